Source: an optimization exercise on an open RTL-to-GDS flow (aim: small area, a short achievable clock period and few clock cycles). Production flows keep margins and buffers that such runs may drop. RTL that was checked went through simulation tests only; none was proved equivalent to the original. Runs are listed by start time; runs that overlapped did not see each other's results, and the first one shown may already differ from the original design. Some runs may be left out. An edit can pass the tests and still lose a function that they never use. Only the layout flow was run in runs 2, 3 and 5; the RTL was not checked for function there.

`flow/config.mk`:
```
export PLATFORM = sky130hd
export DESIGN_NAME = exec_stage_md
export DESIGN_NICKNAME = exec_stage_md
export VERILOG_FILES = /design/flow/design.v
export SDC_FILE = /design/flow/constraint.sdc
export NUM_CORES = 4
export LEC_CHECK = 0
export CAP_MARGIN = 20
export CORE_MARGIN = 2
export CORE_UTILIZATION = 40
export SETUP_SLACK_MARGIN = 0.2
export SLEW_MARGIN = 20
```
`flow/run.sh`:
```
#!/bin/bash
# synth_recipe.tcl (not shown) runs the flow's synth.tcl, then flattens the netlist and writes it again
# the make line also repeats each setting of config.mk as NAME=value (left out here)
make -C /OpenROAD-flow-scripts/flow DESIGN_CONFIG=/design/flow/config.mk WORK_HOME=/design/flow/orfs CLKGATE_MAP_FILE= SYNTH_SCRIPT=/design/flow/synth_recipe.tcl finish
```
`flow/constraint.sdc`:
```
create_clock -name core_clock -period 11.5 [get_ports {clk}]
set_input_delay 2.3000 -clock core_clock [delete_from_list [all_inputs] [get_ports {clk}]]
set_output_delay 2.3000 -clock core_clock [all_outputs]
set_load 0.01 [all_outputs]
```
`flow/design.v`:
```
`default_nettype none
module exec_stage_md #(
    parameter int XLEN     = 32,
    parameter int MUL_LAT  = 2,
    parameter int DIV_ITER = 32
) (
    input  wire logic            clk,
    input  wire logic            rst_n,
    input  wire logic            in_valid,
    output      logic            in_ready,
    input  wire logic            flush,
    input  wire logic            md_en,
    input  wire logic [2:0]      md_op,
    input  wire logic [4:0]      alu_ctrl,
    input  wire logic            jump,
    input  wire logic            branch,
    input  wire logic            sel_a_pc,
    input  wire logic            sel_b_imm,
    input  wire logic            tgt_rs1,
    input  wire logic [XLEN-1:0] rd1,
    input  wire logic [XLEN-1:0] rd2,
    input  wire logic [XLEN-1:0] pc,
    input  wire logic [XLEN-1:0] imm,
    input  wire logic [1:0]      fwd_a,
    input  wire logic [1:0]      fwd_b,
    input  wire logic [XLEN-1:0] result_w,
    input  wire logic [XLEN-1:0] alu_result_m,
    output      logic            out_valid,
    input  wire logic            out_ready,
    output      logic [XLEN-1:0] result,
    output      logic [XLEN-1:0] write_data,
    output      logic [XLEN-1:0] pc_target,
    output      logic            redirect,
    output      logic            stall_o
);
    localparam int SH_W    = $clog2(XLEN);
    localparam int CNT_MAX = (DIV_ITER > MUL_LAT) ? DIV_ITER : MUL_LAT;
    localparam int CNT_W   = $clog2(CNT_MAX + 1);
    localparam logic [CNT_W-1:0] MUL_LAST = CNT_W'(MUL_LAT - 1);
    localparam logic [CNT_W-1:0] DIV_LAST = CNT_W'(DIV_ITER - 1);
    localparam logic [CNT_W-1:0] CNT_ONE  = CNT_W'(1);
    localparam logic [XLEN-1:0]  INT_MIN  = {1'b1, {(XLEN-1){1'b0}}};
    localparam logic [4:0] ALU_ADD  = 5'd0;
    localparam logic [4:0] ALU_SUB  = 5'd1;
    localparam logic [4:0] ALU_SLL  = 5'd2;
    localparam logic [4:0] ALU_SLT  = 5'd3;
    localparam logic [4:0] ALU_SLTU = 5'd4;
    localparam logic [4:0] ALU_XOR  = 5'd5;
    localparam logic [4:0] ALU_SRL  = 5'd6;
    localparam logic [4:0] ALU_SRA  = 5'd7;
    localparam logic [4:0] ALU_OR   = 5'd8;
    localparam logic [4:0] ALU_AND  = 5'd9;
    localparam logic [4:0] ALU_EQ   = 5'd10;
    localparam logic [4:0] ALU_NE   = 5'd11;
    localparam logic [4:0] ALU_LT   = 5'd12;
    localparam logic [4:0] ALU_GE   = 5'd13;
    localparam logic [4:0] ALU_LTU  = 5'd14;
    localparam logic [4:0] ALU_GEU  = 5'd15;
    localparam logic [4:0] ALU_PASSB = 5'd16;
    localparam logic [2:0] OP_MUL    = 3'd0;
    localparam logic [2:0] OP_MULH   = 3'd1;
    localparam logic [2:0] OP_MULHSU = 3'd2;
    typedef enum logic [1:0] {
        S_IDLE = 2'd0,
        S_MUL  = 2'd1,
        S_DIV  = 2'd2,
        S_DONE = 2'd3
    } state_t;
    state_t          state_q, state_d;
    logic [CNT_W-1:0] cnt_q, cnt_d;
    logic [2:0]      op_q, op_d;
    logic [XLEN-1:0] op_a_q, op_a_d;
    logic [XLEN-1:0] op_b_q, op_b_d;
    logic [XLEN-1:0] rem_q, rem_d;
    logic            neg_quo_q, neg_quo_d;
    logic            neg_rem_q, neg_rem_d;
    logic [XLEN-1:0] res_q, res_d;
    logic [XLEN-1:0] wd_q, wd_d;
    logic [XLEN-1:0] pct_q, pct_d;
    logic [XLEN-1:0] rs1, rs2, alu_a, alu_b, alu_out;
    logic [XLEN-1:0] tgt_sum, pc_tgt;
    logic [SH_W-1:0] shamt;
    always_comb begin
        case (fwd_a)
            2'b01:   rs1 = result_w;
            2'b10:   rs1 = alu_result_m;
            default: rs1 = rd1;
        endcase
        case (fwd_b)
            2'b01:   rs2 = result_w;
            2'b10:   rs2 = alu_result_m;
            default: rs2 = rd2;
        endcase
    end
    assign alu_a = sel_a_pc  ? pc  : rs1;
    assign alu_b = sel_b_imm ? imm : rs2;
    assign shamt = alu_b[SH_W-1:0];
    always_comb begin
        alu_out = '0;
        case (alu_ctrl)
            ALU_ADD:   alu_out = alu_a + alu_b;
            ALU_SUB:   alu_out = alu_a - alu_b;
            ALU_SLL:   alu_out = alu_a << shamt;
            ALU_SLT:   alu_out = {{(XLEN-1){1'b0}}, $signed(alu_a) < $signed(alu_b)};
            ALU_SLTU:  alu_out = {{(XLEN-1){1'b0}}, alu_a < alu_b};
            ALU_XOR:   alu_out = alu_a ^ alu_b;
            ALU_SRL:   alu_out = alu_a >> shamt;
            ALU_SRA:   alu_out = $unsigned($signed(alu_a) >>> shamt);
            ALU_OR:    alu_out = alu_a | alu_b;
            ALU_AND:   alu_out = alu_a & alu_b;
            ALU_EQ:    alu_out = {{(XLEN-1){1'b0}}, alu_a == alu_b};
            ALU_NE:    alu_out = {{(XLEN-1){1'b0}}, alu_a != alu_b};
            ALU_LT:    alu_out = {{(XLEN-1){1'b0}}, $signed(alu_a) < $signed(alu_b)};
            ALU_GE:    alu_out = {{(XLEN-1){1'b0}}, $signed(alu_a) >= $signed(alu_b)};
            ALU_LTU:   alu_out = {{(XLEN-1){1'b0}}, alu_a < alu_b};
            ALU_GEU:   alu_out = {{(XLEN-1){1'b0}}, alu_a >= alu_b};
            ALU_PASSB: alu_out = alu_b;
            default:   alu_out = '0;
        endcase
    end
    assign tgt_sum = (tgt_rs1 ? rs1 : pc) + imm;
    assign pc_tgt  = {tgt_sum[XLEN-1:1], tgt_sum[0] & ~tgt_rs1};
    logic            mul_a_signed, mul_b_signed;
    logic [2*XLEN-1:0] mul_a_ext, mul_b_ext, prod;
    logic [XLEN-1:0] mul_res;
    assign mul_a_signed = (op_q == OP_MULH) || (op_q == OP_MULHSU);
    assign mul_b_signed = (op_q == OP_MULH);
    assign mul_a_ext = {{XLEN{mul_a_signed & op_a_q[XLEN-1]}}, op_a_q};
    assign mul_b_ext = {{XLEN{mul_b_signed & op_b_q[XLEN-1]}}, op_b_q};
    assign prod      = mul_a_ext * mul_b_ext;
    assign mul_res   = (op_q == OP_MUL) ? prod[XLEN-1:0] : prod[2*XLEN-1:XLEN];
    logic            in_signed, a_neg, b_neg, div_zero, div_ovf;
    logic [XLEN-1:0] a_mag, b_mag, special_res;
    assign in_signed = ~md_op[0];
    assign a_neg     = in_signed & rs1[XLEN-1];
    assign b_neg     = in_signed & rs2[XLEN-1];
    assign a_mag     = a_neg ? -rs1 : rs1;
    assign b_mag     = b_neg ? -rs2 : rs2;
    assign div_zero  = (rs2 == '0);
    assign div_ovf   = in_signed & (rs1 == INT_MIN) & (rs2 == '1);
    assign special_res = div_zero ? (md_op[1] ? rs1 : '1)
                                  : (md_op[1] ? '0  : rs1);
    logic [XLEN:0]   rem_sh, rem_sub;
    logic            q_bit;
    logic [XLEN-1:0] rem_nxt, quo_nxt, div_res;
    assign rem_sh  = {rem_q, op_a_q[XLEN-1]};
    assign rem_sub = rem_sh - {1'b0, op_b_q};
    assign q_bit   = ~rem_sub[XLEN];
    assign rem_nxt = q_bit ? rem_sub[XLEN-1:0] : rem_sh[XLEN-1:0];
    assign quo_nxt = {op_a_q[XLEN-2:0], q_bit};
    assign div_res = op_q[1] ? (neg_rem_q ? -rem_nxt : rem_nxt)
                             : (neg_quo_q ? -quo_nxt : quo_nxt);
    always_comb begin
        state_d   = state_q;
        cnt_d     = cnt_q;
        op_d      = op_q;
        op_a_d    = op_a_q;
        op_b_d    = op_b_q;
        rem_d     = rem_q;
        neg_quo_d = neg_quo_q;
        neg_rem_d = neg_rem_q;
        res_d     = res_q;
        wd_d      = wd_q;
        pct_d     = pct_q;
        case (state_q)
            S_IDLE: begin
                if (in_valid && md_en) begin
                    op_d  = md_op;
                    wd_d  = rs2;
                    pct_d = pc_tgt;
                    cnt_d = '0;
                    rem_d = '0;
                    if (!md_op[2]) begin
                        state_d = S_MUL;
                        op_a_d  = rs1;
                        op_b_d  = rs2;
                    end else if (div_zero || div_ovf) begin
                        state_d = S_DONE;
                        res_d   = special_res;
                    end else begin
                        state_d   = S_DIV;
                        op_a_d    = a_mag;
                        op_b_d    = b_mag;
                        neg_quo_d = a_neg ^ b_neg;
                        neg_rem_d = a_neg;
                    end
                end
            end
            S_MUL: begin
                cnt_d = cnt_q + CNT_ONE;
                if (cnt_q == MUL_LAST) begin
                    res_d   = mul_res;
                    state_d = S_DONE;
                end
            end
            S_DIV: begin
                op_a_d = quo_nxt;
                rem_d  = rem_nxt;
                cnt_d  = cnt_q + CNT_ONE;
                if (cnt_q == DIV_LAST) begin
                    res_d   = div_res;
                    state_d = S_DONE;
                end
            end
            S_DONE: begin
                if (out_ready) state_d = S_IDLE;
            end
            default: state_d = S_IDLE;
        endcase
        if (flush) state_d = S_IDLE;
    end
    always_ff @(posedge clk or negedge rst_n) begin
        if (!rst_n) begin
            state_q   <= S_IDLE;
            cnt_q     <= '0;
            op_q      <= '0;
            op_a_q    <= '0;
            op_b_q    <= '0;
            rem_q     <= '0;
            neg_quo_q <= 1'b0;
            neg_rem_q <= 1'b0;
            res_q     <= '0;
            wd_q      <= '0;
            pct_q     <= '0;
        end else begin
            state_q   <= state_d;
            cnt_q     <= cnt_d;
            op_q      <= op_d;
            op_a_q    <= op_a_d;
            op_b_q    <= op_b_d;
            rem_q     <= rem_d;
            neg_quo_q <= neg_quo_d;
            neg_rem_q <= neg_rem_d;
            res_q     <= res_d;
            wd_q      <= wd_d;
            pct_q     <= pct_d;
        end
    end
    logic is_idle, is_busy, is_done, live;
    assign is_idle = (state_q == S_IDLE);
    assign is_done = (state_q == S_DONE);
    assign is_busy = (state_q == S_MUL) || (state_q == S_DIV);
    assign live    = rst_n & ~flush;
    assign in_ready   = is_idle;
    assign out_valid  = live & (is_idle ? (in_valid & ~md_en) : is_done);
    assign redirect   = live & is_idle & in_valid & ~md_en
                            & (jump | (branch & alu_out[0]));
    assign stall_o    = live & (is_busy | (is_done & ~out_ready));
    assign result     = (rst_n & is_idle) ? alu_out : res_q;
    assign write_data = (rst_n & is_idle) ? rs2     : wd_q;
    assign pc_target  = (rst_n & is_idle) ? pc_tgt  : pct_q;
endmodule
`default_nettype wire
```
==> impl_results.md, run 1 <==
- TritonCTS Sinks: 205
- Mapped Area: 65160 µm²
- Synth warnings: 1
- Critical Path Start Type: input pin
- Worst Skew: 48.10 ps
- Crit path arrival time: 8810 ps
- Clock Path Buffers: 3
- Pre-Repair DR Iteration Count: 6
- Tmin final: 11110 ps
- Depth of the CTS H-tree: 1
- Endpoint type of the worst setup path: output pin
- Worst path slowest cell: clkdlybuf4s50_1
- Die X-Extent: 407.6 µm
- Max cap viols: 0
- Worst path most repeated cell: buf_4
- Nets@finish: 10020
- Worst-Margin Slew: 1270 ps
- Syn Inst Count: 8158
- Number of setup violations in the final report: 0
- Max Freq: 90.04 MHz
- Largest net degree at the start of global routing: 139
- Total track usage: 35.48%
- Final worst-path cycle share: 96.58%
- Die Height: 407.6 µm
- Required @ worst endpoint: 9200 ps
- Yosys cell types: 109
- Setup TNS: 0 ps
- Die ar.: 166200 µm²
- Std cell rows: 148
- Worst-path maximum fanout: 13
- Share of cells above drive strength 1: 6.221%
- Vias: 60680
- Initial antenna violation count: 22
- Commonest non-fill, non-tap cell in the layout: inv_1
- DR iter-0 viols: 5751
- Core ar.: 162200 µm²
- Via/cell ratio: 5.782
- Post-route DRC: 0
- Yosys reg bits: 205
- Ys flop type: dfrtp_1
- # IOs: 315
- Total gr overflow: 0
- Status: timing/DRC/antenna clean
- Gpl congestion: 1.059
- Most frequent cells in the layout: 1344 x inv_1, 1343 x nand2_1, 1129 x fa_1, 559 x o21ai_0, 423 x nor2_1
- Count of final max-slew check failures: 0
- Async set or reset register ratio after synthesis: 100.0%
- Worst Hold Class: reg -> reg
- Crit Path Class: in -> out
- CP max stage delay: 640 ps
- Root buffer cell: clkbuf_16
- First-pass GRT wire length: 433400 µm
- Post-route ant nets: 0
- Vias in the first global route: 61930
- Unrepaired setup endpoints after global routing: false
- Avg Inst Size Synth: 7.988 µm²
- Routed length per instance: 28.35 µm
- Hold Vio Cnt, Final: 0
- Drt total wl: 297500 µm
- CTS tree: done
- Dpl hpwl: 248800 µm
- Starting Density: 40.17%
- Seq/Total Area, Yosys: 7.872%
- Synth-to-Final Area Change: 11.29%
- Post-synth EDFFs: 0
- Cts hold-fix bufs: 0
- Clk slew on worst S/H paths: 60 ps
- Total CTS buffers: 28
- Crit-path cells: clkdlybuf4s50_1, ha_2, buf_4, buf_4, a221oi_1, or2_2, o21ai_1, ha_1, inv_1, o21bai_1, a31o_2, a311oi_2, o31ai_1, a21oi_1, buf_4, o21ai_1, a211o_1, a31o_2, o2bb2ai_1, o21ai_0, buf_4, o2111ai_1, a22o_1, clkdlybuf4s50_1
- Clk latency of the worst-skew pair: 650 ps
- Relative slew slack: 14.44%
- Port buffer count: 314
what timing repair did:
item                       in CTS  in global routing
cloned                          0                  1
setup endpoints to repair       1                  7
setup buffers                   0                  0
resized for setup               2                 10
flip-flops by register name, indices dropped and copies added, names as in the netlist:
name,flops
op_a_q,32
op_b_q,32
pct_q,32
rem_q,32
res_q,32
wd_q,32
cnt_q,6
op_q,3
state_q,2
neg_quo_q,1
neg_rem_q,1
per-stage QoR:
| stage | worst slack, ps | std cells | util, % | instance area [µm²] | hold slack [ps] |
|---|---|---|---|---|---|
| final | 393.8 | 10500 | 44.71 | 72520 | 481.6 |
| after global routing | 202.2 | 10490 | 44.69 | 72500 | 504.1 |
| after CTS | 207.5 | 10480 | 44.67 | 72460 | 482.1 |
| after detailed placement | 96.90 | 10430 | 44.06 | 71480 | 468.7 |
| after global placement | 95.67 | 10430 | 44.06 | 71480 | 462.8 |
| after floorplan | 1371 | 8158 | - | 65170 | 449.7 |
Yosys cell counts (14+ instances only):
cell	count	share of area, %
a211oi_1	39	0.45
a21o_1	71	0.82
a21oi_1	397	3.0
a221o_1	48	0.74
a221oi_1	71	0.95
a22o_1	22	0.30
a22oi_1	38	0.44
a31oi_1	46	0.44
and2_1	283	2.7
and3_1	17	0.16
buf_1	54	0.31
buf_2	39	0.30
clkbuf_1	419	2.4
dfrtp_1	205	7.9
fa_1	1129	35
ha_1	388	7.4
inv_1	1345	7.7
maj3_1	16	0.25
mux2_2	34	0.59
mux2i_1	96	1.5
nand2_1	1347	7.8
nand2b_1	34	0.33
nand3_1	61	0.47
nand4_1	21	0.20
nor2_1	425	2.4
nor2b_1	37	0.36
nor3_1	96	0.74
nor4_1	28	0.27
o2111ai_1	15	0.20
o211ai_1	31	0.36
o21a_1	39	0.45
o21ai_0	566	4.3
o21ai_1	49	0.38
o21bai_1	30	0.35
o221ai_1	28	0.38
o22ai_1	28	0.27
o31a_1	14	0.19
o31ai_1	33	0.38
or2_2	26	0.25
or3_1	30	0.29
or4_1	14	0.16
xnor2_1	167	2.2
xor2_1	80	1.1
worst max-delay path: cells and delay by family:
family / cells / cell delay, ps
simple gates: 1 / 370
buf+inv: 7 / 2020
compound gates: 14 / 3290
fa+ha+maj: 2 / 790
worst paths after layout:
path,end,startpoint,cells after the start,slack [ps]
setup / recovery,result[27],fwd_a[1],24,390
hold / removal,wd_q[0]$_DFFE_PN0P_,wd_q[0]$_DFFE_PN0P_,2,480
setup reg to reg,res_q[27]$_DFFE_PN0P_,op_q[0]$_DFFE_PN0P_,31,870
hold reg to reg,wd_q[0]$_DFFE_PN0P_,wd_q[0]$_DFFE_PN0P_,2,480
max in group asynchronous,op_b_q[23]$_DFFE_PN0P_,rst_n,2,8430
min in group asynchronous,pct_q[31]$_DFFE_PN0P_,rst_n,1,1630
cell type report:
class | instances | area [µm²]
diodes | 10 | 25.02
clock buffers | 37 | 794.5
clock inverters | 14 | 182.7
fillers | 16450 | 89690
inverters | 1357 | 5097
multi-input cells | 6074 | 53050
flip-flops and latches | 205 | 5137
well taps | 2175 | 2721
repair buffers | 622 | 5512
repair inverters | 1 | 5.005
layer usage:
| metal | routed length, µm | part of all wire, % | GRT usage (%) | vias up |
|---|---|---|---|---|
| met1 | 116400 | 39 | 44.42 | 30890 |
| met4 | 22280 | 7.5 | 21.59 | 20 |
| li1 | - | - | - | 26360 |
| met5 | 131 | 0.044 | 0 | - |
| met3 | 22840 | 7.7 | 6.079 | 640 |
| met2 | 135900 | 46 | 57.26 | 2771 |
cells by family after synthesis:
group                    Yosys count  share of synthesized area, %
buffers and inverters           1879                         10.98
XOR/XNOR                         247                         3.320
AO/OA/AOI/OAI                   1690                         16.40
multiplexers                     133                         2.166
flip-flops                       205                         7.872
adder cells (fa/ha/maj)         1533                         42.38
AND/OR/NAND/NOR                 2471                         16.88
Testbench counts, summed over its fixed seeds: cycles 25,609.
Power of run 1 is not shown: default switching activity piles up to over one toggle a cycle in this logic, so the estimate is an artifact.
==> run 2, diff against run 1 <==
==> flow/design.v (replaced) <==
`default_nettype none
module lzc32 (
    input  wire logic [31:0] x,
    output      logic [5:0]  z
);
    logic [15:0] v1; logic [15:0]      p1;
    logic [7:0]  v2; logic [7:0][1:0]  p2;
    logic [3:0]  v3; logic [3:0][2:0]  p3;
    logic [1:0]  v4; logic [1:0][3:0]  p4;
    always_comb begin
        for (int i = 0; i < 16; i++) begin
            v1[i] = x[2*i+1] | x[2*i];
            p1[i] = ~x[2*i+1];
        end
        for (int i = 0; i < 8; i++) begin
            v2[i] = v1[2*i+1] | v1[2*i];
            p2[i] = v1[2*i+1] ? {1'b0, p1[2*i+1]} : {1'b1, p1[2*i]};
        end
        for (int i = 0; i < 4; i++) begin
            v3[i] = v2[2*i+1] | v2[2*i];
            p3[i] = v2[2*i+1] ? {1'b0, p2[2*i+1]} : {1'b1, p2[2*i]};
        end
        for (int i = 0; i < 2; i++) begin
            v4[i] = v3[2*i+1] | v3[2*i];
            p4[i] = v3[2*i+1] ? {1'b0, p3[2*i+1]} : {1'b1, p3[2*i]};
        end
        if (v4[1])      z = {2'b00, p4[1]};
        else if (v4[0]) z = {2'b01, p4[0]};
        else            z = 6'd32;
    end
endmodule
module exec_stage_md (
    input  wire logic        clk,
    input  wire logic        rst_n,
    input  wire logic        in_valid,
    output      logic        in_ready,
    input  wire logic        flush,
    input  wire logic        md_en,
    input  wire logic [2:0]  md_op,
    input  wire logic [4:0]  alu_ctrl,
    input  wire logic        jump,
    input  wire logic        branch,
    input  wire logic        sel_a_pc,
    input  wire logic        sel_b_imm,
    input  wire logic        tgt_rs1,
    input  wire logic [31:0] rd1,
    input  wire logic [31:0] rd2,
    input  wire logic [31:0] pc,
    input  wire logic [31:0] imm,
    input  wire logic [1:0]  fwd_a,
    input  wire logic [1:0]  fwd_b,
    input  wire logic [31:0] result_w,
    input  wire logic [31:0] alu_result_m,
    output      logic        out_valid,
    input  wire logic        out_ready,
    output      logic [31:0] result,
    output      logic [31:0] write_data,
    output      logic [31:0] pc_target,
    output      logic        redirect,
    output      logic        stall_o
);
    logic [31:0] rs1, rs2, alu_a, alu_b, alu_out;
    always_comb begin
        case (fwd_a)
            2'b01:   rs1 = result_w;
            2'b10:   rs1 = alu_result_m;
            default: rs1 = rd1;
        endcase
        case (fwd_b)
            2'b01:   rs2 = result_w;
            2'b10:   rs2 = alu_result_m;
            default: rs2 = rd2;
        endcase
    end
    assign alu_a = sel_a_pc  ? pc  : rs1;
    assign alu_b = sel_b_imm ? imm : rs2;
    logic        do_sub;
    logic [32:0] sum;
    logic        lt_u, lt_s, eq;
    assign do_sub = (alu_ctrl != 5'd0);
    assign sum    = {1'b0, alu_a} + {1'b0, alu_b ^ {32{do_sub}}} + {32'd0, do_sub};
    assign lt_u   = ~sum[32];
    assign lt_s   = (alu_a[31] ^ alu_b[31]) ? alu_a[31] : sum[31];
    assign eq     = (alu_a == alu_b);
    logic        is_sll;
    logic [31:0] sh_in, sh_out, sh_rev;
    logic [4:0]  shamt;
    assign is_sll = (alu_ctrl[2:0] == 3'd2);
    assign shamt  = alu_b[4:0];
    always_comb begin
        for (int i = 0; i < 32; i++) sh_in[i] = is_sll ? alu_a[31-i] : alu_a[i];
    end
    assign sh_out = 32'($signed({alu_ctrl[0] & alu_a[31], sh_in}) >>> shamt);
    always_comb begin
        for (int i = 0; i < 32; i++) sh_rev[i] = sh_out[31-i];
    end
    always_comb begin
        case (alu_ctrl)
            5'd0, 5'd1:   alu_out = sum[31:0];
            5'd2:         alu_out = sh_rev;
            5'd3, 5'd12:  alu_out = {31'd0, lt_s};
            5'd4, 5'd14:  alu_out = {31'd0, lt_u};
            5'd5:         alu_out = alu_a ^ alu_b;
            5'd6, 5'd7:   alu_out = sh_out;
            5'd8:         alu_out = alu_a | alu_b;
            5'd9:         alu_out = alu_a & alu_b;
            5'd10:        alu_out = {31'd0, eq};
            5'd11:        alu_out = {31'd0, ~eq};
            5'd13:        alu_out = {31'd0, ~lt_s};
            5'd15:        alu_out = {31'd0, ~lt_u};
            5'd16:        alu_out = alu_b;
            default:      alu_out = 32'd0;
        endcase
    end
    logic [31:0] tgt_sum, pc_tgt;
    assign tgt_sum = (tgt_rs1 ? rs1 : pc) + imm;
    assign pc_tgt  = {tgt_sum[31:1], tgt_sum[0] & ~tgt_rs1};
    typedef enum logic [2:0] {
        S_IDLE = 3'd0,
        S_MUL  = 3'd1,
        S_DIVN = 3'd2,
        S_DIV  = 3'd3,
        S_DONE = 3'd4
    } state_t;
    state_t      state_q, state_d;
    logic [2:0]  op_q;
    logic [3:0]  cnt_q;
    logic [31:0] A_q, H_q, BL_q;
    logic        neg_q_q, neg_r_q;
    logic [31:0] wd_q, pct_q;
    logic live, accept;
    assign live   = rst_n & ~flush;
    assign accept = live & (state_q == S_IDLE) & in_valid & md_en;
    logic        in_sgn, a_neg, b_neg;
    logic [31:0] a_mag, b_mag;
    assign in_sgn = ~md_op[0];
    assign a_neg  = in_sgn & rs1[31];
    assign b_neg  = in_sgn & rs2[31];
    assign a_mag  = a_neg ? -rs1 : rs1;
    assign b_mag  = b_neg ? -rs2 : rs2;
    logic               m_a_sgn, m_b_sgn;
    logic signed [32:0] m_a, m_h;
    logic signed [8:0]  m_c;
    logic signed [41:0] m_sum;
    assign m_a_sgn = (op_q[1:0] == 2'd1) | (op_q[1:0] == 2'd2);
    assign m_b_sgn = (op_q[1:0] == 2'd1);
    assign m_a     = {m_a_sgn & A_q[31], A_q};
    assign m_h     = {m_a_sgn & H_q[31], H_q};
    assign m_c     = {m_b_sgn & (cnt_q[1:0] == 2'd3) & BL_q[7], BL_q[7:0]};
    assign m_sum   = m_a * m_c + m_h;
    logic [5:0]  za, zb;
    logic        d_zero, q_zero;
    logic [4:0]  s_amt;
    logic [31:0] n_hi, n_lo;
    lzc32 u_lza (.x(BL_q), .z(za));
    lzc32 u_lzb (.x(A_q),  .z(zb));
    assign d_zero = (A_q == 32'd0);
    assign q_zero = (zb < za);
    assign s_amt  = 5'(6'd31 - zb + za) & 5'b11110;
    assign n_lo   = BL_q << s_amt;
    assign n_hi   = (s_amt == 5'd0) ? 32'd0 : (BL_q >> (6'd32 - {1'b0, s_amt}));
    logic [32:0] t1, t2;
    logic        q1, q2;
    logic [31:0] r1, r2;
    assign t1 = {H_q, BL_q[31]} - {1'b0, A_q};
    assign q1 = ~t1[32];
    assign r1 = q1 ? t1[31:0] : {H_q[30:0], BL_q[31]};
    assign t2 = {r1, BL_q[30]} - {1'b0, A_q};
    assign q2 = ~t2[32];
    assign r2 = q2 ? t2[31:0] : {r1[30:0], BL_q[30]};
    always_comb begin
        state_d = state_q;
        case (state_q)
            S_IDLE: if (in_valid && md_en) state_d = md_op[2] ? S_DIVN : S_MUL;
            S_MUL:  if (cnt_q[1:0] == 2'd3) state_d = S_DONE;
            S_DIVN: state_d = (d_zero || q_zero) ? S_DONE : S_DIV;
            S_DIV:  if (cnt_q == 4'd0) state_d = S_DONE;
            S_DONE: if (out_ready) state_d = S_IDLE;
            default: state_d = S_IDLE;
        endcase
        if (flush) state_d = S_IDLE;
    end
    always_ff @(posedge clk or negedge rst_n) begin
        if (!rst_n) state_q <= S_IDLE;
        else        state_q <= state_d;
    end
    always_ff @(posedge clk) begin
        case (state_q)
            S_IDLE: if (in_valid && md_en) begin
                op_q  <= md_op;
                wd_q  <= rs2;
                pct_q <= pc_tgt;
                cnt_q <= 4'd0;
                H_q   <= 32'd0;
                if (md_op[2]) begin
                    A_q     <= b_mag;
                    BL_q    <= a_mag;
                    neg_q_q <= a_neg ^ b_neg;
                    neg_r_q <= a_neg;
                end else begin
                    A_q  <= rs1;
                    BL_q <= rs2;
                end
            end
            S_MUL: begin
                H_q   <= m_sum[39:8];
                BL_q  <= {m_sum[7:0], BL_q[31:8]};
                cnt_q <= cnt_q + 4'd1;
            end
            S_DIVN: begin
                if (d_zero) begin
                    H_q     <= BL_q;
                    BL_q    <= 32'hFFFF_FFFF;
                    neg_q_q <= 1'b0;
                end else if (q_zero) begin
                    H_q  <= BL_q;
                    BL_q <= 32'd0;
                end else begin
                    H_q   <= n_hi;
                    BL_q  <= n_lo;
                    cnt_q <= ~s_amt[4:1];
                end
            end
            S_DIV: begin
                H_q   <= r2;
                BL_q  <= {BL_q[29:0], q1, q2};
                cnt_q <= cnt_q - 4'd1;
            end
            default: ;
        endcase
    end
    logic        is_div, sel_hi, neg_res;
    logic [31:0] md_raw, md_res;
    assign is_div  = op_q[2];
    assign sel_hi  = is_div ? op_q[1] : (op_q[1:0] != 2'd0);
    assign neg_res = is_div & (op_q[1] ? neg_r_q : neg_q_q);
    assign md_raw  = sel_hi ? H_q : BL_q;
    assign md_res  = (md_raw ^ {32{neg_res}}) + {31'd0, neg_res};
    logic is_idle, is_done;
    assign is_idle = (state_q == S_IDLE);
    assign is_done = (state_q == S_DONE);
    assign in_ready   = is_idle;
    assign out_valid  = live & (is_idle ? (in_valid & ~md_en) : is_done);
    assign redirect   = live & is_idle & in_valid & ~md_en & (jump | (branch & alu_out[0]));
    assign stall_o    = live & ~is_idle & ~(is_done & out_ready);
    assign result     = is_idle ? alu_out : md_res;
    assign write_data = is_idle ? rs2     : wd_q;
    assign pc_target  = is_idle ? pc_tgt  : pct_q;
endmodule
`default_nettype wire
==> run 2 against run 1 <==
Via count is 29% lower. Clock skew is 21 ps lower. Critical endpoint is now result[30]. Count of clock-buffer cells in the layout is 20 lower.
==> impl_results.md, run 2 <==
- Count of buffer and inverter cells on the critical path: 3 (-4)
- Number of gates resized after CTS: 0 (-2)
- CP max stage delay: 900 ps (+260 ps)
- Crit path arrival time: 8770 ps (-40 ps)
- Worst Skew: 27.27 ps (-20.82 ps)
- Dpl hpwl: 159100 µm (-36%)
- Clk slew on worst S/H paths: 90 ps (+30 ps)
- Mapped Area: 41000 µm² (-37%)
- Routed length per instance: 29.22 µm (+3.1%)
- Post-CTS setup buffer count: 0 (unchanged)
- R2R Path Start: BL_q[31]$_DFFE_PP_
- Max Freq: 90.35 MHz (+0.35%)
- Synth warnings: 2 (+1)
- CTS tree: done
- Starting Density: 40.30% (+0.13 points)
- Critical Path Start Type: input pin
- Number of setup violations in the final report: 0 (unchanged)
- Initial antenna violation count: 9 (-59%)
- Unrepaired setup endpoints after global routing: false
- Top area cells in the synthesized netlist: fa_1 13%, edfxtp_1 12%, ha_1 9.2%, nand2_1 5.4%, mux2i_1 5.2%
- Gpl congestion: 1.081 (+2.1%)
- Crit-path cells: clkdlybuf4s50_1, ha_1, a22o_1, a21boi_0, o21ai_0, ha_1, nor2b_1, o31a_1, o41a_1, o2111ai_1, a31oi_1, o41a_1, a41oi_1, buf_4, o21bai_1, xnor2_1, o21ai_1, clkdlybuf4s50_1
- Synth area leader: fa_1
- Most frequent cells in the layout: 586 x nand2_1, 531 x inv_1, 341 x o21ai_0, 330 x a21oi_1, 311 x nor2_1
- Root buffer cell: clkbuf_16
- Tmin final: 11070 ps (-38.52 ps)
- FF-to-FF End: H_q[3]$_DFFE_PP_
- Core ar.: 101700 µm² (-37%)
- Commonest non-fill, non-tap cell in the layout: nand2_1
- Count of final max-slew check failures: 0 (unchanged)
- Worst r2r path cells: 27 (-13%)
- Nets@finish: 6176 (-38%)
- Hold Vio Cnt, Final: 0 (unchanged)
- First-pass GRT wire length: 284300 µm (-34%)
- Ys flop type: edfxtp_1
- Post-synth top cells: 586 x nand2_1, 532 x inv_1, 342 x o21ai_0, 330 x a21oi_1, 314 x nor2_1
- Std cell rows: 117 (-21%)
- Die ar.: 105100 µm² (-37%)
- Endpoint type of the worst setup path: output pin
- Vias in the first global route: 41110 (-34%)
- Yosys reg bits: 172 (-16%)
- Required @ worst endpoint: 9200 ps (about the same)
- DR iter-0 viols: 5515 (-4.1%)
- Avg Inst Size Synth: 7.834 µm² (-1.9%)
- Max cap viols: 0 (unchanged)
- Via/cell ratio: 6.333 (+9.5%)
- Crit-path leading delay family: compound AO/OA/AOI/OAI gates
- Yosys cell types: 100 (-8.3%)
- Post-route ant nets: 0 (unchanged)
- Async set or reset register ratio after synthesis: 1.744% (-98 points)
- Synth top area share: 13.28% (-21 points)
- Syn Inst Count: 5234 (-36%)
- Final worst-path cycle share: 96.24% (-0.33 points)
- Depth of the CTS H-tree: 4 (+3)
- End of the worst hold path: state_q[1]$_DFFE_PN0P_
- Largest net degree at the start of global routing: 95 (-32%)
- Seq/Total Area, Yosys: 12.56% (+4.7 points)
- Status: timing/DRC/antenna clean
- Relative slew slack: 21.90% (+7.5 points)
- WHS Path Cells: 3 (+1)
- Worst-path maximum fanout: 23 (+10)
- Die X-Extent: 324.2 µm (-20%)
- Post-route DRC: 0 (unchanged)
- Min-delay src: cnt_q[2]$_DFFE_PP_
- Setup TNS: 0 ps (unchanged)
- Setup slack, reg-to-reg: 2600 ps (+1730 ps)
- # IOs: 315 (unchanged)
- Worst Hold Class: reg -> reg
- Most frequent cell after synthesis: nand2_1
- Worst-Margin Slew: 1159 ps (-110.8 ps)
- Vias: 42890 (-29%)
- Total CTS buffers: 17 (-39%)
- Total track usage: 37.03% (+1.5 points)
- Die Height: 324.2 µm (-20%)
- Clock Path Buffers: 2 (-1)
- Port buffer count: 314 (unchanged)
- Drt total wl: 197900 µm (-33%)
- Post-synth EDFFs: 169 (+169)
- Crit Path Class: in -> out
- Share of cells above drive strength 1: 7.537% (+1.3 points)
- Synth-to-Final Area Change: 13.25%
- Clk latency of the worst-skew pair: 520 ps (-130 ps)
- Pre-Repair DR Iteration Count: 9 (+3)
- Worst path slowest cell: ha_1
- Final hold slack: 728.0 ps (+246.5 ps)
- Total gr overflow: 0 (unchanged)
- TritonCTS Sinks: 172 (-16%)
- Cts hold-fix bufs: 0 (unchanged)
[run 2: cell types whose count changed after synthesis, sizes merged, moves of 86 or more]
cell and delta:
mux2i +116, edfxtp +169, fa -857, dfrtp -202
inv -816, clkbuf -164, and2 -89, nand2 -760
ha -86, o21ai -252, nor2 -111
[run 2: layout make-up]
cell class,instances,area (µm²)
flip-flops and latches,172,5151
repair buffers,473,4332
diodes,4,10.01
inverters,542,2034
well taps,1368,1712
fillers,10340,55310
multi-input cells,4181,32560
clock inverters,15,209.0
clock buffers,17,425.4
[run 2: how the worst max path moves through the flow]
stage          startpoint         end  cells past startpoint
6_report         fwd_a[0]  result[30]                     18
5_1_grt          fwd_b[0]    redirect                     21
4_1_cts          fwd_a[0]  result[30]                     18
3_5_place_dp     fwd_a[0]  result[30]                     18
3_3_place_gp     fwd_b[0]    redirect                     21
2_1_floorplan    fwd_b[0]   result[0]                     20
[run 2: metrics by stage]
| step | util, % | std cells | setup WS [ps] | instance area [µm²] |
|---|---|---|---|---|
| finish | 45.64 | 6772 | 432.3 | 46440 |
| global route | 45.63 | 6769 | 270.1 | 46430 |
| CTS | 45.63 | 6768 | 592.7 | 46420 |
| detailed placement | 45.00 | 6736 | 631.5 | 45790 |
| global placement | 45.00 | 6736 | 657.5 | 45790 |
| floorplan | - | 5234 | 2003 | 41000 |
[run 2: per-layer routing]
layer  share of wire, %  vias to the layer above  global-route usage [%]
li1                   -                    18780                       -
met1                 39                    20950                   45.96
met2                 45                     2554                   59.30
met3                9.3                      603                   7.274
met4                7.3                        0                   22.44
met5                  0                        -                       0
[run 2: worst min-delay path, delay by kind of cell, from the launching register on]
kind / cells / cell delay [ps]
simple gates: 2 / 200
flops: 1 / 360
compound gates: 1 / 130
[run 2: cell families (layout without fill, tap and decap cells)]
| logic type | count (synthesis) | after routing | synth area share (%) |
|---|---|---|---|
| compound gates | 1463 | 1463 | 23.66 |
| xor+xnor | 290 | 290 | 6.213 |
| mux | 315 | 315 | 8.697 |
| buf+inv | 881 | 1047 | 8.343 |
| simple gates | 1539 | 1539 | 18.03 |
| fa+ha+maj | 574 | 574 | 22.50 |
| other cells | 0 | 4 | 0 |
| flops | 172 | 172 | 12.56 |
Power of run 2 is left out for the same reason.
==> run 3, diff against run 2 <==
--- a/flow/design.v
+++ b/flow/design.v
@@ -115,65 +115,87 @@
     logic [31:0] tgt_sum, pc_tgt;
     assign tgt_sum = (tgt_rs1 ? rs1 : pc) + imm;
     assign pc_tgt  = {tgt_sum[31:1], tgt_sum[0] & ~tgt_rs1};
-    typedef enum logic [2:0] {
-        S_IDLE = 3'd0,
-        S_MUL  = 3'd1,
-        S_DIVN = 3'd2,
-        S_DIV  = 3'd3,
-        S_DONE = 3'd4
+    typedef enum logic [1:0] {
+        S_IDLE = 2'd0,
+        S_MUL  = 2'd1,
+        S_DIV  = 2'd2,
+        S_DONE = 2'd3
     } state_t;
     state_t      state_q, state_d;
     logic [2:0]  op_q;
     logic [3:0]  cnt_q;
-    logic [31:0] A_q, H_q, BL_q;
-    logic        neg_q_q, neg_r_q;
-    logic [31:0] wd_q, pct_q;
-    logic live, accept;
-    assign live   = rst_n & ~flush;
-    assign accept = live & (state_q == S_IDLE) & in_valid & md_en;
-    logic        in_sgn, a_neg, b_neg;
-    logic [31:0] a_mag, b_mag;
-    assign in_sgn = ~md_op[0];
-    assign a_neg  = in_sgn & rs1[31];
-    assign b_neg  = in_sgn & rs2[31];
-    assign a_mag  = a_neg ? -rs1 : rs1;
-    assign b_mag  = b_neg ? -rs2 : rs2;
-    logic               m_a_sgn, m_b_sgn;
-    logic signed [32:0] m_a, m_h;
+    logic [1:0]  jm1_q;
+    logic [31:0] B_q, H_q, BL_q;
+    logic        bneg_q, neg_q_q, neg_r_q;
+    logic [31:0] pct_q;
+    logic live, is_idle;
+    assign live    = rst_n & ~flush;
+    assign is_idle = (state_q == S_IDLE);
+    logic [2:0]  mop;
+    logic        ma_sgn, mb_sgn;
+    assign mop    = is_idle ? md_op : op_q;
+    assign ma_sgn = (mop[1:0] == 2'd1) | (mop[1:0] == 2'd2);
+    assign mb_sgn = (mop[1:0] == 2'd1);
+    logic       in_ma_sgn;
+    logic [1:0] in_jm1;
+    logic       ext8, ext16, ext24;
+    assign in_ma_sgn = (md_op[1:0] == 2'd1) | (md_op[1:0] == 2'd2);
+    assign ext8  = (rs1[31:8]  == {24{in_ma_sgn & rs1[7]}});
+    assign ext16 = (rs1[31:16] == {16{in_ma_sgn & rs1[15]}});
+    assign ext24 = (rs1[31:24] == {8{in_ma_sgn & rs1[23]}});
+    assign in_jm1 = ext8 ? 2'd0 : ext16 ? 2'd1 : ext24 ? 2'd2 : 2'd3;
+    logic               m_last;
+    logic [31:0]        m_b_src, m_h_src;
+    logic [7:0]         m_c_src;
+    logic signed [32:0] m_b, m_h;
     logic signed [8:0]  m_c;
     logic signed [41:0] m_sum;
-    assign m_a_sgn = (op_q[1:0] == 2'd1) | (op_q[1:0] == 2'd2);
-    assign m_b_sgn = (op_q[1:0] == 2'd1);
-    assign m_a     = {m_a_sgn & A_q[31], A_q};
-    assign m_h     = {m_a_sgn & H_q[31], H_q};
-    assign m_c     = {m_b_sgn & (cnt_q[1:0] == 2'd3) & BL_q[7], BL_q[7:0]};
-    assign m_sum   = m_a * m_c + m_h;
+    assign m_last  = is_idle ? (in_jm1 == 2'd0) : (cnt_q[1:0] == jm1_q);
+    assign m_b_src = is_idle ? rs2      : B_q;
+    assign m_c_src = is_idle ? rs1[7:0] : BL_q[7:0];
+    assign m_h_src = is_idle ? 32'd0    : H_q;
+    assign m_b     = {mb_sgn & m_b_src[31], m_b_src};
+    assign m_h     = {mb_sgn & m_h_src[31], m_h_src};
+    assign m_c     = {ma_sgn & m_last & m_c_src[7], m_c_src};
+    assign m_sum   = m_b * m_c + m_h;
+    logic        d_sgn, a_neg, b_neg, d_zero, q_zero;
+    logic [31:0] a_mag, b_x;
     logic [5:0]  za, zb;
-    logic        d_zero, q_zero;
-    logic [4:0]  s_amt;
-    logic [31:0] n_hi, n_lo;
-    lzc32 u_lza (.x(BL_q), .z(za));
-    lzc32 u_lzb (.x(A_q),  .z(zb));
-    assign d_zero = (A_q == 32'd0);
+    logic [6:0]  s_raw;
+    logic [5:0]  s_amt;
+    logic [63:0] n_sh;
+    assign d_sgn  = ~md_op[0];
+    assign a_neg  = d_sgn & rs1[31];
+    assign b_neg  = d_sgn & rs2[31];
+    assign a_mag  = a_neg ? -rs1 : rs1;
+    assign b_x    = rs2 ^ {32{b_neg}};        
+    assign d_zero = (rs2 == 32'd0);
+    lzc32 u_lza (.x(a_mag), .z(za));
+    lzc32 u_lzb (.x(b_x),   .z(zb));
     assign q_zero = (zb < za);
-    assign s_amt  = 5'(6'd31 - zb + za) & 5'b11110;
-    assign n_lo   = BL_q << s_amt;
-    assign n_hi   = (s_amt == 5'd0) ? 32'd0 : (BL_q >> (6'd32 - {1'b0, s_amt}));
-    logic [32:0] t1, t2;
+    assign s_raw  = 7'd31 + {1'b0, za} - {1'b0, zb};
+    assign s_amt  = (q_zero | d_zero) ? 6'd32 : (s_raw[6] ? 6'd0 : {s_raw[5:1], 1'b0});
+    assign n_sh   = {32'd0, a_mag} << s_amt;
+    logic [32:0] dv;
+    logic [33:0] t1, t2;
     logic        q1, q2;
     logic [31:0] r1, r2;
-    assign t1 = {H_q, BL_q[31]} - {1'b0, A_q};
-    assign q1 = ~t1[32];
+    assign dv = {1'b1, B_q ^ {32{~bneg_q}}};
+    assign t1 = {1'b0, H_q, BL_q[31]} + {1'b0, dv} + {33'd0, ~bneg_q};
+    assign q1 = t1[33];
     assign r1 = q1 ? t1[31:0] : {H_q[30:0], BL_q[31]};
-    assign t2 = {r1, BL_q[30]} - {1'b0, A_q};
-    assign q2 = ~t2[32];
+    assign t2 = {1'b0, r1, BL_q[30]} + {1'b0, dv} + {33'd0, ~bneg_q};
+    assign q2 = t2[33];
     assign r2 = q2 ? t2[31:0] : {r1[30:0], BL_q[30]};
+    logic accept;
+    assign accept = is_idle & in_valid & md_en;
     always_comb begin
         state_d = state_q;
         case (state_q)
-            S_IDLE: if (in_valid && md_en) state_d = md_op[2] ? S_DIVN : S_MUL;
-            S_MUL:  if (cnt_q[1:0] == 2'd3) state_d = S_DONE;
-            S_DIVN: state_d = (d_zero || q_zero) ? S_DONE : S_DIV;
+            S_IDLE: if (in_valid && md_en)
+                        state_d = md_op[2] ? ((q_zero || d_zero) ? S_DONE : S_DIV)
+                                           : ((in_jm1 == 2'd0) ? S_DONE : S_MUL);
+            S_MUL:  if (m_last) state_d = S_DONE;
             S_DIV:  if (cnt_q == 4'd0) state_d = S_DONE;
             S_DONE: if (out_ready) state_d = S_IDLE;
             default: state_d = S_IDLE;
@@ -187,19 +209,22 @@
     always_ff @(posedge clk) begin
         case (state_q)
             S_IDLE: if (in_valid && md_en) begin
-                op_q  <= md_op;
-                wd_q  <= rs2;
-                pct_q <= pc_tgt;
-                cnt_q <= 4'd0;
-                H_q   <= 32'd0;
+                op_q   <= md_op;
+                B_q    <= rs2;
+                pct_q  <= pc_tgt;
                 if (md_op[2]) begin
-                    A_q     <= b_mag;
-                    BL_q    <= a_mag;
-                    neg_q_q <= a_neg ^ b_neg;
+                    H_q     <= n_sh[63:32];
+                    BL_q    <= n_sh[31:0] | {32{d_zero}};
+                    cnt_q   <= ~s_amt[4:1];
+                    jm1_q   <= 2'd3;
+                    bneg_q  <= b_neg;
+                    neg_q_q <= (a_neg ^ b_neg) & ~d_zero;
                     neg_r_q <= a_neg;
                 end else begin
-                    A_q  <= rs1;
-                    BL_q <= rs2;
+                    H_q   <= m_sum[39:8];
+                    BL_q  <= {m_sum[7:0], rs1[31:8]};
+                    cnt_q <= 4'd1;
+                    jm1_q <= in_jm1;
                 end
             end
             S_MUL: begin
@@ -207,20 +232,6 @@
                 BL_q  <= {m_sum[7:0], BL_q[31:8]};
                 cnt_q <= cnt_q + 4'd1;
             end
-            S_DIVN: begin
-                if (d_zero) begin
-                    H_q     <= BL_q;
-                    BL_q    <= 32'hFFFF_FFFF;
-                    neg_q_q <= 1'b0;
-                end else if (q_zero) begin
-                    H_q  <= BL_q;
-                    BL_q <= 32'd0;
-                end else begin
-                    H_q   <= n_hi;
-                    BL_q  <= n_lo;
-                    cnt_q <= ~s_amt[4:1];
-                end
-            end
             S_DIV: begin
                 H_q   <= r2;
                 BL_q  <= {BL_q[29:0], q1, q2};
@@ -229,22 +240,26 @@
             default: ;
         endcase
     end
-    logic        is_div, sel_hi, neg_res;
+    logic        is_div, sel_hi, neg_res, p_ext;
+    logic [2:0]  k;
+    logic [95:0] v;
     logic [31:0] md_raw, md_res;
     assign is_div  = op_q[2];
     assign sel_hi  = is_div ? op_q[1] : (op_q[1:0] != 2'd0);
     assign neg_res = is_div & (op_q[1] ? neg_r_q : neg_q_q);
-    assign md_raw  = sel_hi ? H_q : BL_q;
+    assign p_ext   = ~is_div & ((op_q[1:0] == 2'd1) | (op_q[1:0] == 2'd2)) & H_q[31];
+    assign k       = {sel_hi, ~jm1_q};
+    assign v       = {{32{p_ext}}, H_q, BL_q};
+    assign md_raw  = v[{k, 3'b000} +: 32];
     assign md_res  = (md_raw ^ {32{neg_res}}) + {31'd0, neg_res};
-    logic is_idle, is_done;
-    assign is_idle = (state_q == S_IDLE);
+    logic is_done;
     assign is_done = (state_q == S_DONE);
     assign in_ready   = is_idle;
     assign out_valid  = live & (is_idle ? (in_valid & ~md_en) : is_done);
     assign redirect   = live & is_idle & in_valid & ~md_en & (jump | (branch & alu_out[0]));
     assign stall_o    = live & ~is_idle & ~(is_done & out_ready);
     assign result     = is_idle ? alu_out : md_res;
-    assign write_data = is_idle ? rs2     : wd_q;
+    assign write_data = is_idle ? rs2     : B_q;
     assign pc_target  = is_idle ? pc_tgt  : pct_q;
 endmodule
 `default_nettype wire
--- a/flow/config.mk
+++ b/flow/config.mk
@@ -7,6 +7,6 @@
 export LEC_CHECK = 0
 export CAP_MARGIN = 20
 export CORE_MARGIN = 2
-export CORE_UTILIZATION = 40
-export SETUP_SLACK_MARGIN = 0.2
+export CORE_UTILIZATION = 50
+export SETUP_SLACK_MARGIN = 3.0
 export SLEW_MARGIN = 20
==> run 3 against run 2 <==
Clock skew down 10 ps. Count of clock-buffer cells in the layout stayed put. Setup slack better by 760 ps. Fmax up 7.4%. Routed wire length down 1.2%. Critical path type is now in -> reg. Utilization rose by 23 points. Via count grew 4.8%. Cell area up 16%. Sequential cell count decreased by 30.
==> impl_results.md, run 3 <==
- Status: timing/DRC/antenna clean
- TritonCTS Sinks: 142 (-17%)
- Yosys cell types: 111 (+11%)
- Vias in the first global route: 41250 (+0.33%)
- Die X-Extent: 285.7 µm (-12%)
- Share of cells above drive strength 1: 27.30% (+20 points)
- R2R Path Start: bneg_q$_DFFE_PP_
- Worst path slowest cell: fa_1
- Mux contribution to synthesized area: 12.21% (+3.5 points)
- Adder-cell share of the synthesized area: 23.57% (+1.1 points)
- Synth warnings: 2 (unchanged)
- Max cap viols: 0 (unchanged)
- Setup slack, reg-to-reg: 2230 ps (-370 ps)
- Final worst-path cycle share: 89.60% (-6.6 points)
- FF-to-FF End: H_q[10]$_DFFE_PP_
- First-pass GRT wire length: 276100 µm (-2.9%)
- Post-synth EDFFs: 140 (-17%)
- Total track usage: 45.76% (+8.7 points)
- CTS tree: done
- Main combinational cell family by area after synthesis: adder cells
- Synth area leader: fa_1
- Ys flop type: edfxtp_1
- Vias: 44950 (+4.8%)
- Worst-path maximum fanout: 7 (-70%)
- Post-layout instance area: 53810 µm² (+16%)
- Drt total wl: 195500 µm (-1.2%)
- Clock Path Buffers: 2 (unchanged)
- Syn Inst Count: 4970 (-5.0%)
- Synth top area share: 13.73% (+0.45 points)
- Crit path arrival time: 10550 ps (+1780 ps)
- Hold Vio Cnt, Final: 0 (unchanged)
- Top area cells in the synthesized netlist: fa_1 14%, edfxtp_1 11%, ha_1 9.8%, mux2i_1 6.1%, xnor2_1 5.1%
- Unrepaired setup endpoints after global routing: true
- Count of final max-slew check failures: 0 (unchanged)
- Core ar.: 78740 µm² (-23%)
- Tmin final: 10300 ps (-763.9 ps)
- Starting Density: 50.38% (+10 points)
- Commonest non-fill, non-tap cell in the layout: inv_1
- Crit Path Class: in -> reg
- Root buffer cell: clkbuf_16
- Yosys reg bits: 142 (-17%)
- Port buffer count: 314 (unchanged)
- Compound-Gate Fraction of Synth Area: 21.84% (-1.8 points)
- Synth-to-Final Area Change: 35.66%
- Via/cell ratio: 6.639 (+4.8%)
- M2 GR Usage: 65.86% (+6.6 points)
- GR Util met1: 61.87% (+16 points)
- Critical Path Start Type: input pin
- Worst setup path endpoint: H_q[31]$_DFFE_PP_
- Total gr overflow: 0 (unchanged)
- Gpl congestion: 1.053 (-2.5%)
- Worst-Margin Slew: 1134 ps (-25.32 ps)
- Cell area after placement: 46110 µm² (+0.72%)
- Dpl hpwl: 152100 µm (-4.4%)
- Required @ worst endpoint: 11740 ps (+2540 ps)
- Die ar.: 81610 µm² (-22%)
- Max Freq: 97.05 MHz (+7.4%)
- Most frequent cells in the layout: 483 x inv_1, 472 x buf_4, 470 x nor2_1, 410 x nand2_1, 283 x ha_1
- Endpoint type of the worst setup path: flip-flop
- Post-synth top cells: 513 x nor2_1, 499 x inv_1, 423 x nand2_1, 312 x ha_1, 295 x a21oi_1
- Clk latency of the worst-skew pair: 500 ps (-20 ps)
- Relative slew slack: 24.22% (+2.3 points)
- Area of the multi-input gates: 36720 µm² (+13%)
- Routing usage on met3: 13.23% (+6.0 points)
- Depth of the CTS H-tree: 4 (unchanged)
- Pre-Repair DR Iteration Count: 7 (-2)
- Seq/Total Area, Yosys: 10.72% (-1.8 points)
- Worst r2r path cells: 33 (+22%)
- Place WS: 67.73 ps (-563.7 ps)
- Worst Skew: 17.01 ps (-10.26 ps)
- Post-synthesis xor/xnor area fraction: 7.043% (+0.83 points)
- DR iter-0 viols: 6226 (+13%)
- Clk slew on worst S/H paths: 80 ps (about the same)
- Routed length per instance: 28.88 µm (-1.2%)
- CP startpoint: fwd_a[1]
- Std cell rows: 103 (-12%)
- Async set or reset register ratio after synthesis: 1.408% (-0.34 points)
- Total CTS buffers: 17 (unchanged)
- Initial antenna violation count: 18 (+9)
- Register area: 4254 µm² (-17%)
- Simple-gate share of the synthesized area: 17.02% (-1.0 points)
- Worst Hold Class: reg -> reg
- Worst setup margin: 1196 ps (+763.9 ps)
- Number of setup violations in the final report: 0 (unchanged)
- Mapped Area: 39670 µm² (-3.2%)
- Fill count: 6478 (-37%)
- Largest net degree at the start of global routing: 69 (-27%)
- GRT busiest layer: met2
- CP max stage delay: 510 ps (-390 ps)
- Post-route DRC: 0 (unchanged)
- Post-route ant nets: 0 (unchanged)
- Setup TNS: 0 ps (unchanged)
- # IOs: 315 (unchanged)
- Nets@finish: 6493 (+5.1%)
- Worst path most repeated cell: fa_1
- Avg Inst Size Synth: 7.982 µm² (+1.9%)
- Die Height: 285.7 µm (-12%)
- Most frequent cell after synthesis: nor2_1
## run 3: logic make-up (layout without fill, tap and decap cells)
family,Yosys count,count (layout)
AND/OR/NAND/NOR,1461,1463
AO/OA/AOI/OAI,1275,1277
buffers and inverters,774,1507
adder cells (fa/ha/maj),584,584
multiplexers,415,415
XOR/XNOR,319,319
flip-flops,142,142
other,0,13
## run 3: how the worst min path moves through the flow
stage / start / endpoint / slack (ps) / depth (start not counted)
floorplan: state_q[1]$_DFFE_PN0P_ / state_q[1]$_DFFE_PN0P_ / 530 / 2
CTS: state_q[0]$_DFFE_PN0P_ / state_q[0]$_DFFE_PN0P_ / 580 / 2
global route: state_q[0]$_DFFE_PN0P_ / state_q[0]$_DFFE_PN0P_ / 610 / 2
finish: state_q[0]$_DFFE_PN0P_ / state_q[0]$_DFFE_PN0P_ / 580 / 2
global placement: state_q[1]$_DFFE_PN0P_ / state_q[1]$_DFFE_PN0P_ / 570 / 2
detailed placement: state_q[0]$_DFFE_PN0P_ / state_q[0]$_DFFE_PN0P_ / 570 / 2
## run 3: what timing repair did
action,CTS,global route
hold buffers,0,0
cloned,11,2
setup buffers,220,97
pin swaps,257,204
gates resized for setup,825,365
setup endpoints to repair,128,123
endpoints found under the hold margin,0,0
## run 3: per-stage QoR
stage	hold slack, ps	util [%]	instances
global placement	565.5	58.54	6394
global route	612.6	68.31	6761
CTS	579.5	65.17	6658
finish	577.5	68.34	6770
detailed placement	569.2	58.56	6395
floorplan	532.0	-	4970
## run 3: cell type report
cell class,count,area share (%)
clock buffers,17,0.7905
diodes,13,0.06045
repair buffers,970,16.74
flip-flops and latches,142,7.905
clock inverters,15,0.2511
inverters,505,3.567
well taps,1050,2.441
multi-input cells,4058,68.24
## run 3: routing by layer
layer | share of wire [%] | vias up | wire (µm)
li1 | - | 19160 | -
met1 | 38 | 21610 | 74020
met2 | 41 | 3354 | 80380
met3 | 14 | 808 | 27220
met4 | 7.0 | 10 | 13640
met5 | 0.12 | - | 233
## run 3: critical path, delay by kind of cell
kind	cells	cell delay, ps
XOR/XNOR	1	140
AND/OR/NAND/NOR	6	1220
AO/OA/AOI/OAI	15	3190
adder cells (fa/ha/maj)	7	2740
buffers and inverters	8	920
Power of run 3 is left out for the same reason.
==> run 4, diff against run 3 <==
--- a/flow/design.v
+++ b/flow/design.v
@@ -28,6 +28,62 @@
         else if (v4[0]) z = {2'b01, p4[0]};
         else            z = 6'd32;
     end
+endmodule
+module bk_add #(parameter int W = 33) (
+    input  wire logic [W-1:0] a, b,
+    input  wire logic         ci,
+    output      logic [W-1:0] s,
+    output      logic         co
+);
+    localparam int L = $clog2(W);
+    logic [W-1:0] p, G, P;
+    always_comb begin
+        p = a ^ b;
+        G = a & b;
+        P = p;
+        G[0] = G[0] | (p[0] & ci);
+        for (int l = 0; l < L; l++)
+            for (int i = (2 << l) - 1; i < W; i += (2 << l)) begin
+                G[i] = G[i] | (P[i] & G[i - (1 << l)]);
+                P[i] = P[i] & P[i - (1 << l)];
+            end
+        for (int l = L - 2; l >= 0; l--)
+            for (int i = 3 * (1 << l) - 1; i < W; i += (2 << l)) begin
+                G[i] = G[i] | (P[i] & G[i - (1 << l)]);
+                P[i] = P[i] & P[i - (1 << l)];
+            end
+        s  = p ^ {G[W-2:0], ci};
+        co = G[W-1];
+    end
+endmodule
+module booth_macc (
+    input  wire logic [32:0] m,
+    input  wire logic [8:0]  c,
+    input  wire logic [32:0] h,
+    output      logic [39:0] o
+);
+    logic [10:0]        cx;
+    logic signed [41:0] pp [0:4];
+    logic [41:0]        negs;
+    always_comb begin
+        cx   = {c[8], c, 1'b0};
+        negs = '0;
+        for (int i = 0; i < 5; i++) begin
+            logic b0, b1, b2, one, two, neg;
+            logic [33:0] mi;
+            b0  = cx[2*i]; b1 = cx[2*i+1]; b2 = cx[2*i+2];
+            one = b0 ^ b1;
+            two = (b2 & ~b1 & ~b0) | (~b2 & b1 & b0);
+            neg = b2 & ~(b1 & b0);
+            mi  = one ? {m[32], m} : two ? {m, 1'b0} : 34'd0;
+            mi  = neg ? ~mi : mi;
+            pp[i] = $signed(42'($signed(mi))) <<< (2*i);
+            negs[2*i] = neg;
+        end
+    end
+    logic signed [41:0] s;
+    assign s = pp[0] + pp[1] + pp[2] + pp[3] + pp[4] + 42'($signed(h)) + $signed(negs);
+    assign o = s[39:0];
 endmodule
 module exec_stage_md (
     input  wire logic        clk,
@@ -140,24 +196,24 @@
     logic [1:0] in_jm1;
     logic       ext8, ext16, ext24;
     assign in_ma_sgn = (md_op[1:0] == 2'd1) | (md_op[1:0] == 2'd2);
-    assign ext8  = (rs1[31:8]  == {24{in_ma_sgn & rs1[7]}});
+    assign ext8  = (rs1[31:8]  == 24'd0);
     assign ext16 = (rs1[31:16] == {16{in_ma_sgn & rs1[15]}});
     assign ext24 = (rs1[31:24] == {8{in_ma_sgn & rs1[23]}});
     assign in_jm1 = ext8 ? 2'd0 : ext16 ? 2'd1 : ext24 ? 2'd2 : 2'd3;
     logic               m_last;
     logic [31:0]        m_b_src, m_h_src;
     logic [7:0]         m_c_src;
-    logic signed [32:0] m_b, m_h;
-    logic signed [8:0]  m_c;
-    logic signed [41:0] m_sum;
-    assign m_last  = is_idle ? (in_jm1 == 2'd0) : (cnt_q[1:0] == jm1_q);
+    logic [32:0] m_b, m_h;
+    logic [8:0]  m_c;
+    logic [39:0] m_sum;
+    assign m_last  = ~is_idle & (cnt_q[1:0] == jm1_q);
     assign m_b_src = is_idle ? rs2      : B_q;
     assign m_c_src = is_idle ? rs1[7:0] : BL_q[7:0];
     assign m_h_src = is_idle ? 32'd0    : H_q;
     assign m_b     = {mb_sgn & m_b_src[31], m_b_src};
     assign m_h     = {mb_sgn & m_h_src[31], m_h_src};
     assign m_c     = {ma_sgn & m_last & m_c_src[7], m_c_src};
-    assign m_sum   = m_b * m_c + m_h;
+    booth_macc u_macc (.m(m_b), .c(m_c), .h(m_h), .o(m_sum));
     logic        d_sgn, a_neg, b_neg, d_zero, q_zero;
     logic [31:0] a_mag, b_x;
     logic [5:0]  za, zb;
@@ -181,10 +237,10 @@
     logic        q1, q2;
     logic [31:0] r1, r2;
     assign dv = {1'b1, B_q ^ {32{~bneg_q}}};
-    assign t1 = {1'b0, H_q, BL_q[31]} + {1'b0, dv} + {33'd0, ~bneg_q};
+    bk_add #(33) u_t1 (.a({H_q, BL_q[31]}), .b(dv), .ci(~bneg_q), .s(t1[32:0]), .co(t1[33]));
     assign q1 = t1[33];
     assign r1 = q1 ? t1[31:0] : {H_q[30:0], BL_q[31]};
-    assign t2 = {1'b0, r1, BL_q[30]} + {1'b0, dv} + {33'd0, ~bneg_q};
+    bk_add #(33) u_t2 (.a({r1, BL_q[30]}), .b(dv), .ci(~bneg_q), .s(t2[32:0]), .co(t2[33]));
     assign q2 = t2[33];
     assign r2 = q2 ? t2[31:0] : {r1[30:0], BL_q[30]};
     logic accept;
@@ -247,7 +303,8 @@
     assign is_div  = op_q[2];
     assign sel_hi  = is_div ? op_q[1] : (op_q[1:0] != 2'd0);
     assign neg_res = is_div & (op_q[1] ? neg_r_q : neg_q_q);
-    assign p_ext   = ~is_div & ((op_q[1:0] == 2'd1) | (op_q[1:0] == 2'd2)) & H_q[31];
+    assign p_ext   = ~is_div & H_q[31]
+                   & ((op_q[1:0] == 2'd1) | ((op_q[1:0] == 2'd2) & (jm1_q != 2'd0)));
     assign k       = {sel_hi, ~jm1_q};
     assign v       = {{32{p_ext}}, H_q, BL_q};
     assign md_raw  = v[{k, 3'b000} +: 32];
--- a/flow/config.mk
+++ b/flow/config.mk
@@ -8,5 +8,5 @@
 export CAP_MARGIN = 20
 export CORE_MARGIN = 2
 export CORE_UTILIZATION = 50
-export SETUP_SLACK_MARGIN = 3.0
+export SETUP_SLACK_MARGIN = 0.2
 export SLEW_MARGIN = 20
==> run 4 against run 3 <==
Sequential share of layout area is 1.9 points higher. Critical path depth is 11 lower. Non-clock buffer count is 381 lower. Sequential cell count stayed put. First-iteration DRC count is 2.8% lower. Die area is 6.1% lower. Via count is 8.2% lower. Cell area is 20% lower. Count of clock-buffer cells in the layout is 1 higher. Critical path type is now in -> out. Highest routed layer unchanged.
==> impl_results.md, run 4 <==
- Die ar.: 76640 µm² (-6.1%)
- R2R Path Start: bneg_q$_DFFE_PP_
- FF-to-FF End: H_q[6]$_DFFE_PP_
- Synth top area share: 11.29% (-2.4 points)
- Adder-cell share of the synthesized area: 19.26% (-4.3 points)
- Starting Density: 50.25% (-0.13 points)
- Worst Skew: 17.94 ps (+0.9245 ps)
- Synth-to-Final Area Change: 16.17%
- Seq/Total Area, Yosys: 11.43% (+0.71 points)
- Most frequent cells in the layout: 411 x nor2_1, 404 x a21oi_1, 356 x nand2_1, 331 x inv_1, 311 x clkdlybuf4s50_1
- Yosys reg bits: 142 (unchanged)
- Post-route DRC: 0 (unchanged)
- Tmin final: 11070 ps (+769.7 ps)
- Drt total wl: 188800 µm (-3.4%)
- Commonest non-fill, non-tap cell in the layout: nor2_1
- Routed length per instance: 31.12 µm (+7.8%)
- Syn Inst Count: 4772 (-4.0%)
- Post-synth EDFFs: 140 (unchanged)
- Final worst-path cycle share: 96.29% (+6.7 points)
- Std cell rows: 100 (-2.9%)
- Total CTS buffers: 17 (unchanged)
- Core ar.: 74070 µm² (-5.9%)
- Dpl hpwl: 153800 µm (+1.2%)
- Vias: 41280 (-8.2%)
- Unrepaired setup endpoints after global routing: true
- Count of buffer and inverter cells on the critical path: 6 (-2)
- Min-delay src: state_q[1]$_DFFE_PN0P_
- CTS tree: done
- Max Freq: 90.31 MHz (-7.0%)
- Number of setup violations in the final report: 0 (unchanged)
- Depth of the CTS H-tree: 4 (unchanged)
- Mapped Area: 37220 µm² (-6.2%)
- Total gr overflow: 0 (unchanged)
- Clk latency of the worst-skew pair: 510 ps (about the same)
- Synth warnings: 5 (+3)
- Synth area leader: edfxtp_1
- Largest net degree at the start of global routing: 71 (+2.9%)
- Async set or reset register ratio after synthesis: 1.408% (unchanged)
- Total track usage: 47.95% (+2.2 points)
- Vias in the first global route: 39180 (-5.0%)
- Die Height: 276.8 µm (-3.1%)
- Top area cells in the synthesized netlist: edfxtp_1 11%, ha_1 10%, fa_1 9.3%, xnor2_1 7.1%, mux2i_1 5.7%
- Relative slew slack: 21.20% (-3.0 points)
- Avg Inst Size Synth: 7.800 µm² (-2.3%)
- Root buffer cell: clkbuf_16
- Clock Path Buffers: 2 (unchanged)
- Worst r2r path cells: 32 (-3.0%)
- Worst path most repeated cell: o21ai_0
- Simple-gate share of the synthesized area: 16.43% (-0.59 points)
- Share of cells above drive strength 1: 11.22% (-16 points)
- Endpoint type of the worst setup path: output pin
- Via/cell ratio: 6.802 (+2.5%)
- TritonCTS Sinks: 142 (unchanged)
- Nets@finish: 5763 (-11%)
- End of the worst hold path: state_q[1]$_DFFE_PN0P_
- Crit-path leading delay family: compound AO/OA/AOI/OAI gates
- Compound-Gate Fraction of Synth Area: 25.83% (+4.0 points)
- Ys flop type: edfxtp_1
- Worst-path maximum fanout: 12 (+5)
- Crit path arrival time: 8770 ps (-1780 ps)
- Worst-Margin Slew: 1149 ps (+15.20 ps)
- Yosys cell types: 107 (-3.6%)
- Required @ worst endpoint: 9200 ps (-2540 ps)
- Port buffer count: 314 (unchanged)
- Initial antenna violation count: 9 (-9)
- Die X-Extent: 276.8 µm (-3.1%)
- Main combinational cell family by area after synthesis: compound AO/OA/AOI/OAI gates
- Hold Vio Cnt, Final: 0 (unchanged)
- Worst Hold Class: reg -> reg
- Mux contribution to synthesized area: 10.85% (-1.4 points)
- WHS Path Cells: 2 (unchanged)
- Crit Path Class: in -> out
- Fill count: 6954 (+7.3%)
- Post-synth top cells: 421 x nor2_1, 407 x a21oi_1, 356 x nand2_1, 332 x inv_1, 302 x xnor2_1
- Status: timing/DRC/antenna clean
- Post-synthesis xor/xnor area fraction: 9.379% (+2.3 points)
- First-pass GRT wire length: 270600 µm (-2.0%)
- Gpl congestion: 1.093 (+3.8%)
- Count of final max-slew check failures: 0 (unchanged)
- Clk slew on worst S/H paths: 60 ps (-20 ps)
- # IOs: 315 (unchanged)
- Post-route ant nets: 0 (unchanged)
- DR iter-0 viols: 6054 (-2.8%)
- Worst path slowest cell: clkdlybuf4s50_1
- Setup TNS: 0 ps (unchanged)
- Most frequent cell after synthesis: nor2_1
- Setup slack, reg-to-reg: 1390 ps (-840 ps)
- Max cap viols: 0 (unchanged)
- CP max stage delay: 500 ps (about the same)
- Critical Path Start Type: input pin
- Pre-Repair DR Iteration Count: 6 (-1)
run 4: changes by cell type after synthesis, sizes merged, moves of 64 or more:
| cell | delta |
|---|---|
| nor2 | -93 |
| a21oi | +114 |
| inv | -166 |
| nand2 | -64 |
| fa | -99 |
| xnor2 | +71 |
run 4: layout make-up:
class,count,area [µm²],area share [%]
Sequential cell,142,4254,9.839
Multi-Input combinational cell,3988,30710,71.02
Tap cell,969,1212,2.804
Clock buffer,18,429.2,0.9926
Clock inverter,13,130.1,0.3010
Antenna cell,8,20.02,0.04630
Inverter,341,1280,2.960
Timing Repair Buffer,589,5205,12.04
run 4: what timing repair did:
item,4_1_cts,5_1_grt
setup buffers,0,1
gates resized for setup,0,23
setup endpoints to repair,0,22
endpoints found under the hold margin,0,0
hold buffers,0,0
run 4: tightest hold or removal path, cell delays in order, from the launching register on:
cell     delay [ps]
dfrtp_1         410
nand2_1          70
a21oi_1          50
run 4: worst max-delay path by stage:
stage / startpoint / end / slack (ps) / cells past startpoint
detailed placement: fwd_a[0] / H_q[30]$_DFFE_PP_ / -90 / 37
global placement: fwd_a[0] / H_q[30]$_DFFE_PP_ / 50 / 37
CTS: fwd_a[0] / pc_target[31] / 240 / 24
floorplan: fwd_a[0] / H_q[30]$_DFFE_PP_ / 1150 / 33
finish: fwd_a[0] / result[0] / 430 / 26
global route: fwd_a[1] / pc_target[30] / 140 / 27
run 4: logic make-up after synthesis:
family / count (synthesis)
other cells: 1
fa+ha+maj: 469
flops: 142
xor+xnor: 396
buf+inv: 642
simple gates: 1311
compound gates: 1459
mux: 352
run 4: routing by layer:
metal	global-route usage (%)	routed length [µm]
met1	57.27	68540
met2	72.28	79620
met3	12.62	21690
met4	39.60	18930
met5	0.9381	41
run 4: per-stage QoR:
stage | util, % | hold WS [ps] | setup WS (ps) | instances | cell area, µm²
after floorplan | - | 532.0 | 1154 | 4772 | 37220
after global placement | 57.45 | 560.6 | 52.46 | 6028 | 42550
after detailed placement | 57.45 | 567.6 | -89.29 | 6028 | 42550
after CTS | 58.20 | 575.9 | 243.7 | 6059 | 43110
after global routing | 58.35 | 603.3 | 142.7 | 6061 | 43220
final | 58.37 | 569.4 | 426.6 | 6068 | 43240
Testbench counts for the RTL of run 4, summed over its fixed seeds: cycles 7,810.
Power of run 4 is left out for the same reason.
==> run 5, diff against run 4 <==
--- a/flow/design.v
+++ b/flow/design.v
@@ -85,17 +85,8 @@
     assign s = pp[0] + pp[1] + pp[2] + pp[3] + pp[4] + 42'($signed(h)) + $signed(negs);
     assign o = s[39:0];
 endmodule
-module exec_stage_md (
-    input  wire logic        clk,
-    input  wire logic        rst_n,
-    input  wire logic        in_valid,
-    output      logic        in_ready,
-    input  wire logic        flush,
-    input  wire logic        md_en,
-    input  wire logic [2:0]  md_op,
+module ex_alu (
     input  wire logic [4:0]  alu_ctrl,
-    input  wire logic        jump,
-    input  wire logic        branch,
     input  wire logic        sel_a_pc,
     input  wire logic        sel_b_imm,
     input  wire logic        tgt_rs1,
@@ -107,15 +98,12 @@
     input  wire logic [1:0]  fwd_b,
     input  wire logic [31:0] result_w,
     input  wire logic [31:0] alu_result_m,
-    output      logic        out_valid,
-    input  wire logic        out_ready,
-    output      logic [31:0] result,
-    output      logic [31:0] write_data,
-    output      logic [31:0] pc_target,
-    output      logic        redirect,
-    output      logic        stall_o
+    output      logic [31:0] rs1,
+    output      logic [31:0] rs2,
+    output      logic [31:0] alu_out,
+    output      logic [31:0] pc_tgt
 );
-    logic [31:0] rs1, rs2, alu_a, alu_b, alu_out;
+    logic [31:0] alu_a, alu_b;
     always_comb begin
         case (fwd_a)
             2'b01:   rs1 = result_w;
@@ -168,9 +156,47 @@
             default:      alu_out = 32'd0;
         endcase
     end
-    logic [31:0] tgt_sum, pc_tgt;
+    logic [31:0] tgt_sum;
     assign tgt_sum = (tgt_rs1 ? rs1 : pc) + imm;
     assign pc_tgt  = {tgt_sum[31:1], tgt_sum[0] & ~tgt_rs1};
+endmodule
+module exec_stage_md (
+    input  wire logic        clk,
+    input  wire logic        rst_n,
+    input  wire logic        in_valid,
+    output      logic        in_ready,
+    input  wire logic        flush,
+    input  wire logic        md_en,
+    input  wire logic [2:0]  md_op,
+    input  wire logic [4:0]  alu_ctrl,
+    input  wire logic        jump,
+    input  wire logic        branch,
+    input  wire logic        sel_a_pc,
+    input  wire logic        sel_b_imm,
+    input  wire logic        tgt_rs1,
+    input  wire logic [31:0] rd1,
+    input  wire logic [31:0] rd2,
+    input  wire logic [31:0] pc,
+    input  wire logic [31:0] imm,
+    input  wire logic [1:0]  fwd_a,
+    input  wire logic [1:0]  fwd_b,
+    input  wire logic [31:0] result_w,
+    input  wire logic [31:0] alu_result_m,
+    output      logic        out_valid,
+    input  wire logic        out_ready,
+    output      logic [31:0] result,
+    output      logic [31:0] write_data,
+    output      logic [31:0] pc_target,
+    output      logic        redirect,
+    output      logic        stall_o
+);
+    logic [31:0] rs1, rs2, alu_out, pc_tgt;
+    ex_alu u_alu (
+        .alu_ctrl(alu_ctrl), .sel_a_pc(sel_a_pc), .sel_b_imm(sel_b_imm), .tgt_rs1(tgt_rs1),
+        .rd1(rd1), .rd2(rd2), .pc(pc), .imm(imm), .fwd_a(fwd_a), .fwd_b(fwd_b),
+        .result_w(result_w), .alu_result_m(alu_result_m),
+        .rs1(rs1), .rs2(rs2), .alu_out(alu_out), .pc_tgt(pc_tgt)
+    );
     typedef enum logic [1:0] {
         S_IDLE = 2'd0,
         S_MUL  = 2'd1,
--- a/flow/config.mk
+++ b/flow/config.mk
@@ -8,5 +8,6 @@
 export CAP_MARGIN = 20
 export CORE_MARGIN = 2
 export CORE_UTILIZATION = 50
-export SETUP_SLACK_MARGIN = 0.2
+export SETUP_SLACK_MARGIN = 1.5
 export SLEW_MARGIN = 20
+export SYNTH_HIERARCHICAL = 1
==> run 5 against run 4 <==
Cell area up 13%. Die area rose by 11%. Sequential share of layout area decreased by 1.1 points. First-iteration DRC count up 23%. Global-route usage down 1.3 points. Cell count is 9.9% higher. Sequential cell count is the same. Setup slack gained 1100 ps. Critical path type is now in -> reg. Critical endpoint is now H_q[13]$_DFFE_PP_. Highest routed layer unchanged.
==> impl_results.md, run 5 <==
- Routed length per instance: 30.94 µm (-0.57%)
- TritonCTS Sinks: 142 (unchanged)
- Syn Inst Count: 5282 (+11%)
- Mapped Area: 41210 µm² (+11%)
- Place WS: 244.0 ps (+333.3 ps)
- Drt total wl: 206400 µm (+9.3%)
- CTS tree: done
- Via/cell ratio: 6.865 (+0.92%)
- Status: timing/DRC/antenna clean
- Vias in the first global route: 42130 (+7.5%)
- Share of cells above drive strength 1: 15.47% (+4.3 points)
- Nets@finish: 6258 (+8.6%)
- Clk slew on worst S/H paths: 70 ps (about the same)
- Starting Density: 50.35% (+0.10 points)
- Worst Hold Class: reg -> reg
- # IOs: 315 (unchanged)
- Most frequent cells in the layout: 472 x nand2_1, 420 x inv_1, 349 x nor2_1, 333 x a21oi_1, 332 x buf_4
- Hold Vio Cnt, Final: 0 (unchanged)
- Worst path slowest cell: nor4_1
- Total CTS buffers: 17 (unchanged)
- Total track usage: 46.62% (-1.3 points)
- Endpoint type of the worst setup path: flip-flop
- Port buffer count: 314 (unchanged)
- Max Freq: 100.6 MHz (+11%)
- Tmin final: 9945 ps (-1128 ps)
- First-pass GRT wire length: 292400 µm (+8.1%)
- Commonest non-fill, non-tap cell in the layout: nand2_1
- Required @ worst endpoint: 11730 ps (+2530 ps)
- Unrepaired setup endpoints after global routing: true
- Final worst-path cycle share: 86.48% (-9.8 points)
- Cts hold-fix bufs: 0 (unchanged)
- Worst-Margin Slew: 1063 ps (-86.47 ps)
- Root buffer cell: clkbuf_16
- Worst Skew: 17.65 ps (-0.2884 ps)
- Clk latency of the worst-skew pair: 470 ps (-40 ps)
- Post-route ant nets: 0 (unchanged)
- Setup TNS: 0 ps (unchanged)
- Crit Path Class: in -> reg
- Avg Inst Size Synth: 7.803 µm² (about the same)
- Crit path arrival time: 10170 ps (+1400 ps)
- Worst-path maximum fanout: 20 (+8)
- Clock Path Buffers: 2 (unchanged)
- Die X-Extent: 291.1 µm (+5.2%)
- Fill count: 7612 (+9.5%)
- Number of setup violations in the final report: 0 (unchanged)
- Dpl hpwl: 160300 µm (+4.2%)
- Std cell rows: 105 (+5.0%)
- Die Height: 291.1 µm (+5.2%)
- Pre-Repair DR Iteration Count: 10 (+4)
- Initial antenna violation count: 23 (+14)
- Worst setup margin: 1555 ps (+1128 ps)
- Relative slew slack: 29.15% (+8.0 points)
- DR iter-0 viols: 7418 (+23%)
- CP max stage delay: 620 ps (+120 ps)
- Core ar.: 81850 µm² (+10%)
- Depth of the CTS H-tree: 4 (unchanged)
- Largest net degree at the start of global routing: 69 (-2.8%)
- Total gr overflow: 0 (unchanged)
- Gpl congestion: 1.089 (-0.40%)
- Final hold slack: 585.1 ps (+15.69 ps)
- Count of final max-slew check failures: 0 (unchanged)
- Vias: 45800 (+11%)
- Fin util: 59.45% (+1.1 points)
- Post-route DRC: 0 (unchanged)
- Synth warnings: 12 (+7)
- Die ar.: 84740 µm² (+11%)
- Synth-to-Final Area Change: 18.06%
- Max cap viols: 0 (unchanged)
- Critical Path Start Type: input pin
==> run 5: routing by layer <==
layer / vias up / GRT usage, % / share of wire, %
met2: 3512 / 66.32 / 41
met1: 21890 / 63.20 / 39
met3: 692 / 14.03 / 14
met4: 8 / 24.40 / 6.2
li1: 19700 / - / -
met5: - / 0 / 0.083
==> run 5: path summary, 6_finish.rpt <==
check                      depth (start not counted)                endpoint  slack (ps)                    from
max                                               30       H_q[13]$_DFFE_PP_        1550                fwd_a[0]
min                                                2  state_q[0]$_DFFE_PN0P_         590  state_q[0]$_DFFE_PN0P_
max reg2reg                                       30       H_q[15]$_DFFE_PP_        2800        bneg_q$_DFFE_PP_
min reg2reg                                        2  state_q[0]$_DFFE_PN0P_         590  state_q[0]$_DFFE_PN0P_
max in group asynchronous                          1  state_q[1]$_DFFE_PN0P_        9350                   rst_n
min in group asynchronous                          1  state_q[0]$_DFFE_PN0P_        2010                   rst_n
==> run 5: repair_timing <==
action,in CTS,in global routing
setup buffers,17,54
pin swaps,13,50
resized for setup,75,152
setup endpoints to repair,92,90
gates cloned,4,2
==> run 5: per-stage QoR <==
stage / area [µm²] / instances
2_1_floorplan: 41220 / 5283
3_3_place_gp: 46250 / 6540
3_5_place_dp: 46250 / 6540
4_1_cts: 47440 / 6592
5_1_grt: 48630 / 6660
6_report: 48660 / 6671
==> run 5: area by class of cell <==
type | instances | area, µm² | share of cell area (%)
diodes | 23 | 57.56 | 0.1183
multi-input cells | 4293 | 34500 | 70.92
clock inverters | 14 | 182.7 | 0.3754
clock buffers | 17 | 425.4 | 0.8743
repair buffers | 682 | 6279 | 12.90
flip-flops and latches | 142 | 4254 | 8.743
inverters | 430 | 1614 | 3.317
well taps | 1070 | 1339 | 2.752
==> run 5: critical path, delay by kind of cell <==
kind | cells | cell delay [ps]
AO/OA/AOI/OAI | 6 | 1490
XOR/XNOR | 1 | 380
adder cells (fa/ha/maj) | 3 | 860
buffers and inverters | 9 | 1910
multiplexers | 2 | 460
AND/OR/NAND/NOR | 9 | 2740
Power of run 5 is left out for the same reason.
==> run 6, diff against run 5 <==
--- a/flow/design.v
+++ b/flow/design.v
@@ -241,8 +241,8 @@
     assign m_c     = {ma_sgn & m_last & m_c_src[7], m_c_src};
     booth_macc u_macc (.m(m_b), .c(m_c), .h(m_h), .o(m_sum));
     logic        d_sgn, a_neg, b_neg, d_zero, q_zero;
-    logic [31:0] a_mag, b_x;
-    logic [5:0]  za, zb;
+    logic [31:0] a_mag, a_x, b_x;
+    logic [5:0]  za_x, za, zb;
     logic [6:0]  s_raw;
     logic [5:0]  s_amt;
     logic [63:0] n_sh;
@@ -250,10 +250,12 @@
     assign a_neg  = d_sgn & rs1[31];
     assign b_neg  = d_sgn & rs2[31];
     assign a_mag  = a_neg ? -rs1 : rs1;
-    assign b_x    = rs2 ^ {32{b_neg}};        
+    assign a_x    = rs1 ^ {32{a_neg}};
+    assign b_x    = rs2 ^ {32{b_neg}};
     assign d_zero = (rs2 == 32'd0);
-    lzc32 u_lza (.x(a_mag), .z(za));
-    lzc32 u_lzb (.x(b_x),   .z(zb));
+    lzc32 u_lza (.x(a_x), .z(za_x));
+    lzc32 u_lzb (.x(b_x), .z(zb));
+    assign za     = za_x - {5'd0, a_neg};
     assign q_zero = (zb < za);
     assign s_raw  = 7'd31 + {1'b0, za} - {1'b0, zb};
     assign s_amt  = (q_zero | d_zero) ? 6'd32 : (s_raw[6] ? 6'd0 : {s_raw[5:1], 1'b0});
--- a/flow/config.mk
+++ b/flow/config.mk
@@ -8,6 +8,6 @@
 export CAP_MARGIN = 20
 export CORE_MARGIN = 2
 export CORE_UTILIZATION = 50
-export SETUP_SLACK_MARGIN = 1.5
+export SETUP_SLACK_MARGIN = 2.5
 export SLEW_MARGIN = 20
 export SYNTH_HIERARCHICAL = 1
==> run 6 against run 5 <==
Cell count is essentially flat. Global-route usage is 0.20 points lower. Via count decreased by 0.68%. Critical path type is now in -> out.
==> impl_results.md, run 6 <==
- Status: timing/DRC/antenna clean
- Largest net degree at the start of global routing: 86 (+25%)
- Worst r2r path cells: 28 (-6.7%)
- Total CTS buffers: 17 (unchanged)
- Post-route DRC: 0 (unchanged)
- Via/cell ratio: 6.819 (-0.66%)
- Worst Skew: 15.09 ps (-2.564 ps)
- Port buffer count: 314 (unchanged)
- Tmin final: 9210 ps (-734.7 ps)
- Min-delay src: state_q[0]$_DFFE_PN0P_
- Max Freq: 108.6 MHz (+8.0%)
- Unrepaired setup endpoints after global routing: true
- Critical Path Start Type: input pin
- Clock Path Buffers: 2 (unchanged)
- Crit-path cells: clkdlybuf4s50_1, a22oi_2, o21ai_4, buf_4, nand2_1, nand2_1, ha_1, and3_1, a221oi_4, o21ai_2, o311a_1, o211a_1, o21ai_4, o31ai_4, a311oi_2, mux2i_1, nand4_1, buf_6, a21oi_4, buf_6, nor4_2, buf_2
- Root buffer cell: clkbuf_16
- Fill count: 7269 (-4.5%)
- Syn Inst Count: 5252 (-0.57%)
- Final worst-path cycle share: 80.09% (-6.4 points)
- CP max stage delay: 510 ps (-110 ps)
- Cts hold-fix bufs: 0 (unchanged)
- Die Height: 291.1 µm (about the same)
- Worst path slowest cell: clkdlybuf4s50_1
- CTS tree: done
- Nets@finish: 6272 (+0.22%)
- TritonCTS Sinks: 142 (unchanged)
- Depth of the CTS H-tree: 4 (unchanged)
- Most frequent cells in the layout: 453 x nand2_1, 399 x inv_1, 330 x nor2_1, 320 x buf_4, 291 x a21oi_1
- FF-to-FF End: H_q[16]$_DFFE_PP_
- Mapped Area: 41230 µm² (about the same)
- Count of final max-slew check failures: 0 (unchanged)
- Setup TNS: 0 ps (unchanged)
- Drt total wl: 207200 µm (+0.40%)
- Die ar.: 84770 µm² (about the same)
- Relative slew slack: 19.80% (-9.4 points)
- Crit Path Class: in -> out
- Number of setup violations in the final report: 0 (unchanged)
- CP Depth: 22 (-27%)
- Synth warnings: 12 (unchanged)
- Setup slack, reg-to-reg: 3020 ps (+220 ps)
- Avg Inst Size Synth: 7.850 µm² (+0.60%)
- Max cap viols: 0 (unchanged)
- Routed wl met2: 84570 µm (+1.1%)
- Routed length per instance: 31.07 µm (+0.42%)
- # IOs: 315 (unchanged)
- Max layer used: met5
- Area of the multi-input gates: 36120 µm² (+4.7%)
- WHS Path Cells: 2 (unchanged)
- Std cell rows: 105 (unchanged)
- Register area: 4254 µm² (unchanged)
- Crit path arrival time: 6910 ps (-3260 ps)
- Crit-path leading delay family: compound AO/OA/AOI/OAI gates
- Worst Hold Class: reg -> reg
- Commonest non-fill, non-tap cell in the layout: nand2_1
- Gpl congestion: 1.054 (-3.2%)
- Total track usage: 46.42% (-0.20 points)
- DR iter-0 viols: 6263 (-16%)
- Synth-to-Final Area Change: 23.78%
- Total gr overflow: 0 (unchanged)
- Clk slew on worst S/H paths: 80 ps (about the same)
- Dpl hpwl: 156500 µm (-2.4%)
- Worst-path maximum fanout: 3 (-85%)
- Starting Density: 50.37% (about the same)
- First-pass GRT wire length: 290900 µm (-0.50%)
- Initial antenna violation count: 16 (-30%)
- Met3 WL post-DR: 28270 µm (-1.1%)
- Hold Vio Cnt, Final: 0 (unchanged)
- Post-layout instance area: 51030 µm² (+4.9%)
- Die X-Extent: 291.1 µm (about the same)
- Worst-Margin Slew: 1187 ps (+124.8 ps)
- Count of buffer and inverter cells on the critical path: 5 (-4)
- R2R Path Start: state_q[0]$_DFFE_PN0P_
- Cell area after placement: 45820 µm² (-0.93%)
- Final hold slack: 582.3 ps (-2.784 ps)
- Share of cells above drive strength 1: 20.53% (+5.1 points)
- Vias: 45490 (-0.68%)
- Core ar.: 81850 µm² (unchanged)
- WL met1: 80710 µm (-0.53%)
- Pre-Repair DR Iteration Count: 7 (-3)
- Clk latency of the worst-skew pair: 500 ps (+30 ps)
- Endpoint type of the worst setup path: output pin
- Post-route ant nets: 0 (unchanged)
- Vias in the first global route: 41600 (-1.3%)
- Required @ worst endpoint: 9200 ps (-2530 ps)
- End of the worst hold path: state_q[0]$_DFFE_PN0P_
==> run 6: repair_timing <==
action                                  in CTS  in global routing
pin swaps                                   81                105
resized for setup                          329                315
setup buffers                              105                 99
gates cloned                                 7                  9
endpoints found under the setup margin     125                105
==> run 6: metrics by stage <==
| step | setup WS, ps | std cells | utilization [%] |
|---|---|---|---|
| floorplan | 2304 | 5253 | - |
| global placement | 513.7 | 6409 | 55.97 |
| detailed placement | 372.9 | 6409 | 55.98 |
| CTS | 2280 | 6553 | 59.44 |
| global route | 2143 | 6669 | 62.34 |
| finish | 2290 | 6670 | 62.35 |
==> run 6: layer usage <==
| metal | vias to the layer above | track usage, % |
|---|---|---|
| met1 | 21940 | 63.74 |
| met3 | 671 | 12.65 |
| li1 | 19550 | - |
| met2 | 3317 | 66.16 |
| met4 | 4 | 24.19 |
| met5 | - | 0 |
==> run 6: how the worst max path moves through the flow <==
stage	start	to	slack [ps]
CTS	fwd_b[0]	redirect	2280
detailed placement	fwd_a[0]	H_q[31]$_DFFE_PP_	370
global route	fwd_a[0]	H_q[31]$_DFFE_PP_	2140
global placement	fwd_a[0]	H_q[31]$_DFFE_PP_	510
floorplan	fwd_a[0]	H_q[31]$_DFFE_PP_	2300
finish	alu_result_m[5]	redirect	2290
==> run 6: area by class of cell <==
class                   instances  area share (%)
clock inverters                15          0.2844
clock buffers                  17          0.8337
diodes                          9         0.04413
well taps                    1070           2.624
inverters                     423           3.163
multi-input cells            4266           70.79
repair buffers                727           13.91
flip-flops and latches        142           8.337
repair inverters                1         0.01471
==> run 6: worst min-delay path: stages (launching register included) <==
cell and delay [ps]:
dfrtp_1 420, nand2_1 70, a21oi_1 50
Testbench counts for the RTL of run 6, summed over its fixed seeds: cycles 7,835.
Power of run 6 is left out for the same reason.
==> run 7, diff against run 6 <==
==> flow/design.v: back to that of run 4 <==
--- a/flow/config.mk
+++ b/flow/config.mk
@@ -8,6 +8,5 @@
 export CAP_MARGIN = 20
 export CORE_MARGIN = 2
 export CORE_UTILIZATION = 50
-export SETUP_SLACK_MARGIN = 2.5
+export SETUP_SLACK_MARGIN = 1.5
 export SLEW_MARGIN = 20
-export SYNTH_HIERARCHICAL = 1
==> run 7 against run 6 <==
Still clean on timing, DRC and antenna. First-iteration DRC count rose by 4.5%. Global-route usage up 2.0 points. Die area decreased by 9.6%. Setup slack got worse by 660 ps. Synthesized cell count down 9.1%. Critical path type unchanged. Critical endpoint unchanged. Largest cell class unchanged. Highest routed layer unchanged.
==> impl_results.md, run 7 <==
- R2R Path Start: bneg_q$_DFFE_PP_
- End of the worst hold path: state_q[0]$_DFFE_PN0P_
- Setup TNS: 0 ps (unchanged)
- Pre-Repair DR Iteration Count: 8 (+1)
- Share of cells above drive strength 1: 15.50% (-5.0 points)
- Min-delay src: state_q[0]$_DFFE_PN0P_
- Syn Inst Count: 4772 (-9.1%)
- Adder-cell share of the synthesized area: 19.26%
- Worst r2r path cells: 34 (+21%)
- CP max stage delay: 500 ps (about the same)
- DR iter-0 viols: 6546 (+4.5%)
- Mux contribution to synthesized area: 10.85%
- Port buffer count: 314 (unchanged)
- Die ar.: 76640 µm² (-9.6%)
- Total CTS buffers: 17 (unchanged)
- Nets@finish: 5838 (-6.9%)
- Count of final max-slew check failures: 0 (unchanged)
- Vias: 42170 (-7.3%)
- Mapped Area: 37220 µm² (-9.7%)
- Clk latency of the worst-skew pair: 510 ps (about the same)
- Simple-gate share of the synthesized area: 16.43%
- Vias in the first global route: 39210 (-5.8%)
- Die Height: 276.8 µm (-4.9%)
- Dpl hpwl: 154800 µm (-1.1%)
- Post-synth EDFFs: 140
- Seq/Total Area, Yosys: 11.43%
- Max Freq: 101.3 MHz (-6.7%)
- Crit Path Class: in -> out
- Post-route DRC: 0 (unchanged)
- Crit path arrival time: 7580 ps (+670 ps)
- Most frequent cells in the layout: 400 x nor2_1, 385 x a21oi_1, 353 x nand2_1, 322 x inv_1, 312 x buf_4
- FF-to-FF End: H_q[18]$_DFFE_PP_
- Total track usage: 48.39% (+2.0 points)
- Hold Vio Cnt, Final: 0 (unchanged)
- Yosys cell types: 107
- Gpl congestion: 1.119 (+6.2%)
- Main combinational cell family by area after synthesis: compound AO/OA/AOI/OAI gates
- Synth warnings: 5 (-7)
- Root buffer cell: clkbuf_16
- Max cap viols: 0 (unchanged)
- Cts hold-fix bufs: 0 (unchanged)
- Commonest non-fill, non-tap cell in the layout: nor2_1
- CTS tree: done
- Die X-Extent: 276.8 µm (-4.9%)
- TritonCTS Sinks: 142 (unchanged)
- Initial antenna violation count: 9 (-7)
- Top area cells in the synthesized netlist: edfxtp_1 11%, ha_1 10%, fa_1 9.3%, xnor2_1 7.1%, mux2i_1 5.7%
- Endpoint type of the worst setup path: output pin
- Post-synth top cells: 421 x nor2_1, 407 x a21oi_1, 356 x nand2_1, 332 x inv_1, 302 x xnor2_1
- WHS Path Cells: 2 (unchanged)
- Final worst-path cycle share: 85.87% (+5.8 points)
- Yosys reg bits: 142
- Worst-Margin Slew: 1223 ps (+35.10 ps)
- Routed length per instance: 31.36 µm (+0.94%)
- Unrepaired setup endpoints after global routing: false
- Status: timing/DRC/antenna clean
- Ys flop type: edfxtp_1
- Avg Inst Size Synth: 7.800 µm² (-0.63%)
- # IOs: 315 (unchanged)
- Post-route ant nets: 0 (unchanged)
- Critical Path Start Type: input pin
- Tmin final: 9875 ps (+664.8 ps)
- Number of setup violations in the final report: 0 (unchanged)
- Worst Hold Class: reg -> reg
- Required @ worst endpoint: 9200 ps (about the same)
- Synth top area share: 11.29%
- Crit-path cells: clkbuf_2, inv_1, ha_4, buf_4, buf_6, nor2_1, a21oi_2, o21ai_0, ha_1, nor4_1, nand4_1, nor2_2, xnor2_1, nor4b_1, or4_1, a221o_1, a311o_1, buf_4, a21oi_1, nor4_1, clkdlybuf4s15_2
- Compound-Gate Fraction of Synth Area: 25.83%
- Total gr overflow: 0 (unchanged)
- Post-synthesis xor/xnor area fraction: 9.379%
- Core ar.: 74070 µm² (-9.5%)
- Synth area leader: edfxtp_1
- Worst-path maximum fanout: 43 (+40)
- Drt total wl: 192700 µm (-7.0%)
- Largest net degree at the start of global routing: 71 (-17%)
- First-pass GRT wire length: 272600 µm (-6.3%)
- Clock Path Buffers: 2 (unchanged)
- Async set or reset register ratio after synthesis: 1.408%
- Clk slew on worst S/H paths: 60 ps (-20 ps)
- Worst Skew: 25.78 ps (+10.69 ps)
- Worst path slowest cell: or4_1
- Synth-to-Final Area Change: 21.06%
- Depth of the CTS H-tree: 4 (unchanged)
- Place WS: 152.6 ps (-220.3 ps)
- Std cell rows: 100 (-4.8%)
- Starting Density: 50.25% (-0.12 points)
- Worst setup margin: 1625 ps (-664.8 ps)
- Setup slack, reg-to-reg: 1950 ps (-1070 ps)
- Relative slew slack: 16.16% (-3.6 points)
- Via/cell ratio: 6.863 (+0.64%)
- Most frequent cell after synthesis: nor2_1
-- run 7: area by class of cell --
| cell class | instances | area [µm²] |
|---|---|---|
| diodes | 8 | 20.02 |
| clock buffers | 17 | 425.4 |
| clock inverters | 15 | 148.9 |
| fillers | 6851 | 29010 |
| inverters | 341 | 1300 |
| multi-input cells | 3989 | 31660 |
| flip-flops and latches | 142 | 4254 |
| well taps | 969 | 1212 |
| repair buffers | 663 | 6035 |
-- run 7: cells by family (layout without fill, tap and decap cells) --
group                    Yosys count  count (layout)
other                              1               9
flip-flops                       142             142
multiplexers                     352             352
AO/OA/AOI/OAI                   1459            1459
XOR/XNOR                         396             396
buffers and inverters            642            1036
AND/OR/NAND/NOR                 1311            1312
adder cells (fa/ha/maj)          469             469
-- run 7: how the worst max path moves through the flow --
stage,end,slack [ps],cells past startpoint,from
global route,H_q[30]$_DFFE_PP_,1440,38,fwd_a[0]
finish,redirect,1620,21,fwd_a[0]
CTS,pc_target[30],1390,26,fwd_a[0]
global placement,BL_q[22]$_DFFE_PP_,280,38,fwd_a[0]
detailed placement,H_q[30]$_DFFE_PP_,150,36,fwd_a[1]
floorplan,H_q[30]$_DFFE_PP_,1500,35,fwd_a[0]
-- run 7: through the flow --
step | utilization [%] | hold WS (ps) | std cells | instance area (µm²)
final | 60.83 | 599.8 | 6144 | 45060
after global routing | 60.81 | 613.2 | 6136 | 45040
after CTS | 59.45 | 594.9 | 6091 | 44040
after detailed placement | 57.41 | 588.3 | 6022 | 42520
after global placement | 57.41 | 564.6 | 6022 | 42520
after floorplan | - | 532.0 | 4772 | 37250
-- run 7: per-layer routing --
layer  global-route usage [%]  routed length, µm  up-vias
met3                    12.96              23340      910
met4                    40.97              20780        8
met1                    57.85              68450    19820
met5                        0                 61        -
li1                         -                  -    18200
met2                    72.36              80050     3228
-- run 7: critical path, delay by kind of cell --
family	cells	cell delay, ps
compound gates	5	1640
buf+inv	6	1070
fa+ha+maj	2	810
xor+xnor	1	170
simple gates	7	1540
-- run 7: timing repair --
action	4_1_cts	5_1_grt
setup buffers	37	42
gates resized for setup	152	138
pin swaps	27	49
setup endpoints to repair	105	94
cloned	0	3
Testbench counts for the RTL of run 7, summed over its fixed seeds: cycles 7,810.
Power of run 7 is left out for the same reason.
==> run 8, diff against run 7 <==
==> flow/design.v: back to that of run 6 <==
--- a/flow/config.mk
+++ b/flow/config.mk
@@ -8,5 +8,5 @@
 export CAP_MARGIN = 20
 export CORE_MARGIN = 2
 export CORE_UTILIZATION = 50
-export SETUP_SLACK_MARGIN = 1.5
+export SETUP_SLACK_MARGIN = 2.0
 export SLEW_MARGIN = 20
==> run 8 against run 7 <==
Routed wire length increased by 3.4%. Highest routed layer unchanged. Setup slack improved by 330 ps. Utilization increased by 1.2 points. Critical endpoint unchanged. Die area increased by 2.1%. Count of clock-buffer cells in the layout unchanged. Cell count increased by 2.1%. Global-route usage increased by 0.71 points. Critical path type unchanged.
==> impl_results.md, run 8 <==
- # IOs: 315 (unchanged)
- Worst Hold Class: reg -> reg
- Final worst-path cycle share: 83.04% (-2.8 points)
- Via/cell ratio: 7.014 (+2.2%)
- Max Freq: 104.7 MHz (+3.4%)
- Pre-Repair DR Iteration Count: 11 (+3)
- Vias: 44020 (+4.4%)
- Number of setup violations in the final report: 0 (unchanged)
- Synth warnings: 6 (+1)
- Root buffer cell: clkbuf_16
- Core ar.: 75570 µm² (+2.0%)
- Starting Density: 50.28% (about the same)
- Most frequent cells in the layout: 418 x nand2_1, 392 x a21oi_1, 362 x nor2_1, 323 x buf_4, 305 x inv_1
- Async set or reset register ratio after synthesis: 1.408% (unchanged)
- Setup TNS: 0 ps (unchanged)
- Post-route DRC: 0 (unchanged)
- Fin cells: 6276 (+2.1%)
- Clk latency of the worst-skew pair: 490 ps (-20 ps)
- Vias in the first global route: 40430 (+3.1%)
- Worst-path maximum fanout: 7 (-84%)
- Routed length per instance: 31.76 µm (+1.3%)
- Worst setup margin: 1950 ps (+325.1 ps)
- Std cell rows: 101 (+1.0%)
- Largest net degree at the start of global routing: 71 (unchanged)
- Share of cells above drive strength 1: 17.95% (+2.5 points)
- Die ar.: 78210 µm² (+2.1%)
- First-pass GRT wire length: 280800 µm (+3.0%)
- Hold Vio Cnt, Final: 0 (unchanged)
- Status: timing/DRC/antenna clean
- Nets@finish: 5959 (+2.1%)
- Synth area leader: edfxtp_1
- Die Height: 279.7 µm (+1.0%)
- DR iter-0 viols: 7283 (+11%)
- Port buffer count: 314 (unchanged)
- R2R Path Start: bneg_q$_DFFE_PP_
- Synth-to-Final Area Change: 23.40%
- Depth of the CTS H-tree: 4 (unchanged)
- Setup slack, reg-to-reg: 2450 ps (+500 ps)
- Top area cells in the synthesized netlist: edfxtp_1 11%, ha_1 9.8%, fa_1 9.1%, xnor2_1 6.7%, a21oi_1 5.6%
- Yosys reg bits: 142 (unchanged)
- Total CTS buffers: 17 (unchanged)
- Syn Inst Count: 4874 (+2.1%)
- End of the worst hold path: state_q[1]$_DFFE_PN0P_
- Clk slew on worst S/H paths: 70 ps (about the same)
- Commonest non-fill, non-tap cell in the layout: nand2_1
- Die X-Extent: 279.7 µm (+1.0%)
- Place WS: 200.4 ps (+47.77 ps)
- Worst-Margin Slew: 1093 ps (-130.0 ps)
- Fill count: 6805 (-0.67%)
- Drt total wl: 199300 µm (+3.4%)
- Clock Path Buffers: 2 (unchanged)
- Total track usage: 49.09% (+0.71 points)
- Relative slew slack: 26.24% (+10 points)
- Post-synth top cells: 423 x a21oi_1, 421 x nand2_1, 382 x nor2_1, 310 x inv_1, 307 x o21ai_0
- Post-placement cell count: 6104 (+1.4%)
- Dpl hpwl: 157600 µm (+1.8%)
- Crit Path Class: in -> out
- Final hold slack: 662.8 ps (+63.04 ps)
- Max cap viols: 0 (unchanged)
- CTS tree: done
- Post-synth EDFFs: 140 (unchanged)
- Most frequent cell after synthesis: a21oi_1
- Endpoint type of the worst setup path: output pin
- WHS Path Cells: 2 (unchanged)
- TritonCTS Sinks: 142 (unchanged)
- Yosys cell types: 105 (-1.9%)
- FF-to-FF End: H_q[12]$_DFFE_PP_
- Worst r2r path cells: 30 (-12%)
- Total gr overflow: 0 (unchanged)
- Tmin final: 9550 ps (-325.1 ps)
- Critical Path Start Type: input pin
- Crit path arrival time: 7250 ps (-330 ps)
- Avg Inst Size Synth: 7.795 µm² (about the same)
- Gpl congestion: 1.137 (+1.6%)
- Worst Skew: 20.87 ps (-4.904 ps)
- Initial antenna violation count: 18 (+9)
- Seq/Total Area, Yosys: 11.20% (-0.23 points)
- Ys flop type: edfxtp_1
- Min-delay src: state_q[1]$_DFFE_PN0P_
- Synth top area share: 11.06% (-0.23 points)
- Post-route ant nets: 0 (unchanged)
- Cts hold-fix bufs: 0 (unchanged)
- Required @ worst endpoint: 9200 ps (about the same)
- Count of final max-slew check failures: 0 (unchanged)
- Mapped Area: 38000 µm² (+2.1%)
- Unrepaired setup endpoints after global routing: true
## run 8: cell type report
cell class	instances	area (µm²)	share of cell area (%)
well taps	978	1224	2.610
inverters	321	1212	2.586
repair buffers	695	6481	13.82
multi-input cells	4096	33100	70.60
flip-flops and latches	142	4254	9.073
clock inverters	15	156.4	0.3336
clock buffers	17	425.4	0.9073
diodes	12	30.03	0.06404
## run 8: routing by layer
layer / wire length (µm) / vias up / track usage [%]
met4: 15240 / 8 / 28.88
met2: 80350 / 3705 / 70.17
met1: 73790 / 20850 / 63.56
met3: 29890 / 814 / 17.33
met5: 65 / - / 0
li1: - / 18640 / -
## run 8: worst max-delay path by stage
stage             start                end  slack [ps]
5_1_grt        fwd_b[1]  H_q[27]$_DFFE_PP_        1750
2_1_floorplan  fwd_a[0]  H_q[27]$_DFFE_PP_        1980
3_3_place_gp   fwd_b[0]           redirect         280
3_5_place_dp   fwd_a[0]  H_q[20]$_DFFE_PP_         200
6_report       fwd_b[0]           redirect        1950
4_1_cts        fwd_b[0]           redirect        1830
## run 8: kinds of logic after synthesis
family	after synthesis	share of synthesized area, %
flip-flops	142	11.20
XOR/XNOR	389	8.967
other	1	0.009870
buffers and inverters	636	6.645
adder cells (fa/ha/maj)	471	18.93
AO/OA/AOI/OAI	1551	26.78
multiplexers	333	10.89
AND/OR/NAND/NOR	1351	16.59
## run 8: what timing repair did
item / in CTS / in global routing
setup buffers: 75 / 49
endpoints found under the setup margin: 115 / 96
cloned: 2 / 1
gates resized for setup: 241 / 179
pin swaps: 50 / 95
## run 8: critical path, stage by stage
cell	delay, ps
clkdlybuf4s15_2	230
inv_1	90
ha_4	360
buf_6	180
a221oi_1	70
buf_4	190
o31ai_4	210
buf_6	160
mux2i_4	270
fa_2	250
nor2b_1	50
o21ai_1	210
a21boi_2	100
o21ai_2	160
a31oi_2	130
a31o_2	290
o22a_1	210
a2111o_1	400
a21oi_2	190
buf_4	140
mux2i_2	280
a211oi_4	110
nor2b_4	350
o21a_1	160
dlymetal6s2s_1	150
## run 8: metrics by stage
stage	util, %	instance area (µm²)
5_1_grt	62.03	46880
3_5_place_dp	57.26	43270
6_report	62.05	46890
4_1_cts	60.29	45560
2_1_floorplan	-	38260
3_3_place_gp	57.26	43270
Testbench counts for the RTL of run 8, summed over its fixed seeds: cycles 7,835.
Power of run 8 is left out for the same reason.
==> run 9, diff against run 8 <==
==> flow/flow/run.sh (new file) <==
#!/bin/bash
# Standard layout, except that the port buffers are buf_2 cells rather
# than the delay-buffer cells buffer_ports picks by default.
set -euo pipefail
export BUFFER_PORTS_ARGS="-buffer_cell sky130_fd_sc_hd__buf_2"
bash standard.sh > standard_flow.log 2>&1
==> flow/standard.sh (new file) <==
#!/bin/bash
# synth_recipe.tcl (not shown) runs the flow's synth.tcl, then flattens the netlist and writes it again
# the make line also repeats each setting of config.mk as NAME=value (left out here)
make -C /OpenROAD-flow-scripts/flow DESIGN_CONFIG=/design/flow/config.mk WORK_HOME=/design/flow/orfs CLKGATE_MAP_FILE= SYNTH_SCRIPT=/design/flow/synth_recipe.tcl "${@:-finish}"
--- a/flow/config.mk
+++ b/flow/config.mk
@@ -8,5 +8,5 @@
 export CAP_MARGIN = 20
 export CORE_MARGIN = 2
 export CORE_UTILIZATION = 50
-export SETUP_SLACK_MARGIN = 2.0
+export SETUP_SLACK_MARGIN = 1.5
 export SLEW_MARGIN = 20
removed: flow/run.sh
==> run 9 against run 8 <==
Global-route usage down 0.30 points. Setup slack worse by 490 ps. Synthesized area unchanged. Cell count down 1.5%. Cell area down 8.2%. Non-clock buffer count down 96. Hold slack worse by 31 ps. Routed wire length down 0.87%. Largest cell class unchanged. Highest routed layer unchanged.
==> impl_results.md, run 9 <==
- Dpl hpwl: 159300 µm (+1.1%)
- Worst Skew: 21.46 ps (+0.5878 ps)
- Post-synth top cells: 423 x a21oi_1, 421 x nand2_1, 382 x nor2_1, 310 x inv_1, 307 x o21ai_0
- Post-layout instance area: 43060 µm² (-8.2%)
- GR Util met1: 64.57% (+1.0 points)
- Min-delay src: state_q[0]$_DFFE_PN0P_
- Vias: 43220 (-1.8%)
- Final worst-path cycle share: 87.34% (+4.3 points)
- TritonCTS Sinks: 142 (unchanged)
- Die ar.: 78210 µm² (unchanged)
- Total gr overflow: 0 (unchanged)
- Total CTS buffers: 17 (unchanged)
- Critical Path Start Type: input pin
- Yosys cell types: 105 (unchanged)
- Area of the multi-input gates: 31830 µm² (-3.9%)
- Synth warnings: 6 (unchanged)
- Worst path slowest cell: a221oi_1
- DR iter-0 viols: 7142 (-1.9%)
- Status: timing/DRC/antenna clean
- Crit Path Class: in -> out
- GRT busiest layer: met2
- Ys flop type: edfxtp_1
- Fill count: 7278 (+7.0%)
- Die Height: 279.7 µm (unchanged)
- Routing usage on met3: 15.89% (-1.4 points)
- Gpl congestion: 1.101 (-3.1%)
- Largest net degree at the start of global routing: 69 (-2.8%)
- Count of buffer and inverter cells on the critical path: 4 (-3)
- Async set or reset register ratio after synthesis: 1.408% (unchanged)
- Vias in the first global route: 39360 (-2.6%)
- Port buffer count: 314 (unchanged)
- M2 GR Usage: 69.57% (-0.60 points)
- WHS Path Cells: 2 (unchanged)
- Avg Inst Size Synth: 7.795 µm² (unchanged)
- Setup slack, reg-to-reg: 2290 ps (-160 ps)
- Initial antenna violation count: 18 (unchanged)
- Clk slew on worst S/H paths: 80 ps (about the same)
- Post-route DRC: 0 (unchanged)
- Number of setup violations in the final report: 0 (unchanged)
- Synth top area share: 11.06% (unchanged)
- Max cap viols: 0 (unchanged)
- Mapped Area: 38000 µm² (unchanged)
- Die X-Extent: 279.7 µm (unchanged)
- R2R Path Start: bneg_q$_DFFE_PP_
- End of the worst hold path: state_q[0]$_DFFE_PN0P_
- CTS tree: done
- Crit path arrival time: 7740 ps (+490 ps)
- Crit-path leading delay family: compound AO/OA/AOI/OAI gates
- # IOs: 315 (unchanged)
- Endpoint type of the worst setup path: output pin
- Drt total wl: 197600 µm (-0.87%)
- Worst-path maximum fanout: 31 (+24)
- Register area: 4254 µm² (unchanged)
- Clk latency of the worst-skew pair: 490 ps (about the same)
- Routed length per instance: 31.96 µm (+0.63%)
- Synth-to-Final Area Change: 13.32%
- Via/cell ratio: 6.992 (-0.32%)
- Core ar.: 75570 µm² (unchanged)
- Nets@finish: 5864 (-1.6%)
- Starting Density: 50.28% (unchanged)
- Clock Path Buffers: 2 (unchanged)
- Total track usage: 48.79% (-0.30 points)
- Hold Vio Cnt, Final: 0 (unchanged)
- Std cell rows: 101 (unchanged)
- Share of cells above drive strength 1: 18.99% (+1.0 points)
- FF-to-FF End: H_q[12]$_DFFE_PP_
- Unrepaired setup endpoints after global routing: true
- Post-route ant nets: 0 (unchanged)
- Most frequent cell after synthesis: a21oi_1
- Commonest non-fill, non-tap cell in the layout: nand2_1
- Cell area after placement: 41610 µm² (-3.8%)
- First-pass GRT wire length: 278000 µm (-0.98%)
- Top area cells in the synthesized netlist: edfxtp_1 11%, ha_1 9.8%, fa_1 9.1%, xnor2_1 6.7%, a21oi_1 5.6%
- Post-synth EDFFs: 140 (unchanged)
- Worst Hold Class: reg -> reg
- Count of final max-slew check failures: 0 (unchanged)
- Most frequent cells in the layout: 419 x nand2_1, 407 x a21oi_1, 375 x nor2_1, 314 x buf_2, 308 x inv_1
- Pre-Repair DR Iteration Count: 12 (+1)
- Synth area leader: edfxtp_1
- Seq/Total Area, Yosys: 11.20% (unchanged)
- CP max stage delay: 740 ps (+340 ps)
- Required @ worst endpoint: 9200 ps (about the same)
- Max Freq: 99.57 MHz (-4.9%)
- Relative slew slack: 21.89% (-4.3 points)
- Worst-Margin Slew: 1162 ps (+69.18 ps)
- Depth of the CTS H-tree: 4 (unchanged)
- Worst r2r path cells: 25 (-17%)
- Syn Inst Count: 4874 (unchanged)
- Setup TNS: 0 ps (unchanged)
- Root buffer cell: clkbuf_16
- Crit-path cells: buf_2, inv_1, ha_4, clkbuf_16, a221oi_1, nor2_1, mux2_2, ha_1, nand4_1, a21oi_1, nand3_1, nor3_1, nor3_1, a311oi_1, nor2_1, o211a_1, a31o_2, xnor2_1, mux2_2, buf_2
- Tmin final: 10040 ps (+493.6 ps)
- Yosys reg bits: 142 (unchanged)
[run 9: cell count changes in the layout (fill, tap and decap cells not counted), sizes merged, moves of 2 or more]
cell	before	now
clkdlybuf4s50	282	0
buf	382	597
dlygate4sd2	15	0
dlymetal6s2s	11	0
clkinv	10	7
clkinvlp	1	3
[run 9: cells by family after synthesis]
logic type      synth area share [%]
fa+ha+maj                      18.93
mux                            10.89
simple gates                   16.59
compound gates                 26.78
flops                          11.20
buf+inv                        6.645
other cells                 0.009870
xor+xnor                       8.967
[run 9: cell type report]
type	count	share of cell area [%]
tap	978	2.842
inverter	321	2.819
sequential	142	9.881
clock buffer	17	0.9881
timing repair inverter	1	0.01162
multi-input combinational	4096	73.92
clock inverter	15	0.4533
timing repair buffer	599	9.006
antenna	13	0.07556
[run 9: routing by layer]
layer  vias up  part of all wire, %
met5         -                0.017
met4         6                  7.0
met3       709                   14
met2      3394                   40
met1     20630                   38
li1      18480                    -
[run 9: worst max-delay path by stage]
| stage | slack [ps] | cells after the start | start | end |
|---|---|---|---|---|
| after floorplan | 1500 | 30 | fwd_a[0] | H_q[27]$_DFFE_PP_ |
| after global placement | 530 | 30 | fwd_b[0] | H_q[27]$_DFFE_PP_ |
| after detailed placement | 560 | 35 | fwd_a[0] | H_q[27]$_DFFE_PP_ |
| after CTS | 1470 | 37 | fwd_a[1] | H_q[12]$_DFFE_PP_ |
| after global routing | 1440 | 20 | fwd_a[0] | pc_target[31] |
| final | 1460 | 20 | fwd_a[0] | pc_target[31] |
[run 9: tightest hold or removal path, delay by kind of cell (launching register included)]
family	cells	cell delay, ps
flops	1	400
mux	1	110
simple gates	1	90
[run 9: timing repair]
action	CTS	global route
resized for setup	34	77
setup buffers	2	27
endpoints found under the hold margin	0	0
pin swaps	3	9
setup endpoints to repair	22	73
gates cloned	0	3
hold buffers	0	0
[run 9: stage by stage]
| stage | cells | hold WS [ps] | setup slack, ps | utilization [%] |
|---|---|---|---|---|
| after floorplan | 4874 | 542.5 | 1503 | - |
| after global placement | 6105 | 597.3 | 534.0 | 55.04 |
| after detailed placement | 6105 | 601.9 | 563.8 | 55.06 |
| after CTS | 6139 | 622.1 | 1472 | 56.11 |
| after global routing | 6179 | 680.7 | 1443 | 56.96 |
| final | 6182 | 632.0 | 1456 | 56.97 |
Power of run 9 is left out for the same reason.
==> run 10, diff against run 9 <==
--- a/flow/config.mk
+++ b/flow/config.mk
@@ -7,6 +7,6 @@
 export LEC_CHECK = 0
 export CAP_MARGIN = 20
 export CORE_MARGIN = 2
-export CORE_UTILIZATION = 50
+export CORE_UTILIZATION = 65
 export SETUP_SLACK_MARGIN = 1.5
 export SLEW_MARGIN = 20
==> run 10 against run 9 <==
Die area fell by 23%. Critical path depth did not move. Fmax fell by 0.87%. Hold slack got worse by 18 ps. Utilization rose by 16 points. First-iteration DRC count rose by 41%. Global-route usage rose by 11 points. Critical endpoint is now redirect. Cell count fell by 4.6%. Synthesized area did not move. Critical path type unchanged. Non-clock buffer count fell by 71.
==> impl_results.md, run 10 <==
- Clk latency of the worst-skew pair: 460 ps (-30 ps)
- Setup slack, reg-to-reg: 1750 ps (-540 ps)
- Pre-Repair DR Iteration Count: 17 (+5)
- Die ar.: 60400 µm² (-23%)
- Count of final max-slew check failures: 0 (unchanged)
- Clk slew on worst S/H paths: 70 ps (about the same)
- Worst Hold Class: reg -> reg
- End of the worst hold path: state_q[0]$_DFFE_PN0P_
- Endpoint type of the worst setup path: output pin
- Unrepaired setup endpoints after global routing: true
- Total CTS buffers: 17 (unchanged)
- Worst path most repeated cell: buf_2
- Syn Inst Count: 4874 (unchanged)
- Cts hold-fix bufs: 0 (unchanged)
- Max cap viols: 0 (unchanged)
- WHS Path Cells: 2 (unchanged)
- Required @ worst endpoint: 9200 ps (about the same)
- Synth top area share: 11.06% (unchanged)
- Std cell rows: 88 (-13%)
- # IOs: 315 (unchanged)
- GRT busiest layer: met2
- Post-layout instance area: 42240 µm² (-1.9%)
- Starting Density: 65.85% (+16 points)
- Initial antenna violation count: 17 (-1)
- Worst Skew: 13.61 ps (-7.852 ps)
- Routed length per instance: 31.66 µm (-0.95%)
- Post-synth EDFFs: 140 (unchanged)
- First-pass GRT wire length: 265000 µm (-4.7%)
- FF-to-FF End: H_q[12]$_DFFE_PP_
- Cell area after placement: 40750 µm² (-2.1%)
- Port buffer count: 314 (unchanged)
- Post-route DRC: 0 (unchanged)
- Clock Path Buffers: 2 (unchanged)
- Yosys reg bits: 142 (unchanged)
- Share of cells above drive strength 1: 18.01% (-0.99 points)
- Avg Inst Size Synth: 7.795 µm² (unchanged)
- Die Height: 245.8 µm (-12%)
- Die X-Extent: 245.8 µm (-12%)
- GR Util met1: 73.74% (+9.2 points)
- CP max stage delay: 730 ps (about the same)
- Via/cell ratio: 7.583 (+8.5%)
- Synth-to-Final Area Change: 11.17%
- Count of buffer and inverter cells on the critical path: 4 (unchanged)
- Seq/Total Area, Yosys: 11.20% (unchanged)
- Core ar.: 57700 µm² (-24%)
- Worst path slowest cell: a221oi_1
- Drt total wl: 186600 µm (-5.5%)
- Final worst-path cycle share: 88.10% (+0.76 points)
- Ys flop type: edfxtp_1
- CP Depth: 20 (unchanged)
- Worst-Margin Slew: 1333 ps (+171.5 ps)
- Crit Path Class: in -> out
- Most frequent cell after synthesis: a21oi_1
- Tmin final: 10130 ps (+87.72 ps)
- Fill count: 4627 (-36%)
- Status: timing/DRC/antenna clean
- Crit-path leading delay family: compound AO/OA/AOI/OAI gates
- Crit-path cells: buf_2, inv_1, ha_4, buf_12, a221oi_1, or2_2, o21ai_0, ha_1, nor4_1, nand4_1, nor2_1, xnor2_1, nor4b_1, a211oi_1, nand3_1, a221o_1, a211oi_2, nor2b_4, o21a_1, buf_2
- Synth area leader: edfxtp_1
- CTS tree: done
- Synth warnings: 6 (unchanged)
- Depth of the CTS H-tree: 4 (unchanged)
- Vias: 44700 (+3.4%)
- Critical Path Start Type: input pin
- Dpl hpwl: 146100 µm (-8.3%)
- Total gr overflow: 0 (unchanged)
- Nets@finish: 5793 (-1.2%)
- DR iter-0 viols: 10050 (+41%)
- Yosys cell types: 105 (unchanged)
- Final hold slack: 613.9 ps (-18.08 ps)
- Commonest non-fill, non-tap cell in the layout: nand2_1
- Post-route ant nets: 0 (unchanged)
- Crit path arrival time: 7830 ps (+90 ps)
- TritonCTS Sinks: 142 (unchanged)
- Number of setup violations in the final report: 0 (unchanged)
- R2R Path Start: bneg_q$_DFFE_PP_
- Most frequent cells in the layout: 420 x nand2_1, 410 x a21oi_1, 373 x nor2_1, 314 x buf_2, 310 x inv_1
- Root buffer cell: clkbuf_16
- Largest net degree at the start of global routing: 71 (+2.9%)
- Mapped Area: 38000 µm² (unchanged)
- Top area cells in the synthesized netlist: edfxtp_1 11%, ha_1 9.8%, fa_1 9.1%, xnor2_1 6.7%, a21oi_1 5.6%
- Gpl congestion: 1.205 (+9.4%)
- Vias in the first global route: 40410 (+2.7%)
- M2 GR Usage: 79.29% (+9.7 points)
- Relative slew slack: 10.18% (-12 points)
- Total track usage: 59.34% (+11 points)
- Post-synth top cells: 423 x a21oi_1, 421 x nand2_1, 382 x nor2_1, 310 x inv_1, 307 x o21ai_0
- Async set or reset register ratio after synthesis: 1.408% (unchanged)
- Routing usage on met3: 30.13% (+14 points)
- Worst r2r path cells: 28 (+12%)
- Min-delay src: state_q[0]$_DFFE_PN0P_
- Worst-path maximum fanout: 47 (+52%)
- Hold Vio Cnt, Final: 0 (unchanged)
- Setup TNS: 0 ps (unchanged)
- Max Freq: 98.70 MHz (-0.87%)
==> run 10: cell counts after synthesis <==
Identical to the previous run, type by type.
==> run 10: worst max path at each step <==
| stage | startpoint | end |
|---|---|---|
| global placement | fwd_a[0] | H_q[27]$_DFFE_PP_ |
| floorplan | fwd_a[0] | H_q[27]$_DFFE_PP_ |
| detailed placement | fwd_a[0] | H_q[27]$_DFFE_PP_ |
| global route | fwd_a[0] | H_q[20]$_DFFE_PP_ |
| finish | fwd_a[0] | redirect |
| CTS | fwd_a[0] | redirect |
==> run 10: per-layer routing <==
| layer | wire (µm) | vias to the layer above |
|---|---|---|
| li1 | - | 18330 |
| met1 | 62810 | 20480 |
| met2 | 69680 | 4598 |
| met3 | 36710 | 1277 |
| met4 | 17040 | 22 |
| met5 | 392 | - |
==> run 10: cells by family (layout without fill, tap and decap cells) <==
family | count (synthesis) | count (layout) | synth area share [%]
flip-flops | 142 | 142 | 11.20
multiplexers | 333 | 333 | 10.89
AND/OR/NAND/NOR | 1351 | 1351 | 16.59
AO/OA/AOI/OAI | 1551 | 1552 | 26.78
other | 1 | 11 | 0.009870
buffers and inverters | 636 | 881 | 6.645
XOR/XNOR | 389 | 389 | 8.967
adder cells (fa/ha/maj) | 471 | 471 | 18.93
==> run 10: stage by stage <==
stage	worst slack (ps)	std cells	util [%]
CTS	1407	5848	71.97
floorplan	1503	4874	-
finish	1369	5895	73.21
detailed placement	480.4	5814	70.62
global route	1295	5890	73.19
global placement	689.0	5814	70.62
==> run 10: worst reg2reg max path: cells and delay by family (launching register included) <==
family / cells / cell delay [ps]
fa+ha+maj: 2 / 740
simple gates: 2 / 860
buf+inv: 4 / 1390
compound gates: 17 / 5190
flops: 1 / 580
xor+xnor: 1 / 260
mux: 2 / 490
==> run 10: cell type report <==
type / count / area (µm²) / area share [%]
diodes: 10 / 25.02 / 0.05924
well taps: 765 / 957.2 / 2.266
clock buffers: 17 / 425.4 / 1.007
flip-flops and latches: 142 / 4254 / 10.07
repair buffers: 528 / 3289 / 7.787
clock inverters: 15 / 211.5 / 0.5006
multi-input cells: 4097 / 31860 / 75.44
inverters: 321 / 1214 / 2.873
==> run 10: what timing repair did <==
item	4_1_cts	5_1_grt
resized for setup	31	82
pin swaps	3	9
hold endpoints to repair	0	0
cloned	1	0
setup endpoints to repair	26	73
setup buffers	1	37
Power of run 10 is left out for the same reason.
==> run 11, diff against run 10 <==
--- a/flow/config.mk
+++ b/flow/config.mk
@@ -7,6 +7,6 @@
 export LEC_CHECK = 0
 export CAP_MARGIN = 20
 export CORE_MARGIN = 2
-export CORE_UTILIZATION = 65
-export SETUP_SLACK_MARGIN = 1.5
+export CORE_UTILIZATION = 50
+export SETUP_SLACK_MARGIN = 2.0
 export SLEW_MARGIN = 20
==> run 11 against run 10 <==
Still clean. Critical path depth increased by 2. Sequential cell count unchanged. Sequential share of layout area decreased by 0.59 points. Via count decreased by 1.7%. Register-to-register slack improved by 700 ps. Synthesized area unchanged. Fmax increased by 6.5%. Routed wire length increased by 8.1%. Critical path type unchanged. Critical endpoint unchanged. Highest routed layer unchanged.
==> impl_results.md, run 11 <==
- Clock Path Buffers: 2 (unchanged)
- Clk slew on worst S/H paths: 80 ps (about the same)
- Seq/Total Area, Yosys: 11.20% (unchanged)
- Synth-to-Final Area Change: 18.06%
- Async set or reset register ratio after synthesis: 1.408% (unchanged)
- Worst-Margin Slew: 1135 ps (-198.1 ps)
- Largest net degree at the start of global routing: 76 (+7.0%)
- Post-synth top cells: 423 x a21oi_1, 421 x nand2_1, 382 x nor2_1, 310 x inv_1, 307 x o21ai_0
- Relative slew slack: 23.68% (+13 points)
- Worst Hold Class: reg -> reg
- Endpoint type of the worst setup path: output pin
- Post-synth EDFFs: 140 (unchanged)
- Worst-path maximum fanout: 14 (-70%)
- Synth warnings: 6 (unchanged)
- Syn Inst Count: 4874 (unchanged)
- Post-route ant nets: 0 (unchanged)
- Crit Path Class: in -> out
- TritonCTS Sinks: 142 (unchanged)
- Vias in the first global route: 39960 (-1.1%)
- Vias: 43930 (-1.7%)
- Std cell rows: 101 (+15%)
- Die X-Extent: 279.7 µm (+14%)
- Total gr overflow: 0 (unchanged)
- Root buffer cell: clkbuf_16
- Routed length per instance: 32.15 µm (+1.5%)
- Critical Path Start Type: input pin
- Depth of the CTS H-tree: 4 (unchanged)
- Pre-Repair DR Iteration Count: 10 (-7)
- Required @ worst endpoint: 9200 ps (about the same)
- Max cap viols: 0 (unchanged)
- CTS tree: done
- Nets@finish: 5959 (+2.9%)
- Die Height: 279.7 µm (+14%)
- Commonest non-fill, non-tap cell in the layout: nand2_1
- Core ar.: 75570 µm² (+31%)
- Ys flop type: edfxtp_1
- Share of cells above drive strength 1: 22.46% (+4.4 points)
- Worst Skew: 18.07 ps (+4.456 ps)
- Yosys reg bits: 142 (unchanged)
- Status: timing/DRC/antenna clean
- Clk latency of the worst-skew pair: 490 ps (+30 ps)
- Most frequent cell after synthesis: a21oi_1
- Setup TNS: 0 ps (unchanged)
- Max Freq: 105.1 MHz (+6.5%)
- Unrepaired setup endpoints after global routing: true
- Tmin final: 9512 ps (-619.4 ps)
- Drt total wl: 201800 µm (+8.1%)
- Register area: 4254 µm² (unchanged)
- Fill count: 7066 (+53%)
- Via/cell ratio: 6.998 (-7.7%)
- Final worst-path cycle share: 82.71% (-5.4 points)
- Hold Vio Cnt, Final: 0 (unchanged)
- Number of setup violations in the final report: 0 (unchanged)
- Port buffer count: 314 (unchanged)
- Avg Inst Size Synth: 7.795 µm² (unchanged)
- Starting Density: 50.28% (-16 points)
- Mapped Area: 38000 µm² (unchanged)
- Synth top area share: 11.06% (unchanged)
- Count of final max-slew check failures: 0 (unchanged)
- Dpl hpwl: 159200 µm (+9.0%)
- # IOs: 315 (unchanged)
- Die ar.: 78210 µm² (+29%)
- Most frequent cells in the layout: 419 x nand2_1, 403 x a21oi_1, 366 x nor2_1, 338 x buf_4, 311 x buf_2
- Yosys cell types: 105 (unchanged)
- Post-route DRC: 0 (unchanged)
- Cts hold-fix bufs: 0 (unchanged)
- Area of the multi-input gates: 32670 µm² (+2.5%)
- First-pass GRT wire length: 281700 µm (+6.3%)
- Total CTS buffers: 17 (unchanged)
- Crit path arrival time: 7210 ps (-620 ps)
- Synth area leader: edfxtp_1
- Setup slack, reg-to-reg: 2450 ps (+700 ps)
- Top area cells in the synthesized netlist: edfxtp_1 11%, ha_1 9.8%, fa_1 9.1%, xnor2_1 6.7%, a21oi_1 5.6%
- Total track usage: 49.44% (-9.9 points)
- Gpl congestion: 1.101 (-8.7%)
- Initial antenna violation count: 16 (-1)
- DR iter-0 viols: 7621 (-24%)
run 11: cell families after synthesis:
| kind of cell | Yosys count | synth area share [%] |
|---|---|---|
| AOI/OAI and AO/OA | 1551 | 26.78 |
| xor gates and xnor gates | 389 | 8.967 |
| adders and majority gates | 471 | 18.93 |
| buffers and inverters | 636 | 6.645 |
| DFF | 142 | 11.20 |
| muxes | 333 | 10.89 |
| other | 1 | 0.009870 |
| and+or+nand+nor | 1351 | 16.59 |
run 11: through the flow:
step	cell area, µm²	util, %	hold WS, ps	std cells	setup slack [ps]
floorplan	38260	-	542.5	4874	1983
global placement	41670	55.13	608.7	6098	833.3
detailed placement	41670	55.13	622.0	6098	675.8
CTS	43020	56.93	639.9	6163	1914
global route	44850	59.35	712.9	6274	1939
finish	44860	59.36	627.0	6277	1988
run 11: path summary, 6_finish.rpt:
check                                       start                     end  depth (start not counted)
max                                      fwd_b[0]                redirect                         22
min                        state_q[1]$_DFFE_PN0P_  state_q[1]$_DFFE_PN0P_                          2
max reg2reg                      bneg_q$_DFFE_PP_       H_q[12]$_DFFE_PP_                         28
min reg2reg                state_q[1]$_DFFE_PN0P_  state_q[1]$_DFFE_PN0P_                          2
max in group asynchronous                   rst_n  state_q[1]$_DFFE_PN0P_                          1
min in group asynchronous                   rst_n  state_q[0]$_DFFE_PN0P_                          1
run 11: area by class of cell:
class / instances / area share, %
clock buffer: 17 / 0.9484
multi-input combinational: 4098 / 72.83
timing repair buffer: 693 / 10.85
tap: 978 / 2.728
inverter: 321 / 2.714
clock inverter: 15 / 0.3710
antenna: 13 / 0.07252
sequential: 142 / 9.484
run 11: metal layers:
| layer | GRT usage, % | up-vias | part of all wire, % |
|---|---|---|---|
| met5 | 0 | - | 0.013 |
| met4 | 27.77 | 4 | 7.3 |
| met3 | 16.90 | 809 | 15 |
| met2 | 70.62 | 3642 | 40 |
| met1 | 64.92 | 20800 | 38 |
| li1 | - | 18670 | - |
run 11: what timing repair did:
action	4_1_cts	5_1_grt
setup buffers	31	96
pin swaps	12	79
setup endpoints to repair	83	78
resized for setup	94	197
gates cloned	2	5
run 11: worst max-delay path: stages:
cell	delay, ps
buf_4	110
inv_2	50
ha_4	320
buf_6	210
a221oi_1	730
or2_2	450
o21ai_0	150
buf_4	190
ha_1	330
nor4_1	260
nand4_1	120
nor2_1	280
xnor2_1	160
nor4b_1	80
a211oi_1	260
nand3_1	130
a221o_1	310
a211oi_2	160
buf_4	180
nor2b_4	90
o21a_1	180
buf_2	130
Power of run 11 is left out for the same reason.
==> run 12, diff against run 11 <==
--- a/flow/design.v
+++ b/flow/design.v
@@ -208,7 +208,8 @@
     logic [3:0]  cnt_q;
     logic [1:0]  jm1_q;
     logic [31:0] B_q, H_q, BL_q;
-    logic        bneg_q, neg_q_q, neg_r_q;
+    logic        bneg_q, neg_q_q, neg_r_q, swap_q, norm_q;
+    logic [4:0]  s_q;
     logic [31:0] pct_q;
     logic live, is_idle;
     assign live    = rst_n & ~flush;
@@ -240,12 +241,13 @@
     assign m_h     = {mb_sgn & m_h_src[31], m_h_src};
     assign m_c     = {ma_sgn & m_last & m_c_src[7], m_c_src};
     booth_macc u_macc (.m(m_b), .c(m_c), .h(m_h), .o(m_sum));
-    logic        d_sgn, a_neg, b_neg, d_zero, q_zero;
+    logic        d_sgn, a_neg, b_neg, d_zero, q_zero, b_one, d_fast;
     logic [31:0] a_mag, a_x, b_x;
     logic [5:0]  za_x, za, zb;
     logic [6:0]  s_raw;
     logic [5:0]  s_amt;
     logic [63:0] n_sh;
+    logic [31:0] h_in, bl_in;
     assign d_sgn  = ~md_op[0];
     assign a_neg  = d_sgn & rs1[31];
     assign b_neg  = d_sgn & rs2[31];
@@ -253,31 +255,35 @@
     assign a_x    = rs1 ^ {32{a_neg}};
     assign b_x    = rs2 ^ {32{b_neg}};
     assign d_zero = (rs2 == 32'd0);
+    assign b_one  = (rs2 == 32'd1) | (d_sgn & (rs2 == 32'hFFFF_FFFF));
+    assign d_fast = q_zero | d_zero | b_one;
     lzc32 u_lza (.x(a_x), .z(za_x));
     lzc32 u_lzb (.x(b_x), .z(zb));
     assign za     = za_x - {5'd0, a_neg};
     assign q_zero = (zb < za);
     assign s_raw  = 7'd31 + {1'b0, za} - {1'b0, zb};
-    assign s_amt  = (q_zero | d_zero) ? 6'd32 : (s_raw[6] ? 6'd0 : {s_raw[5:1], 1'b0});
-    assign n_sh   = {32'd0, a_mag} << s_amt;
+    assign s_amt  = d_fast ? 6'd32 : (s_raw[6] ? 6'd0 : {s_raw[5:1], 1'b0});
+    assign n_sh   = {32'd0, H_q} << s_q;
+    assign h_in   = norm_q ? n_sh[63:32] : H_q;
+    assign bl_in  = norm_q ? n_sh[31:0]  : BL_q;
     logic [32:0] dv;
     logic [33:0] t1, t2;
     logic        q1, q2;
     logic [31:0] r1, r2;
     assign dv = {1'b1, B_q ^ {32{~bneg_q}}};
-    bk_add #(33) u_t1 (.a({H_q, BL_q[31]}), .b(dv), .ci(~bneg_q), .s(t1[32:0]), .co(t1[33]));
+    bk_add #(33) u_t1 (.a({h_in, bl_in[31]}), .b(dv), .ci(~bneg_q), .s(t1[32:0]), .co(t1[33]));
     assign q1 = t1[33];
-    assign r1 = q1 ? t1[31:0] : {H_q[30:0], BL_q[31]};
-    bk_add #(33) u_t2 (.a({r1, BL_q[30]}), .b(dv), .ci(~bneg_q), .s(t2[32:0]), .co(t2[33]));
+    assign r1 = q1 ? t1[31:0] : {h_in[30:0], bl_in[31]};
+    bk_add #(33) u_t2 (.a({r1, bl_in[30]}), .b(dv), .ci(~bneg_q), .s(t2[32:0]), .co(t2[33]));
     assign q2 = t2[33];
-    assign r2 = q2 ? t2[31:0] : {r1[30:0], BL_q[30]};
+    assign r2 = q2 ? t2[31:0] : {r1[30:0], bl_in[30]};
     logic accept;
     assign accept = is_idle & in_valid & md_en;
     always_comb begin
         state_d = state_q;
         case (state_q)
             S_IDLE: if (in_valid && md_en)
-                        state_d = md_op[2] ? ((q_zero || d_zero) ? S_DONE : S_DIV)
+                        state_d = md_op[2] ? (d_fast ? S_DONE : S_DIV)
                                            : ((in_jm1 == 2'd0) ? S_DONE : S_MUL);
             S_MUL:  if (m_last) state_d = S_DONE;
             S_DIV:  if (cnt_q == 4'd0) state_d = S_DONE;
@@ -297,13 +303,16 @@
                 B_q    <= rs2;
                 pct_q  <= pc_tgt;
                 if (md_op[2]) begin
-                    H_q     <= n_sh[63:32];
-                    BL_q    <= n_sh[31:0] | {32{d_zero}};
+                    H_q     <= a_mag;
+                    BL_q    <= {32{d_zero}};
+                    s_q     <= s_amt[4:0];
+                    norm_q  <= 1'b1;
                     cnt_q   <= ~s_amt[4:1];
                     jm1_q   <= 2'd3;
                     bneg_q  <= b_neg;
                     neg_q_q <= (a_neg ^ b_neg) & ~d_zero;
                     neg_r_q <= a_neg;
+                    swap_q  <= b_one;
                 end else begin
                     H_q   <= m_sum[39:8];
                     BL_q  <= {m_sum[7:0], rs1[31:8]};
@@ -317,9 +326,10 @@
                 cnt_q <= cnt_q + 4'd1;
             end
             S_DIV: begin
-                H_q   <= r2;
-                BL_q  <= {BL_q[29:0], q1, q2};
-                cnt_q <= cnt_q - 4'd1;
+                H_q    <= r2;
+                BL_q   <= {bl_in[29:0], q1, q2};
+                cnt_q  <= cnt_q - 4'd1;
+                norm_q <= 1'b0;
             end
             default: ;
         endcase
@@ -329,7 +339,7 @@
     logic [95:0] v;
     logic [31:0] md_raw, md_res;
     assign is_div  = op_q[2];
-    assign sel_hi  = is_div ? op_q[1] : (op_q[1:0] != 2'd0);
+    assign sel_hi  = is_div ? (op_q[1] ^ swap_q) : (op_q[1:0] != 2'd0);
     assign neg_res = is_div & (op_q[1] ? neg_r_q : neg_q_q);
     assign p_ext   = ~is_div & H_q[31]
                    & ((op_q[1:0] == 2'd1) | ((op_q[1:0] == 2'd2) & (jm1_q != 2'd0)));
==> run 12 against run 11 <==
Cell area is 3.9% lower. Critical path type unchanged. Still clean on timing, DRC and antenna. Die area rose by 0.82%. Non-clock buffer count decreased by 167. Critical endpoint is now pc_target[31]. Register-to-register slack improved by 90 ps. Highest routed layer unchanged. First-iteration DRC count down 22%. Clock skew about the same.
==> impl_results.md, run 12 <==
- Setup TNS: 0 ps (unchanged)
- Min-delay src: state_q[1]$_DFFE_PN0P_
- WHS Path Cells: 2 (unchanged)
- Die X-Extent: 280.8 µm (+0.41%)
- Avg Inst Size Synth: 7.636 µm² (-2.0%)
- Crit Path Class: in -> out
- First-pass GRT wire length: 267500 µm (-5.1%)
- Final worst-path cycle share: 82.24% (-0.47 points)
- Starting Density: 50.44% (+0.17 points)
- Crit path arrival time: 7160 ps (-50 ps)
- Post-route ant nets: 0 (unchanged)
- CTS tree: done
- Endpoint type of the worst setup path: output pin
- Critical Path Start Type: input pin
- Root buffer cell: clkbuf_16
- Die ar.: 78850 µm² (+0.82%)
- Gpl congestion: 1.039 (-5.6%)
- Drt total wl: 188700 µm (-6.5%)
- Largest net degree at the start of global routing: 81 (+6.6%)
- TritonCTS Sinks: 148 (+4.2%)
- Synth warnings: 6 (unchanged)
- Syn Inst Count: 5017 (+2.9%)
- Vias: 42450 (-3.4%)
- Total gr overflow: 0 (unchanged)
- Top area cells in the synthesized netlist: edfxtp_1 11%, ha_1 9.8%, fa_1 9.0%, xnor2_1 7.4%, a21oi_1 5.6%
- Initial antenna violation count: 9 (-7)
- Vias in the first global route: 39520 (-1.1%)
- Die Height: 280.8 µm (+0.41%)
- Worst-path maximum fanout: 19 (+5)
- Worst r2r path cells: 31 (+11%)
- Port buffer count: 314 (unchanged)
- Nets@finish: 5916 (-0.72%)
- Synth top area share: 11.44% (+0.38 points)
- Total CTS buffers: 17 (unchanged)
- Crit-path leading delay family: compound AO/OA/AOI/OAI gates
- Clk slew on worst S/H paths: 70 ps (about the same)
- Async set or reset register ratio after synthesis: 1.351% (-0.057 points)
- Most frequent cells in the layout: 446 x nand2_1, 426 x inv_1, 423 x a21oi_1, 345 x nor2_1, 326 x o21ai_0
- Clock Path Buffers: 2 (unchanged)
- # IOs: 315 (unchanged)
- Synth area leader: edfxtp_1
- Pre-Repair DR Iteration Count: 7 (-3)
- Depth of the CTS H-tree: 4 (unchanged)
- Dpl hpwl: 148700 µm (-6.6%)
- CP max stage delay: 1000 ps (+270 ps)
- Fill count: 7328 (+3.7%)
- Worst Skew: 18.50 ps (+0.4315 ps)
- Status: timing/DRC/antenna clean
- Worst path slowest cell: o21ai_0
- Max cap viols: 0 (unchanged)
- Relative slew slack: 16.36% (-7.3 points)
- Routed length per instance: 30.06 µm (-6.5%)
- Required @ worst endpoint: 9200 ps (about the same)
- Worst-Margin Slew: 1241 ps (+106.3 ps)
- R2R Path Start: s_q[1]$_DFFE_PP_
- Post-synth EDFFs: 146 (+4.3%)
- Place WS: 456.8 ps (-219.0 ps)
- Commonest non-fill, non-tap cell in the layout: nand2_1
- Max Freq: 105.7 MHz (+0.57%)
- Yosys cell types: 99 (-5.7%)
- Post-synth top cells: 457 x nand2_1, 430 x a21oi_1, 430 x inv_1, 366 x o21ai_0, 349 x nor2_1
- Tmin final: 9458 ps (-54.33 ps)
- Clk latency of the worst-skew pair: 500 ps (about the same)
- Ys flop type: edfxtp_1
- Via/cell ratio: 6.762 (-3.4%)
- Share of cells above drive strength 1: 16.43% (-6.0 points)
- Hold Vio Cnt, Final: 0 (unchanged)
- Worst setup margin: 2042 ps (+54.33 ps)
- Crit-path cells: buf_2, inv_1, ha_4, buf_6, a22oi_1, o21ai_0, mux2_2, ha_1, a21o_1, a21oi_1, o211ai_1, o32a_1, o41ai_4, or3_1, a21oi_1, o21a_1, nor2_1, xnor2_1, mux2_2, buf_2
- Count of buffer and inverter cells on the critical path: 4 (-2)
- Post-route DRC: 0 (unchanged)
- Number of setup violations in the final report: 0 (unchanged)
- Worst Hold Class: reg -> reg
- Unrepaired setup endpoints after global routing: true
- Synth-to-Final Area Change: 12.52%
- End of the worst hold path: state_q[1]$_DFFE_PN0P_
- Std cell rows: 101 (unchanged)
- Mapped Area: 38310 µm² (+0.83%)
- Setup slack, reg-to-reg: 2540 ps (+90 ps)
- Total track usage: 46.34% (-3.1 points)
- Most frequent cell after synthesis: nand2_1
- FF-to-FF End: H_q[22]$_DFFE_PP_
- Count of final max-slew check failures: 0 (unchanged)
- Seq/Total Area, Yosys: 11.57% (+0.38 points)
- Core ar.: 75950 µm² (+0.50%)
- DR iter-0 viols: 5965 (-22%)
- Yosys reg bits: 148 (+4.2%)
==> run 12: changes by cell type in the layout (fill, tap and decap cells not counted), sizes merged, moves of 33 or more <==
cell    before  now
mux2       126   90
nor2       385  349
inv        327  440
buf        688  519
a22oi       52  102
o21ai      323  393
mux2i      156  197
xnor2      291  324
a21o       106   69
a221oi     105   41
nand2      421  458
xor2        98   59
o22ai      105   62
==> run 12: worst max-delay path by stage <==
stage	start	endpoint	slack, ps	depth (start not counted)
global placement	fwd_a[0]	H_q[28]$_DFFE_PP_	550	33
CTS	fwd_a[1]	H_q[28]$_DFFE_PP_	2000	31
floorplan	fwd_a[0]	H_q[28]$_DFFE_PP_	1950	34
global route	fwd_a[0]	H_q[31]$_DFFE_PP_	1950	32
detailed placement	fwd_a[0]	H_q[28]$_DFFE_PP_	460	33
finish	fwd_a[1]	pc_target[31]	2040	20
==> run 12: layer usage <==
metal  track usage [%]  part of all wire, %
met1             56.77                   36
met2             69.82                   42
met3             11.69                   12
met4             35.40                  9.2
met5                 0                0.012
==> run 12: final cells by class <==
type / instances / area [µm²] / area share [%]
Tap cell: 1030 / 1289 / 2.989
Timing Repair inverter: 1 / 7.507 / 0.01741
Clock buffer: 18 / 429.2 / 0.9955
Timing Repair Buffer: 526 / 3447 / 7.996
Sequential cell: 148 / 4434 / 10.29
Inverter: 438 / 1659 / 3.848
Antenna cell: 6 / 15.01 / 0.03483
Multi-Input combinational cell: 4096 / 31670 / 73.47
Clock inverter: 14 / 157.7 / 0.3657
==> run 12: repair_timing <==
| action | CTS | global route |
|---|---|---|
| hold buffers | 0 | 0 |
| resized for setup | 60 | 136 |
| setup buffers | 19 | 37 |
| endpoints found under the setup margin | 65 | 47 |
| cloned | 2 | 6 |
| pin swaps | 6 | 27 |
| hold endpoints to repair | 0 | 0 |
==> run 12: logic make-up (layout without fill, tap and decap cells) <==
kind of cell / Yosys count / count (layout) / synth area share [%]
xor gates and xnor gates: 383 / 383 / 8.756
AOI/OAI and AO/OA: 1581 / 1581 / 26.54
and+or+nand+nor: 1323 / 1323 / 15.91
DFF: 148 / 148 / 11.57
muxes: 334 / 335 / 10.60
other: 1 / 7 / 0.009788
buffers and inverters: 774 / 997 / 7.773
adders and majority gates: 473 / 473 / 18.84
==> run 12: worst register-to-register path, delay by kind of cell, from the launching register on <==
kind / cells / cell delay, ps
buf+inv: 3 / 840
mux: 5 / 1760
fa+ha+maj: 2 / 650
compound gates: 16 / 3880
flops: 1 / 480
simple gates: 5 / 1110
==> run 12: metrics by stage <==
stage | utilization [%] | cells | hold slack, ps | instance area [µm²]
2_1_floorplan | - | 5017 | 532.0 | 38370
3_3_place_gp | 54.16 | 6175 | 559.4 | 41130
3_5_place_dp | 54.16 | 6175 | 570.1 | 41130
4_1_cts | 55.45 | 6228 | 579.8 | 42110
5_1_grt | 56.75 | 6274 | 612.7 | 43100
6_report | 56.76 | 6277 | 575.1 | 43110
Testbench counts for the RTL of run 12, summed over its fixed seeds: cycles 7,586.
Power of run 12 is left out for the same reason.
==> run 13, diff against run 12 <==
--- a/flow/config.mk
+++ b/flow/config.mk
@@ -10,3 +10,4 @@
 export CORE_UTILIZATION = 50
 export SETUP_SLACK_MARGIN = 2.0
 export SLEW_MARGIN = 20
+export TNS_END_PERCENT = 0
==> run 13 against run 12 <==
Die area did not move. Clock skew rose by 11 ps. Critical path depth fell by 1. Highest routed layer unchanged. Via count fell by 0.66%. Cell count fell by 0.61%. Register-to-register slack got worse by 170 ps. Setup slack got worse by 87 ps. Routed wire length fell by 1.2%. Still clean.
==> impl_results.md, run 13 <==
- Status: timing/DRC/antenna clean
- Synth-to-Final Area Change: 10.69%
- Yosys cell types: 99 (unchanged)
- Endpoint type of the worst setup path: output pin
- # IOs: 315 (unchanged)
- Total CTS buffers: 17 (unchanged)
- Die X-Extent: 280.8 µm (unchanged)
- Avg Inst Size Synth: 7.636 µm² (unchanged)
- Commonest non-fill, non-tap cell in the layout: nand2_1
- Die ar.: 78850 µm² (unchanged)
- Worst Skew: 29.40 ps (+10.90 ps)
- Port buffer count: 314 (unchanged)
- Relative slew slack: 24.85% (+8.5 points)
- Largest net degree at the start of global routing: 77 (-4.9%)
- Post-synth top cells: 457 x nand2_1, 430 x a21oi_1, 430 x inv_1, 366 x o21ai_0, 349 x nor2_1
- Share of cells above drive strength 1: 15.31% (-1.1 points)
- Post-synth EDFFs: 146 (unchanged)
- Die Height: 280.8 µm (unchanged)
- Syn Inst Count: 5017 (unchanged)
- Yosys reg bits: 148 (unchanged)
- Clk slew on worst S/H paths: 70 ps (about the same)
- Starting Density: 50.44% (unchanged)
- Clock Path Buffers: 2 (unchanged)
- Tmin final: 9545 ps (+87.15 ps)
- TritonCTS Sinks: 148 (unchanged)
- Total track usage: 45.75% (-0.59 points)
- Mapped Area: 38310 µm² (unchanged)
- Final hold slack: 569.3 ps (-5.835 ps)
- Post-route DRC: 0 (unchanged)
- Required @ worst endpoint: 9200 ps (about the same)
- Critical Path Start Type: input pin
- Place WS: 836.6 ps (+379.9 ps)
- Async set or reset register ratio after synthesis: 1.351% (unchanged)
- Vias: 42160 (-0.66%)
- Max Freq: 104.8 MHz (-0.91%)
- Top area cells in the synthesized netlist: edfxtp_1 11%, ha_1 9.8%, fa_1 9.0%, xnor2_1 7.4%, a21oi_1 5.6%
- Crit Path Class: in -> out
- Vias in the first global route: 38780 (-1.9%)
- Nets@finish: 5883 (-0.56%)
- Depth of the CTS H-tree: 4 (unchanged)
- Number of setup violations in the final report: 0 (unchanged)
- Most frequent cell after synthesis: nand2_1
- Worst setup margin: 1955 ps (-87.15 ps)
- Most frequent cells in the layout: 452 x nand2_1, 429 x inv_1, 425 x a21oi_1, 345 x nor2_1, 326 x o21ai_0
- Root buffer cell: clkbuf_16
- DR iter-0 viols: 6432 (+7.8%)
- Routed length per instance: 29.87 µm (-0.63%)
- Drt total wl: 186300 µm (-1.2%)
- Worst-Margin Slew: 1117 ps (-124.5 ps)
- Synth top area share: 11.44% (unchanged)
- Core ar.: 75950 µm² (unchanged)
- Ys flop type: edfxtp_1
- Hold Vio Cnt, Final: 0 (unchanged)
- Max cap viols: 0 (unchanged)
- Via/cell ratio: 6.758 (about the same)
- Seq/Total Area, Yosys: 11.57% (unchanged)
- CTS tree: done
- Std cell rows: 101 (unchanged)
- Gpl congestion: 1.053 (+1.4%)
- First-pass GRT wire length: 263500 µm (-1.5%)
- Setup TNS: 0 ps (unchanged)
- Crit path arrival time: 7240 ps (+80 ps)
- Synth area leader: edfxtp_1
- Worst Hold Class: reg -> reg
- Worst-path maximum fanout: 18 (-1)
- Synth warnings: 6 (unchanged)
- Dpl hpwl: 148000 µm (-0.52%)
- Count of final max-slew check failures: 0 (unchanged)
- Clk latency of the worst-skew pair: 520 ps (+20 ps)
- Post-route ant nets: 0 (unchanged)
- Final worst-path cycle share: 83.00% (+0.76 points)
- Initial antenna violation count: 5 (-4)
- Unrepaired setup endpoints after global routing: true
- Pre-Repair DR Iteration Count: 8 (+1)
- Total gr overflow: 0 (unchanged)
==> run 13: routing by layer <==
metal | part of all wire (%) | vias to the layer above | GRT usage (%)
li1 | - | 18490 | -
met4 | 8.5 | 8 | 31.99
met1 | 37 | 20090 | 57.05
met3 | 12 | 645 | 10.94
met5 | 0.055 | - | 0.5629
met2 | 42 | 2939 | 69.45
==> run 13: path summary, 6_finish.rpt <==
| check | to | slack, ps | from | cells past startpoint |
|---|---|---|---|---|
| worst max register to register | H_q[12]$_DFFE_PP_ | 2370 | s_q[1]$_DFFE_PP_ | 37 |
| worst min-delay path | state_q[1]$_DFFE_PN0P_ | 570 | state_q[1]$_DFFE_PN0P_ | 2 |
| worst max-delay path | result[0] | 1960 | fwd_a[0] | 19 |
| min in group asynchronous | state_q[0]$_DFFE_PN0P_ | 1640 | rst_n | 1 |
| max in group asynchronous | state_q[1]$_DFFE_PN0P_ | 9690 | rst_n | 1 |
| worst min register to register | state_q[1]$_DFFE_PN0P_ | 570 | state_q[1]$_DFFE_PN0P_ | 2 |
==> run 13: cell type report <==
cell class / count / area (µm²)
antenna: 2 / 5.005
clock buffer: 18 / 429.2
clock inverter: 13 / 122.6
fill: 7464 / 33540
inverter: 438 / 1648
multi-input combinational: 4095 / 31430
sequential: 148 / 4434
tap: 1030 / 1289
timing repair buffer: 495 / 3054
==> run 13: repair_timing <==
action | in CTS | in global routing
setup endpoints to repair | 43 | 50
gates cloned | 0 | 0
pin swaps | 2 | 17
resized for setup | 45 | 84
setup buffers | 8 | 32
hold buffers | 0 | 0
==> run 13: cell families (layout without fill, tap and decap cells) <==
kind of cell,count (synthesis),after routing,share of synthesized area [%]
buffers and inverters,774,964,7.773
muxes,334,334,10.60
and+or+nand+nor,1323,1323,15.91
DFF,148,148,11.57
AOI/OAI and AO/OA,1581,1581,26.54
xor gates and xnor gates,383,383,8.756
adders and majority gates,473,473,18.84
other,1,3,0.009788
==> run 13: critical path, cell delays in order <==
cell and delay [ps]:
buf_2 90, inv_1 60, ha_4 390, buf_4 300
a221o_1 140, o21ai_1 60, buf_4 230, o21ai_0 700
ha_1 450, o21ai_0 120, nand2b_1 120, a311oi_2 400
mux2i_1 140, a311o_1 370, a311oi_4 490, mux2i_1 450
nor2_1 110, a21oi_1 150, buf_2 140
==> run 13: stage by stage <==
step / instance area (µm²) / instances / utilization (%)
final: 42410 / 6239 / 55.84
after CTS: 41830 / 6205 / 55.07
after floorplan: 38370 / 5017 / -
after global routing: 42400 / 6237 / 55.83
after global placement: 41050 / 6166 / 54.06
after detailed placement: 41050 / 6166 / 54.06
Power of run 13 is left out for the same reason.
==> run 14, diff against run 13 <==
--- a/flow/config.mk
+++ b/flow/config.mk
@@ -8,6 +8,6 @@
 export CAP_MARGIN = 20
 export CORE_MARGIN = 2
 export CORE_UTILIZATION = 50
-export SETUP_SLACK_MARGIN = 2.0
+export SETUP_SLACK_MARGIN = 2.5
 export SLEW_MARGIN = 20
 export TNS_END_PERCENT = 0
==> run 14 against run 13 <==
Still clean on timing, DRC and antenna. Synthesized area did not move. Via count rose by 0.70%. Cell count rose by 0.48%. Sequential share of layout area fell by 0.13 points. Non-clock buffer count rose by 19.
==> impl_results.md, run 14 <==
- Synth-to-Final Area Change: 12.06%
- Drt total wl: 189000 µm (+1.4%)
- Worst Skew: 28.18 ps (-1.214 ps)
- Std cell rows: 101 (unchanged)
- Total track usage: 46.70% (+0.96 points)
- Synth warnings: 6 (unchanged)
- Hold Vio Cnt, Final: 0 (unchanged)
- Clk slew on worst S/H paths: 70 ps (about the same)
- Largest net degree at the start of global routing: 77 (unchanged)
- Syn Inst Count: 5017 (unchanged)
- Relative slew slack: 13.62% (-11 points)
- Post-route DRC: 0 (unchanged)
- Synth area leader: edfxtp_1
- Clk latency of the worst-skew pair: 500 ps (-20 ps)
- Core ar.: 75950 µm² (unchanged)
- Yosys reg bits: 148 (unchanged)
- Critical Path Start Type: input pin
- TritonCTS Sinks: 148 (unchanged)
- Unrepaired setup endpoints after global routing: true
- Nets@finish: 5903 (+0.34%)
- Crit Path Class: in -> out
- Root buffer cell: clkbuf_16
- CTS tree: done
- Die ar.: 78850 µm² (unchanged)
- Area of the multi-input gates: 31610 µm² (+0.59%)
- Max Freq: 106.0 MHz (+1.2%)
- Number of setup violations in the final report: 0 (unchanged)
- Most frequent cell after synthesis: nand2_1
- Max cap viols: 0 (unchanged)
- Setup slack, reg-to-reg: 2380 ps (about the same)
- FF-to-FF End: H_q[22]$_DFFE_PP_
- Cell area after placement: 41240 µm² (+0.44%)
- Clock Path Buffers: 2 (unchanged)
- Vias in the first global route: 39630 (+2.2%)
- Dpl hpwl: 149200 µm (+0.85%)
- Setup TNS: 0 ps (unchanged)
- Initial antenna violation count: 16 (+11)
- Endpoint type of the worst setup path: output pin
- Crit path arrival time: 7130 ps (-110 ps)
- Count of final max-slew check failures: 0 (unchanged)
- Avg Inst Size Synth: 7.636 µm² (unchanged)
- Worst r2r path cells: 34 (-8.1%)
- Synth top area share: 11.44% (unchanged)
- Vias: 42460 (+0.70%)
- Worst Hold Class: reg -> reg
- Ys flop type: edfxtp_1
- Tmin final: 9431 ps (-114.1 ps)
- Share of cells above drive strength 1: 16.34% (+1.0 points)
- Most frequent cells in the layout: 449 x nand2_1, 425 x a21oi_1, 423 x inv_1, 344 x nor2_1, 326 x o21ai_0
- Seq/Total Area, Yosys: 11.57% (unchanged)
- Gpl congestion: 1.047 (-0.58%)
- WHS Path Cells: 2 (unchanged)
- Post-synth top cells: 457 x nand2_1, 430 x a21oi_1, 430 x inv_1, 366 x o21ai_0, 349 x nor2_1
- Required @ worst endpoint: 9200 ps (about the same)
- Worst-Margin Slew: 1296 ps (+178.8 ps)
- Async set or reset register ratio after synthesis: 1.351% (unchanged)
- Fill count: 7376 (-1.2%)
- Min-delay src: state_q[0]$_DFFE_PN0P_
- Total CTS buffers: 17 (unchanged)
- Post-layout instance area: 42930 µm² (+1.2%)
- DR iter-0 viols: 5917 (-8.0%)
- Die X-Extent: 280.8 µm (unchanged)
- Post-synth EDFFs: 146 (unchanged)
- Commonest non-fill, non-tap cell in the layout: nand2_1
- Routed length per instance: 30.15 µm (+0.95%)
- Pre-Repair DR Iteration Count: 8 (unchanged)
- Port buffer count: 314 (unchanged)
- First-pass GRT wire length: 268600 µm (+1.9%)
- Yosys cell types: 99 (unchanged)
- Total gr overflow: 0 (unchanged)
- Starting Density: 50.44% (unchanged)
- CP max stage delay: 800 ps (+100 ps)
- Status: timing/DRC/antenna clean
- Register area: 4434 µm² (unchanged)
- Post-route ant nets: 0 (unchanged)
- Worst-path maximum fanout: 30 (+12)
- Via/cell ratio: 6.773 (+0.22%)
- R2R Path Start: s_q[1]$_DFFE_PP_
- Die Height: 280.8 µm (unchanged)
- Depth of the CTS H-tree: 4 (unchanged)
- Top area cells in the synthesized netlist: edfxtp_1 11%, ha_1 9.8%, fa_1 9.0%, xnor2_1 7.4%, a21oi_1 5.6%
- # IOs: 315 (unchanged)
- Worst path slowest cell: or3b_2
- Final worst-path cycle share: 82.01% (-0.99 points)
- End of the worst hold path: state_q[0]$_DFFE_PN0P_
- Mapped Area: 38310 µm² (unchanged)
- Crit-path cells: buf_2, or3b_2, nor2_1, buf_4, a221o_1, o2bb2ai_1, mux2i_1, o21ai_0, mux2i_2, o22ai_1, a221oi_1, o21ai_0, a22o_1, buf_2
run 14: cell count changes in the layout (fill, tap and decap cells not counted), sizes merged:
cell / delta
diode: +9
buf: +21
bufinv: +1
clkbuf: -3
mux2i: +1
inv: +1
run 14: per-stage QoR:
step	std cells	util [%]	worst slack, ps	hold slack, ps
2_1_floorplan	5017	-	2494	532.0
3_3_place_gp	6175	54.29	1132	572.2
3_5_place_dp	6175	54.29	1026	574.8
4_1_cts	6241	56.01	2327	584.7
5_1_grt	6266	56.52	2076	613.4
6_report	6269	56.53	2069	589.2
run 14: kinds of logic after synthesis:
group                      share of synthesized area (%)
other                                           0.009788
adders and majority gates                          18.84
xor gates and xnor gates                           8.756
AOI/OAI and AO/OA                                  26.54
muxes                                              10.60
and+or+nand+nor                                    15.91
DFF                                                11.57
buffers and inverters                              7.773
run 14: critical path, delay by kind of cell:
| kind | cells | cell delay (ps) |
|---|---|---|
| AO/OA/AOI/OAI | 7 | 2320 |
| buffers and inverters | 3 | 830 |
| multiplexers | 2 | 690 |
| AND/OR/NAND/NOR | 2 | 980 |
run 14: worst max-delay path by stage:
stage | from | endpoint | cells after the start
final | alu_ctrl[1] | result[29] | 14
after global routing | fwd_a[0] | H_q[31]$_DFFE_PP_ | 33
after CTS | fwd_a[0] | H_q[31]$_DFFE_PP_ | 32
after detailed placement | fwd_a[0] | H_q[31]$_DFFE_PP_ | 32
after global placement | fwd_a[0] | H_q[31]$_DFFE_PP_ | 32
after floorplan | fwd_a[0] | H_q[28]$_DFFE_PP_ | 33
run 14: area by class of cell:
cell class / count / share of cell area (%)
Antenna cell: 11 / 0.06412
Sequential cell: 148 / 10.33
Clock inverter: 15 / 0.4809
Inverter: 438 / 3.853
Clock buffer: 17 / 0.9909
Tap cell: 1030 / 3.002
Timing Repair Buffer: 514 / 7.650
Multi-Input combinational cell: 4096 / 73.63
run 14: repair_timing:
| item | 4_1_cts | 5_1_grt |
|---|---|---|
| hold buffers | 0 | 0 |
| pin swaps | 16 | 5 |
| cloned | 1 | 0 |
| setup endpoints to repair | 78 | 72 |
| setup buffers | 33 | 17 |
| resized for setup | 94 | 46 |
run 14: layer usage:
layer	up-vias	track usage, %	share of wire, %
li1	18570	-	-
met1	20150	57.45	36
met2	3070	70.80	43
met3	670	11.61	12
met4	8	34.07	8.8
met5	-	1.689	0.16
Power of run 14 is left out for the same reason.
==> run 15, diff against run 14 <==
--- a/flow/config.mk
+++ b/flow/config.mk
@@ -5,9 +5,10 @@
 export SDC_FILE = /design/flow/constraint.sdc
 export NUM_CORES = 4
 export LEC_CHECK = 0
+export ABC_AREA = 1
 export CAP_MARGIN = 20
 export CORE_MARGIN = 2
 export CORE_UTILIZATION = 50
-export SETUP_SLACK_MARGIN = 2.5
+export SETUP_SLACK_MARGIN = 2.0
 export SLEW_MARGIN = 20
 export TNS_END_PERCENT = 0
==> run 15 against run 14 <==
Utilization is 2.0 points lower. Synthesized cell count up 24%. Synthesized area rose by 1.1%. Die area is 1.1% higher. Via count increased by 9.1%. Count of clock-buffer cells in the layout stayed put. Routed wire length grew 2.4%. Sequential cell count unchanged. Critical path depth is 6 higher. Sequential share of layout area rose by 0.21 points. Setup slack got worse by 11 ps. Global-route usage increased by 0.71 points. Largest cell class unchanged.
==> impl_results.md, run 15 <==
- Crit path arrival time: 7140 ps (about the same)
- Worst setup margin: 2059 ps (-10.71 ps)
- Post-synth top cells: 1513 x nand2_1, 774 x inv_1, 766 x o21ai_0, 525 x nand3_1, 383 x nor2_1
- Async set or reset register ratio after synthesis: 1.351% (unchanged)
- Root buffer cell: clkbuf_16
- FF-to-FF End: H_q[31]$_DFFE_PP_
- Avg Inst Size Synth: 6.226 µm² (-18%)
- Depth of the CTS H-tree: 4 (unchanged)
- Worst path most repeated cell: o21ai_0
- Starting Density: 50.27% (-0.18 points)
- Dpl hpwl: 156300 µm (+4.7%)
- Share of cells above drive strength 1: 10.00% (-6.3 points)
- Synth top area share: 14.66% (+3.2 points)
- Worst Skew: 28.61 ps (+0.4294 ps)
- Max Freq: 105.9 MHz (-0.11%)
- Status: timing/DRC/antenna clean
- Commonest non-fill, non-tap cell in the layout: nand2_1
- Crit-path cells: buf_2, inv_1, ha_1, bufinv_16, buf_6, o21ai_2, o21ai_0, ha_1, a21oi_1, o21ai_0, a21oi_1, o21ai_0, a21boi_0, o21bai_1, a21oi_1, o21ai_0, xnor2_1, nand2_1, nand2_1, buf_2
- First-pass GRT wire length: 276800 µm (+3.1%)
- Clk slew on worst S/H paths: 60 ps (about the same)
- Initial antenna violation count: 8 (-8)
- Setup TNS: 0 ps (unchanged)
- Post-synth EDFFs: 146 (unchanged)
- DR iter-0 viols: 6609 (+12%)
- Most frequent cells in the layout: 1509 x nand2_1, 770 x inv_1, 754 x o21ai_0, 523 x nand3_1, 379 x nor2_1
- Worst path slowest cell: o21ai_2
- # IOs: 315 (unchanged)
- Synth-to-Final Area Change: 8.573%
- CP max stage delay: 680 ps (-120 ps)
- Number of setup violations in the final report: 0 (unchanged)
- WHS Path Cells: 2 (unchanged)
- Relative slew slack: 17.88% (+4.3 points)
- Gpl congestion: 1.079 (+3.1%)
- Max cap viols: 0 (unchanged)
- CTS tree: done
- Fill count: 8128 (+10%)
- Syn Inst Count: 6224 (+24%)
- Pre-Repair DR Iteration Count: 10 (+2)
- Core ar.: 77080 µm² (+1.5%)
- Seq/Total Area, Yosys: 11.44% (-0.13 points)
- Die ar.: 79740 µm² (+1.1%)
- Vias: 46320 (+9.1%)
- Post-layout instance area: 42070 µm² (-2.0%)
- Min-delay src: state_q[0]$_DFFE_PN0P_
- Worst-path maximum fanout: 42 (+40%)
- End of the worst hold path: state_q[0]$_DFFE_PN0P_
- Cell area after placement: 41200 µm² (about the same)
- Most frequent cell after synthesis: nand2_1
- Die X-Extent: 282.4 µm (+0.56%)
- Yosys cell types: 74 (-25%)
- Mapped Area: 38750 µm² (+1.1%)
- Place WS: 1376 ps (+349.6 ps)
- Setup slack, reg-to-reg: 2510 ps (+130 ps)
- Final worst-path cycle share: 82.10% (+0.093 points)
- Worst Hold Class: reg -> reg
- Post-route ant nets: 0 (unchanged)
- Post-route DRC: 0 (unchanged)
- Crit Path Class: in -> out
- Die Height: 282.4 µm (+0.56%)
- Final hold slack: 593.7 ps (+4.496 ps)
- Count of final max-slew check failures: 0 (unchanged)
- Endpoint type of the worst setup path: output pin
- GR Util met1: 58.16% (+0.71 points)
- Clk latency of the worst-skew pair: 520 ps (+20 ps)
- Cts hold-fix bufs: 0 (unchanged)
- Required @ worst endpoint: 9200 ps (about the same)
- Top area cells in the synthesized netlist: nand2_1 15%, edfxtp_1 11%, o21ai_0 9.9%, ha_1 9.7%, fa_1 8.9%
- Worst-Margin Slew: 1219 ps (-76.76 ps)
- M2 GR Usage: 71.23% (+0.43 points)
- Critical Path Start Type: input pin
- Largest net degree at the start of global routing: 96 (+25%)
- Std cell rows: 102 (+0.99%)
- Clock Path Buffers: 2 (unchanged)
- Routing usage on met3: 11.34% (-0.27 points)
- Tmin final: 9441 ps (+10.71 ps)
- GRT busiest layer: met2
- Synth area leader: nand2_1
- Synth warnings: 6 (unchanged)
- TritonCTS Sinks: 148 (unchanged)
- Drt total wl: 193600 µm (+2.4%)
- Vias in the first global route: 42490 (+7.2%)
- Total CTS buffers: 17 (unchanged)
- Routed length per instance: 26.04 µm (-14%)
- Worst r2r path cells: 35 (+2.9%)
- Ys flop type: edfxtp_1
- Total track usage: 47.41% (+0.71 points)
- Port buffer count: 314 (unchanged)
- Yosys reg bits: 148 (unchanged)
- Total gr overflow: 0 (unchanged)
- Unrepaired setup endpoints after global routing: true
- Nets@finish: 7063 (+20%)
- Hold Vio Cnt, Final: 0 (unchanged)
- Via/cell ratio: 6.231 (-8.0%)
- R2R Path Start: state_q[0]$_DFFE_PN0P_
run 15: kinds of logic (layout without fill, tap and decap cells):
family,after synthesis,count (layout),share of synthesized area (%)
and+or+nand+nor,2659,2659,29.22
AOI/OAI and AO/OA,1490,1491,21.75
buffers and inverters,1112,1274,11.17
adders and majority gates,473,473,18.63
xor gates and xnor gates,330,330,7.498
DFF,148,148,11.44
muxes,11,11,0.2842
other,1,7,0.009678
run 15: routing by layer:
metal	share of wire, %	vias up
met5	0.023	-
met4	9.6	6
met3	12	685
met2	42	3085
met1	37	21520
li1	-	21020
run 15: critical path, delay by kind of cell:
| kind | cells | cell delay, ps |
|---|---|---|
| compound gates | 10 | 2750 |
| xor+xnor | 1 | 270 |
| fa+ha+maj | 2 | 750 |
| buf+inv | 5 | 760 |
| simple gates | 2 | 230 |
run 15: metrics by stage:
step	cells	util [%]
floorplan	6224	-
global placement	7379	53.45
detailed placement	7379	53.45
CTS	7410	54.22
global route	7428	54.56
finish	7433	54.58
run 15: timing repair:
item	in CTS	in global routing
pin swaps	0	5
setup buffers	0	14
gates resized for setup	8	40
cloned	0	2
endpoints found under the setup margin	28	70
run 15: area by class of cell:
class / count / area, µm² / area share [%]
Multi-Input combinational cell: 4965 / 30140 / 71.65
Sequential cell: 148 / 4434 / 10.54
Inverter: 807 / 3082 / 7.325
Timing Repair Buffer: 435 / 2515 / 5.978
Tap cell: 1040 / 1301 / 3.093
Clock buffer: 17 / 425.4 / 1.011
Clock inverter: 14 / 150.1 / 0.3569
Antenna cell: 6 / 15.01 / 0.03569
Timing Repair inverter: 1 / 5.005 / 0.01190
run 15: how the worst max path moves through the flow:
stage | startpoint | end | slack [ps] | cells past startpoint
finish | fwd_a[0] | pc_target[31] | 2060 | 20
global route | fwd_b[0] | result[24] | 1860 | 28
CTS | fwd_a[0] | result[0] | 1970 | 23
detailed placement | fwd_a[0] | H_q[27]$_DFFE_PP_ | 1380 | 34
global placement | fwd_a[0] | H_q[28]$_DFFE_PP_ | 1400 | 37
floorplan | fwd_a[0] | H_q[27]$_DFFE_PP_ | 2650 | 32
Power of run 15 is left out for the same reason.
==> run 16, diff against run 15 <==
--- a/flow/config.mk
+++ b/flow/config.mk
@@ -5,10 +5,10 @@
 export SDC_FILE = /design/flow/constraint.sdc
 export NUM_CORES = 4
 export LEC_CHECK = 0
-export ABC_AREA = 1
 export CAP_MARGIN = 20
 export CORE_MARGIN = 2
 export CORE_UTILIZATION = 50
+export GPL_TIMING_DRIVEN = 0
 export SETUP_SLACK_MARGIN = 2.0
 export SLEW_MARGIN = 20
 export TNS_END_PERCENT = 0
==> run 16 against run 15 <==
Setup slack worse by 360 ps. Synthesized area shrank 1.1%. Routed wire length up 7.4%. Global-route usage is 4.0 points higher. Synthesized cell count down 19%. Die area shrank 1.1%. Register-to-register slack got worse by 600 ps. Utilization increased by 3.0 points. Non-clock buffer count grew 271. Count of clock-buffer cells in the layout grew 2.
==> impl_results.md, run 16 <==
- Status: timing/DRC/antenna clean
- Die Height: 280.8 µm (-0.56%)
- Synth top area share: 11.44% (-3.2 points)
- Vias in the first global route: 42190 (-0.72%)
- Post-synth top cells: 457 x nand2_1, 430 x a21oi_1, 430 x inv_1, 366 x o21ai_0, 349 x nor2_1
- R2R Path Start: state_q[0]$_DFFE_PN0P_
- Via/cell ratio: 6.988 (+12%)
- Worst r2r path cells: 34 (-2.9%)
- Top area cells in the synthesized netlist: edfxtp_1 11%, ha_1 9.8%, fa_1 9.0%, xnor2_1 7.4%, a21oi_1 5.6%
- Avg Inst Size Synth: 7.636 µm² (+23%)
- Core ar.: 75950 µm² (-1.5%)
- Initial antenna violation count: 7 (-1)
- Syn Inst Count: 5017 (-19%)
- Commonest non-fill, non-tap cell in the layout: nand2_1
- Starting Density: 50.44% (+0.18 points)
- Endpoint type of the worst setup path: flip-flop
- Nets@finish: 6094 (-14%)
- Setup TNS: 0 ps (unchanged)
- Async set or reset register ratio after synthesis: 1.351% (unchanged)
- Relative slew slack: 14.12% (-3.8 points)
- Synth warnings: 6 (unchanged)
- Synth area leader: edfxtp_1
- Post-route ant nets: 0 (unchanged)
- Worst-path maximum fanout: 9 (-79%)
- Max Freq: 102.0 MHz (-3.7%)
- Final worst-path cycle share: 85.27% (+3.2 points)
- Clock Path Buffers: 2 (unchanged)
- Place WS: -1420 ps (-2796 ps)
- Dpl hpwl: 167800 µm (+7.3%)
- Depth of the CTS H-tree: 4 (unchanged)
- Worst path slowest cell: a21boi_2
- CP startpoint: fwd_b[0]
- Crit Path Class: in -> reg
- Pre-Repair DR Iteration Count: 7 (-3)
- Total CTS buffers: 17 (unchanged)
- Synth-to-Final Area Change: 14.16%
- Worst setup margin: 1694 ps (-364.5 ps)
- Seq/Total Area, Yosys: 11.57% (+0.13 points)
- Post-placement cell count: 6365 (-14%)
- Std cell rows: 101 (-0.98%)
- Yosys cell types: 99 (+34%)
- Drt total wl: 207900 µm (+7.4%)
- Die ar.: 78850 µm² (-1.1%)
- Unrepaired setup endpoints after global routing: true
- Root buffer cell: clkbuf_16
- Crit path arrival time: 9990 ps (+2850 ps)
- Worst setup path endpoint: H_q[24]$_DFFE_PP_
- Clk slew on worst S/H paths: 80 ps (+20 ps)
- Final hold slack: 575.5 ps (-18.19 ps)
- DR iter-0 viols: 7570 (+15%)
- Worst Hold Class: reg -> reg
- Critical Path Start Type: input pin
- Routed length per instance: 32.19 µm (+24%)
- Largest net degree at the start of global routing: 41 (-57%)
- Hold Vio Cnt, Final: 0 (unchanged)
- Worst path most repeated cell: inv_1
- Post-synth EDFFs: 146 (unchanged)
- Min-delay src: state_q[1]$_DFFE_PN0P_
- Most frequent cells in the layout: 454 x nand2_1, 423 x inv_1, 417 x a21oi_1, 346 x nor2_1, 338 x buf_2
- Count of final max-slew check failures: 0 (unchanged)
- Ys flop type: edfxtp_1
- Max cap viols: 0 (unchanged)
- Vias: 45130 (-2.6%)
- Required @ worst endpoint: 11680 ps (+2480 ps)
- Gpl congestion: 1.119 (+3.6%)
- Post-route DRC: 0 (unchanged)
- # IOs: 315 (unchanged)
- Worst-Margin Slew: 1288 ps (+69.27 ps)
- Yosys reg bits: 148 (unchanged)
- Fin cells: 6459 (-13%)
- Share of cells above drive strength 1: 16.41% (+6.4 points)
- Worst Skew: 28.49 ps (-0.1201 ps)
- Number of setup violations in the final report: 0 (unchanged)
- CTS tree: done
- Tmin final: 9806 ps (+364.5 ps)
- Port buffer count: 311 (-0.96%)
- First-pass GRT wire length: 293300 µm (+5.9%)
- Total track usage: 51.43% (+4.0 points)
- Setup slack, reg-to-reg: 1910 ps (-600 ps)
- Most frequent cell after synthesis: nand2_1
- Die X-Extent: 280.8 µm (-0.56%)
- Mapped Area: 38310 µm² (-1.1%)
- Total gr overflow: 0 (unchanged)
- TritonCTS Sinks: 148 (unchanged)
- CP max stage delay: 650 ps (-30 ps)
- FF-to-FF End: H_q[24]$_DFFE_PP_
- Clk latency of the worst-skew pair: 530 ps (about the same)
[run 16: cell count changes after synthesis, moves of 79 or more]
cell,delta
nand2_1,-1056
mux2_2,+89
nor3_1,+113
xnor2_1,+257
inv_1,-344
a22oi_1,+79
mux2i_1,+185
a21oi_1,+97
nand3_1,-458
o21ai_0,-400
xor2_1,-202
[run 16: area by class of cell]
type / instances / area [µm²]
multi-input combinational: 4095 / 31840
fill: 7350 / 32210
clock inverter: 13 / 101.3
inverter: 438 / 1648
tap: 1030 / 1289
timing repair buffer: 370 / 2127
buffer: 336 / 1834
clock buffer: 19 / 432.9
sequential: 148 / 4434
antenna: 10 / 25.02
[run 16: worst max-delay path, delay by kind of cell]
kind | cells | cell delay (ps)
adders and majority gates | 7 | 2290
AOI/OAI and AO/OA | 8 | 2250
buffers and inverters | 11 | 1490
and+or+nand+nor | 4 | 580
muxes | 1 | 540
xor gates and xnor gates | 2 | 500
[run 16: timing repair]
item / CTS / global route
gates resized for setup: 311 / 192
endpoints found under the setup margin: 87 / 74
pin swaps: 26 / 17
setup buffers: 42 / 10
hold buffers: 0 / 0
[run 16: kinds of logic (layout without fill, tap and decap cells)]
family,count (synthesis),after routing,share of synthesized area (%)
compound gates,1581,1581,26.54
simple gates,1323,1323,15.91
buf+inv,774,1176,7.773
fa+ha+maj,473,473,18.84
xor+xnor,383,383,8.756
mux,334,334,10.60
flops,148,148,11.57
other cells,1,11,0.009788
[run 16: worst min path at each step]
stage          depth (start not counted)  slack (ps)                      to
6_report                               2         580  state_q[1]$_DFFE_PN0P_
5_1_grt                                2         600  state_q[1]$_DFFE_PN0P_
4_1_cts                                2         570  state_q[1]$_DFFE_PN0P_
3_5_place_dp                           2         560  state_q[1]$_DFFE_PN0P_
3_3_place_gp                           2         560  state_q[1]$_DFFE_PN0P_
2_1_floorplan                          2         530  state_q[1]$_DFFE_PN0P_
[run 16: metrics by stage]
step | instance area (µm²) | util [%]
floorplan | 38370 | -
global placement | 41210 | 54.26
detailed placement | 41400 | 54.51
CTS | 43180 | 56.85
global route | 43710 | 57.55
finish | 43740 | 57.59
[run 16: layer usage]
layer | track usage, % | vias up | wire length (µm)
met1 | 62.74 | 21340 | 73520
met2 | 75.43 | 3854 | 84430
met3 | 15.03 | 990 | 28600
met4 | 41.12 | 2 | 21340
li1 | - | 18950 | -
met5 | 0 | - | 11
Power of run 16 is left out for the same reason.
==> run 17, diff against run 16 <==
--- a/flow/config.mk
+++ b/flow/config.mk
@@ -5,10 +5,11 @@
 export SDC_FILE = /design/flow/constraint.sdc
 export NUM_CORES = 4
 export LEC_CHECK = 0
+export ABC_AREA = 1
 export CAP_MARGIN = 20
 export CORE_MARGIN = 2
 export CORE_UTILIZATION = 50
-export GPL_TIMING_DRIVEN = 0
-export SETUP_SLACK_MARGIN = 2.0
+export PLACE_DENSITY = 0.75
+export SETUP_SLACK_MARGIN = 2.5
 export SLEW_MARGIN = 20
 export TNS_END_PERCENT = 0
==> run 17 against run 16 <==
Routed wire length fell by 0.10%. Critical path depth fell by 14. Largest cell class unchanged. Fmax rose by 9.4%. Die area rose by 1.1%. Synthesized cell count rose by 24%. Clock skew fell by 14 ps. Hold slack improved by 22 ps. Global-route usage fell by 0.80 points. Sequential share of layout area rose by 0.21 points. First-iteration DRC count rose by 1.8%. Via count rose by 5.6%.
==> impl_results.md, run 17 <==
- Post-synthesis xor/xnor area fraction: 7.498% (-1.3 points)
- Clock Path Buffers: 2 (unchanged)
- Avg Inst Size Synth: 6.226 µm² (-18%)
- Fill count: 8028 (+9.2%)
- Depth of the CTS H-tree: 4 (unchanged)
- Synth-to-Final Area Change: 10.54%
- Synth warnings: 6 (unchanged)
- Die X-Extent: 282.4 µm (+0.56%)
- CTS tree: done
- Max Freq: 111.5 MHz (+9.4%)
- Via/cell ratio: 6.405 (-8.3%)
- Worst path slowest cell: o21ai_0
- Unrepaired setup endpoints after global routing: true
- Tmin final: 8965 ps (-841.3 ps)
- Largest net degree at the start of global routing: 98 (+140%)
- Vias in the first global route: 43020 (+2.0%)
- Hold Vio Cnt, Final: 0 (unchanged)
- # IOs: 315 (unchanged)
- Synth top area share: 14.66% (+3.2 points)
- Count of buffer and inverter cells on the critical path: 5 (-6)
- Total CTS buffers: 17 (unchanged)
- Most frequent cell after synthesis: nand2_1
- Nets@finish: 7065 (+16%)
- Die ar.: 79740 µm² (+1.1%)
- Commonest non-fill, non-tap cell in the layout: nand2_1
- Ys flop type: edfxtp_1
- Count of final max-slew check failures: 0 (unchanged)
- Clk latency of the worst-skew pair: 520 ps (about the same)
- Die Height: 282.4 µm (+0.56%)
- Worst-Margin Slew: 1259 ps (-29.56 ps)
- First-pass GRT wire length: 291500 µm (-0.62%)
- Synth area leader: nand2_1
- Endpoint type of the worst setup path: output pin
- Crit-path cells: buf_2, clkinvlp_4, buf_6, o21ai_0, xor2_1, ha_1, nand2_1, inv_1, nand3_1, nor2_1, a2111oi_0, nand3_1, nand3_1, nand2_1, nand2_1, nand3_1, nand2_1, o21ai_1, buf_2
- Dpl hpwl: 166800 µm (-0.54%)
- Worst Hold Class: reg -> reg
- Pre-Repair DR Iteration Count: 14 (+7)
- Yosys reg bits: 148 (unchanged)
- Mux contribution to synthesized area: 0.2842% (-10 points)
- Post-route DRC: 0 (unchanged)
- Total track usage: 50.63% (-0.80 points)
- Share of cells above drive strength 1: 11.63% (-4.8 points)
- Critical Path Start Type: input pin
- Main combinational cell family by area after synthesis: simple AND/OR/NAND/NOR gates
- Routed length per instance: 27.91 µm (-13%)
- Setup slack, reg-to-reg: 3070 ps (+1160 ps)
- Relative slew slack: 15.20% (+1.1 points)
- WHS Path Cells: 2 (unchanged)
- Crit path arrival time: 6660 ps (-3330 ps)
- Total gr overflow: 0 (unchanged)
- Clk slew on worst S/H paths: 80 ps (about the same)
- Cts hold-fix bufs: 0 (unchanged)
- Post-route ant nets: 0 (unchanged)
- Root buffer cell: clkbuf_16
- DR iter-0 viols: 7704 (+1.8%)
- Async set or reset register ratio after synthesis: 1.351% (unchanged)
- TritonCTS Sinks: 148 (unchanged)
- Initial antenna violation count: 15 (+8)
- Adder-cell share of the synthesized area: 18.63% (-0.21 points)
- Drt total wl: 207700 µm (-0.10%)
- Yosys cell types: 74 (-25%)
- Min-delay src: state_q[0]$_DFFE_PN0P_
- Most frequent cells in the layout: 1492 x nand2_1, 765 x inv_1, 701 x o21ai_0, 517 x nand3_1, 378 x nor2_1
- Simple-gate share of the synthesized area: 29.22% (+13 points)
- Crit Path Class: in -> out
- FF-to-FF End: H_q[31]$_DFFE_PP_
- Worst Skew: 14.98 ps (-13.52 ps)
- Required @ worst endpoint: 9200 ps (-2480 ps)
- Post-synth top cells: 1513 x nand2_1, 774 x inv_1, 766 x o21ai_0, 525 x nand3_1, 383 x nor2_1
- Mapped Area: 38750 µm² (+1.1%)
- Status: timing/DRC/antenna clean
- Worst r2r path cells: 30 (-12%)
- Seq/Total Area, Yosys: 11.44% (-0.13 points)
- Gpl congestion: 1.090 (-2.6%)
- Syn Inst Count: 6224 (+24%)
- Setup TNS: 0 ps (unchanged)
- Final worst-path cycle share: 77.95% (-7.3 points)
- Compound-Gate Fraction of Synth Area: 21.75% (-4.8 points)
- Crit-path leading delay family: compound AO/OA/AOI/OAI gates
- R2R Path Start: state_q[0]$_DFFE_PN0P_
- Std cell rows: 102 (+0.99%)
- Core ar.: 77080 µm² (+1.5%)
- Port buffer count: 314 (+0.96%)
- End of the worst hold path: state_q[0]$_DFFE_PN0P_
- Max cap viols: 0 (unchanged)
- Number of setup violations in the final report: 0 (unchanged)
- CP max stage delay: 950 ps (+300 ps)
- Post-synth EDFFs: 146 (unchanged)
- CP startpoint: sel_b_imm
- Worst-path maximum fanout: 48 (+39)
- Top area cells in the synthesized netlist: nand2_1 15%, edfxtp_1 11%, o21ai_0 9.9%, ha_1 9.7%, fa_1 8.9%
- Vias: 47670 (+5.6%)
- Starting Density: 50.27% (-0.18 points)
## run 17: changes by cell type in the layout (fill, tap and decap cells not counted), moves of 69 or more
cell / before / now
a21oi_1: 417 / 323
a22oi_1: 92 / 23
clkbuf_1: 151 / 0
inv_1: 423 / 765
mux2_2: 88 / 0
mux2i_1: 180 / 11
nand2_1: 454 / 1492
nand3_1: 67 / 517
nor3_1: 155 / 40
o21ai_0: 311 / 701
xnor2_1: 319 / 66
xor2_1: 58 / 261
## run 17: per-layer routing
metal	track usage [%]	part of all wire, %
met1	62.31	36
met2	73.58	40
met3	16.28	14
met4	37.44	9.2
met5	2.503	0.16
## run 17: per-stage QoR
step | hold WS, ps | worst slack (ps) | area [µm²] | cells | utilization (%)
5_1_grt | 631.3 | 2422 | 42820 | 7435 | 55.54
2_1_floorplan | 528.5 | 2650 | 38750 | 6224 | -
6_report | 597.0 | 2535 | 42830 | 7442 | 55.57
3_3_place_gp | 562.7 | 1117 | 41150 | 7372 | 53.39
3_5_place_dp | 573.1 | 1141 | 41150 | 7372 | 53.39
4_1_cts | 591.4 | 2423 | 42120 | 7410 | 54.64
## run 17: cell families (layout without fill, tap and decap cells)
| kind of cell | Yosys count | after routing |
|---|---|---|
| and+or+nand+nor | 2659 | 2660 |
| other | 1 | 13 |
| DFF | 148 | 148 |
| muxes | 11 | 11 |
| AOI/OAI and AO/OA | 1490 | 1490 |
| adders and majority gates | 473 | 473 |
| xor gates and xnor gates | 330 | 330 |
| buffers and inverters | 1112 | 1277 |
## run 17: worst max-delay path by stage
| stage | to | slack (ps) | depth (start not counted) |
|---|---|---|---|
| after floorplan | H_q[27]$_DFFE_PP_ | 2650 | 32 |
| after global placement | H_q[27]$_DFFE_PP_ | 1120 | 35 |
| after detailed placement | H_q[28]$_DFFE_PP_ | 1140 | 38 |
| after CTS | H_q[28]$_DFFE_PP_ | 2420 | 40 |
| after global routing | redirect | 2420 | 20 |
| final | result[0] | 2540 | 19 |
## run 17: layout make-up
type	count	area (µm²)	area share [%]
Multi-Input combinational cell	4965	30730	71.75
Timing Repair Buffer	435	2609	6.090
Clock buffer	18	439.2	1.025
Sequential cell	148	4434	10.35
Antenna cell	12	30.03	0.07011
Timing Repair inverter	3	25.02	0.05842
Tap cell	1040	1301	3.038
Inverter	807	3098	7.233
Clock inverter	14	162.7	0.3797
## run 17: what timing repair did
action | in CTS | in global routing
pin swaps | 5 | 15
gates resized for setup | 93 | 149
setup buffers | 4 | 14
setup endpoints to repair | 77 | 75
cloned | 2 | 5
## run 17: worst reg2reg max path, delay by kind of cell, from the launching register on
| family | cells | cell delay (ps) |
|---|---|---|
| xor+xnor | 1 | 230 |
| flops | 1 | 420 |
| compound gates | 4 | 540 |
| simple gates | 12 | 1920 |
| fa+ha+maj | 7 | 3490 |
| buf+inv | 6 | 1560 |
Power of run 17 is left out for the same reason.
==> run 18, diff against run 17 <==
--- a/flow/config.mk
+++ b/flow/config.mk
@@ -9,7 +9,6 @@
 export CAP_MARGIN = 20
 export CORE_MARGIN = 2
 export CORE_UTILIZATION = 50
-export PLACE_DENSITY = 0.75
-export SETUP_SLACK_MARGIN = 2.5
+export SETUP_SLACK_MARGIN = 3.0
 export SLEW_MARGIN = 20
 export TNS_END_PERCENT = 0
==> run 18 against run 17 <==
Still clean. Synthesized cell count is the same. Sequential cell count unchanged. Cell area is 4.4% higher. Global-route usage down 2.6 points. Die area unchanged.
==> impl_results.md, run 18 <==
- Dpl hpwl: 157200 µm (-5.8%)
- Mapped Area: 38750 µm² (unchanged)
- Number of setup violations in the final report: 0 (unchanged)
- Die ar.: 79740 µm² (unchanged)
- Clk slew on worst S/H paths: 80 ps (about the same)
- Total gr overflow: 0 (unchanged)
- Top area cells in the synthesized netlist: nand2_1 15%, edfxtp_1 11%, o21ai_0 9.9%, ha_1 9.7%, fa_1 8.9%
- Worst Skew: 23.55 ps (+8.571 ps)
- Crit-path cells: buf_2, inv_1, ha_4, buf_4, inv_8, buf_12, nand3_1, o21ai_4, o21a_1, inv_1, ha_1, a21oi_1, o21ai_0, a221oi_1, o21a_1, nand2_1, nand2_1, nand4_1, nor2_1, nand3_1, nand2_1, o21ai_1, buf_2
- Relative slew slack: 14.47% (-0.74 points)
- Worst path slowest cell: ha_1
- Async set or reset register ratio after synthesis: 1.351% (unchanged)
- Commonest non-fill, non-tap cell in the layout: nand2_1
- Seq/Total Area, Yosys: 11.44% (unchanged)
- Nets@finish: 7150 (+1.2%)
- Worst-Margin Slew: 1270 ps (+10.92 ps)
- Avg Inst Size Synth: 6.226 µm² (unchanged)
- Drt total wl: 201100 µm (-3.2%)
- Crit path arrival time: 6380 ps (-280 ps)
- Unrepaired setup endpoints after global routing: true
- Synth warnings: 6 (unchanged)
- Worst Hold Class: reg -> reg
- Yosys cell types: 74 (unchanged)
- Fill count: 7813 (-2.7%)
- Ys flop type: edfxtp_1
- Gpl congestion: 1.068 (-2.0%)
- Core ar.: 77080 µm² (unchanged)
- # IOs: 315 (unchanged)
- Post-route ant nets: 0 (unchanged)
- Syn Inst Count: 6224 (unchanged)
- Tmin final: 8682 ps (-282.7 ps)
- Min-delay src: state_q[0]$_DFFE_PN0P_
- TritonCTS Sinks: 148 (unchanged)
- Post-route DRC: 0 (unchanged)
- Cts hold-fix bufs: 0 (unchanged)
- Vias: 47620 (-0.10%)
- FF-to-FF End: H_q[3]$_DFFE_PP_
- Worst path most repeated cell: nand2_1
- Depth of the CTS H-tree: 4 (unchanged)
- Synth area leader: nand2_1
- Most frequent cells in the layout: 1480 x nand2_1, 750 x inv_1, 675 x o21ai_0, 508 x nand3_1, 367 x nor2_1
- Hold Vio Cnt, Final: 0 (unchanged)
- Most frequent cell after synthesis: nand2_1
- Via/cell ratio: 6.332 (-1.1%)
- DR iter-0 viols: 7493 (-2.7%)
- Count of final max-slew check failures: 0 (unchanged)
- Status: timing/DRC/antenna clean
- Synth-to-Final Area Change: 15.36%
- Synth top area share: 14.66% (unchanged)
- Final worst-path cycle share: 75.49% (-2.5 points)
- Total CTS buffers: 17 (unchanged)
- Post-synth top cells: 1513 x nand2_1, 774 x inv_1, 766 x o21ai_0, 525 x nand3_1, 383 x nor2_1
- Setup TNS: 0 ps (unchanged)
- Std cell rows: 102 (unchanged)
- End of the worst hold path: state_q[0]$_DFFE_PN0P_
- Port buffer count: 314 (unchanged)
- R2R Path Start: norm_q$_DFFE_PP_
- Worst-path maximum fanout: 22 (-54%)
- WHS Path Cells: 2 (unchanged)
- Count of buffer and inverter cells on the critical path: 7 (+2)
- Endpoint type of the worst setup path: output pin
- Root buffer cell: clkbuf_16
- CP max stage delay: 420 ps (-530 ps)
- Die Height: 282.4 µm (unchanged)
- Max Freq: 115.2 MHz (+3.3%)
- Required @ worst endpoint: 9200 ps (about the same)
- Worst r2r path cells: 39 (+30%)
- Total track usage: 47.99% (-2.6 points)
- Starting Density: 50.27% (unchanged)
- Clock Path Buffers: 2 (unchanged)
- Crit-path leading delay family: compound AO/OA/AOI/OAI gates
- CTS tree: done
- Initial antenna violation count: 6 (-9)
- Setup slack, reg-to-reg: 3300 ps (+230 ps)
- Crit Path Class: in -> out
- Max cap viols: 0 (unchanged)
- Post-synth EDFFs: 146 (unchanged)
- Share of cells above drive strength 1: 14.89% (+3.3 points)
- Largest net degree at the start of global routing: 99 (+1.0%)
- Die X-Extent: 282.4 µm (unchanged)
- Critical Path Start Type: input pin
- Yosys reg bits: 148 (unchanged)
- First-pass GRT wire length: 279600 µm (-4.1%)
- Routed length per instance: 26.75 µm (-4.2%)
- Clk latency of the worst-skew pair: 520 ps (about the same)
- Pre-Repair DR Iteration Count: 7 (-7)
- Vias in the first global route: 42680 (-0.81%)
-- run 18: worst max-delay path by stage --
| stage | start | end | slack, ps | depth (start not counted) |
|---|---|---|---|---|
| after floorplan | fwd_a[0] | H_q[28]$_DFFE_PP_ | 3000 | 40 |
| after global placement | fwd_a[0] | H_q[28]$_DFFE_PP_ | 1260 | 35 |
| after detailed placement | fwd_a[0] | H_q[24]$_DFFE_PP_ | 1130 | 37 |
| after CTS | fwd_a[0] | H_q[24]$_DFFE_PP_ | 2850 | 37 |
| after global routing | fwd_b[0] | redirect | 2760 | 27 |
| final | fwd_a[0] | result[0] | 2820 | 23 |
-- run 18: what timing repair did --
action / CTS / global route
setup endpoints to repair: 92 / 89
gates resized for setup: 188 / 311
cloned: 7 / 13
pin swaps: 9 / 58
setup buffers: 14 / 78
endpoints found under the hold margin: 0 / 0
-- run 18: layer usage --
| metal | part of all wire [%] | up-vias | GRT usage, % |
|---|---|---|---|
| li1 | - | 21180 | - |
| met2 | 42 | 3619 | 71.91 |
| met5 | 0.021 | - | 0 |
| met4 | 9.8 | 8 | 37.77 |
| met3 | 13 | 836 | 11.69 |
| met1 | 36 | 21970 | 58.95 |
-- run 18: cell families (layout without fill, tap and decap cells) --
group,count (synthesis),in the layout,share of synthesized area [%]
simple gates,2659,2662,29.22
compound gates,1490,1492,21.75
buf+inv,1112,1358,11.17
fa+ha+maj,473,473,18.63
xor+xnor,330,330,7.498
flops,148,148,11.44
mux,11,11,0.2842
other cells,1,6,0.009678
-- run 18: through the flow --
step	hold slack (ps)	cells	setup WS, ps	area (µm²)	util [%]
5_1_grt	649.0	7515	2756	44690	57.97
3_3_place_gp	564.3	7370	1263	41170	53.41
6_report	607.5	7520	2818	44700	57.99
3_5_place_dp	586.7	7371	1134	41180	53.42
2_1_floorplan	528.5	6224	3000	38790	-
4_1_cts	602.0	7424	2845	42600	55.26
-- run 18: tightest hold or removal path, cell delays in order (launching register included) --
cell     delay, ps
dfrtp_1        410
nand3_1         90
nand2_1         70
-- run 18: area by class of cell --
type                            instances  area (µm²)  share of cell area (%)
Timing Repair inverter                 12       115.1                  0.2575
Timing Repair Buffer                  507        3318                   7.423
Clock inverter                         15       185.2                  0.4143
Sequential cell                       148        4434                   9.920
Inverter                              807        3151                   7.048
Multi-Input combinational cell       4969       31760                   71.05
Antenna cell                            5       12.51                 0.02799
Clock buffer                           17       425.4                  0.9517
Tap cell                             1040        1301                   2.911
Power of run 18 is left out for the same reason.
==> run 19, diff against run 18 <==
--- a/flow/config.mk
+++ b/flow/config.mk
@@ -9,6 +9,6 @@
 export CAP_MARGIN = 20
 export CORE_MARGIN = 2
 export CORE_UTILIZATION = 50
-export SETUP_SLACK_MARGIN = 3.0
+export SETUP_SLACK_MARGIN = 2.5
 export SLEW_MARGIN = 20
 export TNS_END_PERCENT = 0
==> run 19 against run 18 <==
First-iteration DRC count down 10%. Synthesized area unchanged. Via count down 2.3%. Non-clock buffer count down 66.
==> impl_results.md, run 19 <==
- Status: timing/DRC/antenna clean
- Post-route DRC: 0 (unchanged)
- Die ar.: 79740 µm² (unchanged)
- Drt total wl: 194400 µm (-3.3%)
- Std cell rows: 102 (unchanged)
- Async set or reset register ratio after synthesis: 1.351% (unchanged)
- Depth of the CTS H-tree: 4 (unchanged)
- Max cap viols: 0 (unchanged)
- Nets@finish: 7071 (-1.1%)
- FF-to-FF End: H_q[31]$_DFFE_PP_
- WHS Path Cells: 2 (unchanged)
- DR iter-0 viols: 6727 (-10%)
- Post-route ant nets: 0 (unchanged)
- Starting Density: 50.27% (unchanged)
- Tmin final: 9049 ps (+366.7 ps)
- Top area cells in the synthesized netlist: nand2_1 15%, edfxtp_1 11%, o21ai_0 9.9%, ha_1 9.7%, fa_1 8.9%
- Gpl congestion: 1.079 (+1.0%)
- Final worst-path cycle share: 78.68% (+3.2 points)
- Dpl hpwl: 156300 µm (-0.61%)
- Cell area after placement: 41200 µm² (about the same)
- CTS tree: done
- Clk latency of the worst-skew pair: 520 ps (about the same)
- End of the worst hold path: state_q[0]$_DFFE_PN0P_
- R2R Path Start: state_q[0]$_DFFE_PN0P_
- Port buffer count: 314 (unchanged)
- Share of cells above drive strength 1: 10.98% (-3.9 points)
- Yosys cell types: 74 (unchanged)
- Vias: 46540 (-2.3%)
- Worst r2r path cells: 35 (-10%)
- Via/cell ratio: 6.256 (-1.2%)
- Unrepaired setup endpoints after global routing: true
- Required @ worst endpoint: 9200 ps (about the same)
- Vias in the first global route: 42570 (-0.25%)
- Endpoint type of the worst setup path: output pin
- Total CTS buffers: 17 (unchanged)
- Synth area leader: nand2_1
- Die Height: 282.4 µm (unchanged)
- Worst Skew: 29.63 ps (+6.079 ps)
- Most frequent cells in the layout: 1503 x nand2_1, 766 x inv_1, 726 x o21ai_0, 520 x nand3_1, 378 x nor2_1
- Commonest non-fill, non-tap cell in the layout: nand2_1
- Synth warnings: 6 (unchanged)
- Clock Path Buffers: 2 (unchanged)
- Count of final max-slew check failures: 0 (unchanged)
- Pre-Repair DR Iteration Count: 8 (+1)
- Avg Inst Size Synth: 6.226 µm² (unchanged)
- Total gr overflow: 0 (unchanged)
- Mapped Area: 38750 µm² (unchanged)
- Setup TNS: 0 ps (unchanged)
- Number of setup violations in the final report: 0 (unchanged)
- Initial antenna violation count: 7 (+1)
- Post-synth EDFFs: 146 (unchanged)
- Syn Inst Count: 6224 (unchanged)
- Relative slew slack: 14.60% (+0.13 points)
- Post-synth top cells: 1513 x nand2_1, 774 x inv_1, 766 x o21ai_0, 525 x nand3_1, 383 x nor2_1
- Hold Vio Cnt, Final: 0 (unchanged)
- Worst-Margin Slew: 1272 ps (+2.359 ps)
- Max Freq: 110.5 MHz (-4.1%)
- Seq/Total Area, Yosys: 11.44% (unchanged)
- Most frequent cell after synthesis: nand2_1
- Crit path arrival time: 6750 ps (+370 ps)
- Min-delay src: state_q[0]$_DFFE_PN0P_
- Critical Path Start Type: input pin
- Total track usage: 47.39% (-0.60 points)
- TritonCTS Sinks: 148 (unchanged)
- Crit Path Class: in -> out
- Setup slack, reg-to-reg: 2820 ps (-480 ps)
- Synth-to-Final Area Change: 9.700%
- Largest net degree at the start of global routing: 96 (-3.0%)
- Worst Hold Class: reg -> reg
- Core ar.: 77080 µm² (unchanged)
- Yosys reg bits: 148 (unchanged)
- Synth top area share: 14.66% (unchanged)
- Clk slew on worst S/H paths: 70 ps (about the same)
- First-pass GRT wire length: 276500 µm (-1.1%)
- Worst-path maximum fanout: 42 (+91%)
- Die X-Extent: 282.4 µm (unchanged)
- Post-layout instance area: 42510 µm² (-4.9%)
- Routed length per instance: 26.13 µm (-2.3%)
- Ys flop type: edfxtp_1
- Root buffer cell: clkbuf_16
- # IOs: 315 (unchanged)
-- run 19: how the worst max path moves through the flow --
stage | from | endpoint | slack, ps
final | fwd_a[0] | result[11] | 2450
after global routing | fwd_b[0] | result[24] | 2310
after CTS | fwd_b[0] | result[24] | 2400
after detailed placement | fwd_a[0] | H_q[27]$_DFFE_PP_ | 1380
after global placement | fwd_a[0] | H_q[28]$_DFFE_PP_ | 1400
after floorplan | fwd_a[0] | H_q[27]$_DFFE_PP_ | 2650
-- run 19: cell families (layout without fill, tap and decap cells) --
| group | count (synthesis) | after routing | synth area share (%) |
|---|---|---|---|
| AND/OR/NAND/NOR | 2659 | 2659 | 29.22 |
| AO/OA/AOI/OAI | 1490 | 1491 | 21.75 |
| buffers and inverters | 1112 | 1282 | 11.17 |
| adder cells (fa/ha/maj) | 473 | 473 | 18.63 |
| XOR/XNOR | 330 | 330 | 7.498 |
| flip-flops | 148 | 148 | 11.44 |
| multiplexers | 11 | 11 | 0.2842 |
| other | 1 | 6 | 0.009678 |
-- run 19: metrics by stage --
stage	setup slack [ps]	utilization [%]	hold slack, ps	cells
final	2451	55.14	590.1	7440
after global routing	2314	55.13	629.5	7436
after CTS	2396	54.41	589.2	7412
after detailed placement	1376	53.45	575.0	7379
after global placement	1402	53.45	571.9	7379
after floorplan	2650	-	528.5	6224
-- run 19: timing repair --
action	CTS	global route
resized for setup	58	117
pin swaps	2	9
cloned	0	4
setup buffers	2	18
setup endpoints to repair	78	74
hold buffers	0	0
-- run 19: cell type report --
cell class | count | area, µm²
clock buffers | 17 | 425.4
fillers | 8069 | 34580
repair inverters | 3 | 21.27
clock inverters | 14 | 150.1
repair buffers | 441 | 2614
inverters | 807 | 3100
diodes | 5 | 12.51
multi-input cells | 4965 | 30450
flip-flops and latches | 148 | 4434
well taps | 1040 | 1301
-- run 19: critical path, stage by stage --
cell and delay [ps]:
buf_2 110, inv_1 90, ha_4 240, inv_16 180, buf_6 290, nand3_1 220
o21ai_1 540, inv_1 560, nand2_1 190, nand3_1 100, nand3_1 140, nand3_1 110
nand3_1 120, o21ai_0 210, o21ai_0 420, nand2_1 130, nand3_1 100, nand4_1 180
nand2_1 120, o21ai_0 130, buf_2 200
-- run 19: per-layer routing --
| metal | track usage [%] | up-vias | wire, µm |
|---|---|---|---|
| li1 | - | 21040 | - |
| met1 | 57.91 | 21630 | 71740 |
| met2 | 71.51 | 3141 | 81030 |
| met3 | 11.46 | 729 | 22640 |
| met4 | 37.13 | 6 | 18990 |
| met5 | 0 | - | 35 |
Power of run 19 is left out for the same reason.
==> run 20, diff against run 19 <==
==> flow/flow/run.sh (replaced) <==
#!/bin/bash
# Standard layout, except that the port buffers are buf_1 cells rather
# than the delay-buffer cells buffer_ports picks by default.
set -euo pipefail
export BUFFER_PORTS_ARGS="-buffer_cell sky130_fd_sc_hd__buf_1"
bash standard.sh > standard_flow.log 2>&1
==> run 20 against run 19 <==
Still clean. Synthesized cell count stayed put. First-iteration DRC count is 8.5% higher. Die area stayed put. Fmax hardly changed. Utilization is 0.16 points lower. Synthesized area stayed put. Largest cell class unchanged.
==> impl_results.md, run 20 <==
- Status: timing/DRC/antenna clean
- Number of setup violations in the final report: 0 (unchanged)
- Post-route ant nets: 0 (unchanged)
- Post-synthesis xor/xnor area fraction: 7.498% (unchanged)
- Post-route DRC: 0 (unchanged)
- Total CTS buffers: 17 (unchanged)
- Via/cell ratio: 6.294 (+0.61%)
- Drt total wl: 196100 µm (+0.86%)
- Worst-Margin Slew: 1165 ps (-106.6 ps)
- Clk latency of the worst-skew pair: 500 ps (-20 ps)
- Crit-path cells: buf_1, inv_1, ha_4, clkinv_16, o21ai_1, inv_1, nand2_1, nand2_1, ha_1, a21oi_1, o21a_1, nor2_1, a2111oi_2, nand2_1, nand2_1, nand3_1, nand2_1, nand2_1, nand3_1, nand2_1, a21oi_1, buf_1
- Tmin final: 9052 ps (+3.370 ps)
- Pre-Repair DR Iteration Count: 7 (-1)
- Required @ worst endpoint: 9200 ps (about the same)
- Post-placement cell count: 7370 (-0.12%)
- Synth area leader: nand2_1
- Setup TNS: 0 ps (unchanged)
- Crit Path Class: in -> out
- Core ar.: 77080 µm² (unchanged)
- Depth of the CTS H-tree: 4 (unchanged)
- Final hold slack: 591.4 ps (+1.370 ps)
- DR iter-0 viols: 7298 (+8.5%)
- Count of buffer and inverter cells on the critical path: 5 (-1)
- Syn Inst Count: 6224 (unchanged)
- CP max stage delay: 600 ps (+40 ps)
- Initial antenna violation count: 11 (+4)
- TritonCTS Sinks: 148 (unchanged)
- Synth top area share: 14.66% (unchanged)
- Most frequent cell after synthesis: nand2_1
- Max cap viols: 0 (unchanged)
- Adder-cell share of the synthesized area: 18.63% (unchanged)
- Clk slew on worst S/H paths: 60 ps (about the same)
- Commonest non-fill, non-tap cell in the layout: nand2_1
- Critical Path Start Type: input pin
- Async set or reset register ratio after synthesis: 1.351% (unchanged)
- Share of cells above drive strength 1: 6.338% (-4.6 points)
- # IOs: 315 (unchanged)
- Synth warnings: 6 (unchanged)
- Gpl congestion: 1.080 (about the same)
- Vias: 46830 (+0.61%)
- Crit path arrival time: 6750 ps (about the same)
- Std cell rows: 102 (unchanged)
- Post-synth top cells: 1513 x nand2_1, 774 x inv_1, 766 x o21ai_0, 525 x nand3_1, 383 x nor2_1
- Ys flop type: edfxtp_1
- Most frequent cells in the layout: 1504 x nand2_1, 764 x inv_1, 705 x o21ai_0, 519 x nand3_1, 378 x nor2_1
- Vias in the first global route: 42810 (+0.57%)
- CTS tree: done
- Post-synth EDFFs: 146 (unchanged)
- Starting Density: 50.27% (unchanged)
- Routed length per instance: 26.36 µm (+0.86%)
- Nets@finish: 7065 (-0.085%)
- Largest net degree at the start of global routing: 171 (+78%)
- Total track usage: 47.61% (+0.22 points)
- Port buffer count: 314 (unchanged)
- Worst Hold Class: reg -> reg
- First-pass GRT wire length: 278900 µm (+0.85%)
- Worst path slowest cell: o21ai_1
- Main combinational cell family by area after synthesis: simple AND/OR/NAND/NOR gates
- Worst-path maximum fanout: 21 (-50%)
- Worst Skew: 23.85 ps (-5.776 ps)
- Final worst-path cycle share: 78.71% (about the same)
- Yosys reg bits: 148 (unchanged)
- Endpoint type of the worst setup path: output pin
- Die ar.: 79740 µm² (unchanged)
- Compound-Gate Fraction of Synth Area: 21.75% (unchanged)
- Total gr overflow: 0 (unchanged)
- Avg Inst Size Synth: 6.226 µm² (unchanged)
- Max Freq: 110.5 MHz (about the same)
- Crit-path leading delay family: compound AO/OA/AOI/OAI gates
- Fin cells: 7440 (unchanged)
- Hold Vio Cnt, Final: 0 (unchanged)
- Clock Path Buffers: 2 (unchanged)
- Top area cells in the synthesized netlist: nand2_1 15%, edfxtp_1 11%, o21ai_0 9.9%, ha_1 9.7%, fa_1 8.9%
- Yosys cell types: 74 (unchanged)
- Relative slew slack: 21.49% (+6.9 points)
- Seq/Total Area, Yosys: 11.44% (unchanged)
- Simple-gate share of the synthesized area: 29.22% (unchanged)
- Unrepaired setup endpoints after global routing: true
- Count of final max-slew check failures: 0 (unchanged)
- Dpl hpwl: 157400 µm (+0.72%)
- Synth-to-Final Area Change: 9.390%
- Die X-Extent: 282.4 µm (unchanged)
- Mapped Area: 38750 µm² (unchanged)
- Die Height: 282.4 µm (unchanged)
- Worst path most repeated cell: nand2_1
- Mux contribution to synthesized area: 0.2842% (unchanged)
- Root buffer cell: clkbuf_16
[run 20: final cells by class]
class / count / area, µm²
inverters: 807 / 3115
clock buffers: 17 / 425.4
repair inverters: 4 / 43.79
fillers: 8129 / 34700
clock inverters: 15 / 166.4
multi-input cells: 4964 / 30600
diodes: 10 / 25.02
repair buffers: 435 / 2277
flip-flops and latches: 148 / 4434
well taps: 1040 / 1301
[run 20: worst paths after layout]
path / startpoint / to / slack [ps] / cells past startpoint
worst max-delay path: fwd_a[0] / redirect / 2450 / 22
min in group asynchronous: rst_n / state_q[1]$_DFFE_PN0P_ / 1720 / 1
worst max register to register: s_q[1]$_DFFE_PP_ / H_q[13]$_DFFE_PP_ / 2910 / 39
worst min register to register: state_q[0]$_DFFE_PN0P_ / state_q[0]$_DFFE_PN0P_ / 590 / 2
worst min-delay path: state_q[0]$_DFFE_PN0P_ / state_q[0]$_DFFE_PN0P_ / 590 / 2
max in group asynchronous: rst_n / state_q[0]$_DFFE_PN0P_ / 9500 / 1
[run 20: worst reg2reg max path: cells and delay by family (launching register included)]
family | cells | cell delay [ps]
adders and majority gates | 2 | 800
muxes | 1 | 340
DFF | 1 | 400
and+or+nand+nor | 23 | 3120
AOI/OAI and AO/OA | 7 | 2250
buffers and inverters | 6 | 1400
[run 20: cells by family after synthesis]
logic type	after synthesis
adder cells (fa/ha/maj)	473
multiplexers	11
AO/OA/AOI/OAI	1490
other	1
buffers and inverters	1112
flip-flops	148
XOR/XNOR	330
AND/OR/NAND/NOR	2659
[run 20: metal layers]
metal	wire length, µm	global-route usage [%]	share of wire (%)	vias to the layer above
met2	82180	71.63	42	3336
li1	-	-	-	21050
met1	72010	59.20	37	21710
met4	18400	36.91	9.4	2
met5	12	0	0.0061	-
met3	23490	10.39	12	732
[run 20: what timing repair did]
item	CTS	global route
setup buffers	2	20
hold buffers	0	0
setup endpoints to repair	74	75
endpoints found under the hold margin	0	0
gates resized for setup	74	158
pin swaps	2	12
gates cloned	0	6
[run 20: through the flow]
stage	util (%)	worst slack (ps)	cell area, µm²
after CTS	53.94	2406	41580
final	54.99	2448	42390
after floorplan	-	2650	38750
after detailed placement	52.89	1343	40770
after global routing	54.97	2324	42370
after global placement	52.89	1391	40770
Power of run 20 is left out for the same reason.
==> run 21, diff against run 20 <==
--- a/flow/config.mk
+++ b/flow/config.mk
@@ -9,6 +9,6 @@
 export CAP_MARGIN = 20
 export CORE_MARGIN = 2
 export CORE_UTILIZATION = 50
-export SETUP_SLACK_MARGIN = 2.5
+export SETUP_SLACK_MARGIN = 2.75
 export SLEW_MARGIN = 20
 export TNS_END_PERCENT = 0
==> run 21 against run 20 <==
Count of clock-buffer cells in the layout increased by 1. First-iteration DRC count fell by 9.3%. Sequential cell count stayed put. Critical path type unchanged.
==> impl_results.md, run 21 <==
- Status: timing/DRC/antenna clean
- Yosys cell types: 74 (unchanged)
- Vias in the first global route: 42480 (-0.77%)
- Synth-to-Final Area Change: 11.00%
- Mapped Area: 38750 µm² (unchanged)
- Root buffer cell: clkbuf_16
- Clock Path Buffers: 2 (unchanged)
- Post-synth EDFFs: 146 (unchanged)
- Initial antenna violation count: 5 (-6)
- Max cap viols: 0 (unchanged)
- Total CTS buffers: 17 (unchanged)
- CP startpoint: fwd_b[1]
- Unrepaired setup endpoints after global routing: true
- Core ar.: 77080 µm² (unchanged)
- Share of cells above drive strength 1: 7.619% (+1.3 points)
- Crit path arrival time: 6500 ps (-250 ps)
- Max Freq: 113.6 MHz (+2.8%)
- Required @ worst endpoint: 9200 ps (about the same)
- Depth of the CTS H-tree: 4 (unchanged)
- Nets@finish: 7093 (+0.40%)
- Most frequent cells in the layout: 1497 x nand2_1, 757 x inv_1, 701 x o21ai_0, 516 x nand3_1, 375 x nor2_1
- Total track usage: 47.52% (-0.091 points)
- Worst path slowest cell: clkinvlp_2
- Dpl hpwl: 156900 µm (-0.29%)
- Top area cells in the synthesized netlist: nand2_1 15%, edfxtp_1 11%, o21ai_0 9.9%, ha_1 9.7%, fa_1 8.9%
- Critical Path Start Type: input pin
- Routed length per instance: 26.28 µm (-0.31%)
- Worst path most repeated cell: nand3_1
- Synth area leader: nand2_1
- Syn Inst Count: 6224 (unchanged)
- Avg Inst Size Synth: 6.226 µm² (unchanged)
- Count of final max-slew check failures: 0 (unchanged)
- Die ar.: 79740 µm² (unchanged)
- Pre-Repair DR Iteration Count: 7 (unchanged)
- TritonCTS Sinks: 148 (unchanged)
- Largest net degree at the start of global routing: 96 (-44%)
- Clk slew on worst S/H paths: 80 ps (+20 ps)
- Worst-path maximum fanout: 32 (+52%)
- Setup TNS: 0 ps (unchanged)
- Starting Density: 50.27% (unchanged)
- Crit-path cells: buf_1, inv_1, ha_4, buf_4, nand2_1, nand3_1, o21ai_4, inv_2, nand2_1, nand2_1, buf_4, clkinvlp_2, nand2_1, nand3_1, nand3_1, nand3_1, nand3_1, a21oi_1, o22ai_1, buf_1
- Yosys reg bits: 148 (unchanged)
- Gpl congestion: 1.100 (+1.9%)
- Seq/Total Area, Yosys: 11.44% (unchanged)
- Die X-Extent: 282.4 µm (unchanged)
- Clk latency of the worst-skew pair: 520 ps (+20 ps)
- Endpoint type of the worst setup path: output pin
- Most frequent cell after synthesis: nand2_1
- Synth warnings: 6 (unchanged)
- Commonest non-fill, non-tap cell in the layout: nand2_1
- Worst-Margin Slew: 1163 ps (-2.398 ps)
- Drt total wl: 196100 µm (about the same)
- Relative slew slack: 21.65% (+0.16 points)
- Via/cell ratio: 6.294 (about the same)
- Die Height: 282.4 µm (unchanged)
- R2R Path Start: state_q[0]$_DFFE_PN0P_
- Total gr overflow: 0 (unchanged)
- CP max stage delay: 720 ps (+120 ps)
- Std cell rows: 102 (unchanged)
- Min-delay src: state_q[0]$_DFFE_PN0P_
- Async set or reset register ratio after synthesis: 1.351% (unchanged)
- Post-route DRC: 0 (unchanged)
- Vias: 46960 (+0.29%)
- # IOs: 315 (unchanged)
- Worst Skew: 20.31 ps (-3.545 ps)
- Port buffer count: 314 (unchanged)
- Ys flop type: edfxtp_1
- Tmin final: 8802 ps (-249.9 ps)
- Synth top area share: 14.66% (unchanged)
- Crit Path Class: in -> out
- Final worst-path cycle share: 76.54% (-2.2 points)
- Final hold slack: 591.6 ps (+0.1200 ps)
- Worst Hold Class: reg -> reg
- DR iter-0 viols: 6622 (-9.3%)
- Post-synth top cells: 1513 x nand2_1, 774 x inv_1, 766 x o21ai_0, 525 x nand3_1, 383 x nor2_1
- Number of setup violations in the final report: 0 (unchanged)
- Cts hold-fix bufs: 0 (unchanged)
- Post-route ant nets: 0 (unchanged)
- First-pass GRT wire length: 278000 µm (-0.33%)
- CTS tree: done
- Hold Vio Cnt, Final: 0 (unchanged)
run 21: cell types whose count changed in the layout (fill, tap and decap cells not counted), moves of 7 or more:
cell,before,now
buf_4,102,122
a21oi_2,7,18
a21oi_1,324,315
ha_1,292,283
o21ai_4,23,36
inv_1,764,757
ha_4,6,13
o21ai_2,45,35
nand2_1,1504,1497
run 21: per-stage QoR:
step           area [µm²]  utilization [%]  setup WS [ps]  instances
2_1_floorplan       38750                -           2771       6224
3_3_place_gp        40850            53.00           1363       7382
3_5_place_dp        40850            53.00           1271       7382
4_1_cts             41930            54.39           2581       7423
5_1_grt             43010            55.79           2607       7461
6_report            43010            55.80           2698       7462
run 21: timing repair:
action                                  in CTS  in global routing
pin swaps                                    5                 23
endpoints found under the hold margin        0                  0
resized for setup                          125                186
gates cloned                                 1                 11
setup buffers                                8                 23
endpoints found under the setup margin      89                 86
run 21: critical path, delay by kind of cell:
| kind | cells | cell delay (ps) |
|---|---|---|
| compound gates | 3 | 540 |
| fa+ha+maj | 1 | 250 |
| buf+inv | 7 | 1930 |
| simple gates | 9 | 1440 |
run 21: final cells by class:
| type | instances | area (µm²) |
|---|---|---|
| Fill cell | 8125 | 34070 |
| Multi-Input combinational cell | 4965 | 30970 |
| Sequential cell | 148 | 4434 |
| Inverter | 807 | 3120 |
| Timing Repair Buffer | 459 | 2542 |
| Tap cell | 1040 | 1301 |
| Clock buffer | 18 | 439.2 |
| Clock inverter | 14 | 142.6 |
| Timing Repair inverter | 7 | 53.80 |
| Antenna cell | 4 | 10.01 |
run 21: layer usage:
layer | share of wire (%) | routed length [µm] | global-route usage (%) | vias to the layer above
met5 | 0.0071 | 14 | 0 | -
met4 | 9.8 | 19310 | 38.81 | 2
met3 | 12 | 23740 | 10.98 | 772
met2 | 41 | 81060 | 70.36 | 3431
met1 | 37 | 71950 | 58.87 | 21660
li1 | - | - | - | 21100
run 21: cells by family (layout without fill, tap and decap cells):
kind of cell | count (synthesis) | after routing | share of synthesized area (%)
adder cells (fa/ha/maj) | 473 | 473 | 18.63
buffers and inverters | 1112 | 1305 | 11.17
flip-flops | 148 | 148 | 11.44
multiplexers | 11 | 11 | 0.2842
AND/OR/NAND/NOR | 2659 | 2660 | 29.22
AO/OA/AOI/OAI | 1490 | 1490 | 21.75
XOR/XNOR | 330 | 330 | 7.498
other | 1 | 5 | 0.009678
run 21: final timing paths:
check,endpoint,slack [ps],cells after the start
max reg2reg,H_q[31]$_DFFE_PP_,3130,30
max,result[2],2700,20
min,state_q[0]$_DFFE_PN0P_,590,2
min in group asynchronous,state_q[0]$_DFFE_PN0P_,1660,1
min reg2reg,state_q[0]$_DFFE_PN0P_,590,2
max in group asynchronous,state_q[1]$_DFFE_PN0P_,9580,1
Power of run 21 is left out for the same reason.
==> run 22, diff against run 21 <==
--- a/flow/config.mk
+++ b/flow/config.mk
@@ -8,7 +8,7 @@
 export ABC_AREA = 1
 export CAP_MARGIN = 20
 export CORE_MARGIN = 2
-export CORE_UTILIZATION = 50
+export CORE_UTILIZATION = 56
 export SETUP_SLACK_MARGIN = 2.75
 export SLEW_MARGIN = 20
 export TNS_END_PERCENT = 0
==> run 22 against run 21 <==
Via count is 2.9% higher. Critical path depth up 7. Cell area is essentially flat. Global-route usage increased by 4.8 points. Fmax about the same. Hold slack gained 39 ps. Register-to-register slack got worse by 130 ps. Setup slack better by 2.8 ps. Die area shrank 11%. Critical path type unchanged. Critical endpoint is now result[21].
==> impl_results.md, run 22 <==
- Post-layout instance area: 43030 µm² (about the same)
- Max Freq: 113.6 MHz (about the same)
- Worst-Margin Slew: 1311 ps (+148.0 ps)
- Commonest non-fill, non-tap cell in the layout: nand2_1
- Most frequent cells in the layout: 1495 x nand2_1, 762 x inv_1, 694 x o21ai_0, 515 x nand3_1, 374 x nor2_1
- Synth area leader: nand2_1
- Total track usage: 52.29% (+4.8 points)
- Share of cells above drive strength 1: 8.037% (+0.42 points)
- Pre-Repair DR Iteration Count: 10 (+3)
- Core ar.: 68590 µm² (-11%)
- Fin cells: 7365 (-1.3%)
- GR Util met1: 63.87% (+5.0 points)
- Vias in the first global route: 43860 (+3.2%)
- Drt total wl: 194200 µm (-0.96%)
- Unrepaired setup endpoints after global routing: true
- Most frequent cell after synthesis: nand2_1
- Top area cells in the synthesized netlist: nand2_1 15%, edfxtp_1 11%, o21ai_0 9.9%, ha_1 9.7%, fa_1 8.9%
- Worst-path maximum fanout: 12 (-63%)
- Seq/Total Area, Yosys: 11.44% (unchanged)
- Routing usage on met3: 12.11% (+1.1 points)
- Setup TNS: 0 ps (unchanged)
- Clk latency of the worst-skew pair: 510 ps (about the same)
- # IOs: 315 (unchanged)
- Crit path arrival time: 6500 ps (about the same)
- Area of the multi-input gates: 31020 µm² (+0.18%)
- Max cap viols: 0 (unchanged)
- Synth-to-Final Area Change: 11.04% (about the same)
- Root buffer cell: clkbuf_16
- Worst Hold Class: reg -> reg
- Hold Vio Cnt, Final: 0 (unchanged)
- TritonCTS Sinks: 148 (unchanged)
- Syn Inst Count: 6224 (unchanged)
- Number of setup violations in the final report: 0 (unchanged)
- Cell area after placement: 40650 µm² (-0.51%)
- Ys flop type: edfxtp_1
- Die ar.: 71310 µm² (-11%)
- Die Height: 267.0 µm (-5.4%)
- Status: timing/DRC/antenna clean
- Endpoint type of the worst setup path: output pin
- Critical Path Start Type: input pin
- Initial antenna violation count: 4 (-1)
- Routed length per instance: 26.37 µm (+0.35%)
- Async set or reset register ratio after synthesis: 1.351% (unchanged)
- Gpl congestion: 1.133 (+3.0%)
- Clock Path Buffers: 2 (unchanged)
- Final worst-path cycle share: 76.52% (about the same)
- Yosys cell types: 74 (unchanged)
- Total gr overflow: 0 (unchanged)
- Post-route DRC: 0 (unchanged)
- Avg Inst Size Synth: 6.226 µm² (unchanged)
- First-pass GRT wire length: 276400 µm (-0.58%)
- Vias: 48320 (+2.9%)
- GRT busiest layer: met2
- DR iter-0 viols: 8996 (+36%)
- Clk slew on worst S/H paths: 80 ps (about the same)
- Crit Path Class: in -> out
- Post-synth EDFFs: 146 (unchanged)
- Yosys reg bits: 148 (unchanged)
- Dpl hpwl: 152200 µm (-3.0%)
- Tmin final: 8799 ps (-2.790 ps)
- Post-route ant nets: 0 (unchanged)
- Die X-Extent: 267.0 µm (-5.4%)
- Synth top area share: 14.66% (unchanged)
- Relative slew slack: 11.68% (-10 points)
- Mapped Area: 38750 µm² (unchanged)
- Starting Density: 56.50% (+6.2 points)
- Nets@finish: 7108 (+0.21%)
- Worst Skew: 22.93 ps (+2.627 ps)
- Largest net degree at the start of global routing: 98 (+2.1%)
- Required @ worst endpoint: 9200 ps (about the same)
- Fill count: 6539 (-20%)
- Via/cell ratio: 6.560 (+4.2%)
- CTS tree: done
- Synth warnings: 6 (unchanged)
- Post-synth top cells: 1513 x nand2_1, 774 x inv_1, 766 x o21ai_0, 525 x nand3_1, 383 x nor2_1
- M2 GR Usage: 76.30% (+5.9 points)
- Total CTS buffers: 17 (unchanged)
- Post-placement cell count: 7264 (-1.6%)
- Depth of the CTS H-tree: 4 (unchanged)
- Std cell rows: 96 (-5.9%)
- Register area: 4434 µm² (unchanged)
- Count of final max-slew check failures: 0 (unchanged)
- Port buffer count: 314 (unchanged)
- Cts hold-fix bufs: 0 (unchanged)
-- run 22: cell counts after synthesis --
No cell type changed its count.
-- run 22: kinds of logic (layout without fill, tap and decap cells) --
logic type	count (synthesis)	in the layout	share of synthesized area, %
buffers and inverters	1112	1319	11.17
AO/OA/AOI/OAI	1490	1490	21.75
flip-flops	148	148	11.44
adder cells (fa/ha/maj)	473	473	18.63
multiplexers	11	11	0.2842
other	1	2	0.009678
XOR/XNOR	330	330	7.498
AND/OR/NAND/NOR	2659	2661	29.22
-- run 22: layout make-up --
type,count,share of cell area [%]
multi-input combinational,4966,72.10
sequential,148,10.31
inverter,807,7.223
timing repair buffer,474,6.115
tap,931,2.707
clock buffer,17,0.9887
clock inverter,15,0.4187
timing repair inverter,6,0.1367
antenna,1,0.005816
-- run 22: routing by layer --
metal	part of all wire (%)	wire length, µm	vias up
met4	12	22870	0
met1	34	65890	21790
met2	40	78170	4288
met5	0	0	-
li1	-	-	21120
met3	14	27260	1121
-- run 22: path summary, 6_finish.rpt --
| check | slack, ps | depth (start not counted) | from | to |
|---|---|---|---|---|
| worst max-delay path | 2700 | 27 | fwd_b[0] | result[21] |
| worst min-delay path | 630 | 2 | state_q[0]$_DFFE_PN0P_ | state_q[0]$_DFFE_PN0P_ |
| worst max register to register | 3000 | 39 | s_q[1]$_DFFE_PP_ | H_q[12]$_DFFE_PP_ |
| worst min register to register | 630 | 2 | state_q[0]$_DFFE_PN0P_ | state_q[0]$_DFFE_PN0P_ |
| max in group asynchronous | 9510 | 1 | rst_n | state_q[0]$_DFFE_PN0P_ |
| min in group asynchronous | 1690 | 1 | rst_n | state_q[1]$_DFFE_PN0P_ |
-- run 22: critical path, stage by stage --
cell,delay (ps)
clkbuf_2,120
inv_1,70
ha_4,380
inv_8,90
buf_16,170
nand3_1,80
o21ai_0,90
buf_4,170
inv_1,130
nand2_1,90
o21ai_2,220
xor2_1,210
ha_2,340
nand2_1,140
inv_1,50
a21oi_1,280
o21ai_0,160
a21oi_1,130
nand2_1,130
nand2_1,120
nand2_1,90
or2_2,280
nand3_1,70
nand4_1,200
nand2_1,130
nand2_1,70
buf_1,140
-- run 22: repair_timing --
action | in CTS | in global routing
setup endpoints to repair | 86 | 85
pin swaps | 6 | 32
setup buffers | 5 | 51
gates cloned | 4 | 7
resized for setup | 136 | 202
-- run 22: per-stage QoR --
step	utilization (%)	hold WS, ps	worst slack [ps]
CTS	60.78	614.1	2627
global placement	59.26	565.5	1501
global route	62.73	631.9	2550
detailed placement	59.26	594.2	1357
floorplan	-	528.5	2771
finish	62.74	630.6	2701
Power of run 22 is left out for the same reason.

## port drivers added, routing unchanged
In the flow no input, the clock included, has a driving cell. The finished layouts below were timed again as built, in two steps.
Step 1: set_driving_cell puts a clkbuf_16 on clk and a buf_2 on each other input, an assumption about the parent block.
Step 2 times the ports against the registers' clock, not the clock port: input delays grow and output delays shrink by t, the midpoint of the rising clock arrivals with the driver on.
a / b / c = ideal ports / drivers / drivers and shift; a / b = the first two.
run	t, ns	setup WS [ns]	slew at the worst register clock pin (ns)	worst data-port slew with drivers (ns)	cell pins on the clock port's net
run 1	0.701	0.394 / 0.357 / 0.357	0.07 / 0.07	0.20	1
run 2	0.581	0.432 / 0.407 / 0.407	0.10 / 0.10	0.11	1
run 3	0.556	1.196 / 1.191 / 0.669	0.09 / 0.09	0.13	1
run 4	0.577	0.427 / 0.404 / 0.152	0.08 / 0.08	0.12	1
run 5	0.529	1.555 / 1.546 / 1.072	0.08 / 0.08	0.13	1
run 6	0.552	2.290 / 2.222 / 1.737	0.08 / 0.08	0.11	1
run 7	0.563	1.625 / 1.602 / 1.094	0.09 / 0.09	0.11	1
run 8	0.538	1.950 / 1.928 / 1.424	0.08 / 0.08	0.12	1
run 9	0.542	1.456 / 1.433 / 1.120	0.09 / 0.09	0.11	1
run 10	0.514	1.369 / 1.343 / 0.990	0.08 / 0.08	0.10	1
run 11	0.539	1.988 / 1.965 / 1.573	0.09 / 0.09	0.12	1
run 12	0.567	2.042 / 2.021 / 1.678	0.08 / 0.08	0.14	1
run 13	0.581	1.955 / 1.931 / 1.633	0.10 / 0.10	0.08	1
run 14	0.570	2.069 / 2.049 / 1.779	0.10 / 0.10	0.13	1
run 15	0.585	2.059 / 2.035 / 1.658	0.09 / 0.09	0.10	1
run 16	0.583	1.694 / 1.743 / 1.159	0.09 / 0.09	0.13	1
run 17	0.595	2.535 / 2.506 / 2.142	0.08 / 0.08	0.08	1
run 18	0.587	2.818 / 2.800 / 2.441	0.09 / 0.09	0.07	1
run 19	0.590	2.451 / 2.430 / 2.069	0.09 / 0.09	0.10	1
run 20	0.565	2.448 / 2.426 / 2.029	0.09 / 0.09	0.13	1
run 21	0.584	2.698 / 2.677 / 2.277	0.09 / 0.09	0.12	1
run 22	0.575	2.701 / 2.678 / 2.291	0.09 / 0.09	0.09	1
After both steps setup and hold are still met in every run listed. The setup slack of run 6, which loses most, moves by -0.068 ns with the drivers and by -0.553 ns with both steps.
